This is an optimization exercise on Yosys and OpenROAD, whose aim is small area, a short achievable clock period and few clock cycles per item, not a production implementation. In this exercise RTL edits were held to simulation tests only and were not proved equivalent to the original. Order is by start time. A run may have started before the one above it ended, and the first run may already hold edits. Some runs may be left out. An edit can pass the tests and still lose a function that they never use. No activity file was given, so power comes from the tool's default toggle rates.

--- flow/config.mk ---
export PLATFORM = sky130hd
export DESIGN_NAME = ex_stage_muldiv
export DESIGN_NICKNAME = ex_stage_muldiv
export VERILOG_FILES = /design/flow/design.v
export SDC_FILE = /design/flow/constraint.sdc
export NUM_CORES = 4
export LEC_CHECK = 0
export CAP_MARGIN = 20
export CORE_MARGIN = 2
export CORE_UTILIZATION = 40
export SLEW_MARGIN = 20
--- flow/constraint.sdc ---
create_clock -name core_clock -period 10.0 [get_ports {clk}]
set_input_delay 2.0000 -clock core_clock [delete_from_list [all_inputs] [get_ports {clk}]]
set_output_delay 2.0000 -clock core_clock [all_outputs]
set_load 0.01 [all_outputs]
--- flow/design.v ---
module ex_stage_muldiv #(
  parameter int unsigned DATA_W  = 32,
  parameter int unsigned SHAMT_W = $clog2(DATA_W)
) (
  input  logic              clk,
  input  logic              rst_n,
  input  logic              pridictor_wrong,
  input  logic [3:0]        id_ex_alu_op,
  input  logic              id_ex_reg_dst,
  input  logic              id_ex_alu_src,
  input  logic              id_ex_mem_read,
  input  logic              id_ex_mem_write,
  input  logic              id_ex_mem_to_reg,
  input  logic              id_ex_reg_write,
  input  logic              id_ex_branch,
  input  logic              id_ex_branch_bne,
  input  logic [DATA_W-1:0] id_ex_reg_read_data1,
  input  logic [DATA_W-1:0] id_ex_reg_read_data2,
  input  logic [4:0]        id_ex_rs,
  input  logic [4:0]        id_ex_rt,
  input  logic [4:0]        id_ex_rd,
  input  logic [DATA_W-1:0] id_ex_sign_extended,
  input  logic [DATA_W-1:0] ex_mem_alu_result,
  input  logic [DATA_W-1:0] wb_write_data,
  input  logic [4:0]        ex_mem_rd,
  input  logic [4:0]        mem_wb_rd,
  input  logic              ex_mem_reg_write_in,
  input  logic              mem_wb_reg_write,
  output logic [DATA_W-1:0] ex_mem_alu_result_out,
  output logic [DATA_W-1:0] ex_mem_reg_read_data2,
  output logic [4:0]        ex_mem_rd_out,
  output logic              ex_mem_mem_read,
  output logic              ex_mem_mem_write,
  output logic              ex_mem_mem_to_reg,
  output logic              ex_mem_reg_write,
  output logic              ex_mem_branch,
  output logic              ex_mem_branch_bne,
  output logic [4:0]        id_ex_rt_out,
  output logic              id_ex_mem_read_out,
  output logic              ex_stall,
  output logic              md_busy
);
  localparam int unsigned P_W = 2 * DATA_W;
  typedef enum logic {MD_IDLE = 1'b0, MD_BUSY = 1'b1} md_state_e;
  md_state_e         state_q, state_d;
  logic              accept, finish;
  logic [1:0]        fwd_sel_a, fwd_sel_b;
  logic [DATA_W-1:0] fwd_a, fwd_b, alu_b, alu_res;
  logic [5:0]        funct;
  logic [SHAMT_W-1:0] shamt;
  logic              is_r, is_md, is_mf, flush, bubble;
  logic [4:0]        dest;
  logic [DATA_W-1:0] hi_q, lo_q;
  logic [DATA_W-1:0] md_a_q;
  logic [P_W-1:0]    md_p_q;
  logic              md_div_q, md_neg_lo_q, md_neg_hi_q, md_dz_q;
  logic [SHAMT_W-1:0] cnt_q;
  logic [DATA_W:0]   mul_sum, div_rem_sh, div_diff;
  logic              div_ge;
  logic [P_W-1:0]    mul_next, div_next, step_p, prod_fix;
  logic [DATA_W-1:0] quo, rem, quo_fix, rem_fix;
  logic              op_signed, a_neg, b_neg;
  logic [DATA_W-1:0] a_mag, b_mag;
  assign flush = pridictor_wrong;
  assign funct = id_ex_sign_extended[5:0];
  assign shamt = id_ex_sign_extended[6 +: SHAMT_W];
  assign is_r  = (id_ex_alu_op == 4'b0010);
  assign is_md = is_r && (funct[5:2] == 4'b0110);
  assign is_mf = is_r && (funct == 6'b010000 || funct == 6'b010010);
  assign dest  = id_ex_reg_dst ? id_ex_rd : id_ex_rt;
  always_comb begin
    fwd_sel_a = 2'b00;
    fwd_sel_b = 2'b00;
    if (ex_mem_reg_write_in && ex_mem_rd != 5'd0 && ex_mem_rd == id_ex_rs)
      fwd_sel_a = 2'b10;
    else if (mem_wb_reg_write && mem_wb_rd != 5'd0 && mem_wb_rd == id_ex_rs)
      fwd_sel_a = 2'b01;
    if (ex_mem_reg_write_in && ex_mem_rd != 5'd0 && ex_mem_rd == id_ex_rt)
      fwd_sel_b = 2'b10;
    else if (mem_wb_reg_write && mem_wb_rd != 5'd0 && mem_wb_rd == id_ex_rt)
      fwd_sel_b = 2'b01;
  end
  always_comb begin
    case (fwd_sel_a)
      2'b10:   fwd_a = ex_mem_alu_result;
      2'b01:   fwd_a = wb_write_data;
      default: fwd_a = id_ex_reg_read_data1;
    endcase
    case (fwd_sel_b)
      2'b10:   fwd_b = ex_mem_alu_result;
      2'b01:   fwd_b = wb_write_data;
      default: fwd_b = id_ex_reg_read_data2;
    endcase
  end
  assign alu_b = id_ex_alu_src ? id_ex_sign_extended : fwd_b;
  always_comb begin
    alu_res = '0;
    if (is_r) begin
      case (funct)
        6'b100000, 6'b100001: alu_res = fwd_a + alu_b;
        6'b100010, 6'b100011: alu_res = fwd_a - alu_b;
        6'b100100:            alu_res = fwd_a & alu_b;
        6'b100101:            alu_res = fwd_a | alu_b;
        6'b100110:            alu_res = fwd_a ^ alu_b;
        6'b100111:            alu_res = ~(fwd_a | alu_b);
        6'b101010:            alu_res = DATA_W'($signed(fwd_a) < $signed(alu_b));
        6'b101011:            alu_res = DATA_W'(fwd_a < alu_b);
        6'b000000:            alu_res = fwd_b << shamt;
        6'b000010:            alu_res = fwd_b >> shamt;
        6'b000011:            alu_res = DATA_W'($signed(fwd_b) >>> shamt);
        6'b010000:            alu_res = hi_q;
        6'b010010:            alu_res = lo_q;
        default:              alu_res = '0;
      endcase
    end else begin
      case (id_ex_alu_op)
        4'b0000, 4'b0100: alu_res = fwd_a + alu_b;
        4'b0001:          alu_res = fwd_a - alu_b;
        4'b0101:          alu_res = fwd_a & alu_b;
        4'b0110:          alu_res = fwd_a | alu_b;
        4'b0111:          alu_res = DATA_W'($signed(fwd_a) < $signed(alu_b));
        4'b1000:          alu_res = fwd_a ^ alu_b;
        default:          alu_res = '0;
      endcase
    end
  end
  assign ex_stall           = !flush && md_busy && (is_md || is_mf);
  assign id_ex_rt_out       = flush ? 5'd0 : id_ex_rt;
  assign id_ex_mem_read_out = flush ? 1'b0 : id_ex_mem_read;
  assign bubble = flush || ex_stall || is_md;
  always_ff @(posedge clk or negedge rst_n) begin
    if (!rst_n) begin
      ex_mem_alu_result_out <= '0;
      ex_mem_reg_read_data2 <= '0;
      ex_mem_rd_out         <= '0;
      ex_mem_mem_read       <= 1'b0;
      ex_mem_mem_write      <= 1'b0;
      ex_mem_mem_to_reg     <= 1'b0;
      ex_mem_reg_write      <= 1'b0;
      ex_mem_branch         <= 1'b0;
      ex_mem_branch_bne     <= 1'b0;
    end else if (bubble) begin
      ex_mem_alu_result_out <= '0;
      ex_mem_reg_read_data2 <= '0;
      ex_mem_rd_out         <= '0;
      ex_mem_mem_read       <= 1'b0;
      ex_mem_mem_write      <= 1'b0;
      ex_mem_mem_to_reg     <= 1'b0;
      ex_mem_reg_write      <= 1'b0;
      ex_mem_branch         <= 1'b0;
      ex_mem_branch_bne     <= 1'b0;
    end else begin
      ex_mem_alu_result_out <= alu_res;
      ex_mem_reg_read_data2 <= fwd_b;
      ex_mem_rd_out         <= dest;
      ex_mem_mem_read       <= id_ex_mem_read;
      ex_mem_mem_write      <= id_ex_mem_write;
      ex_mem_mem_to_reg     <= id_ex_mem_to_reg;
      ex_mem_reg_write      <= id_ex_reg_write;
      ex_mem_branch         <= id_ex_branch;
      ex_mem_branch_bne     <= id_ex_branch_bne;
    end
  end
  always_ff @(posedge clk or negedge rst_n) begin
    if (!rst_n) state_q <= MD_IDLE;
    else        state_q <= state_d;
  end
  always_comb begin
    state_d = state_q;
    accept  = 1'b0;
    finish  = 1'b0;
    case (state_q)
      MD_IDLE: if (is_md && !flush) begin
        accept  = 1'b1;
        state_d = MD_BUSY;
      end
      MD_BUSY: if (cnt_q == SHAMT_W'(DATA_W - 1)) begin
        finish  = 1'b1;
        state_d = MD_IDLE;
      end
      default: state_d = MD_IDLE;
    endcase
  end
  assign md_busy = (state_q == MD_BUSY);
  assign op_signed = !funct[0];
  assign a_neg     = op_signed && fwd_a[DATA_W-1];
  assign b_neg     = op_signed && fwd_b[DATA_W-1];
  assign a_mag     = a_neg ? -fwd_a : fwd_a;
  assign b_mag     = b_neg ? -fwd_b : fwd_b;
  assign mul_sum    = {1'b0, md_p_q[P_W-1:DATA_W]} + (md_p_q[0] ? {1'b0, md_a_q} : '0);
  assign mul_next   = {mul_sum, md_p_q[DATA_W-1:1]};
  assign div_rem_sh = {md_p_q[P_W-1:DATA_W], md_p_q[DATA_W-1]};
  assign div_diff   = div_rem_sh - {1'b0, md_a_q};
  assign div_ge     = !div_diff[DATA_W];
  assign div_next   = {(div_ge ? div_diff[DATA_W-1:0] : div_rem_sh[DATA_W-1:0]),
                       md_p_q[DATA_W-2:0], div_ge};
  assign step_p     = md_div_q ? div_next : mul_next;
  assign prod_fix = md_neg_lo_q ? -step_p : step_p;
  assign quo      = step_p[DATA_W-1:0];
  assign rem      = step_p[P_W-1:DATA_W];
  assign quo_fix  = md_dz_q ? '1 : (md_neg_lo_q ? -quo : quo);
  assign rem_fix  = md_neg_hi_q ? -rem : rem;
  always_ff @(posedge clk or negedge rst_n) begin
    if (!rst_n) begin
      hi_q        <= '0;
      lo_q        <= '0;
      md_a_q      <= '0;
      md_p_q      <= '0;
      md_div_q    <= 1'b0;
      md_neg_lo_q <= 1'b0;
      md_neg_hi_q <= 1'b0;
      md_dz_q     <= 1'b0;
      cnt_q       <= '0;
    end else if (accept) begin
      md_div_q    <= funct[1];
      md_neg_lo_q <= a_neg ^ b_neg;
      md_neg_hi_q <= funct[1] && a_neg;
      md_dz_q     <= funct[1] && (fwd_b == '0);
      md_a_q      <= funct[1] ? b_mag : a_mag;
      md_p_q      <= {{DATA_W{1'b0}}, (funct[1] ? a_mag : b_mag)};
      cnt_q       <= '0;
    end else if (state_q == MD_BUSY) begin
      md_p_q <= step_p;
      cnt_q  <= cnt_q + 1'b1;
      if (finish) begin
        if (md_div_q) begin
          hi_q <= rem_fix;
          lo_q <= quo_fix;
        end else begin
          hi_q <= prod_fix[P_W-1:DATA_W];
          lo_q <= prod_fix[DATA_W-1:0];
        end
      end
    end
  end
endmodule
--- flow/run.sh ---
#!/bin/bash
# synth_recipe.tcl (not shown) runs the flow's synth.tcl, then flattens the netlist and writes it again
# the make line also repeats each setting of config.mk as NAME=value (left out here)
make -C /OpenROAD-flow-scripts/flow DESIGN_CONFIG=/design/flow/config.mk WORK_HOME=/design/flow/orfs CLKGATE_MAP_FILE= SYNTH_SCRIPT=/design/flow/synth_recipe.tcl finish
==> flow_summary_export.csv, run 1 <==
group,metric,value,unit
power_and_ir_drop,p_leak,0.01477,uW
grt,grt_overflow_total,0,
setup_path,r2r-end,"hi_q[26]$_DFFE_PN0P_",
finish,nets,4676,
logic_synthesis,synth_edf_count,0,
setup_path,critPathMaxFanout,9,
clock_network,clockRootBuffer,"clkbuf_16",
setup_path,cp_num_buf_inv,3,
logic_synthesis,syn_area,30700,um^2
timing,clock_skew,0.02083,ns
power_and_ir_drop,p_total,7691,uW
route,via_per_inst,6.515,
clock_network,insertion_delay,0.57,ns
setup_path,start_kind,"primary input",
clock_network,h-tree-depth,2,
setup_path,cp_common_cell,"o21ai_0",
setup_path,worst-path-stages,23,
route,wire_per_inst,30.25,um
logic_synthesis,synth_compound_area_frac,0.3003,
finish,regMostFlops,"md_p_q",
route,ant_nets,0,
setup_path,r2r-start,"md_p_q[31]$_DFFE_PN0P_",
logic_synthesis,syn_inst,4138,
grt,grt_pass1_wl,231100,um
finish,final_layout_size_suffix_gt1_frac,0.08573,
grt,grt_use_total,0.3991,
route,drt_iter0_drc,4677,
clock_network,holdBufCountCts,0,
logic_synthesis,synthXorXnorAreaFrac,0.07303,
timing,period_needed,8.870,ns
finish,seqCellArea,6138,um^2
floorplan,die_height,281.1,um
timing,max_freq,0.1127,GHz
min_path,hold_path.class,"register to register",
floorplan,rows,101,
timing,relSlewSlack,0.1879,
logic_synthesis,synth-adder-area-share,0.07588,
clock_network,cts_tree,"done",
logic_synthesis,yosysWarnings,1,
setup_path,critPathMaxStageDelay,0.96,ns
timing,tightest_slew,1.218,ns
logic_synthesis,synth_flop_cell,"dfrtp_1",
setup_path,endpoint_kind,"register",
route,totalWireLength,161700,um
placement,place_congestion,1.081,
power_and_ir_drop,irDropWorstVdd,127.4,uV
timing,drv_slew,0,
finish,largest_register_ffs,64,
finish,synthToLayoutAreaGrowth,17.04,%
floorplan,initial_core_util,0.4043,
timing,rsz0062_at_grt,"false",
timing,fin_crit_sh,0.8870,
route,vias,34830,
setup_path,path_cells,"clkdlybuf4s50_1 > xnor2_1 > nand3_1 > or3_1 > buf_4 > nand2_1 > o221ai_1 > o21ai_0 > fa_1 > o21bai_1 > a21oi_1 > buf_4 > o21ai_0 > a211oi_1 > nor2_1 > nor4_1 > o31a_1 > o31a_1 > o21ai_0 > a2111oi_0 > a31oi_1 > o21ai_0 > and3_1",
setup_path,required,10.50,ns
logic_synthesis,seq_area_frac_synth,0.1997,
grt,antenna_found_initial,6,
logic_synthesis,async_flop_share,1.000,
setup_path,reg2reg_depth,27,
placement,hpwl,126200,um
setup_path,critical_path_class,"primary input to register",
timing,setup_viol,0,
clock_network,cts_buffers,36,
finish,multi_input_area,22800,um^2
logic_synthesis,synth.area.mux_share,0.08615,
finish,fillers,7732,
placement,io_buffer_count,284,
setup_path,crit_end,"ex_mem_alu_result_out[0]$_DFF_PN0_",
route,drt-pass1-iter-count,14,
logic_synthesis,synth-seq-cells,245,
power_and_ir_drop,pwr_density_cell,214.0,nW/um^2
status,outcome,"timing/DRC/antenna clean",
logic_synthesis,synth_comb_area_leader,"compound AO/OA/AOI/OAI gates",
floorplan,core_area,75950,um^2
setup_path,arrival,9.37,ns
floorplan,io_pins,285,
route,drc_errors,0,
logic_synthesis,yosys.area.top_type_share,0.1997,
grt,grt_pass1_vias,32690,
logic_synthesis,synthDistinctLibCells,97,
logic_synthesis,synth-simple-area-share,0.2044,
setup_path,slowest_stage,"o21ai_0",
logic_synthesis,synth_nets,4523,
setup_path,crit_start,"id_ex_rt[0]",
logic_synthesis,yosysTopAreaCell,"dfrtp_1",
grt,grt_max_degree,140,
clock_network,clock_sinks,245,
logic_synthesis,synth_area_leaders,"dfrtp_1 (20%), ha_1 (7.3%), o21ai_0 (6.1%)",
clock_network,cts_setup_buffers,0,
timing,tns,0,ns
timing,hold_violations,0,
setup_path,r2r_slack,2.82,ns
flow_run,cap_violations,0,
floorplan,die_area,78990,um^2
placement,dp_slack,0.8967,ns
clock_network,clk_pin_slew_worst_paths,0.06,ns
clock_network,cts_resized,0,
setup_path,cp_top_family,"compound AO/OA/AOI/OAI gates",
logic_synthesis,avgSynthCellArea,7.420,um^2
clock_network,clock_path_buffers,3,
floorplan,die_x,281.1,um
timing,layout_setup_ws,1.130,ns
[kinds of logic after synthesis]
| logic type | Yosys count |
|---|---|
| flops | 245 |
| mux | 217 |
| compound gates | 1407 |
| simple gates | 1343 |
| xor+xnor | 256 |
| buf+inv | 486 |
| fa+ha+maj | 184 |
[worst min-delay path, cell delays in order, from the launching register on]
cell and delay (ns):
dfrtp_1 0.35, nand2_1 0.05, o31ai_1 0.05
[stage by stage]
stage	area, um^2	hold slack [ns]	cells	util
2_1_floorplan	30700	0.4449	4138	-
3_3_place_gp	34770	0.4755	5283	0.4579
3_5_place_dp	34770	0.4751	5283	0.4579
4_1_cts	35930	0.4873	5346	0.4731
5_1_grt	35930	0.5069	5346	0.4731
6_report	35940	0.4886	5347	0.4732
[layer usage]
layer  global-route usage  up-vias  part of all wire  wire [um]
li1                     -    15490                 -          -
met1               0.4954    16610              0.38      62080
met2               0.6104     2187              0.43      69500
met3              0.08563      546             0.098      15870
met4               0.2903        4             0.088      14260
met5                    0        -           0.00019         30
[worst min path at each step]
stage                            start                 endpoint  slack [ns]  cells past startpoint
6_report       md_neg_lo_q$_DFFE_PN0P_  md_neg_lo_q$_DFFE_PN0P_        0.49                      2
5_1_grt        md_neg_lo_q$_DFFE_PN0P_  md_neg_lo_q$_DFFE_PN0P_        0.51                      2
4_1_cts        md_neg_lo_q$_DFFE_PN0P_  md_neg_lo_q$_DFFE_PN0P_        0.49                      2
3_5_place_dp   md_neg_lo_q$_DFFE_PN0P_  md_neg_lo_q$_DFFE_PN0P_        0.48                      2
3_3_place_gp   md_neg_lo_q$_DFFE_PN0P_  md_neg_lo_q$_DFFE_PN0P_        0.48                      2
2_1_floorplan      hi_q[1]$_DFFE_PN0P_      hi_q[1]$_DFFE_PN0P_        0.44                      2
[synth_stat cells (62+ instances only)]
library cell and n:
a211oi_1 90, a21oi_1 342, and2_1 67, clkbuf_1 253, dfrtp_1 245, ha_1 179, inv_1 172, mux2i_1 154
nand2_1 406, nand3_1 76, nor2_1 416, nor3_1 106, o21ai_0 372, xnor2_1 194, xor2_1 62
[cell usage in the layout (no fill, tap or decap), types with 17 or more instances in the layout]
master and n:
nand4_1 17, nand3_1 76, nor2_1 414, a21oi_1 341
a22oi_1 29, xnor2_1 194, mux2i_1 154, xor2_1 62
a31oi_1 53, o211ai_1 56, clkdlybuf4s50_1 276, a211oi_1 90
ha_1 179, o21ai_0 371, nor4_1 27, dfrtp_1 243
o221ai_1 50, or2_2 22, nor3_1 99, o22ai_1 27
o221a_2 19, o21a_1 17, a21o_1 43, o21bai_1 25
o31ai_1 29, clkbuf_16 36, nor2b_1 22, nand2_1 404
or4_1 17, mux4_2 35, nand2b_1 47, mux2_2 28
and2_1 66, a222oi_1 24, a31o_2 17, or3_1 38
and3_1 22, buf_4 140, a221oi_1 44, inv_1 171
[cell type report]
cell class	instances	area share
multi-input cells	3407	0.6343
flip-flops and latches	245	0.1708
repair buffers	425	0.1082
well taps	1030	0.03586
clock buffers	47	0.02789
inverters	176	0.01838
clock inverters	16	0.004387
diodes	1	0.00006964
[power by group]
part	internal (uW)	switching [uW]	leakage, uW
clock	759	533	0.000560
sequential	1220	304	0.00312
combinational	1750	3130	0.0111
total	3730	3960	0.0148
Testbench counts, summed over its fixed seeds: cycles 14,851, instrs 4,816.
==> inputs of run 2 (changes only) <==
==> flow/design.v (replaced) <==
module ex_stage_muldiv #(
  parameter int unsigned DATA_W  = 32,
  parameter int unsigned SHAMT_W = $clog2(DATA_W)
) (
  input  logic              clk,
  input  logic              rst_n,
  input  logic              pridictor_wrong,
  input  logic [3:0]        id_ex_alu_op,
  input  logic              id_ex_reg_dst,
  input  logic              id_ex_alu_src,
  input  logic              id_ex_mem_read,
  input  logic              id_ex_mem_write,
  input  logic              id_ex_mem_to_reg,
  input  logic              id_ex_reg_write,
  input  logic              id_ex_branch,
  input  logic              id_ex_branch_bne,
  input  logic [DATA_W-1:0] id_ex_reg_read_data1,
  input  logic [DATA_W-1:0] id_ex_reg_read_data2,
  input  logic [4:0]        id_ex_rs,
  input  logic [4:0]        id_ex_rt,
  input  logic [4:0]        id_ex_rd,
  input  logic [DATA_W-1:0] id_ex_sign_extended,
  input  logic [DATA_W-1:0] ex_mem_alu_result,
  input  logic [DATA_W-1:0] wb_write_data,
  input  logic [4:0]        ex_mem_rd,
  input  logic [4:0]        mem_wb_rd,
  input  logic              ex_mem_reg_write_in,
  input  logic              mem_wb_reg_write,
  output logic [DATA_W-1:0] ex_mem_alu_result_out,
  output logic [DATA_W-1:0] ex_mem_reg_read_data2,
  output logic [4:0]        ex_mem_rd_out,
  output logic              ex_mem_mem_read,
  output logic              ex_mem_mem_write,
  output logic              ex_mem_mem_to_reg,
  output logic              ex_mem_reg_write,
  output logic              ex_mem_branch,
  output logic              ex_mem_branch_bne,
  output logic [4:0]        id_ex_rt_out,
  output logic              id_ex_mem_read_out,
  output logic              ex_stall,
  output logic              md_busy
);
  localparam int unsigned W = 32;
  logic [5:0] funct;
  logic [4:0] shamt;
  logic       is_r, is_md, is_mf, flush, bubble, keep;
  assign flush = pridictor_wrong;
  assign funct = id_ex_sign_extended[5:0];
  assign shamt = id_ex_sign_extended[10:6];
  assign is_r  = (id_ex_alu_op == 4'b0010);
  assign is_md = is_r && (funct[5:2] == 4'b0110);
  assign is_mf = is_r && (funct[5:2] == 4'b0100) && !funct[0];
  assign ex_stall           = !flush && md_busy && (is_md || is_mf);
  assign id_ex_rt_out       = flush ? 5'd0 : id_ex_rt;
  assign id_ex_mem_read_out = flush ? 1'b0 : id_ex_mem_read;
  assign bubble = flush || ex_stall || is_md;
  assign keep   = !bubble;
  logic sel_a_ex, sel_a_wb, sel_b_ex, sel_b_wb;
  logic [W-1:0] fwd_a, fwd_b, alu_b;
  assign sel_a_ex = ex_mem_reg_write_in && (ex_mem_rd != 5'd0) && (ex_mem_rd == id_ex_rs);
  assign sel_a_wb = mem_wb_reg_write && (mem_wb_rd != 5'd0) && (mem_wb_rd == id_ex_rs);
  assign sel_b_ex = ex_mem_reg_write_in && (ex_mem_rd != 5'd0) && (ex_mem_rd == id_ex_rt);
  assign sel_b_wb = mem_wb_reg_write && (mem_wb_rd != 5'd0) && (mem_wb_rd == id_ex_rt);
  assign fwd_a = sel_a_ex ? ex_mem_alu_result : (sel_a_wb ? wb_write_data : id_ex_reg_read_data1);
  assign fwd_b = sel_b_ex ? ex_mem_alu_result : (sel_b_wb ? wb_write_data : id_ex_reg_read_data2);
  assign alu_b = id_ex_alu_src ? id_ex_sign_extended : fwd_b;
  logic op_add, op_sub, op_and, op_or, op_xor, op_nor, op_slt, op_sltu;
  logic op_sll, op_srl, op_sra, op_hi, op_lo;
  always_comb begin
    {op_add, op_sub, op_and, op_or, op_xor, op_nor, op_slt, op_sltu} = '0;
    {op_sll, op_srl, op_sra, op_hi, op_lo} = '0;
    if (is_r) begin
      case (funct)
        6'b100000, 6'b100001: op_add  = 1'b1;
        6'b100010, 6'b100011: op_sub  = 1'b1;
        6'b100100:            op_and  = 1'b1;
        6'b100101:            op_or   = 1'b1;
        6'b100110:            op_xor  = 1'b1;
        6'b100111:            op_nor  = 1'b1;
        6'b101010:            op_slt  = 1'b1;
        6'b101011:            op_sltu = 1'b1;
        6'b000000:            op_sll  = 1'b1;
        6'b000010:            op_srl  = 1'b1;
        6'b000011:            op_sra  = 1'b1;
        6'b010000:            op_hi   = 1'b1;
        6'b010010:            op_lo   = 1'b1;
        default: ;
      endcase
    end else begin
      case (id_ex_alu_op)
        4'b0000, 4'b0100: op_add = 1'b1;
        4'b0001:          op_sub = 1'b1;
        4'b0101:          op_and = 1'b1;
        4'b0110:          op_or  = 1'b1;
        4'b0111:          op_slt = 1'b1;
        4'b1000:          op_xor = 1'b1;
        default: ;
      endcase
    end
  end
  logic         sub;
  logic [W:0]   sum;
  logic         lt_s, lt_u;
  assign sub  = op_sub || op_slt || op_sltu;
  assign sum  = {1'b0, fwd_a} + {1'b0, alu_b ^ {W{sub}}} + {{W{1'b0}}, sub};
  assign lt_u = !sum[W];
  assign lt_s = (fwd_a[W-1] ^ alu_b[W-1]) ? fwd_a[W-1] : sum[W-1];
  logic [W-1:0] sh_in, sh_out, sh_rev;
  logic         sh_fill;
  always_comb begin
    for (int i = 0; i < W; i++) sh_in[i] = op_sll ? fwd_b[W-1-i] : fwd_b[i];
  end
  assign sh_fill = op_sra && fwd_b[W-1];
  assign sh_out  = W'($signed({sh_fill, sh_in}) >>> shamt);
  always_comb begin
    for (int i = 0; i < W; i++) sh_rev[i] = sh_out[W-1-i];
  end
  logic [W-1:0] hi_q, lo_q, alu_res;
  always_comb begin
    alu_res = ({W{keep && (op_add || op_sub)}} & sum[W-1:0])
            | ({W{keep && op_and}} & (fwd_a & alu_b))
            | ({W{keep && op_or }} & (fwd_a | alu_b))
            | ({W{keep && op_xor}} & (fwd_a ^ alu_b))
            | ({W{keep && op_nor}} & ~(fwd_a | alu_b))
            | ({W{keep && (op_srl || op_sra)}} & sh_out)
            | ({W{keep && op_sll}} & sh_rev)
            | ({W{keep && op_hi }} & hi_q)
            | ({W{keep && op_lo }} & lo_q);
    alu_res[0] = alu_res[0] | (keep && op_slt && lt_s) | (keep && op_sltu && lt_u);
  end
  always_ff @(posedge clk or negedge rst_n) begin
    if (!rst_n) begin
      ex_mem_alu_result_out <= '0;
      ex_mem_reg_read_data2 <= '0;
      ex_mem_rd_out         <= '0;
      ex_mem_mem_read       <= 1'b0;
      ex_mem_mem_write      <= 1'b0;
      ex_mem_mem_to_reg     <= 1'b0;
      ex_mem_reg_write      <= 1'b0;
      ex_mem_branch         <= 1'b0;
      ex_mem_branch_bne     <= 1'b0;
    end else begin
      ex_mem_alu_result_out <= alu_res;
      ex_mem_reg_read_data2 <= fwd_b & {W{keep}};
      ex_mem_rd_out         <= (id_ex_reg_dst ? id_ex_rd : id_ex_rt) & {5{keep}};
      ex_mem_mem_read       <= id_ex_mem_read   && keep;
      ex_mem_mem_write      <= id_ex_mem_write  && keep;
      ex_mem_mem_to_reg     <= id_ex_mem_to_reg && keep;
      ex_mem_reg_write      <= id_ex_reg_write  && keep;
      ex_mem_branch         <= id_ex_branch     && keep;
      ex_mem_branch_bne     <= id_ex_branch_bne && keep;
    end
  end
  localparam logic [1:0] PH_STEP = 2'd0, PH_NEGA = 2'd1, PH_NEGQ = 2'd2, PH_NEGR = 2'd3;
  logic         busy_q, dv_q, sg_q, an_q, qn_q;
  logic [1:0]   ph_q;
  logic [3:0]   cnt_q;
  logic [W-1:0] d_q;
  logic         accept, last, step, neg_l, neg_h;
  assign md_busy = busy_q;
  assign accept  = is_md && !flush && !busy_q;
  assign step    = busy_q && (ph_q == PH_STEP);
  assign neg_l   = busy_q && (ph_q == PH_NEGA || ph_q == PH_NEGQ);
  assign neg_h   = busy_q && (ph_q == PH_NEGR);
  assign last    = (cnt_q == 4'd15);
  logic         dneg, sd;
  logic         en1, inv1, en2, inv2;
  logic [W:0]   x1, y1, s1, x2, y2, s2;
  logic [W-1:0] n1, n2;
  logic         g1, g2;
  assign dneg = sg_q && d_q[W-1];
  assign sd   = sg_q && d_q[W-1];
  always_comb begin
    if (neg_l)      x1 = {1'b1, ~lo_q};
    else if (neg_h) x1 = {1'b1, ~hi_q};
    else if (dv_q)  x1 = {hi_q, lo_q[W-1]};
    else            x1 = {sg_q && hi_q[W-1], hi_q};
  end
  assign en1  = !(neg_l || neg_h) && (dv_q || lo_q[0]);
  assign inv1 = dv_q && !dneg;
  assign y1   = {(W+1){en1}} & ({sd, d_q} ^ {(W+1){inv1}});
  assign s1   = x1 + y1 + {{W{1'b0}}, (en1 && inv1) || neg_l || neg_h};
  assign g1   = !s1[W];
  assign n1   = g1 ? s1[W-1:0] : x1[W-1:0];
  assign x2   = dv_q ? {n1, lo_q[W-2]} : {sg_q && s1[W], s1[W:1]};
  assign en2  = dv_q || lo_q[1];
  assign inv2 = dv_q ? !dneg : (sg_q && last);
  assign y2   = {(W+1){en2}} & ({sd, d_q} ^ {(W+1){inv2}});
  assign s2   = x2 + y2 + {{W{1'b0}}, en2 && inv2};
  assign g2   = !s2[W];
  assign n2   = g2 ? s2[W-1:0] : x2[W-1:0];
  always_ff @(posedge clk) begin
    if (accept) d_q <= fwd_b;
  end
  always_ff @(posedge clk or negedge rst_n) begin
    if (!rst_n) begin
      busy_q <= 1'b0;
      ph_q   <= PH_STEP;
      cnt_q  <= '0;
      dv_q   <= 1'b0;
      sg_q   <= 1'b0;
      an_q   <= 1'b0;
      qn_q   <= 1'b0;
      hi_q   <= '0;
      lo_q   <= '0;
    end else if (accept) begin
      busy_q <= 1'b1;
      dv_q   <= funct[1];
      sg_q   <= !funct[0];
      an_q   <= !funct[0] && fwd_a[W-1];
      qn_q   <= !funct[0] && (fwd_a[W-1] ^ fwd_b[W-1]);
      ph_q   <= (funct[1] && !funct[0] && fwd_a[W-1]) ? PH_NEGA : PH_STEP;
      cnt_q  <= '0;
      hi_q   <= '0;
      lo_q   <= fwd_a;
    end else if (busy_q) begin
      case (ph_q)
        PH_NEGA: begin
          lo_q <= s1[W-1:0];
          ph_q <= PH_STEP;
        end
        PH_STEP: begin
          cnt_q <= cnt_q + 4'd1;
          if (dv_q) begin
            hi_q <= n2;
            lo_q <= {lo_q[W-3:0], g1, g2};
          end else begin
            hi_q <= s2[W:1];
            lo_q <= {s2[0], s1[0], lo_q[W-1:2]};
          end
          if (last) begin
            if (dv_q && qn_q && (d_q != '0)) ph_q <= PH_NEGQ;
            else if (dv_q && an_q)           ph_q <= PH_NEGR;
            else                             busy_q <= 1'b0;
          end
        end
        PH_NEGQ: begin
          lo_q <= s1[W-1:0];
          if (an_q) ph_q <= PH_NEGR;
          else      begin ph_q <= PH_STEP; busy_q <= 1'b0; end
        end
        default: begin
          hi_q   <= s1[W-1:0];
          ph_q   <= PH_STEP;
          busy_q <= 1'b0;
        end
      endcase
    end
  end
endmodule
==> run 2 against run 1 <==
  * Still clean on timing, DRC and antenna
  * Non-clock buffer count shrank 45
  * Wire length fell by 30%
  * Sequential share of layout area grew 0.18 points
  * Count of clock-buffer cells in the layout shrank 30
  * Register-to-register slack worse by 2.2 ns
  * Clock power decreased by 43%
  * Critical path type is now register to register
  * Largest cell class unchanged
  * Largest power group unchanged
==> flow_summary_export.csv, run 2 <==
group,metric,value,unit
route,wire_per_inst,29.16,um
grt,grt_overflow_total,0,
power_and_ir_drop,pwr_density_cell,140.7,nW/um^2
logic_synthesis,avgSynthCellArea,7.836,um^2
clock_network,cts_buffers,17,
status,outcome,"timing/DRC/antenna clean",
timing,tns,0,ns
setup_path,critPathMaxStageDelay,0.82,ns
logic_synthesis,synthDistinctLibCells,92,
timing,period_needed,9.411,ns
clock_network,clock_path_buffers,2,
timing,relSlewSlack,0.1401,
timing,hold_violations,0,
logic_synthesis,synth_most_common_cell,"a21oi_1",
floorplan,core_area,56500,um^2
setup_path,slowest_stage,"o21ai_0",
logic_synthesis,yosysWarnings,1,
logic_synthesis,synth_nets,3286,
logic_synthesis,synth-seq-cells,182,
floorplan,die_x,243.1,um
placement,place_area,26700,um^2
placement,place_congestion,1.001,
flow_run,cap_violations,0,
clock_network,cts_resized,0,
clock_network,h-tree-depth,4,
floorplan,initial_core_util,0.4048,
grt,grt_max_degree,78,
setup_path,required,10.41,ns
setup_path,critical_path_class,"register to register",
logic_synthesis,yosysTopAreaCell,"dfrtp_1",
setup_path,start_kind,"register",
timing,clock_skew,0.01533,ns
floorplan,die_height,243.1,um
floorplan,io_pins,285,
timing,max_freq,0.1063,GHz
logic_synthesis,synth_edf_count,32,
clock_network,cts_tree,"done",
grt,grt_pass1_vias,24340,
finish,fin_area,27330,um^2
grt,antenna_found_initial,6,
finish,fillers,5555,
placement,dp_slack,0.8419,ns
route,totalWireLength,113100,um
clock_network,clk_pin_slew_worst_paths,0.09,ns
clock_network,holdBufCountCts,0,
clock_network,clock_sinks,182,
logic_synthesis,yosys.area.top_type_share,0.1641,
setup_path,critPathMaxFanout,25,
timing,fin_crit_sh,0.9411,
finish,layout_common_cells,"clkdlybuf4s50_1 (281), a21oi_1 (272), mux2i_1 (263)",
route,ant_nets,0,
finish,final_common_cell,"clkdlybuf4s50_1",
clock_network,insertion_delay,0.53,ns
route,drt_iter0_drc,2973,
timing,layout_setup_ws,0.5889,ns
timing,tightest_slew,1.276,ns
logic_synthesis,syn_area,22870,um^2
logic_synthesis,async_flop_share,0.8242,
setup_path,endpoint_kind,"register",
placement,io_buffer_count,284,
route,vias,24880,
timing,drv_slew,0,
floorplan,die_area,59110,um^2
route,drc_errors,0,
grt,grt_use_total,0.3726,
route,drt-pass1-iter-count,6,
clock_network,clockRootBuffer,"clkbuf_16",
setup_path,r2r-start,"ph_q[0]$_DFFE_PN0P_",
finish,synthToLayoutAreaGrowth,19.47,%
clock_network,cts_setup_buffers,0,
finish,nets,3475,
route,via_per_inst,6.415,
finish,final_layout_size_suffix_gt1_frac,0.06472,
floorplan,rows,87,
logic_synthesis,seq_area_frac_synth,0.2061,
timing,setup_viol,0,
logic_synthesis,syn_inst,2919,
power_and_ir_drop,p_leak,0.01185,uW
timing,rsz0062_at_grt,"false",
placement,hpwl,90170,um
logic_synthesis,synth_flop_cell,"dfrtp_1",
power_and_ir_drop,irDropWorstVdd,149.9,uV
logic_synthesis,synthTopCellsByCount,"a21oi_1 (272), mux2i_1 (263), nand2_1 (254)",
min_path,hold_path.class,"register to register",
setup_path,arrival,9.82,ns
min_path,min-delay-start,"qn_q$_DFFE_PN0P_",
setup_path,crit_start,"ph_q[0]$_DFFE_PN0P_",
logic_synthesis,synth_area_leaders,"dfrtp_1 (16%), mux2i_1 (12%), ha_1 (8.8%)",
grt,grt_pass1_wl,163800,um
[run 2: cell families (layout without fill, tap and decap cells)]
family | count (synthesis) | in the layout | share of synthesized area
buffers and inverters | 320 | 522 | 0.05378
flip-flops | 182 | 182 | 0.2061
multiplexers | 278 | 278 | 0.1249
AND/OR/NAND/NOR | 833 | 833 | 0.1718
adder cells (fa/ha/maj) | 165 | 165 | 0.09190
other | 0 | 1 | 0
XOR/XNOR | 201 | 201 | 0.07730
AO/OA/AOI/OAI | 940 | 940 | 0.2741
[run 2: worst paths after layout]
path | to | cells past startpoint | slack [ns]
setup / recovery | hi_q[31]$_DFFE_PN0P_ | 32 | 0.59
hold / removal | qn_q$_DFFE_PN0P_ | 1 | 0.52
setup reg to reg | hi_q[31]$_DFFE_PN0P_ | 32 | 0.59
hold reg to reg | qn_q$_DFFE_PN0P_ | 1 | 0.52
max in group asynchronous | ex_mem_reg_read_data2[2]$_DFF_PN0_ | 3 | 6.65
min in group asynchronous | hi_q[18]$_DFFE_PN0P_ | 1 | 1.39
[run 2: worst max-delay path, delay by kind of cell (launching register included)]
family                   cells  cell delay (ns)
adder cells (fa/ha/maj)      3             1.05
AND/OR/NAND/NOR              6             1.06
XOR/XNOR                     1             0.40
AO/OA/AOI/OAI               17             5.08
buffers and inverters        5             1.25
flip-flops                   1             0.43
[run 2: routing by layer]
metal  wire, um  track usage  vias up
met5         34            0        -
met4       6710       0.1969        6
met3       9327      0.07972      278
met2      52280       0.6146     1390
met1      44740       0.4549    12030
li1           -            -    11180
[run 2: through the flow]
stage	power, uW	utilization	cells	hold slack [ns]
after floorplan	2273	-	2919	0.4734
after global placement	3046	0.4722	3844	0.4990
after detailed placement	3056	0.4726	3845	0.5022
after CTS	3806	0.4834	3877	0.5201
after global routing	4035	0.4836	3877	0.5480
final	3845	0.4837	3878	0.5221
[run 2: final cells by class]
| type | count | area (um^2) | area share |
|---|---|---|---|
| Inverter | 110 | 414.1 | 0.01516 |
| Clock inverter | 15 | 181.4 | 0.006639 |
| Timing Repair Buffer | 380 | 3565 | 0.1304 |
| Multi-Input combinational cell | 2417 | 17070 | 0.6248 |
| Clock buffer | 17 | 425.4 | 0.01557 |
| Tap cell | 756 | 945.9 | 0.03462 |
| Sequential cell | 182 | 4718 | 0.1727 |
| Antenna cell | 1 | 2.502 | 0.00009158 |
[run 2: power by group]
part | switching, uW | total, uW | leakage (uW) | internal (uW)
sequential | 129 | 951 | 0.00227 | 822
clock | 395 | 733 | 0.000294 | 337
combinational | 1330 | 2160 | 0.00929 | 830
total | 1860 | 3840 | 0.0118 | 1990
Testbench counts for the RTL of run 2, summed over its fixed seeds: cycles 9,586, instrs 4,816.
==> inputs of run 3 (changes only) <==
--- a/flow/config.mk
+++ b/flow/config.mk
@@ -10,2 +10,3 @@
 export CORE_UTILIZATION = 40
+export SETUP_SLACK_MARGIN = 3.5
 export SLEW_MARGIN = 20
==> run 3 against run 2 <==
  * Register-to-register slack improved by 2.3 ns
  * Sequential power about the same
  * Utilization increased by 7.6 points
  * Worst hold slack improved by 0.0050 ns
  * Sequential share of layout area decreased by 2.3 points
  * Die area unchanged
  * Largest power group unchanged
==> flow_summary_export.csv, run 3 <==
group,metric,value,unit
setup_path,start_kind,"register",
finish,final_layout_size_suffix_gt1_frac,0.2080,
clock_network,cts_tree,"done",
finish,seqCellArea,4726,um^2
timing,setup_viol,0,
setup_path,slowest_stage,"dfrtp_2",
finish,final_common_cell,"buf_4",
grt,grt_use_total,0.4122,
clock_network,clock_sinks,182,
route,drc_errors,0,
placement,place_congestion,1.003,
timing,rsz0062_at_grt,"true",
power_and_ir_drop,p_leak,0.01365,uW
setup_path,critical_path_class,"register to register",
timing,max_freq,0.1408,GHz
logic_synthesis,async_flop_share,0.8242,
route,totalWireLength,127600,um
clock_network,insertion_delay,0.51,ns
timing,whs,0.5270,ns
floorplan,die_x,243.1,um
timing,clock_skew,0.01773,ns
finish,layout_common_cells,"buf_4 (284), clkdlybuf4s50_1 (262), nand2_1 (248)",
timing,tns,0,ns
finish,nets,3734,
setup_path,reg2reg_depth,35,
route,wire_per_inst,30.83,um
timing,period_needed,7.100,ns
logic_synthesis,avgSynthCellArea,7.836,um^2
grt,antenna_found_initial,9,
power_and_ir_drop,pwr_density_cell,140.6,nW/um^2
timing,layout_setup_ws,2.900,ns
placement,hpwl,91260,um
setup_path,endpoint_kind,"register",
timing,fin_crit_sh,0.7100,
power_and_ir_drop,swShare,0.4656,
floorplan,initial_core_util,0.4048,
setup_path,cp_num_buf_inv,9,
clock_network,clk_pin_slew_worst_paths,0.08,ns
status,outcome,"timing/DRC/antenna clean",
grt,grt_overflow_total,0,
flow_run,cap_violations,0,
logic_synthesis,syn_inst,2919,
clock_network,h-tree-depth,4,
setup_path,critPathMaxFanout,8,
logic_synthesis,yosysWarnings,1,
logic_synthesis,yosysTopAreaCell,"dfrtp_1",
power_and_ir_drop,p_comb_frac,0.615,
logic_synthesis,yosys.area.top_type_share,0.1641,
logic_synthesis,seq_area_frac_synth,0.2061,
power_and_ir_drop,irDropWorstVdd,129.2,uV
finish,utilization,0.5600,
setup_path,critPathMaxStageDelay,0.42,ns
clock_network,clockRootBuffer,"clkbuf_16",
floorplan,rows,87,
clock_network,clock_path_buffers,2,
floorplan,io_pins,285,
power_and_ir_drop,internal_power,2377,uW
power_and_ir_drop,seqPwrFrac,0.214,
route,drt-pass1-iter-count,8,
timing,relSlewSlack,0.1560,
grt,grt_max_degree,67,
route,vias,27230,
finish,synthToLayoutAreaGrowth,38.33,%
floorplan,die_area,59110,um^2
route,drt_iter0_drc,3415,
setup_path,r2r-end,"lo_q[0]$_DFFE_PN0P_",
setup_path,r2r-start,"ph_q[0]$_DFFE_PN0P_",
clock_network,holdBufCountCts,0,
clock_network,cts_buffers,17,
min_path,hold_path_end,"qn_q$_DFFE_PN0P_",
min_path,min-delay-start,"qn_q$_DFFE_PN0P_",
floorplan,die_height,243.1,um
floorplan,core_area,56500,um^2
route,ant_nets,0,
timing,drv_slew,0,
logic_synthesis,synth_edf_count,32,
logic_synthesis,synth_nets,3286,
logic_synthesis,syn_area,22870,um^2
logic_synthesis,synthTopCellsByCount,"a21oi_1 (272), mux2i_1 (263), nand2_1 (254)",
grt,grt_pass1_vias,26310,
setup_path,required,10.38,ns
route,via_per_inst,6.579,
logic_synthesis,synth_flop_cell,"dfrtp_1",
min_path,hold_path.class,"register to register",
setup_path,cp_top_family,"compound AO/OA/AOI/OAI gates",
logic_synthesis,synth-seq-cells,182,
logic_synthesis,synth_most_common_cell,"a21oi_1",
timing,hold_violations,0,
finish,fillers,5075,
min_path,hold_depth,1,
power_and_ir_drop,p_sw,2072,uW
finish,multi_input_area,18800,um^2
timing,tightest_slew,1.253,ns
logic_synthesis,synthDistinctLibCells,92,
setup_path,r2r_slack,2.90,ns
power_and_ir_drop,clockPowerShare,0.171,
logic_synthesis,synth_area_leaders,"dfrtp_1 (16%), mux2i_1 (12%), ha_1 (8.8%)",
placement,io_buffer_count,284,
setup_path,arrival,7.48,ns
grt,grt_pass1_wl,180100,um
placement,dp_slack,1.268,ns
## run 3: timing repair
item	CTS	global route
cloned	17	7
gates resized for setup	285	147
endpoints found under the hold margin	0	0
setup endpoints to repair	62	44
setup buffers	174	69
pin swaps	114	80
## run 3: power groups by stage
stage                     Sequential, uW  Clock [uW]  Combinational (uW)
after floorplan                      899           0                1430
after global placement               954           0                2100
after detailed placement             953           0                2110
after CTS                            943         765                2520
after global routing                 955         798                2880
final                                952         760                2740
## run 3: worst max path at each step
stage | from | to | slack [ns] | depth (start not counted)
final | ph_q[0]$_DFFE_PN0P_ | lo_q[0]$_DFFE_PN0P_ | 2.90 | 35
after global placement | mem_wb_rd[0] | ex_mem_alu_result_out[0]$_DFF_PN0_ | 0.82 | 20
after CTS | ph_q[0]$_DFFE_PN0P_ | hi_q[6]$_DFFE_PN0P_ | 3.22 | 35
after floorplan | ph_q[0]$_DFFE_PN0P_ | hi_q[31]$_DFFE_PN0P_ | 3.26 | 34
after detailed placement | ex_mem_rd[1] | ex_mem_alu_result_out[0]$_DFF_PN0_ | 1.27 | 22
after global routing | ph_q[0]$_DFFE_PN0P_ | lo_q[0]$_DFFE_PN0P_ | 2.82 | 36
## run 3: kinds of logic (layout without fill, tap and decap cells)
| kind of cell | Yosys count | in the layout | synth area share |
|---|---|---|---|
| flip-flops | 182 | 182 | 0.2061 |
| multiplexers | 278 | 278 | 0.1249 |
| XOR/XNOR | 201 | 201 | 0.07730 |
| AND/OR/NAND/NOR | 833 | 842 | 0.1718 |
| other | 0 | 3 | 0 |
| adder cells (fa/ha/maj) | 165 | 165 | 0.09190 |
| buffers and inverters | 320 | 771 | 0.05378 |
| AO/OA/AOI/OAI | 940 | 941 | 0.2741 |
## run 3: per-layer routing
metal / GRT usage / vias to the layer above / share of wire
met2: 0.6663 / 1813 / 0.45
li1: - / 11710 / -
met4: 0.2779 / 10 / 0.089
met3: 0.09686 / 542 / 0.097
met1: 0.4861 / 13150 / 0.37
met5: 0 / - / 0.00080
## run 3: area by class of cell
cell class,count,share of cell area
multi-input combinational,2427,0.5944
timing repair buffer,629,0.1937
sequential,182,0.1494
tap,756,0.02990
clock buffer,18,0.01356
inverter,110,0.01309
clock inverter,14,0.005774
antenna,3,0.0002373
## run 3: per-stage QoR
| stage | instances | total power, uW | instance area, um^2 |
|---|---|---|---|
| floorplan | 2919 | 2324 | 23300 |
| global placement | 3835 | 3053 | 26810 |
| detailed placement | 3837 | 3061 | 26840 |
| CTS | 4060 | 4224 | 30440 |
| global route | 4136 | 4629 | 31630 |
| finish | 4139 | 4449 | 31640 |
==> inputs of run 4 (changes only) <==
--- a/flow/design.v
+++ b/flow/design.v
@@ -104,3 +104,3 @@
   assign sub  = op_sub || op_slt || op_sltu;
-  assign sum  = {1'b0, fwd_a} + {1'b0, alu_b ^ {W{sub}}} + {{W{1'b0}}, sub};
+  pfx_add #(.W(W)) u_alu_add (.a(fwd_a), .b(alu_b ^ {W{sub}}), .ci(sub), .s(sum[W-1:0]), .co(sum[W]));
   assign lt_u = !sum[W];
@@ -153,38 +153,31 @@
   end
-  localparam logic [1:0] PH_STEP = 2'd0, PH_NEGA = 2'd1, PH_NEGQ = 2'd2, PH_NEGR = 2'd3;
-  logic         busy_q, dv_q, sg_q, an_q, qn_q;
-  logic [1:0]   ph_q;
+  logic         busy_q, m_div_q, m_mul_q, m_nl_q, m_nh_q;    
+  logic         dv_q, sg_q, an_q, qn_q, dneg_q, last_q, nega_q;
   logic [3:0]   cnt_q;
   logic [W-1:0] d_q;
-  logic         accept, last, step, neg_l, neg_h;
+  logic         accept;
   assign md_busy = busy_q;
   assign accept  = is_md && !flush && !busy_q;
-  assign step    = busy_q && (ph_q == PH_STEP);
-  assign neg_l   = busy_q && (ph_q == PH_NEGA || ph_q == PH_NEGQ);
-  assign neg_h   = busy_q && (ph_q == PH_NEGR);
-  assign last    = (cnt_q == 4'd15);
-  logic         dneg, sd;
-  logic         en1, inv1, en2, inv2;
-  logic [W:0]   x1, y1, s1, x2, y2, s2;
+  logic         en1, inv1, en2, inv2, c1, c2;
+  logic [W:0]   x1, y1, s1, x2, y2, s2, dx;
   logic [W-1:0] n1, n2;
   logic         g1, g2;
-  assign dneg = sg_q && d_q[W-1];
-  assign sd   = sg_q && d_q[W-1];
-  always_comb begin
-    if (neg_l)      x1 = {1'b1, ~lo_q};
-    else if (neg_h) x1 = {1'b1, ~hi_q};
-    else if (dv_q)  x1 = {hi_q, lo_q[W-1]};
-    else            x1 = {sg_q && hi_q[W-1], hi_q};
-  end
-  assign en1  = !(neg_l || neg_h) && (dv_q || lo_q[0]);
-  assign inv1 = dv_q && !dneg;
-  assign y1   = {(W+1){en1}} & ({sd, d_q} ^ {(W+1){inv1}});
-  assign s1   = x1 + y1 + {{W{1'b0}}, (en1 && inv1) || neg_l || neg_h};
+  assign dx = {dneg_q || (sg_q && !dv_q && d_q[W-1]), d_q};
+  assign x1   = ({(W+1){m_div_q}} & {hi_q, lo_q[W-1]})
+              | ({(W+1){m_mul_q}} & {sg_q && hi_q[W-1], hi_q})
+              | ({(W+1){m_nl_q}}  & {1'b1, ~lo_q})
+              | ({(W+1){m_nh_q}}  & {1'b1, ~hi_q});
+  assign en1  = m_div_q || (m_mul_q && lo_q[0]);
+  assign inv1 = m_div_q && !dneg_q;
+  assign c1   = (m_div_q && !dneg_q) || m_nl_q || m_nh_q;
+  assign y1   = {(W+1){en1}} & (dx ^ {(W+1){inv1}});
+  pfx_add #(.W(W+1)) u_add1 (.a(x1), .b(y1), .ci(c1), .s(s1), .co());
   assign g1   = !s1[W];
   assign n1   = g1 ? s1[W-1:0] : x1[W-1:0];
-  assign x2   = dv_q ? {n1, lo_q[W-2]} : {sg_q && s1[W], s1[W:1]};
-  assign en2  = dv_q || lo_q[1];
-  assign inv2 = dv_q ? !dneg : (sg_q && last);
-  assign y2   = {(W+1){en2}} & ({sd, d_q} ^ {(W+1){inv2}});
-  assign s2   = x2 + y2 + {{W{1'b0}}, en2 && inv2};
+  assign x2   = m_div_q ? {n1, lo_q[W-2]} : {sg_q && s1[W], s1[W:1]};
+  assign en2  = m_div_q || lo_q[1];
+  assign inv2 = m_div_q ? !dneg_q : last_q;
+  assign c2   = m_div_q ? !dneg_q : (last_q && lo_q[1]);
+  assign y2   = {(W+1){en2}} & (dx ^ {(W+1){inv2}});
+  pfx_add #(.W(W+1)) u_add2 (.a(x2), .b(y2), .ci(c2), .s(s2), .co());
   assign g2   = !s2[W];
@@ -194,55 +187,68 @@
   end
+  logic to_nl, to_nh, fin_step;
+  assign to_nl    = dv_q && qn_q && (d_q != '0);
+  assign to_nh    = dv_q && an_q;
   always_ff @(posedge clk or negedge rst_n) begin
     if (!rst_n) begin
-      busy_q <= 1'b0;
-      ph_q   <= PH_STEP;
-      cnt_q  <= '0;
-      dv_q   <= 1'b0;
-      sg_q   <= 1'b0;
-      an_q   <= 1'b0;
-      qn_q   <= 1'b0;
-      hi_q   <= '0;
-      lo_q   <= '0;
+      busy_q  <= 1'b0;
+      m_div_q <= 1'b0;
+      m_mul_q <= 1'b0;
+      m_nl_q  <= 1'b0;
+      m_nh_q  <= 1'b0;
+      nega_q  <= 1'b0;
+      cnt_q   <= '0;
+      last_q  <= 1'b0;
+      dv_q    <= 1'b0;
+      sg_q    <= 1'b0;
+      an_q    <= 1'b0;
+      qn_q    <= 1'b0;
+      dneg_q  <= 1'b0;
+      hi_q    <= '0;
+      lo_q    <= '0;
     end else if (accept) begin
-      busy_q <= 1'b1;
-      dv_q   <= funct[1];
-      sg_q   <= !funct[0];
-      an_q   <= !funct[0] && fwd_a[W-1];
-      qn_q   <= !funct[0] && (fwd_a[W-1] ^ fwd_b[W-1]);
-      ph_q   <= (funct[1] && !funct[0] && fwd_a[W-1]) ? PH_NEGA : PH_STEP;
-      cnt_q  <= '0;
-      hi_q   <= '0;
-      lo_q   <= fwd_a;
+      busy_q  <= 1'b1;
+      dv_q    <= funct[1];
+      sg_q    <= !funct[0];
+      an_q    <= !funct[0] && fwd_a[W-1];
+      qn_q    <= !funct[0] && (fwd_a[W-1] ^ fwd_b[W-1]);
+      dneg_q  <= funct[1] && !funct[0] && fwd_b[W-1];
+      nega_q  <= funct[1] && !funct[0] && fwd_a[W-1];
+      m_nl_q  <= funct[1] && !funct[0] && fwd_a[W-1];
+      m_div_q <= funct[1] && !(!funct[0] && fwd_a[W-1]);
+      m_mul_q <= !funct[1];
+      m_nh_q  <= 1'b0;
+      cnt_q   <= '0;
+      last_q  <= 1'b0;
+      hi_q    <= '0;
+      lo_q    <= fwd_a;
     end else if (busy_q) begin
-      case (ph_q)
-        PH_NEGA: begin
-          lo_q <= s1[W-1:0];
-          ph_q <= PH_STEP;
+      if (m_div_q || m_mul_q) begin
+        cnt_q  <= cnt_q + 4'd1;
+        last_q <= (cnt_q == 4'd14) && !dv_q && sg_q;
+        if (m_div_q) begin
+          hi_q <= n2;
+          lo_q <= {lo_q[W-3:0], g1, g2};
+        end else begin
+          hi_q <= s2[W:1];
+          lo_q <= {s2[0], s1[0], lo_q[W-1:2]};
         end
-        PH_STEP: begin
-          cnt_q <= cnt_q + 4'd1;
-          if (dv_q) begin
-            hi_q <= n2;
-            lo_q <= {lo_q[W-3:0], g1, g2};
-          end else begin
-            hi_q <= s2[W:1];
-            lo_q <= {s2[0], s1[0], lo_q[W-1:2]};
-          end
-          if (last) begin
-            if (dv_q && qn_q && (d_q != '0)) ph_q <= PH_NEGQ;
-            else if (dv_q && an_q)           ph_q <= PH_NEGR;
-            else                             busy_q <= 1'b0;
-          end
+        if (cnt_q == 4'd15) begin
+          m_div_q <= 1'b0;
+          m_mul_q <= 1'b0;
+          m_nl_q  <= to_nl;
+          m_nh_q  <= !to_nl && to_nh;
+          busy_q  <= to_nl || to_nh;
         end
-        PH_NEGQ: begin
-          lo_q <= s1[W-1:0];
-          if (an_q) ph_q <= PH_NEGR;
-          else      begin ph_q <= PH_STEP; busy_q <= 1'b0; end
-        end
-        default: begin
-          hi_q   <= s1[W-1:0];
-          ph_q   <= PH_STEP;
-          busy_q <= 1'b0;
-        end
-      endcase
+      end else if (m_nl_q) begin
+        lo_q    <= s1[W-1:0];
+        nega_q  <= 1'b0;
+        m_nl_q  <= 1'b0;
+        m_div_q <= nega_q;
+        m_nh_q  <= !nega_q && an_q;
+        busy_q  <= nega_q || an_q;
+      end else begin
+        hi_q    <= s1[W-1:0];
+        m_nh_q  <= 1'b0;
+        busy_q  <= 1'b0;
+      end
     end
@@ -250 +256,28 @@
 endmodule
+module pfx_add #(parameter int W = 32) (
+  input  logic [W-1:0] a, b,
+  input  logic         ci,
+  output logic [W-1:0] s,
+  output logic         co
+);
+  localparam int L = $clog2(W);
+  logic [W-1:0] x, g, p, gn, pn;
+  assign x = a ^ b;
+  always_comb begin
+    g = a & b;
+    p = x;
+    g[0] = (a[0] & b[0]) | (x[0] & ci);
+    for (int l = 0; l < L; l++) begin
+      gn = g;
+      pn = p;
+      for (int i = (1 << l); i < W; i++) begin
+        gn[i] = g[i] | (p[i] & g[i - (1 << l)]);
+        pn[i] = p[i] & p[i - (1 << l)];
+      end
+      g = gn;
+      p = pn;
+    end
+  end
+  assign s  = x ^ {g[W-2:0], ci};
+  assign co = g[W-1];
+endmodule
==> run 4 against run 3 <==
  * Still clean
  * Global-route usage fell by 1.3 points
  * Clock skew grew 0.011 ns
  * Register-to-register slack improved by 0.62 ns
  * Utilization down 2.5 points
==> flow_summary_export.csv, run 4 <==
group,metric,value,unit
finish,synthToLayoutAreaGrowth,32.21,%
finish,nets,3704,
clock_network,clock_path_buffers,2,
setup_path,crit_start,"m_div_q$_DFFE_PN0P_",
grt,grt_use_total,0.3990,
setup_path,r2r-end,"hi_q[1]$_DFFE_PN0P_",
setup_path,cp_num_buf_inv,7,
timing,setup_viol,0,
grt,antenna_found_initial,8,
logic_synthesis,async_flop_share,0.8289,
logic_synthesis,synth_edf_count,32,
power_and_ir_drop,swShare,0.4155,
logic_synthesis,synth-seq-cells,187,
floorplan,core_area,57810,um^2
setup_path,r2r_slack,3.52,ns
setup_path,worst-path-stages,31,
setup_path,crit_end,"hi_q[1]$_DFFE_PN0P_",
timing,fin_crit_sh,0.6484,
floorplan,die_height,245.9,um
logic_synthesis,synth_area_leaders,"dfrtp_1 (17%), mux2i_1 (10%), ha_1 (8.4%)",
route,vias,26970,
setup_path,critPathMaxStageDelay,0.57,ns
setup_path,reg2reg_depth,31,
finish,final_common_cell,"nand2_1",
placement,io_buffer_count,284,
route,via_per_inst,6.547,
timing,drv_slew,0,
logic_synthesis,synthTopCellsByCount,"nand2_1 (278), nor2_1 (257), mux2i_1 (245)",
timing,tightest_slew,1.173,ns
setup_path,cp_top_family,"compound AO/OA/AOI/OAI gates",
timing,whs,0.4958,ns
grt,grt_overflow_total,0,
clock_network,clockRootBuffer,"clkbuf_16",
power_and_ir_drop,p_sw,1228,uW
logic_synthesis,yosysWarnings,3,
floorplan,die_x,245.9,um
setup_path,slowest_stage,"or4_4",
timing,relSlewSlack,0.2178,
logic_synthesis,yosysTopAreaCell,"dfrtp_1",
clock_network,clk_pin_slew_worst_paths,0.08,ns
power_and_ir_drop,pwr_density_cell,95.53,nW/um^2
clock_network,h-tree-depth,4,
setup_path,start_kind,"register",
clock_network,cts_buffers,17,
logic_synthesis,synth_nets,3365,
finish,layout_common_cells,"nand2_1 (274), clkdlybuf4s50_1 (262), nor2_1 (248)",
logic_synthesis,synth_most_common_cell,"nand2_1",
placement,hpwl,94610,um
clock_network,insertion_delay,0.51,ns
timing,clock_skew,0.02921,ns
logic_synthesis,synthDistinctLibCells,99,
flow_run,cap_violations,0,
power_and_ir_drop,internal_power,1727,uW
setup_path,required,10.32,ns
route,totalWireLength,124200,um
logic_synthesis,syn_inst,3000,
logic_synthesis,seq_area_frac_synth,0.2068,
power_and_ir_drop,irDropWorstVdd,141.1,uV
min_path,hold_depth,2,
setup_path,r2r-start,"m_div_q$_DFFE_PN0P_",
setup_path,endpoint_kind,"register",
timing,max_freq,0.1542,GHz
floorplan,io_pins,285,
placement,place_congestion,1.036,
route,ant_nets,0,
logic_synthesis,avgSynthCellArea,7.800,um^2
min_path,hold_path.class,"register to register",
setup_path,critPathMaxFanout,7,
power_and_ir_drop,p_leak,0.01304,uW
grt,grt_pass1_vias,25720,
timing,hold_violations,0,
power_and_ir_drop,p_comb_frac,0.463,
power_and_ir_drop,clockPowerShare,0.242,
logic_synthesis,yosys.area.top_type_share,0.1658,
grt,grt_max_degree,90,
route,drt_iter0_drc,3065,
status,outcome,"timing/DRC/antenna clean",
timing,tns,0,ns
route,wire_per_inst,30.14,um
logic_synthesis,synth_flop_cell,"dfrtp_1",
route,drc_errors,0,
clock_network,clock_sinks,187,
route,drt-pass1-iter-count,6,
setup_path,critical_path_class,"register to register",
floorplan,rows,88,
finish,final_layout_size_suffix_gt1_frac,0.1802,
clock_network,cts_tree,"done",
setup_path,arrival,6.81,ns
logic_synthesis,syn_area,23400,um^2
floorplan,initial_core_util,0.4048,
power_and_ir_drop,seqPwrFrac,0.295,
grt,grt_pass1_wl,177100,um
floorplan,die_area,60450,um^2
timing,period_needed,6.484,ns
timing,rsz0062_at_grt,"true",
## run 4: cell types whose count changed after synthesis, moves of 24 or more
cell	change
a22oi_1	+40
xnor2_1	-35
a211oi_1	-31
a221oi_1	-25
a21oi_1	-30
a222oi_1	-29
nand2_1	+24
o21ai_0	+42
## run 4: how the worst min path moves through the flow
stage                                 from                to  slack (ns)
final                     qn_q$_DFFE_PN0P_  qn_q$_DFFE_PN0P_        0.50
after global routing      qn_q$_DFFE_PN0P_  qn_q$_DFFE_PN0P_        0.52
after CTS                 qn_q$_DFFE_PN0P_  qn_q$_DFFE_PN0P_        0.50
after detailed placement  qn_q$_DFFE_PN0P_  qn_q$_DFFE_PN0P_        0.48
after global placement    qn_q$_DFFE_PN0P_  qn_q$_DFFE_PN0P_        0.47
after floorplan           qn_q$_DFFE_PN0P_  qn_q$_DFFE_PN0P_        0.45
## run 4: kinds of logic (layout without fill, tap and decap cells)
| family | count (synthesis) | in the layout | synth area share |
|---|---|---|---|
| flops | 187 | 187 | 0.2068 |
| fa+ha+maj | 163 | 163 | 0.08877 |
| buf+inv | 332 | 684 | 0.05620 |
| simple gates | 907 | 907 | 0.1845 |
| mux | 287 | 287 | 0.1338 |
| xor+xnor | 166 | 166 | 0.06304 |
| other cells | 0 | 2 | 0 |
| compound gates | 958 | 958 | 0.2668 |
## run 4: through the flow
stage | setup slack, ns | util | std cells | instance area [um^2] | total power, uW
floorplan | 3.513 | - | 3000 | 23470 | 1555
global placement | 1.504 | 0.4705 | 3929 | 27200 | 2057
detailed placement | 1.472 | 0.4705 | 3929 | 27200 | 2055
CTS | 3.461 | 0.5140 | 4064 | 29710 | 2855
global route | 3.338 | 0.5351 | 4117 | 30930 | 3065
finish | 3.516 | 0.5352 | 4119 | 30930 | 2955
## run 4: area by class of cell
class | count | area (um^2)
Clock buffer | 19 | 454.2
Antenna cell | 2 | 5.005
Multi-Input combinational cell | 2481 | 18850
Clock inverter | 13 | 118.9
Timing Repair Buffer | 530 | 5230
Inverter | 122 | 467.9
Sequential cell | 187 | 4851
Tap cell | 765 | 957.2
Fill cell | 5478 | 26870
## run 4: timing repair
item	CTS	global route
gates resized for setup	217	180
pin swaps	57	86
hold buffers	0	0
setup endpoints to repair	64	58
cloned	7	2
setup buffers	96	51
## run 4: power groups by stage
stage | Sequential [uW] | Clock [uW] | Combinational, uW
final | 871 | 716 | 1370
after global routing | 874 | 750 | 1440
after CTS | 869 | 724 | 1260
after detailed placement | 883 | 0 | 1170
after global placement | 882 | 0 | 1180
after floorplan | 872 | 0 | 683
## run 4: metal layers
metal	wire (um)	share of wire	vias to the layer above	global-route usage
met5	13	0.00010	-	0
met4	8777	0.071	2	0.2439
met3	10320	0.083	397	0.07159
met2	56340	0.45	1745	0.6389
met1	48710	0.39	13060	0.4982
li1	-	-	11770	-
## run 4: worst reg2reg max path, delay by kind of cell (launching register included)
kind / cells / cell delay [ns]
xor+xnor: 1 / 0.16
mux: 1 / 0.27
flops: 1 / 0.51
simple gates: 5 / 1.41
compound gates: 15 / 2.32
buf+inv: 7 / 1.06
fa+ha+maj: 2 / 0.60
Testbench counts for the RTL of run 4, summed over its fixed seeds: cycles 9,586, instrs 4,816.
==> inputs of run 5 (changes only) <==
--- a/flow/design.v
+++ b/flow/design.v
@@ -153,4 +153,6 @@
   end
-  logic         busy_q, m_div_q, m_mul_q, m_nl_q, m_nh_q;    
-  logic         dv_q, sg_q, an_q, qn_q, dneg_q, last_q, nega_q;
+  localparam int unsigned WA = W + 3;
+  logic         busy_q, m_div_q, m_mul_q, m_nl_q, m_hi_q;    
+  logic         hinv_q;                                      
+  logic         dv_q, sg_q, an_q, qn_q, dneg_q, fixu_q, nega_q, bp_q;
   logic [3:0]   cnt_q;
@@ -160,26 +162,48 @@
   assign accept  = is_md && !flush && !busy_q;
-  logic         en1, inv1, en2, inv2, c1, c2;
-  logic [W:0]   x1, y1, s1, x2, y2, s2, dx;
-  logic [W-1:0] n1, n2;
-  logic         g1, g2;
-  assign dx = {dneg_q || (sg_q && !dv_q && d_q[W-1]), d_q};
-  assign x1   = ({(W+1){m_div_q}} & {hi_q, lo_q[W-1]})
-              | ({(W+1){m_mul_q}} & {sg_q && hi_q[W-1], hi_q})
-              | ({(W+1){m_nl_q}}  & {1'b1, ~lo_q})
-              | ({(W+1){m_nh_q}}  & {1'b1, ~hi_q});
-  assign en1  = m_div_q || (m_mul_q && lo_q[0]);
-  assign inv1 = m_div_q && !dneg_q;
-  assign c1   = (m_div_q && !dneg_q) || m_nl_q || m_nh_q;
-  assign y1   = {(W+1){en1}} & (dx ^ {(W+1){inv1}});
-  pfx_add #(.W(W+1)) u_add1 (.a(x1), .b(y1), .ci(c1), .s(s1), .co());
-  assign g1   = !s1[W];
-  assign n1   = g1 ? s1[W-1:0] : x1[W-1:0];
-  assign x2   = m_div_q ? {n1, lo_q[W-2]} : {sg_q && s1[W], s1[W:1]};
-  assign en2  = m_div_q || lo_q[1];
-  assign inv2 = m_div_q ? !dneg_q : last_q;
-  assign c2   = m_div_q ? !dneg_q : (last_q && lo_q[1]);
-  assign y2   = {(W+1){en2}} & (dx ^ {(W+1){inv2}});
-  pfx_add #(.W(W+1)) u_add2 (.a(x2), .b(y2), .ci(c2), .s(s2), .co());
-  assign g2   = !s2[W];
-  assign n2   = g2 ? s2[W-1:0] : x2[W-1:0];
+  logic [WA-1:0] bx, x1, y1, s1, x2, y2, s2;
+  logic [W-1:0]  n1, n2;
+  logic          g1, g2;
+  logic          en1, two1, inv1, c1, en2, two2, inv2, c2;
+  assign bx = {{3{sg_q && d_q[W-1]}}, d_q};
+  logic [2:0] bd1, bd2;
+  assign bd1 = {lo_q[1], lo_q[0], bp_q};
+  assign bd2 = {lo_q[3], lo_q[2], lo_q[1]};
+  always_comb begin
+    en1  = 1'b0; two1 = 1'b0; inv1 = 1'b0; c1 = 1'b0;
+    if (m_div_q) begin
+      en1 = 1'b1; inv1 = !dneg_q; c1 = !dneg_q;
+    end else if (m_mul_q) begin
+      en1  = (bd1 != 3'b000) && (bd1 != 3'b111);
+      two1 = (bd1 == 3'b011) || (bd1 == 3'b100);
+      inv1 = bd1[2];
+      c1   = en1 && bd1[2];
+    end else if (m_hi_q) begin
+      en1 = !hinv_q; c1 = hinv_q;
+    end else if (m_nl_q) begin
+      c1 = 1'b1;
+    end
+    en2  = 1'b0; two2 = 1'b0; inv2 = 1'b0; c2 = 1'b0;
+    if (m_div_q) begin
+      en2 = 1'b1; inv2 = !dneg_q; c2 = !dneg_q;
+    end else begin
+      en2  = (bd2 != 3'b000) && (bd2 != 3'b111);
+      two2 = (bd2 == 3'b011) || (bd2 == 3'b100);
+      inv2 = bd2[2];
+      c2   = en2 && bd2[2];
+    end
+  end
+  assign x1 = ({WA{m_div_q}} & {2'b00, hi_q, lo_q[W-1]})
+            | ({WA{m_mul_q || m_hi_q}} & ({{3{hi_q[W-1]}}, hi_q} ^ {WA{m_hi_q && hinv_q}}))
+            | ({WA{m_nl_q}} & {3'b111, ~lo_q});
+  assign y1 = {WA{en1}} & ((two1 ? {bx[WA-2:0], 1'b0} : bx) ^ {WA{inv1}});
+  pfx_add #(.W(WA)) u_add1 (.a(x1), .b(y1), .ci(c1), .s(s1), .co());
+  assign g1 = !s1[WA-1];
+  assign n1 = g1 ? s1[W-1:0] : x1[W-1:0];
+  assign x2 = m_div_q ? {2'b00, n1, lo_q[W-2]} : {{2{s1[WA-1]}}, s1[WA-1:2]};
+  assign y2 = {WA{en2}} & ((two2 ? {bx[WA-2:0], 1'b0} : bx) ^ {WA{inv2}});
+  pfx_add #(.W(WA)) u_add2 (.a(x2), .b(y2), .ci(c2), .s(s2), .co());
+  assign g2 = !s2[WA-1];
+  assign n2 = g2 ? s2[W-1:0] : x2[W-1:0];
+  logic skip;
+  assign skip = (hi_q == '0) && (lo_q[W-1:W-8] == '0) && (d_q != '0) && (cnt_q <= 4'd11);
   always_ff @(posedge clk) begin
@@ -187,5 +211,8 @@
   end
-  logic to_nl, to_nh, fin_step;
-  assign to_nl    = dv_q && qn_q && (d_q != '0);
-  assign to_nh    = dv_q && an_q;
+  logic to_nl, to_nh, to_fx, div_end, mul_end;
+  assign to_nl   = dv_q && qn_q && (d_q != '0);
+  assign to_nh   = dv_q && an_q;
+  assign to_fx   = !dv_q && fixu_q;
+  assign div_end = (cnt_q == 4'd15);
+  assign mul_end = (cnt_q == 4'd7);
   always_ff @(posedge clk or negedge rst_n) begin
@@ -196,6 +223,7 @@
       m_nl_q  <= 1'b0;
-      m_nh_q  <= 1'b0;
+      m_hi_q  <= 1'b0;
+      hinv_q  <= 1'b0;
       nega_q  <= 1'b0;
       cnt_q   <= '0;
-      last_q  <= 1'b0;
+      bp_q    <= 1'b0;
       dv_q    <= 1'b0;
@@ -205,2 +233,3 @@
       dneg_q  <= 1'b0;
+      fixu_q  <= 1'b0;
       hi_q    <= '0;
@@ -214,2 +243,3 @@
       dneg_q  <= funct[1] && !funct[0] && fwd_b[W-1];
+      fixu_q  <= funct[0] && fwd_a[W-1];
       nega_q  <= funct[1] && !funct[0] && fwd_a[W-1];
@@ -218,5 +248,6 @@
       m_mul_q <= !funct[1];
-      m_nh_q  <= 1'b0;
+      m_hi_q  <= 1'b0;
+      hinv_q  <= 1'b0;
       cnt_q   <= '0;
-      last_q  <= 1'b0;
+      bp_q    <= 1'b0;
       hi_q    <= '0;
@@ -224,18 +255,28 @@
     end else if (busy_q) begin
-      if (m_div_q || m_mul_q) begin
-        cnt_q  <= cnt_q + 4'd1;
-        last_q <= (cnt_q == 4'd14) && !dv_q && sg_q;
-        if (m_div_q) begin
-          hi_q <= n2;
-          lo_q <= {lo_q[W-3:0], g1, g2};
+      if (m_div_q) begin
+        if (skip) begin
+          cnt_q <= cnt_q + 4'd4;
+          lo_q  <= {lo_q[W-9:0], 8'd0};
         end else begin
-          hi_q <= s2[W:1];
-          lo_q <= {s2[0], s1[0], lo_q[W-1:2]};
+          cnt_q <= cnt_q + 4'd1;
+          hi_q  <= n2;
+          lo_q  <= {lo_q[W-3:0], g1, g2};
+          if (div_end) begin
+            m_div_q <= 1'b0;
+            m_nl_q  <= to_nl;
+            m_hi_q  <= !to_nl && to_nh;
+            hinv_q  <= 1'b1;
+            busy_q  <= to_nl || to_nh;
+          end
         end
-        if (cnt_q == 4'd15) begin
-          m_div_q <= 1'b0;
+      end else if (m_mul_q) begin
+        cnt_q <= cnt_q + 4'd1;
+        bp_q  <= lo_q[3];
+        hi_q  <= s2[W+1:2];
+        lo_q  <= {s2[1:0], s1[1:0], lo_q[W-1:4]};
+        if (mul_end) begin
           m_mul_q <= 1'b0;
-          m_nl_q  <= to_nl;
-          m_nh_q  <= !to_nl && to_nh;
-          busy_q  <= to_nl || to_nh;
+          m_hi_q  <= to_fx;
+          hinv_q  <= 1'b0;
+          busy_q  <= to_fx;
         end
@@ -246,3 +287,4 @@
         m_div_q <= nega_q;
-        m_nh_q  <= !nega_q && an_q;
+        m_hi_q  <= !nega_q && an_q;
+        hinv_q  <= 1'b1;
         busy_q  <= nega_q || an_q;
@@ -250,3 +292,3 @@
         hi_q    <= s1[W-1:0];
-        m_nh_q  <= 1'b0;
+        m_hi_q  <= 1'b0;
         busy_q  <= 1'b0;
==> run 5 against run 4 <==
  * Now fails the layout checks on antenna rules
  * Critical path depth up 1
  * Worst hold slack better by 0.0034 ns
  * Highest routed layer unchanged
  * Critical path type unchanged
  * Wire length up 15%
  * Largest cell class unchanged
==> flow_summary_export.csv, run 5 <==
group,metric,value,unit
timing,max_freq,0.1482,GHz
logic_synthesis,synth_most_common_cell,"nor2_1",
clock_network,cts_buffers,17,
finish,final_layout_size_suffix_gt1_frac,0.2313,
grt,grt_use_total,0.4370,
floorplan,die_area,63160,um^2
logic_synthesis,synth_area_leaders,"dfrtp_1 (16%), mux2i_1 (12%), ha_1 (8.3%)",
floorplan,core_area,60470,um^2
logic_synthesis,synthDistinctLibCells,91,
timing,whs,0.4991,ns
logic_synthesis,yosysTopAreaCell,"dfrtp_1",
setup_path,start_kind,"register",
setup_path,critPathMaxFanout,8,
finish,fin_area,34060,um^2
setup_path,endpoint_kind,"register",
floorplan,die_height,251.3,um
logic_synthesis,async_flop_share,0.8307,
setup_path,r2r_slack,3.25,ns
setup_path,critPathMaxStageDelay,0.57,ns
status,so.violations,"antenna rules",
placement,dp.cells,4131,
timing,hold_violations,0,
floorplan,rows,90,
finish,nets,4024,
flow_run,cap_violations,0,
grt,grt_overflow_total,0,
finish,layout_common_cells,"buf_4 (322), nor2_1 (303), nand2_1 (299)",
route,totalWireLength,142600,um
logic_synthesis,syn_area,24470,um^2
floorplan,io_pins,285,
placement,hpwl,105200,um
clock_network,insertion_delay,0.52,ns
route,drt-pass1-iter-count,8,
setup_path,cp_common_cell,"buf_12",
finish,synthToLayoutAreaGrowth,39.20,%
grt,grt_max_degree,65,
clock_network,cts_tree,"done",
setup_path,reg2reg_depth,32,
min_path,hold_depth,2,
logic_synthesis,synth-seq-cells,189,
logic_synthesis,yosys.area.top_type_share,0.1606,
finish,final_common_cell,"buf_4",
route,ant_nets,1,
setup_path,slowest_stage,"a2111o_1",
clock_network,h-tree-depth,4,
finish,instances_no_fill,4457,
timing,clock_skew,0.01797,ns
clock_network,holdBufCountCts,0,
placement,place_area,28490,um^2
logic_synthesis,synth_edf_count,32,
clock_network,clock_path_buffers,2,
status,outcome,"complete, but fails checks",
timing,tightest_slew,1.257,ns
clock_network,clock_sinks,189,
clock_network,clockRootBuffer,"clkbuf_16",
grt,grt_pass1_wl,200800,um
timing,fin_crit_sh,0.6748,
setup_path,required,10.38,ns
route,drc_errors,0,
setup_path,arrival,7.12,ns
route,via_per_inst,6.687,
timing,drv_slew,0,
placement,io_buffer_count,284,
route,drt_iter0_drc,4003,
logic_synthesis,yosysWarnings,3,
timing,period_needed,6.748,ns
placement,place_congestion,1.099,
timing,rsz0062_at_grt,"true",
timing,tns,0,ns
logic_synthesis,synthTopCellsByCount,"nor2_1 (321), nand2_1 (310), a21oi_1 (299)",
floorplan,die_x,251.3,um
logic_synthesis,synth_flop_cell,"dfrtp_1",
grt,antenna_found_initial,9,
logic_synthesis,avgSynthCellArea,7.692,um^2
route,vias,29810,
min_path,hold_path.class,"register to register",
timing,relSlewSlack,0.1566,
grt,grt_pass1_vias,28260,
clock_network,clk_pin_slew_worst_paths,0.09,ns
logic_synthesis,synth_nets,3551,
setup_path,critical_path_class,"register to register",
logic_synthesis,seq_area_frac_synth,0.1998,
logic_synthesis,syn_inst,3181,
timing,setup_viol,0,
floorplan,initial_core_util,0.4046,
route,wire_per_inst,32.00,um
## run 5: changes by cell type after synthesis, moves of 23 or more
cell and change:
mux2i_1 +39, xnor2_1 +37, nor2b_1 -31, and2_1 +23
nand4_1 -24, nor2_1 +64, a21oi_1 +57, nand2_1 +32
a22oi_1 -41, a211oi_1 +54
## run 5: per-stage QoR
| step | util | worst slack (ns) |
|---|---|---|
| finish | 0.5632 | 3.252 |
| global route | 0.5630 | 3.081 |
| CTS | 0.5314 | 3.432 |
| detailed placement | 0.4711 | 1.081 |
| global placement | 0.4711 | 0.8550 |
| floorplan | - | 3.371 |
## run 5: worst paths after layout
path | startpoint | end
min | qn_q$_DFFE_PN0P_ | qn_q$_DFFE_PN0P_
max in group asynchronous | rst_n | m_mul_q$_DFFE_PN0P_
min in group asynchronous | rst_n | ex_mem_alu_result_out[24]$_DFF_PN0_
max reg2reg | lo_q[0]$_DFFE_PN0P_ | hi_q[11]$_DFFE_PN0P_
min reg2reg | qn_q$_DFFE_PN0P_ | qn_q$_DFFE_PN0P_
max | lo_q[0]$_DFFE_PN0P_ | hi_q[11]$_DFFE_PN0P_
## run 5: metal layers
| metal | up-vias | wire (um) | track usage |
|---|---|---|---|
| li1 | 12650 | - | - |
| met1 | 14480 | 53710 | 0.5455 |
| met5 | - | 19 | 0 |
| met4 | 2 | 12170 | 0.2804 |
| met2 | 2131 | 61000 | 0.6654 |
| met3 | 547 | 15740 | 0.1178 |
## run 5: logic make-up (layout without fill, tap and decap cells)
family | after synthesis | count (layout) | share of synthesized area
AO/OA/AOI/OAI | 997 | 997 | 0.2685
multiplexers | 317 | 317 | 0.1374
adder cells (fa/ha/maj) | 168 | 168 | 0.08745
buffers and inverters | 342 | 826 | 0.05451
XOR/XNOR | 199 | 199 | 0.07123
AND/OR/NAND/NOR | 969 | 971 | 0.1811
other | 0 | 8 | 0
flip-flops | 189 | 189 | 0.1998
## run 5: layout make-up
class                   instances  area [um^2]
diodes                          8        20.02
clock buffers                  17        425.4
inverters                     122        470.5
multi-input cells            2652        20620
fillers                      5496        26410
repair buffers                672         6426
well taps                     782        978.4
clock inverters                15        214.0
flip-flops and latches        189         4903
## run 5: repair_timing
action                     CTS  global route
cloned                      10             2
pin swaps                  124           185
resized for setup          323           257
setup endpoints to repair   66            51
setup buffers              179            95
## run 5: worst max-delay path, delay by kind of cell, from the launching register on
kind / cells / cell delay [ns]
and+or+nand+nor: 7 / 1.12
xor gates and xnor gates: 1 / 0.19
buffers and inverters: 6 / 0.87
adders and majority gates: 2 / 0.56
AOI/OAI and AO/OA: 13 / 2.60
DFF: 1 / 0.47
muxes: 3 / 0.78
Testbench counts for the RTL of run 5, summed over its fixed seeds: cycles 7,772, instrs 4,816.
Power of run 5 is not shown: default switching activity piles up to over one toggle a cycle in this logic, so the estimate is an artifact.
==> inputs of run 6 (changes only) <==
==> flow/flow/run.sh (new file) <==
#!/bin/bash
# Standard layout, except that the port buffers are buf_2 cells rather than the
# delay-cell buffers buffer_ports picks by default.
set -euo pipefail
export BUFFER_PORTS_ARGS="-buffer_cell sky130_fd_sc_hd__buf_2"
bash standard.sh > standard_flow.log 2>&1
==> flow/standard.sh (new file) <==
#!/bin/bash
# synth_recipe.tcl (not shown) runs the flow's synth.tcl, then flattens the netlist and writes it again
# the make line also repeats each setting of config.mk as NAME=value (left out here)
make -C /OpenROAD-flow-scripts/flow DESIGN_CONFIG=/design/flow/config.mk WORK_HOME=/design/flow/orfs CLKGATE_MAP_FILE= SYNTH_SCRIPT=/design/flow/synth_recipe.tcl "${@:-finish}"
removed: flow/run.sh
==> run 6 against run 5 <==
  * The run now finishes clean
  * Worst setup slack worse by 0.0065 ns
  * Count of clock-buffer cells in the layout did not move
  * Final area decreased by 6.1%
  * First-iteration DRC count increased by 16%
  * Via count down 2.8%
  * Maximum frequency hardly changed
  * Global-route usage shrank 3.7 points
  * Synthesized cell count did not move
  * Non-clock buffer count fell by 60
  * Sequential share of layout area grew 0.93 points
  * Wire length fell by 7.7%
  * Largest cell class unchanged
==> flow_summary_export.csv, run 6 <==
group,metric,value,unit
status,outcome,"timing/DRC/antenna clean",
grt,grt_use_total,0.3995,
logic_synthesis,async_flop_share,0.8307,
timing,period_needed,6.754,ns
setup_path,r2r-start,"m_div_q$_DFFE_PN0P_",
placement,hpwl,97160,um
clock_network,clockRootBuffer,"clkbuf_16",
clock_network,cts_buffers,17,
grt,grt_pass1_wl,185500,um
finish,seqCellArea,4905,um^2
logic_synthesis,syn_area,24470,um^2
finish,layout_common_cells,"nor2_1 (305), nand2_1 (303), buf_2 (280)",
setup_path,arrival,7.16,ns
setup_path,critical_path_class,"register to register",
grt,grt_max_degree,94,
finish,final_layout_size_suffix_gt1_frac,0.2867,
timing,tightest_slew,1.123,ns
timing,tns,0,ns
setup_path,crit_end,"hi_q[25]$_DFFE_PN0P_",
setup_path,r2r-end,"hi_q[25]$_DFFE_PN0P_",
floorplan,core_area,60470,um^2
timing,whs,0.5023,ns
placement,place_area,27060,um^2
logic_synthesis,avgSynthCellArea,7.692,um^2
grt,grt_pass1_vias,26680,
route,drc_errors,0,
route,ant_nets,0,
route,wire_per_inst,29.93,um
grt,grt_overflow_total,0,
logic_synthesis,syn_inst,3181,
logic_synthesis,synth_most_common_cell,"nor2_1",
setup_path,required,10.41,ns
clock_network,h-tree-depth,4,
logic_synthesis,yosysTopAreaCell,"dfrtp_1",
clock_network,insertion_delay,0.52,ns
logic_synthesis,synth_edf_count,32,
logic_synthesis,synthTopCellsByCount,"nor2_1 (321), nand2_1 (310), a21oi_1 (299)",
timing,clock_skew,0.02690,ns
logic_synthesis,synthDistinctLibCells,91,
clock_network,clk_pin_slew_worst_paths,0.10,ns
setup_path,slowest_stage,"dfrtp_4",
setup_path,endpoint_kind,"register",
floorplan,die_x,251.3,um
route,drt_iter0_drc,4662,
timing,rsz0062_at_grt,"true",
setup_path,critPathMaxFanout,7,
setup_path,crit_start,"m_div_q$_DFFE_PN0P_",
clock_network,cts_tree,"done",
setup_path,cp_common_cell,"a211o_1",
timing,setup_viol,0,
timing,relSlewSlack,0.2486,
logic_synthesis,synth_nets,3551,
logic_synthesis,yosysWarnings,3,
route,via_per_inst,6.585,
route,vias,28980,
setup_path,critPathMaxStageDelay,0.55,ns
finish,fillers,5715,
logic_synthesis,synth_flop_cell,"dfrtp_1",
finish,nets,3971,
floorplan,die_area,63160,um^2
placement,io_buffer_count,284,
floorplan,initial_core_util,0.4046,
route,drt-pass1-iter-count,9,
clock_network,clock_sinks,189,
logic_synthesis,synth-seq-cells,189,
flow_run,cap_violations,0,
finish,final_common_cell,"nor2_1",
timing,drv_slew,0,
grt,antenna_found_initial,4,
finish,multi_input_area,20570,um^2
finish,synthToLayoutAreaGrowth,30.77,%
finish,fin_area,32000,um^2
floorplan,io_pins,285,
min_path,hold_path.class,"register to register",
setup_path,r2r_slack,3.25,ns
logic_synthesis,yosys.area.top_type_share,0.1606,
timing,fin_crit_sh,0.6754,
floorplan,rows,90,
route,totalWireLength,131700,um
logic_synthesis,synth_area_leaders,"dfrtp_1 (16%), mux2i_1 (12%), ha_1 (8.3%)",
floorplan,die_height,251.3,um
timing,hold_violations,0,
placement,place_congestion,1.086,
setup_path,start_kind,"register",
timing,max_freq,0.1481,GHz
clock_network,clock_path_buffers,2,
setup_path,reg2reg_depth,30,
logic_synthesis,seq_area_frac_synth,0.1998,
[run 6: cell counts after synthesis]
Identical to the previous run, type by type.
[run 6: final cells by class]
cell class / instances / area share
tap: 782 / 0.03058
inverter: 122 / 0.01466
timing repair buffer: 612 / 0.1391
clock buffer: 17 / 0.01330
antenna: 4 / 0.0003128
sequential: 189 / 0.1533
clock inverter: 15 / 0.005788
multi-input combinational: 2659 / 0.6430
[run 6: through the flow]
stage	std cells	worst slack, ns	util
after floorplan	3181	3.371	-
after CTS	4319	3.476	0.4984
after global placement	4125	1.591	0.4474
after global routing	4399	3.072	0.5291
after detailed placement	4125	1.547	0.4474
final	4400	3.246	0.5291
[run 6: cell families (layout without fill, tap and decap cells)]
logic type / Yosys count / in the layout / share of synthesized area
multiplexers: 317 / 317 / 0.1374
other: 0 / 4 / 0
flip-flops: 189 / 189 / 0.1998
buffers and inverters: 342 / 766 / 0.05451
XOR/XNOR: 199 / 199 / 0.07123
AND/OR/NAND/NOR: 969 / 977 / 0.1811
adder cells (fa/ha/maj): 168 / 168 / 0.08745
AO/OA/AOI/OAI: 997 / 998 / 0.2685
[run 6: critical path: cells and delay by family (launching register included)]
| family | cells | cell delay (ns) |
|---|---|---|
| and+or+nand+nor | 7 | 1.15 |
| muxes | 3 | 0.74 |
| xor gates and xnor gates | 2 | 0.26 |
| DFF | 1 | 0.55 |
| adders and majority gates | 2 | 0.58 |
| buffers and inverters | 5 | 0.80 |
| AOI/OAI and AO/OA | 11 | 2.52 |
[run 6: how the worst min path moves through the flow]
| stage | startpoint | endpoint | slack [ns] | depth (start not counted) |
|---|---|---|---|---|
| floorplan | fixu_q$_DFFE_PN0P_ | fixu_q$_DFFE_PN0P_ | 0.44 | 2 |
| global placement | fixu_q$_DFFE_PN0P_ | fixu_q$_DFFE_PN0P_ | 0.47 | 2 |
| detailed placement | qn_q$_DFFE_PN0P_ | qn_q$_DFFE_PN0P_ | 0.48 | 2 |
| CTS | qn_q$_DFFE_PN0P_ | qn_q$_DFFE_PN0P_ | 0.50 | 2 |
| global route | fixu_q$_DFFE_PN0P_ | fixu_q$_DFFE_PN0P_ | 0.55 | 2 |
| finish | fixu_q$_DFFE_PN0P_ | fixu_q$_DFFE_PN0P_ | 0.50 | 2 |
[run 6: timing repair]
action | CTS | global route
setup endpoints to repair | 53 | 44
hold buffers | 0 | 0
endpoints found under the hold margin | 0 | 0
gates cloned | 11 | 7
gates resized for setup | 249 | 234
pin swaps | 131 | 133
setup buffers | 151 | 70
[run 6: metal layers]
metal | vias to the layer above | GRT usage | part of all wire | wire, um
li1 | 12550 | - | - | -
met1 | 13850 | 0.5294 | 0.39 | 51770
met2 | 2071 | 0.5724 | 0.41 | 53890
met3 | 497 | 0.1070 | 0.12 | 15610
met4 | 2 | 0.2539 | 0.079 | 10390
met5 | - | 0 | 0.00012 | 16
Power of run 6 is left out for the same reason.
==> inputs of run 7 (changes only) <==
--- a/flow/design.v
+++ b/flow/design.v
@@ -206,4 +206,8 @@
   assign n2 = g2 ? s2[W-1:0] : x2[W-1:0];
-  logic skip;
-  assign skip = (hi_q == '0) && (lo_q[W-1:W-8] == '0) && (d_q != '0) && (cnt_q <= 4'd11);
+  logic [WA-1:0] yd, xk, sk;
+  logic          skip;
+  assign yd   = bx ^ {WA{!dneg_q}};
+  assign xk   = {3'b000, hi_q[W-9:0], lo_q[W-1:W-8]};
+  pfx_add #(.W(WA)) u_addk (.a(xk), .b(yd), .ci(!dneg_q), .s(sk), .co());
+  assign skip = (hi_q[W-1:W-8] == '0) && sk[WA-1] && (cnt_q <= 4'd11);
   always_ff @(posedge clk) begin
@@ -258,2 +262,3 @@
           cnt_q <= cnt_q + 4'd4;
+          hi_q  <= {hi_q[W-9:0], lo_q[W-1:W-8]};
           lo_q  <= {lo_q[W-9:0], 8'd0};
==> flow/run.sh (new file) <==
#!/bin/bash
# synth_recipe.tcl (not shown) runs the flow's synth.tcl, then flattens the netlist and writes it again
# the make line also repeats each setting of config.mk as NAME=value (left out here)
make -C /OpenROAD-flow-scripts/flow DESIGN_CONFIG=/design/flow/config.mk WORK_HOME=/design/flow/orfs CLKGATE_MAP_FILE= SYNTH_SCRIPT=/design/flow/synth_recipe.tcl finish
removed: flow/flow/run.sh
removed: flow/standard.sh
==> run 7 against run 6 <==
  * Still clean
  * Cell count up 2.8%
  * Sequential cell count unchanged
  * Global-route usage decreased by 2.0 points
  * Non-clock buffer count shrank 79
  * Area after synthesis increased by 4.3%
  * Sequential share of layout area down 0.55 points
  * Critical path depth decreased by 1
  * Final area up 3.7%
  * Worst setup slack got worse by 0.45 ns
  * First-iteration DRC count down 12%
  * Synthesized cell count grew 4.5%
==> flow_summary_export.csv, run 7 <==
group,metric,value,unit
setup_path,r2r-end,"hi_q[25]$_DFFE_PN0P_",
min_path,hold_path.class,"register to register",
timing,setup_viol,0,
setup_path,reg2reg_depth,29,
timing,max_freq,0.1388,GHz
finish,final_common_cell,"nor2_1",
floorplan,die_x,256.6,um
route,ant_nets,0,
logic_synthesis,avgSynthCellArea,7.678,um^2
finish,utilization,0.5259,
setup_path,r2r_slack,2.79,ns
floorplan,die_height,256.6,um
placement,io_buffer_count,284,
route,totalWireLength,128700,um
min_path,min-delay-start,"fixu_q$_DFFE_PN0P_",
finish,seqCellArea,4903,um^2
clock_network,insertion_delay,0.53,ns
clock_network,holdBufCountCts,0,
setup_path,r2r-start,"m_div_q$_DFFE_PN0P_",
timing,period_needed,7.206,ns
logic_synthesis,synth_most_common_cell,"nor2_1",
status,outcome,"timing/DRC/antenna clean",
placement,dp.cells,4332,
timing,rsz0062_at_grt,"true",
min_path,hold_path_end,"fixu_q$_DFFE_PN0P_",
route,via_per_inst,6.459,
clock_network,clock_path_buffers,2,
timing,clock_skew,0.01806,ns
floorplan,io_pins,285,
logic_synthesis,synth_flop_cell,"dfrtp_1",
finish,multi_input_area,20880,um^2
setup_path,critical_path_class,"register to register",
route,drc_errors,0,
finish,layout_common_cells,"nor2_1 (336), nand2_1 (279), mux2i_1 (267)",
route,drt_iter0_drc,4123,
clock_network,cts_tree,"done",
grt,grt_overflow_total,0,
flow_run,cap_violations,0,
min_path,hold_depth,2,
clock_network,clockRootBuffer,"clkbuf_16",
finish,synthToLayoutAreaGrowth,29.99,%
route,drt-pass1-iter-count,10,
logic_synthesis,syn_inst,3324,
clock_network,clk_pin_slew_worst_paths,0.08,ns
floorplan,initial_core_util,0.4046,
timing,hold_violations,0,
floorplan,rows,92,
setup_path,endpoint_kind,"register",
setup_path,required,10.42,ns
setup_path,slowest_stage,"dfrtp_4",
setup_path,critPathMaxFanout,7,
timing,relSlewSlack,0.2278,
grt,antenna_found_initial,4,
grt,grt_pass1_wl,185200,um
clock_network,clock_sinks,189,
placement,place_congestion,1.041,
clock_network,h-tree-depth,4,
logic_synthesis,async_flop_share,0.8307,
grt,grt_max_degree,85,
route,wire_per_inst,28.47,um
logic_synthesis,synth_nets,3726,
logic_synthesis,seq_area_frac_synth,0.1916,
finish,final_layout_size_suffix_gt1_frac,0.1621,
finish,nets,4060,
setup_path,arrival,7.63,ns
floorplan,die_area,65840,um^2
route,vias,29200,
clock_network,cts_buffers,17,
logic_synthesis,synth-seq-cells,189,
logic_synthesis,synthTopCellsByCount,"nor2_1 (356), mux2i_1 (291), a21oi_1 (290)",
logic_synthesis,synth_area_leaders,"dfrtp_1 (15%), mux2i_1 (11%), ha_1 (9.6%)",
grt,grt_pass1_vias,27120,
logic_synthesis,synthDistinctLibCells,94,
logic_synthesis,yosysWarnings,3,
grt,grt_use_total,0.3790,
timing,fin_crit_sh,0.7206,
finish,fillers,6127,
timing,tightest_slew,1.151,ns
finish,instances_no_fill,4521,
logic_synthesis,syn_area,25520,um^2
floorplan,core_area,63080,um^2
placement,hpwl,96210,um
timing,tns,0,ns
timing,drv_slew,0,
setup_path,start_kind,"register",
setup_path,critPathMaxStageDelay,0.54,ns
logic_synthesis,synth_edf_count,32,
logic_synthesis,yosysTopAreaCell,"dfrtp_1",
logic_synthesis,yosys.area.top_type_share,0.1539,
==> run 7: cell count changes in the layout (fill, tap and decap cells not counted), sizes merged, moves of 20 or more <==
cell	before	now
clkdlybuf4s50	0	261
nor2	321	356
ha	163	195
o221ai	15	35
inv	127	154
nand2	316	291
xnor2	135	156
nand3	72	42
buf	604	247
a221oi	15	37
==> run 7: what timing repair did <==
item	4_1_cts	5_1_grt
setup buffers	93	44
setup endpoints to repair	58	47
pin swaps	93	65
resized for setup	270	136
cloned	14	1
==> run 7: kinds of logic (layout without fill, tap and decap cells) <==
family / Yosys count / in the layout / synth area share
xor+xnor: 227 / 227 / 0.07790
flops: 189 / 189 / 0.1916
simple gates: 965 / 968 / 0.1729
fa+ha+maj: 200 / 200 / 0.09951
mux: 311 / 315 / 0.1254
buf+inv: 373 / 713 / 0.05535
compound gates: 1059 / 1059 / 0.2774
other cells: 0 / 4 / 0
==> run 7: worst max path at each step <==
stage	startpoint	slack (ns)	endpoint
2_1_floorplan	m_div_q$_DFFE_PN0P_	2.47	hi_q[25]$_DFFE_PN0P_
3_3_place_gp	m_div_q$_DFFE_PN0P_	1.01	hi_q[24]$_DFFE_PN0P_
3_5_place_dp	m_div_q$_DFFE_PN0P_	0.89	hi_q[24]$_DFFE_PN0P_
4_1_cts	m_div_q$_DFFE_PN0P_	3.02	hi_q[22]$_DFFE_PN0P_
5_1_grt	bp_q$_DFFE_PN0P_	2.56	hi_q[22]$_DFFE_PN0P_
6_report	m_div_q$_DFFE_PN0P_	2.79	hi_q[25]$_DFFE_PN0P_
==> run 7: critical path: cells and delay by family (launching register included) <==
family / cells / cell delay, ns
DFF: 1 / 0.54
muxes: 2 / 0.47
adders and majority gates: 3 / 0.90
AOI/OAI and AO/OA: 14 / 3.88
and+or+nand+nor: 5 / 0.56
buffers and inverters: 4 / 0.51
xor gates and xnor gates: 1 / 0.23
==> run 7: routing by layer <==
layer | GRT usage | vias to the layer above | share of wire
met2 | 0.5667 | 1903 | 0.42
met4 | 0.2560 | 2 | 0.084
met3 | 0.08096 | 474 | 0.10
met5 | 0 | - | 0.000093
met1 | 0.4892 | 13910 | 0.39
li1 | - | 12910 | -
==> run 7: area by class of cell <==
type                    instances  share of cell area
flip-flops and latches        189              0.1478
multi-input cells            2769              0.6292
clock inverters                13            0.004450
well taps                     846             0.03191
clock buffers                  19             0.01305
diodes                          4           0.0003017
repair buffers                533              0.1563
inverters                     148             0.01697
==> run 7: metrics by stage <==
step	setup WS [ns]	hold WS [ns]	instance area, um^2
floorplan	2.468	0.4422	25700
global route	2.564	0.5164	33170
CTS	3.017	0.4860	32200
finish	2.794	0.4834	33180
detailed placement	0.8870	0.4687	29520
global placement	1.011	0.4544	29520
Testbench counts for the RTL of run 7, summed over its fixed seeds: cycles 7,077, instrs 4,816.
Power of run 7 is left out for the same reason.
==> inputs of run 8 (changes only) <==
==> flow/flow/run.sh (new file) <==
#!/bin/bash
# Standard layout, except that the port buffers are buf_2 cells rather than the
# delay-cell buffers buffer_ports picks by default.
set -euo pipefail
export BUFFER_PORTS_ARGS="-buffer_cell sky130_fd_sc_hd__buf_2"
bash standard.sh > standard_flow.log 2>&1
==> flow/standard.sh (new file) <==
#!/bin/bash
# synth_recipe.tcl (not shown) runs the flow's synth.tcl, then flattens the netlist and writes it again
# the make line also repeats each setting of config.mk as NAME=value (left out here)
make -C /OpenROAD-flow-scripts/flow DESIGN_CONFIG=/design/flow/config.mk WORK_HOME=/design/flow/orfs CLKGATE_MAP_FILE= SYNTH_SCRIPT=/design/flow/synth_recipe.tcl "${@:-finish}"
removed: flow/run.sh
==> run 8 against run 7 <==
  * Still clean
  * Sequential share of layout area increased by 0.69 points
  * Die area unchanged
  * Sequential cell count unchanged
  * Worst hold slack improved by 0.0076 ns
  * Worst setup slack got worse by 0.0065 ns
  * Global-route usage increased by 0.061 points
  * Maximum frequency about the same
  * Critical path depth increased by 2
  * Count of clock-buffer cells in the layout increased by 3
  * Wire length increased by 1.2%
  * Synthesized cell count unchanged
  * Critical endpoint is now hi_q[24]$_DFFE_PN0P_
==> flow_summary_export.csv, run 8 <==
group,metric,value,unit
timing,fin_crit_sh,0.7213,
finish,layout_common_cells,"nor2_1 (341), buf_2 (283), nand2_1 (279)",
finish,final_layout_size_suffix_gt1_frac,0.2337,
min_path,min-delay-start,"fixu_q$_DFFE_PN0P_",
route,wl_met3,15030,um
timing,setup_viol,0,
logic_synthesis,yosys.area.top_type_share,0.1539,
floorplan,io_pins,285,
route,drt-pass1-iter-count,8,
timing,drv_slew,0,
floorplan,core_area,63080,um^2
placement,io_buffer_count,284,
logic_synthesis,synth-seq-cells,189,
setup_path,endpoint_kind,"register",
timing,clock_skew,0.01863,ns
finish,nets,4061,
flow_run,cap_violations,0,
timing,rsz0062_at_grt,"true",
route,vias,29380,
setup_path,cp_num_buf_inv,5,
logic_synthesis,synth_area_leaders,"dfrtp_1 (15%), mux2i_1 (11%), ha_1 (9.6%)",
floorplan,die_height,256.6,um
finish,utilization,0.5024,
floorplan,die_x,256.6,um
placement,dp_slack,1.299,ns
logic_synthesis,synth_edf_count,32,
setup_path,r2r_slack,2.79,ns
logic_synthesis,syn_inst,3324,
route,wire_per_inst,28.82,um
clock_network,clock_sinks,189,
grt,grt_overflow_total,0,
clock_network,holdBufCountCts,0,
logic_synthesis,synthTopCellsByCount,"nor2_1 (356), mux2i_1 (291), a21oi_1 (290)",
setup_path,arrival,7.63,ns
finish,synthToLayoutAreaGrowth,24.17,%
timing,relSlewSlack,0.1601,
logic_synthesis,synth_nets,3726,
clock_network,clock_path_buffers,2,
setup_path,worst-path-stages,31,
floorplan,rows,92,
setup_path,critPathMaxStageDelay,0.52,ns
min_path,hold_path_end,"fixu_q$_DFFE_PN0P_",
min_path,hold_path.class,"register to register",
logic_synthesis,yosysTopAreaCell,"dfrtp_1",
setup_path,r2r-start,"m_div_q$_DFFE_PN0P_",
route,ant_nets,0,
placement,place_congestion,1.040,
finish,final_common_cell,"nor2_1",
status,outcome,"timing/DRC/antenna clean",
clock_network,clk_pin_slew_worst_paths,0.08,ns
setup_path,reg2reg_depth,31,
setup_path,cp_top_family,"compound AO/OA/AOI/OAI gates",
timing,tns,0,ns
setup_path,slowest_stage,"dfrtp_4",
grt,grt_max_degree,80,
setup_path,r2r-end,"hi_q[24]$_DFFE_PN0P_",
clock_network,h-tree-depth,4,
route,wl_met1,49450,um
setup_path,required,10.41,ns
grt,antenna_found_initial,6,
logic_synthesis,seq_area_frac_synth,0.1916,
clock_network,cts_buffers,17,
clock_network,cts_tree,"done",
logic_synthesis,syn_area,25520,um^2
logic_synthesis,synthDistinctLibCells,94,
timing,max_freq,0.1386,GHz
route,drc_errors,0,
timing,tightest_slew,1.247,ns
grt,grt_use_total,0.3796,
floorplan,initial_core_util,0.4046,
clock_network,insertion_delay,0.53,ns
setup_path,critical_path_class,"register to register",
grt,grt_pass1_vias,26970,
logic_synthesis,synth_most_common_cell,"nor2_1",
floorplan,die_area,65840,um^2
clock_network,clockRootBuffer,"clkbuf_16",
timing,period_needed,7.213,ns
timing,hold_violations,0,
grt,grt_pass1_wl,185000,um
logic_synthesis,synth_flop_cell,"dfrtp_1",
logic_synthesis,async_flop_share,0.8307,
timing,layout_setup_ws,2.787,ns
route,via_per_inst,6.499,
placement,hpwl,95590,um
route,dr.max_layer_used,"met5",
logic_synthesis,avgSynthCellArea,7.678,um^2
logic_synthesis,yosysWarnings,3,
route,drt_iter0_drc,4204,
setup_path,critPathMaxFanout,17,
route,totalWireLength,130300,um
min_path,hold_depth,2,
route,wl_met2,54720,um
setup_path,start_kind,"register",
run 8: worst min-delay path, cell delays in order, from the launching register on:
cell and delay [ns]:
dfrtp_1 0.35, nand2_1 0.05, o21ai_0 0.06
run 8: worst max path at each step:
stage	end	start	slack (ns)
global route	hi_q[28]$_DFFE_PN0P_	m_div_q$_DFFE_PN0P_	2.64
global placement	hi_q[24]$_DFFE_PN0P_	m_mul_q$_DFFE_PN0P_	1.39
detailed placement	hi_q[24]$_DFFE_PN0P_	m_mul_q$_DFFE_PN0P_	1.30
finish	hi_q[24]$_DFFE_PN0P_	m_div_q$_DFFE_PN0P_	2.79
CTS	hi_q[17]$_DFFE_PN0P_	bp_q$_DFFE_PN0P_	3.07
floorplan	hi_q[25]$_DFFE_PN0P_	m_div_q$_DFFE_PN0P_	2.47
run 8: through the flow:
step	hold WS, ns	std cells	instance area (um^2)
4_1_cts	0.4798	4466	30740
3_3_place_gp	0.4642	4328	28100
3_5_place_dp	0.4626	4328	28100
2_1_floorplan	0.4422	3324	25700
6_report	0.4910	4521	31690
5_1_grt	0.5404	4519	31690
run 8: cell families (layout without fill, tap and decap cells):
| logic type | count (synthesis) | count (layout) | synth area share |
|---|---|---|---|
| AO/OA/AOI/OAI | 1059 | 1059 | 0.2774 |
| XOR/XNOR | 227 | 227 | 0.07790 |
| adder cells (fa/ha/maj) | 200 | 200 | 0.09951 |
| buffers and inverters | 373 | 715 | 0.05535 |
| flip-flops | 189 | 189 | 0.1916 |
| multiplexers | 311 | 315 | 0.1254 |
| other | 0 | 3 | 0 |
| AND/OR/NAND/NOR | 965 | 967 | 0.1729 |
run 8: cell type report:
type,instances,area (um^2)
antenna,3,7.507
fill,6281,31390
inverter,148,561.8
sequential,189,4903
timing repair buffer,535,3899
clock buffer,22,485.5
clock inverter,10,101.3
multi-input combinational,2768,20670
tap,846,1059
run 8: metal layers:
layer,vias up,GRT usage
li1,12920,-
met1,13920,0.4828
met2,2027,0.5638
met3,505,0.09618
met4,6,0.2587
met5,-,0
run 8: repair_timing:
action	in CTS	in global routing
setup endpoints to repair	43	44
gates resized for setup	227	122
gates cloned	17	2
pin swaps	71	57
setup buffers	89	49
Power of run 8 is left out for the same reason.
==> inputs of run 9 (changes only) <==
--- a/flow/design.v
+++ b/flow/design.v
@@ -159,2 +159,3 @@
   logic [W-1:0] d_q;
+  logic         p1_q, p2_q, n1_q, n2_q, q1_q, q2_q, r1_q, r2_q, cx_q;
   logic         accept;
@@ -162,34 +163,7 @@
   assign accept  = is_md && !flush && !busy_q;
-  logic [WA-1:0] bx, x1, y1, s1, x2, y2, s2;
-  logic [W-1:0]  n1, n2;
+  logic [WA-1:0] bx, bx2, x1, y1, s1, x2, y2, s2;
+  logic [W-1:0]  m1, m2;
   logic          g1, g2;
-  logic          en1, two1, inv1, c1, en2, two2, inv2, c2;
-  assign bx = {{3{sg_q && d_q[W-1]}}, d_q};
-  logic [2:0] bd1, bd2;
-  assign bd1 = {lo_q[1], lo_q[0], bp_q};
-  assign bd2 = {lo_q[3], lo_q[2], lo_q[1]};
-  always_comb begin
-    en1  = 1'b0; two1 = 1'b0; inv1 = 1'b0; c1 = 1'b0;
-    if (m_div_q) begin
-      en1 = 1'b1; inv1 = !dneg_q; c1 = !dneg_q;
-    end else if (m_mul_q) begin
-      en1  = (bd1 != 3'b000) && (bd1 != 3'b111);
-      two1 = (bd1 == 3'b011) || (bd1 == 3'b100);
-      inv1 = bd1[2];
-      c1   = en1 && bd1[2];
-    end else if (m_hi_q) begin
-      en1 = !hinv_q; c1 = hinv_q;
-    end else if (m_nl_q) begin
-      c1 = 1'b1;
-    end
-    en2  = 1'b0; two2 = 1'b0; inv2 = 1'b0; c2 = 1'b0;
-    if (m_div_q) begin
-      en2 = 1'b1; inv2 = !dneg_q; c2 = !dneg_q;
-    end else begin
-      en2  = (bd2 != 3'b000) && (bd2 != 3'b111);
-      two2 = (bd2 == 3'b011) || (bd2 == 3'b100);
-      inv2 = bd2[2];
-      c2   = en2 && bd2[2];
-    end
-  end
+  assign bx  = {{3{sg_q && d_q[W-1]}}, d_q};
+  assign bx2 = {bx[WA-2:0], 1'b0};
   assign x1 = ({WA{m_div_q}} & {2'b00, hi_q, lo_q[W-1]})
@@ -197,11 +171,11 @@
             | ({WA{m_nl_q}} & {3'b111, ~lo_q});
-  assign y1 = {WA{en1}} & ((two1 ? {bx[WA-2:0], 1'b0} : bx) ^ {WA{inv1}});
-  pfx_add #(.W(WA)) u_add1 (.a(x1), .b(y1), .ci(c1), .s(s1), .co());
+  assign y1 = ({WA{p1_q}} & bx) | ({WA{p2_q}} & bx2) | ({WA{n1_q}} & ~bx) | ({WA{n2_q}} & ~bx2);
+  pfx_add #(.W(WA)) u_add1 (.a(x1), .b(y1), .ci(n1_q || n2_q || cx_q), .s(s1), .co());
   assign g1 = !s1[WA-1];
-  assign n1 = g1 ? s1[W-1:0] : x1[W-1:0];
-  assign x2 = m_div_q ? {2'b00, n1, lo_q[W-2]} : {{2{s1[WA-1]}}, s1[WA-1:2]};
-  assign y2 = {WA{en2}} & ((two2 ? {bx[WA-2:0], 1'b0} : bx) ^ {WA{inv2}});
-  pfx_add #(.W(WA)) u_add2 (.a(x2), .b(y2), .ci(c2), .s(s2), .co());
+  assign m1 = g1 ? s1[W-1:0] : x1[W-1:0];
+  assign x2 = m_div_q ? {2'b00, m1, lo_q[W-2]} : {{2{s1[WA-1]}}, s1[WA-1:2]};
+  assign y2 = ({WA{q1_q}} & bx) | ({WA{q2_q}} & bx2) | ({WA{r1_q}} & ~bx) | ({WA{r2_q}} & ~bx2);
+  pfx_add #(.W(WA)) u_add2 (.a(x2), .b(y2), .ci(r1_q || r2_q), .s(s2), .co());
   assign g2 = !s2[WA-1];
-  assign n2 = g2 ? s2[W-1:0] : x2[W-1:0];
+  assign m2 = g2 ? s2[W-1:0] : x2[W-1:0];
   logic [WA-1:0] yd, xk, sk;
@@ -221,2 +195,100 @@
   assign mul_end = (cnt_q == 4'd7);
+  logic         busy_d, m_div_d, m_mul_d, m_nl_d, m_hi_d, hinv_d, nega_d, bp_d;
+  logic         dv_d, sg_d, an_d, qn_d, dneg_d, fixu_d;
+  logic [3:0]   cnt_d;
+  logic [W-1:0] hi_d, lo_d;
+  logic [3:0]   nb;        
+  always_comb begin
+    busy_d = busy_q; m_div_d = m_div_q; m_mul_d = m_mul_q; m_nl_d = m_nl_q; m_hi_d = m_hi_q;
+    hinv_d = hinv_q; nega_d = nega_q; bp_d = bp_q; cnt_d = cnt_q;
+    dv_d = dv_q; sg_d = sg_q; an_d = an_q; qn_d = qn_q; dneg_d = dneg_q; fixu_d = fixu_q;
+    hi_d = hi_q; lo_d = lo_q;
+    nb = lo_q[7:4];
+    if (accept) begin
+      busy_d  = 1'b1;
+      dv_d    = funct[1];
+      sg_d    = !funct[0];
+      an_d    = !funct[0] && fwd_a[W-1];
+      qn_d    = !funct[0] && (fwd_a[W-1] ^ fwd_b[W-1]);
+      dneg_d  = funct[1] && !funct[0] && fwd_b[W-1];
+      fixu_d  = funct[0] && fwd_a[W-1];
+      nega_d  = funct[1] && !funct[0] && fwd_a[W-1];
+      m_nl_d  = funct[1] && !funct[0] && fwd_a[W-1];
+      m_div_d = funct[1] && !(!funct[0] && fwd_a[W-1]);
+      m_mul_d = !funct[1];
+      m_hi_d  = 1'b0;
+      hinv_d  = 1'b0;
+      cnt_d   = '0;
+      bp_d    = 1'b0;
+      hi_d    = '0;
+      lo_d    = fwd_a;
+      nb      = fwd_a[3:0];
+    end else if (busy_q) begin
+      if (m_div_q) begin
+        if (skip) begin
+          cnt_d = cnt_q + 4'd4;
+          hi_d  = {hi_q[W-9:0], lo_q[W-1:W-8]};
+          lo_d  = {lo_q[W-9:0], 8'd0};
+        end else begin
+          cnt_d = cnt_q + 4'd1;
+          hi_d  = m2;
+          lo_d  = {lo_q[W-3:0], g1, g2};
+          if (div_end) begin
+            m_div_d = 1'b0;
+            m_nl_d  = to_nl;
+            m_hi_d  = !to_nl && to_nh;
+            hinv_d  = 1'b1;
+            busy_d  = to_nl || to_nh;
+          end
+        end
+      end else if (m_mul_q) begin
+        cnt_d = cnt_q + 4'd1;
+        bp_d  = lo_q[3];
+        hi_d  = s2[W+1:2];
+        lo_d  = {s2[1:0], s1[1:0], lo_q[W-1:4]};
+        if (mul_end) begin
+          m_mul_d = 1'b0;
+          m_hi_d  = to_fx;
+          hinv_d  = 1'b0;
+          busy_d  = to_fx;
+        end
+      end else if (m_nl_q) begin
+        lo_d    = s1[W-1:0];
+        nega_d  = 1'b0;
+        m_nl_d  = 1'b0;
+        m_div_d = nega_q;
+        m_hi_d  = !nega_q && an_q;
+        hinv_d  = 1'b1;
+        busy_d  = nega_q || an_q;
+      end else begin
+        hi_d    = s1[W-1:0];
+        m_hi_d  = 1'b0;
+        busy_d  = 1'b0;
+      end
+    end
+  end
+  logic [2:0] bd1, bd2;
+  logic       p1_d, p2_d, n1_d, n2_d, q1_d, q2_d, r1_d, r2_d, cx_d;
+  assign bd1 = {nb[1], nb[0], bp_d};
+  assign bd2 = {nb[3], nb[2], nb[1]};
+  always_comb begin
+    {p1_d, p2_d, n1_d, n2_d, q1_d, q2_d, r1_d, r2_d, cx_d} = '0;
+    if (m_div_d) begin
+      p1_d = dneg_d;  n1_d = !dneg_d;
+      q1_d = dneg_d;  r1_d = !dneg_d;
+    end else if (m_mul_d) begin
+      p1_d = (bd1 == 3'b001) || (bd1 == 3'b010);
+      p2_d = (bd1 == 3'b011);
+      n2_d = (bd1 == 3'b100);
+      n1_d = (bd1 == 3'b101) || (bd1 == 3'b110);
+      q1_d = (bd2 == 3'b001) || (bd2 == 3'b010);
+      q2_d = (bd2 == 3'b011);
+      r2_d = (bd2 == 3'b100);
+      r1_d = (bd2 == 3'b101) || (bd2 == 3'b110);
+    end else if (m_hi_d) begin
+      p1_d = !hinv_d; cx_d = hinv_d;
+    end else if (m_nl_d) begin
+      cx_d = 1'b1;
+    end
+  end
   always_ff @(posedge clk or negedge rst_n) begin
@@ -240,62 +312,23 @@
       lo_q    <= '0;
-    end else if (accept) begin
-      busy_q  <= 1'b1;
-      dv_q    <= funct[1];
-      sg_q    <= !funct[0];
-      an_q    <= !funct[0] && fwd_a[W-1];
-      qn_q    <= !funct[0] && (fwd_a[W-1] ^ fwd_b[W-1]);
-      dneg_q  <= funct[1] && !funct[0] && fwd_b[W-1];
-      fixu_q  <= funct[0] && fwd_a[W-1];
-      nega_q  <= funct[1] && !funct[0] && fwd_a[W-1];
-      m_nl_q  <= funct[1] && !funct[0] && fwd_a[W-1];
-      m_div_q <= funct[1] && !(!funct[0] && fwd_a[W-1]);
-      m_mul_q <= !funct[1];
-      m_hi_q  <= 1'b0;
-      hinv_q  <= 1'b0;
-      cnt_q   <= '0;
-      bp_q    <= 1'b0;
-      hi_q    <= '0;
-      lo_q    <= fwd_a;
-    end else if (busy_q) begin
-      if (m_div_q) begin
-        if (skip) begin
-          cnt_q <= cnt_q + 4'd4;
-          hi_q  <= {hi_q[W-9:0], lo_q[W-1:W-8]};
-          lo_q  <= {lo_q[W-9:0], 8'd0};
-        end else begin
-          cnt_q <= cnt_q + 4'd1;
-          hi_q  <= n2;
-          lo_q  <= {lo_q[W-3:0], g1, g2};
-          if (div_end) begin
-            m_div_q <= 1'b0;
-            m_nl_q  <= to_nl;
-            m_hi_q  <= !to_nl && to_nh;
-            hinv_q  <= 1'b1;
-            busy_q  <= to_nl || to_nh;
-          end
-        end
-      end else if (m_mul_q) begin
-        cnt_q <= cnt_q + 4'd1;
-        bp_q  <= lo_q[3];
-        hi_q  <= s2[W+1:2];
-        lo_q  <= {s2[1:0], s1[1:0], lo_q[W-1:4]};
-        if (mul_end) begin
-          m_mul_q <= 1'b0;
-          m_hi_q  <= to_fx;
-          hinv_q  <= 1'b0;
-          busy_q  <= to_fx;
-        end
-      end else if (m_nl_q) begin
-        lo_q    <= s1[W-1:0];
-        nega_q  <= 1'b0;
-        m_nl_q  <= 1'b0;
-        m_div_q <= nega_q;
-        m_hi_q  <= !nega_q && an_q;
-        hinv_q  <= 1'b1;
-        busy_q  <= nega_q || an_q;
-      end else begin
-        hi_q    <= s1[W-1:0];
-        m_hi_q  <= 1'b0;
-        busy_q  <= 1'b0;
-      end
+      {p1_q, p2_q, n1_q, n2_q, q1_q, q2_q, r1_q, r2_q, cx_q} <= '0;
+    end else begin
+      busy_q  <= busy_d;
+      m_div_q <= m_div_d;
+      m_mul_q <= m_mul_d;
+      m_nl_q  <= m_nl_d;
+      m_hi_q  <= m_hi_d;
+      hinv_q  <= hinv_d;
+      nega_q  <= nega_d;
+      cnt_q   <= cnt_d;
+      bp_q    <= bp_d;
+      dv_q    <= dv_d;
+      sg_q    <= sg_d;
+      an_q    <= an_d;
+      qn_q    <= qn_d;
+      dneg_q  <= dneg_d;
+      fixu_q  <= fixu_d;
+      hi_q    <= hi_d;
+      lo_q    <= lo_d;
+      {p1_q, p2_q, n1_q, n2_q, q1_q, q2_q, r1_q, r2_q, cx_q} <=
+        {p1_d, p2_d, n1_d, n2_d, q1_d, q2_d, r1_d, r2_d, cx_d};
     end
==> run 9 against run 8 <==
  * Critical path type unchanged
  * Non-clock buffer count shrank 37
  * Sequential cell count rose by 9
  * Global-route usage barely moved
  * Die area increased by 6.1%
  * Worst hold slack worse by 0.0090 ns
  * Utilization down 1.7 points
  * Wire length is 5.5% higher
  * Critical path depth rose by 3
  * Count of clock-buffer cells in the layout decreased by 5
  * First-iteration DRC count is 8.2% higher
  * Still clean
==> flow_summary_export.csv, run 9 <==
group,metric,value,unit
status,outcome,"timing/DRC/antenna clean",
logic_synthesis,syn_inst,3543,
logic_synthesis,synth_nets,3946,
logic_synthesis,avgSynthCellArea,7.651,um^2
logic_synthesis,async_flop_share,0.8384,
timing,setup_viol,0,
grt,grt_overflow_total,0,
setup_path,slowest_stage,"dfrtp_2",
setup_path,endpoint_kind,"register",
finish,fillers,6565,
finish,multi_input_area,21840,um^2
timing,rsz0062_at_grt,"true",
min_path,hold_path.class,"register to register",
setup_path,critPathMaxFanout,6,
timing,max_freq,0.1457,GHz
setup_path,arrival,7.30,ns
clock_network,cts_buffers,17,
route,drt_iter0_drc,4547,
logic_synthesis,synth_edf_count,32,
timing,tightest_slew,1.200,ns
clock_network,cts_tree,"done",
grt,grt_use_total,0.3792,
timing,hold_violations,0,
clock_network,holdBufCountCts,0,
route,via_per_inst,6.666,
setup_path,critPathMaxStageDelay,0.47,ns
route,drc_errors,0,
route,dr.max_layer_used,"met4",
timing,fin_crit_sh,0.6863,
route,wl_met1,53280,um
clock_network,clk_pin_slew_worst_paths,0.10,ns
setup_path,required,10.44,ns
logic_synthesis,syn_area,27110,um^2
floorplan,die_x,264.3,um
setup_path,crit_start,"m_hi_q$_DFF_PN0_",
finish,synthToLayoutAreaGrowth,20.21,%
flow_run,cap_violations,0,
route,wire_per_inst,29.51,um
finish,final_layout_size_suffix_gt1_frac,0.2251,
timing,period_needed,6.863,ns
grt,antenna_found_initial,7,
logic_synthesis,synthDistinctLibCells,95,
finish,final_common_cell,"nand2_1",
clock_network,clock_sinks,198,
finish,nets,4170,
timing,drv_slew,0,
floorplan,die_area,69870,um^2
route,wl_met3,16090,um
floorplan,rows,95,
logic_synthesis,synth_most_common_cell,"nand2_1",
logic_synthesis,synth_flop_cell,"dfrtp_1",
min_path,min-delay-start,"fixu_q$_DFFE_PN0P_",
placement,place_congestion,1.021,
setup_path,critical_path_class,"register to register",
floorplan,initial_core_util,0.4036,
route,drt-pass1-iter-count,8,
placement,io_buffer_count,284,
grt,grt_max_degree,69,
timing,clock_skew,0.02263,ns
finish,seqCellArea,5127,um^2
logic_synthesis,seq_area_frac_synth,0.1887,
floorplan,io_pins,285,
clock_network,clockRootBuffer,"clkbuf_16",
finish,layout_common_cells,"nand2_1 (411), nor2_1 (295), buf_2 (283)",
timing,tns,0,ns
logic_synthesis,synth_area_leaders,"dfrtp_1 (15%), mux2i_1 (10%), ha_1 (9.0%)",
route,vias,31040,
logic_synthesis,synthTopCellsByCount,"nand2_1 (416), nor2_1 (304), mux2i_1 (277)",
grt,grt_pass1_wl,195700,um
grt,grt_pass1_vias,28470,
clock_network,insertion_delay,0.52,ns
route,ant_nets,0,
clock_network,h-tree-depth,4,
route,totalWireLength,137400,um
floorplan,core_area,67160,um^2
setup_path,r2r-start,"m_hi_q$_DFF_PN0_",
logic_synthesis,synth-seq-cells,198,
route,wl_met2,56260,um
setup_path,cp_common_cell,"buf_6",
placement,hpwl,101200,um
logic_synthesis,yosys.area.top_type_share,0.1532,
logic_synthesis,yosysWarnings,3,
clock_network,clock_path_buffers,2,
floorplan,die_height,264.3,um
setup_path,start_kind,"register",
logic_synthesis,yosysTopAreaCell,"dfrtp_1",
timing,relSlewSlack,0.1946,
==> run 9: cells by family after synthesis <==
logic type	Yosys count	share of synthesized area
buf+inv	464	0.06744
xor+xnor	165	0.05331
simple gates	1059	0.1769
mux	331	0.1339
compound gates	1125	0.2857
fa+ha+maj	201	0.09416
flops	198	0.1887
==> run 9: critical path, delay by kind of cell (launching register included) <==
| family | cells | cell delay (ns) |
|---|---|---|
| compound gates | 17 | 3.25 |
| fa+ha+maj | 2 | 0.56 |
| buf+inv | 9 | 1.51 |
| flops | 1 | 0.47 |
| mux | 2 | 0.46 |
| simple gates | 4 | 0.49 |
==> run 9: final timing paths <==
kind / to / slack (ns) / cells after the start
setup / recovery: hi_q[3]$_DFFE_PN0P_ / 3.14 / 34
hold / removal: fixu_q$_DFFE_PN0P_ / 0.48 / 2
setup reg to reg: hi_q[3]$_DFFE_PN0P_ / 3.14 / 34
hold reg to reg: fixu_q$_DFFE_PN0P_ / 0.48 / 2
max in group asynchronous: dneg_q$_DFF_PN0_ / 6.42 / 3
min in group asynchronous: ex_mem_alu_result_out[25]$_DFF_PN0_ / 1.45 / 1
==> run 9: metrics by stage <==
step	instance area [um^2]	hold WS, ns	utilization	std cells	worst slack, ns
6_report	32590	0.4820	0.4852	4656	3.137
5_1_grt	32580	0.5180	0.4852	4655	3.024
4_1_cts	31140	0.4877	0.4637	4587	3.270
3_5_place_dp	29200	0.4716	0.4348	4481	1.561
3_3_place_gp	29190	0.4694	0.4347	4481	1.647
2_1_floorplan	27250	0.4490	-	3543	3.461
==> run 9: cell type report <==
cell class | instances | area share
Tap cell | 873 | 0.03352
Timing Repair Buffer | 498 | 0.1011
Clock inverter | 15 | 0.005644
Clock buffer | 17 | 0.01305
Antenna cell | 3 | 0.0002304
Inverter | 163 | 0.01878
Multi-Input combinational cell | 2889 | 0.6703
Sequential cell | 198 | 0.1573
==> run 9: routing by layer <==
| metal | up-vias | global-route usage |
|---|---|---|
| met2 | 2253 | 0.5486 |
| met4 | 0 | 0.2603 |
| met1 | 14740 | 0.4971 |
| met3 | 475 | 0.09116 |
| li1 | 13570 | - |
| met5 | - | 0 |
==> run 9: what timing repair did <==
| item | CTS | global route |
|---|---|---|
| setup endpoints to repair | 60 | 53 |
| pin swaps | 49 | 72 |
| cloned | 9 | 2 |
| gates resized for setup | 149 | 185 |
| setup buffers | 65 | 64 |
Testbench counts for the RTL of run 9, summed over its fixed seeds: cycles 7,077, instrs 4,816.
Power of run 9 is not shown: the default activity estimate is doubtful for this run.
==> inputs of run 10 (changes only) <==
--- a/flow/config.mk
+++ b/flow/config.mk
@@ -10,3 +10,3 @@
 export CORE_UTILIZATION = 40
-export SETUP_SLACK_MARGIN = 3.5
+export SETUP_SLACK_MARGIN = 4.5
 export SLEW_MARGIN = 20
==> run 10 against run 9 <==
  * Worst hold slack better by 0.016 ns
  * Non-clock buffer count up 122
  * Count of clock-buffer cells in the layout unchanged
  * Via count up 2.7%
==> flow_summary_export.csv, run 10 <==
group,metric,value,unit
placement,place_congestion,1.028,
route,totalWireLength,139100,um
clock_network,clock_sinks,198,
logic_synthesis,synth_nets,3946,
logic_synthesis,seq_area_frac_synth,0.1887,
setup_path,critical_path_class,"register to register",
placement,hpwl,98260,um
setup_path,reg2reg_depth,32,
setup_path,r2r-start,"m_hi_q$_DFF_PN0_",
grt,grt_pass1_vias,28950,
timing,clock_skew,0.02339,ns
setup_path,critPathMaxStageDelay,0.46,ns
grt,antenna_found_initial,11,
finish,final_layout_size_suffix_gt1_frac,0.2833,
logic_synthesis,synth_area_leaders,"dfrtp_1 (15%), mux2i_1 (10%), ha_1 (9.0%)",
floorplan,initial_core_util,0.4036,
logic_synthesis,synth_flop_cell,"dfrtp_1",
grt,grt_overflow_total,0,
floorplan,io_pins,285,
logic_synthesis,syn_inst,3543,
clock_network,cts_tree,"done",
timing,drv_slew,0,
floorplan,core_area,67160,um^2
finish,nets,4294,
setup_path,endpoint_kind,"register",
floorplan,die_area,69870,um^2
grt,grt_use_total,0.3810,
min_path,hold_path.class,"register to register",
route,drc_errors,0,
grt,grt_pass1_wl,198000,um
clock_network,clockRootBuffer,"clkbuf_16",
finish,utilization,0.5198,
route,vias,31870,
clock_network,cts_buffers,17,
flow_run,cap_violations,0,
floorplan,die_x,264.3,um
route,drt-pass1-iter-count,9,
logic_synthesis,synthDistinctLibCells,95,
timing,tns,0,ns
logic_synthesis,synth-seq-cells,198,
setup_path,r2r_slack,3.06,ns
finish,final_common_cell,"nand2_1",
floorplan,rows,95,
setup_path,crit_end,"hi_q[28]$_DFFE_PN0P_",
logic_synthesis,yosysTopAreaCell,"dfrtp_1",
clock_network,h-tree-depth,4,
timing,max_freq,0.1442,GHz
logic_synthesis,async_flop_share,0.8384,
min_path,hold_depth,2,
clock_network,clk_pin_slew_worst_paths,0.09,ns
setup_path,crit_start,"m_hi_q$_DFF_PN0_",
logic_synthesis,avgSynthCellArea,7.651,um^2
logic_synthesis,synth_most_common_cell,"nand2_1",
logic_synthesis,synth_edf_count,32,
setup_path,start_kind,"register",
timing,hold_violations,0,
logic_synthesis,yosys.area.top_type_share,0.1532,
clock_network,clock_path_buffers,2,
clock_network,holdBufCountCts,0,
setup_path,critPathMaxFanout,8,
logic_synthesis,yosysWarnings,3,
clock_network,insertion_delay,0.52,ns
route,via_per_inst,6.658,
timing,relSlewSlack,0.2603,
logic_synthesis,synthTopCellsByCount,"nand2_1 (416), nor2_1 (304), mux2i_1 (277)",
setup_path,required,10.41,ns
finish,layout_common_cells,"nand2_1 (410), nor2_1 (287), buf_2 (280)",
floorplan,die_height,264.3,um
setup_path,slowest_stage,"dfrtp_2",
timing,period_needed,6.937,ns
setup_path,arrival,7.34,ns
route,ant_nets,0,
finish,synthToLayoutAreaGrowth,28.77,%
placement,io_buffer_count,284,
setup_path,r2r-end,"hi_q[28]$_DFFE_PN0P_",
route,drt_iter0_drc,5034,
timing,tightest_slew,1.106,ns
timing,rsz0062_at_grt,"true",
status,outcome,"timing/DRC/antenna clean",
timing,setup_viol,0,
timing,fin_crit_sh,0.6937,
logic_synthesis,syn_area,27110,um^2
route,wire_per_inst,29.07,um
grt,grt_max_degree,76,
## run 10: cell counts after synthesis
Identical to the previous run, type by type.
## run 10: routing by layer
| layer | track usage | vias up | share of wire |
|---|---|---|---|
| met5 | 0 | - | 0 |
| met1 | 0.5011 | 15080 | 0.38 |
| met4 | 0.2692 | 0 | 0.095 |
| met2 | 0.5483 | 2374 | 0.40 |
| met3 | 0.08799 | 578 | 0.12 |
| li1 | - | 13830 | - |
## run 10: worst max-delay path: cells and delay by family (launching register included)
kind            cells  cell delay (ns)
simple gates        4             0.98
compound gates     13             2.71
fa+ha+maj           2             0.59
mux                 3             0.67
flops               1             0.46
buf+inv            10             1.40
## run 10: area by class of cell
type | count | area [um^2]
timing repair buffer | 620 | 4594
multi-input combinational | 2891 | 22870
clock buffer | 17 | 425.4
inverter | 163 | 615.6
tap | 873 | 1092
sequential | 198 | 5131
antenna | 9 | 22.52
clock inverter | 15 | 152.6
fill | 6309 | 32250
## run 10: repair_timing
action	4_1_cts	5_1_grt
setup endpoints to repair	67	69
cloned	14	2
resized for setup	329	232
setup buffers	157	80
pin swaps	134	150
hold endpoints to repair	0	0
## run 10: per-stage QoR
stage	setup WS, ns	instances	hold WS [ns]	area (um^2)
2_1_floorplan	3.534	3543	0.4490	27610
3_3_place_gp	1.879	4492	0.4720	29500
3_5_place_dp	1.866	4492	0.4791	29500
4_1_cts	3.231	4695	0.4968	33070
5_1_grt	2.869	4782	0.5451	34900
6_report	3.063	4786	0.4976	34910
## run 10: worst min path at each step
stage                  startpoint            endpoint  slack (ns)
2_1_floorplan    qn_q$_DFFE_PN0P_    qn_q$_DFFE_PN0P_        0.45
3_3_place_gp   fixu_q$_DFFE_PN0P_  fixu_q$_DFFE_PN0P_        0.47
3_5_place_dp   fixu_q$_DFFE_PN0P_  fixu_q$_DFFE_PN0P_        0.48
4_1_cts        fixu_q$_DFFE_PN0P_  fixu_q$_DFFE_PN0P_        0.50
5_1_grt          qn_q$_DFFE_PN0P_    qn_q$_DFFE_PN0P_        0.55
6_report       fixu_q$_DFFE_PN0P_  fixu_q$_DFFE_PN0P_        0.50
## run 10: cells by family after synthesis
group	count (synthesis)	synth area share
adders and majority gates	201	0.09416
xor gates and xnor gates	165	0.05331
muxes	331	0.1339
AOI/OAI and AO/OA	1125	0.2857
buffers and inverters	464	0.06744
DFF	198	0.1887
and+or+nand+nor	1059	0.1769
Power of run 10 is not shown: the default activity estimate is doubtful for this run.
==> inputs of run 11 (changes only) <==
--- a/flow/design.v
+++ b/flow/design.v
@@ -103,3 +103,3 @@
   logic         lt_s, lt_u;
-  assign sub  = op_sub || op_slt || op_sltu;
+  assign sub  = is_r ? funct[1] : id_ex_alu_op[0];
   pfx_add #(.W(W)) u_alu_add (.a(fwd_a), .b(alu_b ^ {W{sub}}), .ci(sub), .s(sum[W-1:0]), .co(sum[W]));
@@ -110,5 +110,5 @@
   always_comb begin
-    for (int i = 0; i < W; i++) sh_in[i] = op_sll ? fwd_b[W-1-i] : fwd_b[i];
+    for (int i = 0; i < W; i++) sh_in[i] = funct[1] ? fwd_b[i] : fwd_b[W-1-i];
   end
-  assign sh_fill = op_sra && fwd_b[W-1];
+  assign sh_fill = funct[1] && funct[0] && fwd_b[W-1];
   assign sh_out  = W'($signed({sh_fill, sh_in}) >>> shamt);
@@ -157,2 +157,3 @@
   logic         dv_q, sg_q, an_q, qn_q, dneg_q, fixu_q, nega_q, bp_q;
+  logic         hs_q;                                        
   logic [3:0]   cnt_q;
@@ -164,8 +165,7 @@
   logic [WA-1:0] bx, bx2, x1, y1, s1, x2, y2, s2;
-  logic [W-1:0]  m1, m2;
-  logic          g1, g2;
+  logic          g1, g2, sb2;
   assign bx  = {{3{sg_q && d_q[W-1]}}, d_q};
   assign bx2 = {bx[WA-2:0], 1'b0};
-  assign x1 = ({WA{m_div_q}} & {2'b00, hi_q, lo_q[W-1]})
-            | ({WA{m_mul_q || m_hi_q}} & ({{3{hi_q[W-1]}}, hi_q} ^ {WA{m_hi_q && hinv_q}}))
+  assign x1 = ({WA{m_div_q}} & {hs_q, hs_q, hi_q, lo_q[W-1]})
+            | ({WA{m_mul_q || m_hi_q}} & ({{3{hs_q}}, hi_q} ^ {WA{m_hi_q && hinv_q}}))
             | ({WA{m_nl_q}} & {3'b111, ~lo_q});
@@ -174,8 +174,8 @@
   assign g1 = !s1[WA-1];
-  assign m1 = g1 ? s1[W-1:0] : x1[W-1:0];
-  assign x2 = m_div_q ? {2'b00, m1, lo_q[W-2]} : {{2{s1[WA-1]}}, s1[WA-1:2]};
-  assign y2 = ({WA{q1_q}} & bx) | ({WA{q2_q}} & bx2) | ({WA{r1_q}} & ~bx) | ({WA{r2_q}} & ~bx2);
-  pfx_add #(.W(WA)) u_add2 (.a(x2), .b(y2), .ci(r1_q || r2_q), .s(s2), .co());
+  assign sb2 = g1 ^ dneg_q;
+  assign x2 = m_div_q ? {s1[WA-2:0], lo_q[W-2]} : {{2{s1[WA-1]}}, s1[WA-1:2]};
+  assign y2 = m_div_q ? (bx ^ {WA{sb2}})
+                      : (({WA{q1_q}} & bx) | ({WA{q2_q}} & bx2) | ({WA{r1_q}} & ~bx) | ({WA{r2_q}} & ~bx2));
+  pfx_add #(.W(WA)) u_add2 (.a(x2), .b(y2), .ci(m_div_q ? sb2 : (r1_q || r2_q)), .s(s2), .co());
   assign g2 = !s2[WA-1];
-  assign m2 = g2 ? s2[W-1:0] : x2[W-1:0];
   logic [WA-1:0] yd, xk, sk;
@@ -185,3 +185,3 @@
   pfx_add #(.W(WA)) u_addk (.a(xk), .b(yd), .ci(!dneg_q), .s(sk), .co());
-  assign skip = (hi_q[W-1:W-8] == '0) && sk[WA-1] && (cnt_q <= 4'd11);
+  assign skip = !hs_q && (hi_q[W-1:W-8] == '0) && sk[WA-1] && (cnt_q <= 4'd11);
   always_ff @(posedge clk) begin
@@ -196,3 +196,3 @@
   logic         busy_d, m_div_d, m_mul_d, m_nl_d, m_hi_d, hinv_d, nega_d, bp_d;
-  logic         dv_d, sg_d, an_d, qn_d, dneg_d, fixu_d;
+  logic         dv_d, sg_d, an_d, qn_d, dneg_d, fixu_d, hs_d;
   logic [3:0]   cnt_d;
@@ -204,2 +204,3 @@
     dv_d = dv_q; sg_d = sg_q; an_d = an_q; qn_d = qn_q; dneg_d = dneg_q; fixu_d = fixu_q;
+    hs_d = hs_q;
     hi_d = hi_q; lo_d = lo_q;
@@ -223,2 +224,3 @@
       hi_d    = '0;
+      hs_d    = 1'b0;
       lo_d    = fwd_a;
@@ -233,3 +235,4 @@
           cnt_d = cnt_q + 4'd1;
-          hi_d  = m2;
+          hi_d  = s2[W-1:0];
+          hs_d  = s2[WA-1];
           lo_d  = {lo_q[W-3:0], g1, g2};
@@ -237,6 +240,6 @@
             m_div_d = 1'b0;
-            m_nl_d  = to_nl;
-            m_hi_d  = !to_nl && to_nh;
-            hinv_d  = 1'b1;
-            busy_d  = to_nl || to_nh;
+            m_nl_d  = !s2[WA-1] && to_nl;
+            m_hi_d  = s2[WA-1] || (!to_nl && to_nh);
+            hinv_d  = !s2[WA-1];
+            busy_d  = s2[WA-1] || to_nl || to_nh;
           end
@@ -247,2 +250,3 @@
         hi_d  = s2[W+1:2];
+        hs_d  = s2[W+1];
         lo_d  = {s2[1:0], s1[1:0], lo_q[W-1:4]};
@@ -262,4 +266,12 @@
         busy_d  = nega_q || an_q;
+      end else if (dv_q && !hinv_q) begin
+        hi_d    = s1[W-1:0];
+        hs_d    = 1'b0;
+        m_nl_d  = to_nl;
+        m_hi_d  = !to_nl && to_nh;
+        hinv_d  = 1'b1;
+        busy_d  = to_nl || to_nh;
       end else begin
         hi_d    = s1[W-1:0];
+        hs_d    = s1[W-1];
         m_hi_d  = 1'b0;
@@ -276,4 +288,3 @@
     if (m_div_d) begin
-      p1_d = dneg_d;  n1_d = !dneg_d;
-      q1_d = dneg_d;  r1_d = !dneg_d;
+      n1_d = !hs_d ^ dneg_d;  p1_d = !(!hs_d ^ dneg_d);
     end else if (m_mul_d) begin
@@ -288,3 +299,3 @@
     end else if (m_hi_d) begin
-      p1_d = !hinv_d; cx_d = hinv_d;
+      p1_d = !hinv_d && !(dv_d && dneg_d); n1_d = !hinv_d && dv_d && dneg_d; cx_d = hinv_d;
     end else if (m_nl_d) begin
@@ -310,2 +321,3 @@
       fixu_q  <= 1'b0;
+      hs_q    <= 1'b0;
       hi_q    <= '0;
@@ -329,2 +341,3 @@
       fixu_q  <= fixu_d;
+      hs_q    <= hs_d;
       hi_q    <= hi_d;
--- a/flow/config.mk
+++ b/flow/config.mk
@@ -10,3 +10,3 @@
 export CORE_UTILIZATION = 40
-export SETUP_SLACK_MARGIN = 4.5
+export SETUP_SLACK_MARGIN = 3.5
 export SLEW_MARGIN = 20
==> run 11 against run 10 <==
  * Still clean on timing, DRC and antenna
  * Synthesized cell count down 3.9%
  * Via count decreased by 8.6%
  * Sequential cell count rose by 1
  * Cell count is 5.7% lower
  * Clock skew down 0.0047 ns
  * Wire length is 8.0% lower
  * Critical path type unchanged
  * Critical endpoint is now p1_q$_DFF_PN0_
  * Largest cell class unchanged
==> flow_summary_export.csv, run 11 <==
group,metric,value,unit
status,outcome,"timing/DRC/antenna clean",
finish,multi_input_area,21160,um^2
logic_synthesis,avgSynthCellArea,7.910,um^2
logic_synthesis,synth_most_common_cell,"mux2i_1",
route,ant_nets,0,
clock_network,insertion_delay,0.53,ns
logic_synthesis,yosysWarnings,3,
floorplan,die_area,69440,um^2
timing,hold_violations,0,
logic_synthesis,yosysTopAreaCell,"dfrtp_1",
setup_path,slowest_stage,"a2111o_1",
placement,dp_slack,1.717,ns
finish,fillers,6711,
route,drt_iter0_drc,3651,
route,via_per_inst,6.458,
floorplan,die_height,263.5,um
clock_network,holdBufCountCts,0,
grt,grt_max_degree,99,
setup_path,reg2reg_depth,32,
logic_synthesis,seq_area_frac_synth,0.1908,
setup_path,r2r-end,"p1_q$_DFF_PN0_",
route,drt-pass1-iter-count,6,
setup_path,critical_path_class,"register to register",
logic_synthesis,synthDistinctLibCells,94,
placement,io_buffer_count,284,
logic_synthesis,synth_area_leaders,"dfrtp_1 (16%), mux2i_1 (12%), ha_1 (9.1%)",
clock_network,clock_sinks,199,
timing,layout_setup_ws,2.937,ns
timing,max_freq,0.1416,GHz
placement,hpwl,95110,um
finish,synthToLayoutAreaGrowth,17.45,%
finish,layout_common_cells,"mux2i_1 (304), nand2_1 (284), buf_2 (282)",
clock_network,clockRootBuffer,"clkbuf_16",
floorplan,io_pins,285,
clock_network,clock_path_buffers,2,
route,totalWireLength,128000,um
setup_path,critPathMaxFanout,6,
logic_synthesis,synth_flop_cell,"dfrtp_1",
setup_path,required,10.40,ns
timing,rsz0062_at_grt,"true",
setup_path,cp_common_cell,"buf_12",
logic_synthesis,syn_area,26940,um^2
clock_network,clk_pin_slew_worst_paths,0.08,ns
route,drc_errors,0,
floorplan,initial_core_util,0.4026,
setup_path,endpoint_kind,"register",
min_path,hold_depth,2,
finish,seqCellArea,5151,um^2
timing,whs,0.5217,ns
floorplan,die_x,263.5,um
logic_synthesis,synthTopCellsByCount,"mux2i_1 (313), nand2_1 (288), a21oi_1 (287)",
grt,grt_pass1_wl,184400,um
finish,nets,4024,
timing,tightest_slew,1.142,ns
floorplan,core_area,66920,um^2
timing,setup_viol,0,
timing,fin_crit_sh,0.7063,
placement,place_congestion,1.019,
setup_path,arrival,7.46,ns
grt,grt_overflow_total,0,
logic_synthesis,async_flop_share,0.8392,
grt,grt_pass1_vias,27070,
logic_synthesis,synth_nets,3808,
clock_network,cts_tree,"done",
setup_path,start_kind,"register",
finish,final_layout_size_suffix_gt1_frac,0.2107,
min_path,min-delay-start,"fixu_q$_DFFE_PN0P_",
logic_synthesis,yosys.area.top_type_share,0.1551,
min_path,hold_path.class,"register to register",
grt,antenna_found_initial,4,
route,wire_per_inst,28.37,um
finish,utilization,0.4728,
timing,clock_skew,0.01870,ns
clock_network,h-tree-depth,4,
min_path,hold_path_end,"fixu_q$_DFFE_PN0P_",
timing,relSlewSlack,0.2377,
flow_run,cap_violations,0,
floorplan,rows,95,
timing,drv_slew,0,
timing,period_needed,7.063,ns
setup_path,r2r-start,"m_hi_q$_DFF_PN0_",
grt,grt_use_total,0.3569,
route,vias,29130,
clock_network,cts_buffers,17,
logic_synthesis,syn_inst,3406,
timing,tns,0,ns
setup_path,r2r_slack,2.94,ns
logic_synthesis,synth_edf_count,32,
finish,final_common_cell,"mux2i_1",
setup_path,critPathMaxStageDelay,0.56,ns
logic_synthesis,synth-seq-cells,199,
[run 11: cell families (layout without fill, tap and decap cells)]
logic type	Yosys count	in the layout	synth area share
multiplexers	375	375	0.1547
XOR/XNOR	205	205	0.06665
adder cells (fa/ha/maj)	200	200	0.09428
AND/OR/NAND/NOR	944	945	0.1638
buffers and inverters	432	659	0.06089
AO/OA/AOI/OAI	1051	1052	0.2689
flip-flops	199	199	0.1908
other	0	3	0
[run 11: metrics by stage]
stage	instances	area, um^2
floorplan	3406	27250
global placement	4373	29350
detailed placement	4374	29360
CTS	4470	30950
global route	4509	31640
finish	4511	31640
[run 11: worst max-delay path, delay by kind of cell (launching register included)]
family | cells | cell delay, ns
compound gates | 14 | 3.18
simple gates | 6 | 1.30
buf+inv | 7 | 0.95
fa+ha+maj | 2 | 0.69
xor+xnor | 3 | 0.45
flops | 1 | 0.37
[run 11: per-layer routing]
metal | share of wire | vias up | track usage
met5 | 0.000094 | - | 0
met4 | 0.073 | 2 | 0.2272
met3 | 0.10 | 353 | 0.08110
met2 | 0.42 | 1738 | 0.5206
met1 | 0.41 | 13990 | 0.4739
li1 | - | 13050 | -
[run 11: worst max path at each step]
stage,start,end,slack (ns)
after global placement,m_hi_q$_DFF_PN0_,p1_q$_DFF_PN0_,1.80
after floorplan,m_hi_q$_DFF_PN0_,p1_q$_DFF_PN0_,3.38
after global routing,m_hi_q$_DFF_PN0_,p1_q$_DFF_PN0_,2.77
after detailed placement,m_hi_q$_DFF_PN0_,p1_q$_DFF_PN0_,1.72
final,m_hi_q$_DFF_PN0_,p1_q$_DFF_PN0_,2.94
after CTS,m_hi_q$_DFF_PN0_,p1_q$_DFF_PN0_,3.21
[run 11: area by class of cell]
class | count | share of cell area
clock buffer | 17 | 0.01344
timing repair buffer | 471 | 0.09624
inverter | 156 | 0.01858
tap | 873 | 0.03452
multi-input combinational | 2777 | 0.6687
clock inverter | 15 | 0.005496
sequential | 199 | 0.1628
antenna | 3 | 0.0002372
[run 11: what timing repair did]
action | 4_1_cts | 5_1_grt
setup buffers | 60 | 37
pin swaps | 71 | 51
gates cloned | 4 | 1
resized for setup | 104 | 73
setup endpoints to repair | 58 | 50
Testbench counts for the RTL of run 11, summed over its fixed seeds: cycles 7,189, instrs 4,816.
Power of run 11 is not shown: the default activity estimate is doubtful for this run.
==> inputs of run 12 (changes only) <==
==> flow/design.v: back to that of run 9 <==
--- a/flow/config.mk
+++ b/flow/config.mk
@@ -10,3 +10,3 @@
 export CORE_UTILIZATION = 40
-export SETUP_SLACK_MARGIN = 3.5
+export SETUP_SLACK_MARGIN = 3.0
 export SLEW_MARGIN = 20
==> run 12 against run 11 <==
  * Still clean
  * Wire length up 2.3%
  * Register-to-register slack improved by 0.18 ns
  * Worst hold slack got worse by 0.023 ns
  * Sequential cell count shrank 1
  * Cell count increased by 2.0%
  * Global-route usage is 0.64 points higher
  * Area after synthesis up 0.62%
  * Count of clock-buffer cells in the layout rose by 2
  * Clock skew barely moved
  * Die area grew 0.61%
  * Sequential share of layout area grew 0.22 points
  * Critical endpoint is now hi_q[28]$_DFFE_PN0P_
==> flow_summary_export.csv, run 12 <==
group,metric,value,unit
logic_synthesis,synth_flop_cell,"dfrtp_1",
clock_network,cts_buffers,17,
logic_synthesis,synth-seq-cells,198,
grt,grt_use_total,0.3632,
setup_path,r2r_slack,3.12,ns
grt,grt_overflow_total,0,
finish,nets,4113,
timing,setup_viol,0,
clock_network,clockRootBuffer,"clkbuf_16",
logic_synthesis,synth_area_leaders,"dfrtp_1 (15%), mux2i_1 (10%), ha_1 (9.0%)",
logic_synthesis,synth_most_common_cell,"nand2_1",
finish,final_layout_size_suffix_gt1_frac,0.1808,
floorplan,io_pins,285,
timing,fin_crit_sh,0.6884,
finish,synthToLayoutAreaGrowth,14.54,%
floorplan,die_height,264.3,um
placement,place_congestion,1.027,
floorplan,rows,95,
setup_path,critPathMaxFanout,24,
min_path,hold_path.class,"register to register",
setup_path,endpoint_kind,"register",
logic_synthesis,yosys.area.top_type_share,0.1532,
setup_path,required,10.40,ns
logic_synthesis,synth_nets,3946,
finish,final_common_cell,"nand2_1",
timing,clock_skew,0.01917,ns
timing,tns,0,ns
route,ant_nets,0,
timing,rsz0062_at_grt,"true",
timing,tightest_slew,1.076,ns
route,drc_errors,0,
grt,antenna_found_initial,5,
logic_synthesis,synth_edf_count,32,
logic_synthesis,yosysTopAreaCell,"dfrtp_1",
grt,grt_max_degree,74,
timing,period_needed,6.884,ns
grt,grt_pass1_wl,188900,um
setup_path,arrival,7.28,ns
flow_run,cap_violations,0,
logic_synthesis,seq_area_frac_synth,0.1887,
logic_synthesis,synthTopCellsByCount,"nand2_1 (416), nor2_1 (304), mux2i_1 (277)",
grt,grt_pass1_vias,27840,
floorplan,core_area,67160,um^2
timing,drv_slew,0,
setup_path,start_kind,"register",
floorplan,die_area,69870,um^2
finish,layout_common_cells,"nand2_1 (413), nor2_1 (301), buf_2 (284)",
floorplan,initial_core_util,0.4036,
clock_network,clock_sinks,198,
placement,io_buffer_count,284,
route,totalWireLength,130900,um
setup_path,slowest_stage,"xnor2_1",
floorplan,die_x,264.3,um
logic_synthesis,yosysWarnings,3,
clock_network,h-tree-depth,4,
route,vias,30210,
timing,hold_violations,0,
setup_path,critical_path_class,"register to register",
setup_path,critPathMaxStageDelay,0.75,ns
timing,relSlewSlack,0.2777,
timing,max_freq,0.1453,GHz
finish,fillers,6777,
placement,hpwl,100100,um
logic_synthesis,syn_inst,3543,
route,drt_iter0_drc,4498,
logic_synthesis,avgSynthCellArea,7.651,um^2
route,wire_per_inst,28.47,um
route,drt-pass1-iter-count,8,
status,outcome,"timing/DRC/antenna clean",
clock_network,insertion_delay,0.51,ns
clock_network,holdBufCountCts,0,
clock_network,cts_tree,"done",
logic_synthesis,async_flop_share,0.8384,
route,via_per_inst,6.569,
clock_network,clock_path_buffers,2,
clock_network,clk_pin_slew_worst_paths,0.08,ns
logic_synthesis,syn_area,27110,um^2
logic_synthesis,synthDistinctLibCells,95,
==> run 12: cell families after synthesis <==
family	share of synthesized area
flops	0.1887
compound gates	0.2857
simple gates	0.1769
xor+xnor	0.05331
fa+ha+maj	0.09416
buf+inv	0.06744
mux	0.1339
==> run 12: final timing paths <==
| path | to | startpoint | depth (start not counted) |
|---|---|---|---|
| max in group asynchronous | m_div_q$_DFF_PN0_ | rst_n | 2 |
| min in group asynchronous | ex_mem_alu_result_out[27]$_DFF_PN0_ | rst_n | 1 |
| worst min-delay path | qn_q$_DFFE_PN0P_ | qn_q$_DFFE_PN0P_ | 2 |
| worst max-delay path | hi_q[28]$_DFFE_PN0P_ | m_hi_q$_DFF_PN0_ | 30 |
| worst max register to register | hi_q[28]$_DFFE_PN0P_ | m_hi_q$_DFF_PN0_ | 30 |
| worst min register to register | qn_q$_DFFE_PN0P_ | qn_q$_DFFE_PN0P_ | 2 |
==> run 12: worst max-delay path: cells and delay by family, from the launching register on <==
family / cells / cell delay (ns)
AO/OA/AOI/OAI: 12 / 2.13
XOR/XNOR: 1 / 0.75
adder cells (fa/ha/maj): 3 / 1.14
buffers and inverters: 4 / 0.72
flip-flops: 1 / 0.41
multiplexers: 2 / 0.49
AND/OR/NAND/NOR: 8 / 1.14
==> run 12: what timing repair did <==
action,CTS,global route
resized for setup,57,89
endpoints found under the setup margin,41,48
pin swaps,15,36
gates cloned,4,2
setup buffers,33,28
==> run 12: metal layers <==
metal  GRT usage  part of all wire  up-vias
li1            -                 -    13410
met5           0          0.000099        -
met2      0.5203              0.41     1977
met1      0.4964              0.41    14430
met3     0.06581              0.10      386
met4      0.2426             0.080        2
==> run 12: layout make-up <==
type                    count  area (um^2)  area share
well taps                 873         1092     0.03518
diodes                      3        7.507   0.0002418
clock inverters            13        187.7    0.006044
flip-flops and latches    198         5122      0.1650
inverters                 163        611.8     0.01971
multi-input cells        2885        20850      0.6714
repair buffers            445         2726     0.08781
clock buffers              19        454.2     0.01463
==> run 12: through the flow <==
step	setup WS [ns]	utilization	area, um^2	cells	hold slack (ns)
after floorplan	3.047	-	27120	3543	0.4490
after global routing	2.885	0.4623	31050	4599	0.5352
after global placement	1.982	0.4352	29230	4496	0.4755
after CTS	3.004	0.4527	30400	4565	0.5059
after detailed placement	1.778	0.4352	29230	4496	0.4893
final	3.116	0.4623	31050	4599	0.4984
Testbench counts for the RTL of run 12, summed over its fixed seeds: cycles 7,077, instrs 4,816.
Power of run 12 is not shown: the default activity estimate is doubtful for this run.
==> inputs of run 13 (changes only) <==
--- a/flow/config.mk
+++ b/flow/config.mk
@@ -7,2 +7,3 @@
 export LEC_CHECK = 0
+export ABC_AREA = 1
 export CAP_MARGIN = 20
==> run 13 against run 12 <==
  * Still clean on timing, DRC and antenna
  * Worst hold slack improved by 0.018 ns
  * Synthesized cell count rose by 19%
  * Via count rose by 8.6%
  * Count of clock-buffer cells in the layout fell by 1
  * Cell count rose by 15%
  * Clock skew rose by 0.0035 ns
  * Critical path type is now primary input to register
  * Largest cell class unchanged
==> flow_summary_export.csv, run 13 <==
group,metric,value,unit
route,totalWireLength,151800,um
timing,relSlewSlack,0.1513,
timing,rsz0062_at_grt,"true",
floorplan,core_area,65630,um^2
route,drt-pass1-iter-count,8,
logic_synthesis,syn_inst,4213,
timing,tns,0,ns
clock_network,h-tree-depth,4,
logic_synthesis,yosysTopAreaCell,"dfrtp_1",
finish,nets,4799,
finish,synthToLayoutAreaGrowth,12.35,%
setup_path,endpoint_kind,"register",
finish,final_common_cell,"nand2_1",
floorplan,rows,94,
setup_path,cp_common_cell,"nand2_1",
clock_network,clk_pin_slew_worst_paths,0.09,ns
logic_synthesis,synth_flop_cell,"dfrtp_1",
placement,hpwl,121600,um
route,vias,32800,
logic_synthesis,syn_area,26420,um^2
grt,grt_pass1_wl,214200,um
clock_network,cts_tree,"done",
setup_path,critical_path_class,"primary input to register",
logic_synthesis,synthTopCellsByCount,"nand2_1 (929), nand3_1 (497), inv_1 (463)",
grt,grt_use_total,0.4370,
logic_synthesis,synth_edf_count,32,
grt,grt_overflow_total,0,
timing,fin_crit_sh,0.6867,
clock_network,holdBufCountCts,0,
floorplan,initial_core_util,0.4026,
setup_path,path_cells,"buf_2 > inv_1 > nand2_1 > a21oi_2 > nand3b_4 > inv_6 > nand2_1 > nand2_1 > inv_1 > nand2_1 > o21ai_0 > xor2_1 > ha_1 > a21oi_1 > o21ai_0 > a21oi_1 > nand3_1 > nand2_1 > o211ai_1 > a21o_1 > o21ai_0 > nand4_1",
logic_synthesis,synthDistinctLibCells,65,
timing,tightest_slew,1.241,ns
logic_synthesis,synth-seq-cells,198,
route,drt_iter0_drc,4420,
grt,grt_pass1_vias,30520,
route,drc_errors,0,
setup_path,arrival,7.22,ns
floorplan,die_area,68120,um^2
clock_network,clock_path_buffers,2,
finish,num_antenna_cells,0,
logic_synthesis,yosys.area.top_type_share,0.1572,
placement,io_buffer_count,284,
finish,seqCellArea,5125,um^2
logic_synthesis,seq_area_frac_synth,0.1936,
floorplan,io_pins,285,
clock_network,clock_sinks,198,
clock_network,clockRootBuffer,"clkbuf_16",
logic_synthesis,avgSynthCellArea,6.271,um^2
setup_path,critPathMaxStageDelay,0.56,ns
timing,drv_slew,0,
floorplan,die_x,261.0,um
route,ant_nets,0,
timing,hold_violations,0,
clock_network,insertion_delay,0.53,ns
timing,max_freq,0.1456,GHz
setup_path,critPathMaxFanout,30,
floorplan,die_height,261.0,um
route,via_per_inst,6.220,
clock_network,cts_buffers,17,
timing,setup_viol,0,
timing,period_needed,6.867,ns
finish,final_layout_size_suffix_gt1_frac,0.1322,
timing,clock_skew,0.02264,ns
logic_synthesis,synth_most_common_cell,"nand2_1",
logic_synthesis,synth_area_leaders,"dfrtp_1 (16%), nand2_1 (13%), nand3_1 (9.4%)",
logic_synthesis,async_flop_share,0.8384,
grt,antenna_found_initial,1,
grt,grt_max_degree,71,
setup_path,slowest_stage,"o21ai_0",
placement,place_congestion,1.111,
setup_path,start_kind,"primary input",
min_path,hold_path.class,"register to register",
flow_run,cap_violations,0,
finish,fillers,7204,
finish,layout_common_cells,"nand2_1 (926), nand3_1 (496), inv_1 (458)",
logic_synthesis,synth_nets,4616,
finish,multi_input_area,18880,um^2
setup_path,required,10.35,ns
status,outcome,"timing/DRC/antenna clean",
logic_synthesis,yosysWarnings,3,
route,wire_per_inst,28.79,um
[run 13: cell types whose count changed in the layout (fill, tap and decap cells not counted), moves of 130 or more]
cell / change
o21ai_0: +130
nand2_1: +513
inv_1: +299
nand3_1: +440
mux2i_1: -272
[run 13: cells by family after synthesis]
group,Yosys count,share of synthesized area
buffers and inverters,707,0.1063
AOI/OAI and AO/OA,1071,0.2413
adders and majority gates,201,0.09661
and+or+nand+nor,1897,0.3158
DFF,198,0.1936
xor gates and xnor gates,139,0.04637
[run 13: critical path, delay by kind of cell]
| kind | cells | cell delay [ns] |
|---|---|---|
| buffers and inverters | 4 | 0.79 |
| adders and majority gates | 1 | 0.44 |
| AOI/OAI and AO/OA | 8 | 2.30 |
| xor gates and xnor gates | 1 | 0.31 |
| and+or+nand+nor | 8 | 1.35 |
[run 13: layer usage]
| layer | wire length, um | vias up | GRT usage |
|---|---|---|---|
| met2 | 63510 | 2135 | 0.6531 |
| li1 | - | 14860 | - |
| met4 | 15930 | 2 | 0.3799 |
| met1 | 56730 | 15260 | 0.5286 |
| met3 | 15610 | 539 | 0.1011 |
| met5 | 13 | - | 0 |
[run 13: repair_timing]
item	CTS	global route
cloned	2	2
setup buffers	10	7
gates resized for setup	25	55
pin swaps	4	4
endpoints found under the setup margin	36	38
[run 13: area by class of cell]
cell class                      instances  area share
Clock buffer                           18     0.01480
Clock inverter                         14    0.005185
Inverter                              498     0.06403
Multi-Input combinational cell       3311      0.6362
Sequential cell                       198      0.1727
Tap cell                              864     0.03642
Timing Repair Buffer                  369     0.07052
Timing Repair inverter                  1   0.0001686
[run 13: final timing paths]
| kind | from | end | slack, ns | cells after the start |
|---|---|---|---|---|
| min in group asynchronous | rst_n | ex_mem_rd_out[1]$_DFF_PN0_ | 1.43 | 1 |
| worst max-delay path | id_ex_rt[4] | ex_mem_alu_result_out[28]$_DFF_PN0_ | 3.13 | 22 |
| max in group asynchronous | rst_n | m_nl_q$_DFF_PN0_ | 6.47 | 3 |
| worst min-delay path | qn_q$_DFFE_PN0P_ | qn_q$_DFFE_PN0P_ | 0.52 | 2 |
| worst max register to register | m_hi_q$_DFF_PN0_ | hi_q[31]$_DFFE_PN0P_ | 3.15 | 29 |
| worst min register to register | qn_q$_DFFE_PN0P_ | qn_q$_DFFE_PN0P_ | 0.52 | 2 |
[run 13: per-stage QoR]
step	cell area, um^2	instances	setup slack [ns]	hold WS [ns]	util
after floorplan	26420	4213	4.505	0.4538	-
after global placement	28520	5220	1.782	0.4964	0.4346
after detailed placement	28520	5220	1.622	0.4986	0.4346
after CTS	29320	5264	2.953	0.5208	0.4468
after global routing	29680	5273	2.972	0.5402	0.4523
final	29680	5273	3.133	0.5166	0.4523
Power of run 13 is not shown: the default activity estimate is doubtful for this run.
==> inputs of run 14 (changes only) <==
--- a/flow/design.v
+++ b/flow/design.v
@@ -103,3 +103,3 @@
   logic         lt_s, lt_u;
-  assign sub  = op_sub || op_slt || op_sltu;
+  assign sub  = is_r ? funct[1] : id_ex_alu_op[0];
   pfx_add #(.W(W)) u_alu_add (.a(fwd_a), .b(alu_b ^ {W{sub}}), .ci(sub), .s(sum[W-1:0]), .co(sum[W]));
@@ -110,5 +110,5 @@
   always_comb begin
-    for (int i = 0; i < W; i++) sh_in[i] = op_sll ? fwd_b[W-1-i] : fwd_b[i];
+    for (int i = 0; i < W; i++) sh_in[i] = funct[1] ? fwd_b[i] : fwd_b[W-1-i];
   end
-  assign sh_fill = op_sra && fwd_b[W-1];
+  assign sh_fill = funct[1] && funct[0] && fwd_b[W-1];
   assign sh_out  = W'($signed({sh_fill, sh_in}) >>> shamt);
==> run 14 against run 13 <==
  * Worst setup slack better by 0.038 ns
  * Sequential share of layout area rose by 0.16 points
  * Synthesized cell count rose by 0.93%
  * Critical endpoint is now hi_q[0]$_DFFE_PN0P_
  * Area after synthesis fell by 0.52%
  * First-iteration DRC count grew 9.5%
  * Global-route usage down 0.92 points
  * Critical path depth up 5
  * Clock skew decreased by 0.0066 ns
==> flow_summary_export.csv, run 14 <==
group,metric,value,unit
grt,grt_pass1_vias,30350,
timing,tns,0,ns
route,drt_iter0_drc,4840,
setup_path,r2r-end,"hi_q[0]$_DFFE_PN0P_",
timing,hold_violations,0,
finish,layout_common_cells,"nand2_1 (983), nand3_1 (562), inv_1 (448)",
logic_synthesis,syn_area,26280,um^2
clock_network,clk_pin_slew_worst_paths,0.10,ns
grt,grt_pass1_wl,210400,um
grt,grt_max_degree,74,
logic_synthesis,synth_most_common_cell,"nand2_1",
setup_path,critical_path_class,"register to register",
timing,drv_slew,0,
clock_network,cts_tree,"done",
route,drt-pass1-iter-count,7,
timing,relSlewSlack,0.1325,
logic_synthesis,synth-seq-cells,198,
setup_path,endpoint_kind,"register",
clock_network,clock_path_buffers,2,
logic_synthesis,synth_nets,4655,
finish,nets,4832,
floorplan,rows,93,
setup_path,r2r-start,"hinv_q$_DFF_PN0_",
clock_network,h-tree-depth,4,
finish,final_layout_size_suffix_gt1_frac,0.1189,
setup_path,r2r_slack,3.17,ns
route,wire_per_inst,27.85,um
setup_path,critPathMaxFanout,37,
setup_path,worst-path-stages,27,
clock_network,cts_buffers,17,
timing,max_freq,0.1464,GHz
placement,place_congestion,1.061,
grt,grt_overflow_total,0,
setup_path,slowest_stage,"o2111ai_1",
grt,antenna_found_initial,8,
timing,fin_crit_sh,0.6829,
floorplan,io_pins,285,
timing,clock_skew,0.01605,ns
setup_path,cp_common_cell,"nor2_1",
floorplan,initial_core_util,0.4062,
finish,synthToLayoutAreaGrowth,11.82,%
clock_network,insertion_delay,0.52,ns
logic_synthesis,synth_area_leaders,"dfrtp_1 (16%), nand2_1 (14%), nand3_1 (11%)",
status,outcome,"timing/DRC/antenna clean",
route,ant_nets,0,
logic_synthesis,syn_inst,4252,
route,via_per_inst,6.197,
logic_synthesis,avgSynthCellArea,6.181,um^2
setup_path,start_kind,"register",
min_path,min-delay-start,"cnt_q[0]$_DFFE_PN0P_",
timing,rsz0062_at_grt,"true",
logic_synthesis,seq_area_frac_synth,0.1946,
logic_synthesis,synth_edf_count,32,
placement,hpwl,119000,um
grt,grt_use_total,0.4278,
placement,io_buffer_count,284,
clock_network,clock_sinks,198,
setup_path,required,10.45,ns
logic_synthesis,async_flop_share,0.8384,
logic_synthesis,yosys.area.top_type_share,0.1581,
logic_synthesis,synthTopCellsByCount,"nand2_1 (986), nand3_1 (562), inv_1 (456)",
min_path,hold_depth,1,
floorplan,die_area,67770,um^2
finish,final_common_cell,"nand2_1",
setup_path,cp_num_buf_inv,4,
route,drc_errors,0,
min_path,hold_path_end,"cnt_q[0]$_DFFE_PN0P_",
setup_path,arrival,7.28,ns
route,vias,32880,
logic_synthesis,synth_flop_cell,"dfrtp_1",
floorplan,core_area,64700,um^2
min_path,hold_path.class,"register to register",
route,totalWireLength,147700,um
logic_synthesis,yosysWarnings,3,
setup_path,critPathMaxStageDelay,0.84,ns
logic_synthesis,yosysTopAreaCell,"dfrtp_1",
setup_path,cp_top_family,"compound AO/OA/AOI/OAI gates",
floorplan,die_x,260.3,um
timing,period_needed,6.829,ns
setup_path,reg2reg_depth,27,
logic_synthesis,synthDistinctLibCells,62,
timing,tightest_slew,1.288,ns
clock_network,clockRootBuffer,"clkbuf_16",
flow_run,cap_violations,0,
floorplan,die_height,260.3,um
timing,setup_viol,0,
-- run 14: cell types whose count changed after synthesis, moves of 12 or more --
| cell | previous run | this run |
|---|---|---|
| buf_1 | 26 | 38 |
| o21ai_1 | 23 | 8 |
| nand2_1 | 929 | 986 |
| nand3_1 | 497 | 562 |
| a21oi_1 | 301 | 321 |
| o21ai_0 | 352 | 339 |
| inv_2 | 31 | 13 |
-- run 14: worst max path at each step --
stage	start	endpoint	slack, ns
floorplan	m_div_q$_DFF_PN0_	hi_q[12]$_DFFE_PN0P_	4.36
global placement	id_ex_rt[0]	ex_mem_alu_result_out[14]$_DFF_PN0_	2.32
detailed placement	id_ex_rt[0]	ex_mem_alu_result_out[8]$_DFF_PN0_	2.24
CTS	p1_q$_DFF_PN0_	hi_q[25]$_DFFE_PN0P_	2.97
global route	n2_q$_DFF_PN0_	hi_q[0]$_DFFE_PN0P_	2.88
finish	hinv_q$_DFF_PN0_	hi_q[0]$_DFFE_PN0P_	3.17
-- run 14: per-stage QoR --
| step | setup slack [ns] | hold WS, ns | util | cell area (um^2) | cells |
|---|---|---|---|---|---|
| after floorplan | 4.364 | 0.4640 | - | 26280 | 4252 |
| after global placement | 2.316 | 0.4997 | 0.4396 | 28440 | 5251 |
| after detailed placement | 2.242 | 0.5045 | 0.4396 | 28440 | 5251 |
| after CTS | 2.974 | 0.5171 | 0.4499 | 29110 | 5284 |
| after global routing | 2.882 | 0.5535 | 0.4542 | 29380 | 5303 |
| final | 3.171 | 0.5195 | 0.4543 | 29390 | 5305 |
-- run 14: cells by family (layout without fill, tap and decap cells) --
group | Yosys count | after routing | share of synthesized area
AO/OA/AOI/OAI | 1012 | 1012 | 0.2252
XOR/XNOR | 134 | 134 | 0.04465
adder cells (fa/ha/maj) | 201 | 201 | 0.09712
buffers and inverters | 687 | 877 | 0.1022
flip-flops | 198 | 198 | 0.1946
other | 0 | 8 | 0
AND/OR/NAND/NOR | 2020 | 2020 | 0.3362
-- run 14: layer usage --
metal,track usage,vias to the layer above,share of wire
met5,0,-,0.00017
met4,0.3375,4,0.097
met3,0.07780,491,0.099
met2,0.6528,2133,0.42
met1,0.5318,15340,0.38
li1,-,14910,-
-- run 14: area by class of cell --
type                       count  area (um^2)
fill                        7217        35310
multi-input combinational   3367        18640
sequential                   198         5121
timing repair buffer         367         2082
inverter                     475         1817
tap                          855         1070
clock buffer                  17        425.4
clock inverter                15        192.7
timing repair inverter         3        20.02
antenna                        8        20.02
-- run 14: repair_timing --
item                                    4_1_cts  5_1_grt
endpoints found under the setup margin       38       44
setup buffers                                 0       11
hold buffers                                  0        0
gates resized for setup                      10       46
gates cloned                                  1        2
-- run 14: worst reg2reg max path, stage by stage, from the launching register on --
cell	delay, ns
dfrtp_1	0.45
nand2_4	0.21
buf_6	0.28
o2111ai_1	0.85
ha_1	0.45
a21oi_1	0.23
o21a_1	0.20
o21ai_0	0.28
a21o_1	0.26
nor2_1	0.26
xor2_2	0.53
nand2_1	0.11
nand2_1	0.17
inv_1	0.06
ha_1	0.34
nand2_1	0.10
nor2_1	0.21
inv_1	0.10
nor3_1	0.26
nand3_1	0.12
nand4_1	0.21
xor2_4	0.33
inv_4	0.20
nor2_1	0.15
nor2_1	0.05
o21ai_0	0.12
o2111ai_1	0.15
o21ai_0	0.10
Testbench counts for the RTL of run 14, summed over its fixed seeds: cycles 7,077, instrs 4,816.
Power of run 14 is not shown: the default activity estimate is doubtful for this run.
==> inputs of run 15 (changes only) <==
--- a/flow/design.v
+++ b/flow/design.v
@@ -103,3 +103,3 @@
   logic         lt_s, lt_u;
-  assign sub  = is_r ? funct[1] : id_ex_alu_op[0];
+  assign sub  = op_sub || op_slt || op_sltu;
   pfx_add #(.W(W)) u_alu_add (.a(fwd_a), .b(alu_b ^ {W{sub}}), .ci(sub), .s(sum[W-1:0]), .co(sum[W]));
@@ -110,5 +110,5 @@
   always_comb begin
-    for (int i = 0; i < W; i++) sh_in[i] = funct[1] ? fwd_b[i] : fwd_b[W-1-i];
+    for (int i = 0; i < W; i++) sh_in[i] = op_sll ? fwd_b[W-1-i] : fwd_b[i];
   end
-  assign sh_fill = funct[1] && funct[0] && fwd_b[W-1];
+  assign sh_fill = op_sra && fwd_b[W-1];
   assign sh_out  = W'($signed({sh_fill, sh_in}) >>> shamt);
--- a/flow/config.mk
+++ b/flow/config.mk
@@ -11,3 +11,3 @@
 export CORE_UTILIZATION = 40
-export SETUP_SLACK_MARGIN = 3.0
+export SETUP_SLACK_MARGIN = 3.5
 export SLEW_MARGIN = 20
==> run 15 against run 14 <==
  * Still clean on timing, DRC and antenna
  * Non-clock buffer count up 41
  * Clock skew up 0.0017 ns
  * Sequential cell count unchanged
  * Global-route usage up 1.2 points
  * Register-to-register slack better by 0.43 ns
==> flow_summary_export.csv, run 15 <==
group,metric,value,unit
setup_path,endpoint_kind,"register",
route,drt_iter0_drc,4602,
grt,grt_pass1_vias,30600,
clock_network,clockRootBuffer,"clkbuf_16",
setup_path,r2r-end,"hi_q[6]$_DFFE_PN0P_",
clock_network,clock_sinks,198,
timing,whs,0.5213,ns
finish,instances_no_fill,5316,
setup_path,critical_path_class,"register to register",
logic_synthesis,syn_inst,4213,
flow_run,cap_violations,0,
placement,io_buffer_count,284,
finish,utilization,0.4660,
min_path,hold_depth,1,
route,drt-pass1-iter-count,8,
logic_synthesis,yosysTopAreaCell,"dfrtp_1",
setup_path,reg2reg_depth,28,
finish,final_layout_size_suffix_gt1_frac,0.1591,
logic_synthesis,synth-seq-cells,198,
logic_synthesis,synth_area_leaders,"dfrtp_1 (16%), nand2_1 (13%), nand3_1 (9.4%)",
placement,dp.cells,5220,
logic_synthesis,synthTopCellsByCount,"nand2_1 (929), nand3_1 (497), inv_1 (463)",
logic_synthesis,synth_nets,4616,
route,wire_per_inst,28.90,um
clock_network,cts_tree,"done",
floorplan,die_x,261.0,um
placement,place_congestion,1.111,
status,outcome,"timing/DRC/antenna clean",
grt,grt_max_degree,71,
timing,fin_crit_sh,0.6396,
finish,nets,4841,
timing,hold_violations,0,
timing,max_freq,0.1564,GHz
logic_synthesis,async_flop_share,0.8384,
timing,tightest_slew,1.303,ns
route,via_per_inst,6.245,
floorplan,rows,94,
timing,period_needed,6.396,ns
route,totalWireLength,153600,um
setup_path,cp_common_cell,"o21ai_0",
logic_synthesis,synth_flop_cell,"dfrtp_1",
setup_path,r2r_slack,3.60,ns
setup_path,slowest_stage,"dfrtp_2",
logic_synthesis,yosys.area.top_type_share,0.1572,
finish,synthToLayoutAreaGrowth,15.75,%
finish,layout_common_cells,"nand2_1 (921), nand3_1 (492), inv_1 (455)",
setup_path,required,10.46,ns
logic_synthesis,synth_most_common_cell,"nand2_1",
timing,rsz0062_at_grt,"true",
logic_synthesis,yosysWarnings,3,
logic_synthesis,seq_area_frac_synth,0.1936,
min_path,hold_path.class,"register to register",
logic_synthesis,synth_edf_count,32,
clock_network,clk_pin_slew_worst_paths,0.09,ns
finish,final_common_cell,"nand2_1",
setup_path,start_kind,"register",
floorplan,io_pins,285,
timing,setup_viol,0,
clock_network,cts_buffers,17,
clock_network,h-tree-depth,4,
timing,drv_slew,0,
floorplan,die_area,68120,um^2
setup_path,r2r-start,"m_hi_q$_DFF_PN0_",
route,drc_errors,0,
grt,antenna_found_initial,1,
min_path,hold_path_end,"cnt_q[0]$_DFFE_PN0P_",
timing,tns,0,ns
grt,grt_use_total,0.4402,
timing,relSlewSlack,0.1091,
grt,grt_pass1_wl,215600,um
setup_path,critPathMaxFanout,18,
placement,hpwl,121600,um
timing,clock_skew,0.01777,ns
floorplan,initial_core_util,0.4026,
logic_synthesis,syn_area,26420,um^2
floorplan,die_height,261.0,um
route,ant_nets,0,
floorplan,core_area,65630,um^2
logic_synthesis,avgSynthCellArea,6.271,um^2
route,vias,33200,
min_path,min-delay-start,"cnt_q[0]$_DFFE_PN0P_",
clock_network,clock_path_buffers,2,
grt,grt_overflow_total,0,
setup_path,arrival,6.85,ns
setup_path,critPathMaxStageDelay,0.49,ns
clock_network,insertion_delay,0.54,ns
logic_synthesis,synthDistinctLibCells,65,
[run 15: timing repair]
action                     4_1_cts  5_1_grt
gates cloned                     4        4
pin swaps                        8       25
hold endpoints to repair         0        0
resized for setup               81      127
setup buffers                   17       37
setup endpoints to repair       46       46
hold buffers                     0        0
[run 15: area by class of cell]
cell class,instances,area [um^2]
Multi-Input combinational cell,3312,19400
Inverter,498,1932
Antenna cell,1,2.502
Sequential cell,198,5126
Clock buffer,18,439.2
Fill cell,7108,35050
Timing Repair inverter,3,21.27
Clock inverter,14,153.9
Timing Repair Buffer,408,2427
Tap cell,864,1081
[run 15: kinds of logic (layout without fill, tap and decap cells)]
logic type / after synthesis / count (layout) / share of synthesized area
AOI/OAI and AO/OA: 1071 / 1071 / 0.2413
xor gates and xnor gates: 139 / 139 / 0.04637
adders and majority gates: 201 / 201 / 0.09661
buffers and inverters: 707 / 941 / 0.1063
DFF: 198 / 198 / 0.1936
other: 0 / 1 / 0
and+or+nand+nor: 1897 / 1901 / 0.3158
[run 15: stage by stage]
stage / area (um^2) / worst slack, ns
after floorplan: 26420 / 4.505
after global placement: 28520 / 1.782
after detailed placement: 28520 / 1.622
after CTS: 29620 / 3.503
after global routing: 30580 / 3.484
final: 30580 / 3.604
[run 15: how the worst max path moves through the flow]
stage	from	end	cells after the start
6_report	m_hi_q$_DFF_PN0_	hi_q[6]$_DFFE_PN0P_	28
5_1_grt	m_hi_q$_DFF_PN0_	hi_q[6]$_DFFE_PN0P_	34
4_1_cts	m_hi_q$_DFF_PN0_	hi_q[6]$_DFFE_PN0P_	33
3_5_place_dp	m_nl_q$_DFF_PN0_	hi_q[20]$_DFFE_PN0P_	30
3_3_place_gp	m_nl_q$_DFF_PN0_	hi_q[2]$_DFFE_PN0P_	29
2_1_floorplan	m_div_q$_DFF_PN0_	hi_q[23]$_DFFE_PN0P_	30
[run 15: metal layers]
metal  GRT usage  wire (um)  vias up
met5           0          0        -
met4      0.3715      15880        0
met3      0.1010      15710      536
met2      0.6581      64670     2186
met1      0.5371      57370    15510
li1            -          -    14960
[run 15: critical path, delay by kind of cell (launching register included)]
kind,cells,cell delay [ns]
fa+ha+maj,2,0.86
buf+inv,3,0.50
flops,1,0.49
compound gates,15,3.03
xor+xnor,1,0.49
simple gates,7,0.92
Testbench counts for the RTL of run 15, summed over its fixed seeds: cycles 7,077, instrs 4,816.
Power of run 15 is not shown: the default activity estimate is doubtful for this run.
==> inputs of run 16 (changes only) <==
--- a/flow/design.v
+++ b/flow/design.v
@@ -103,3 +103,3 @@
   logic         lt_s, lt_u;
-  assign sub  = op_sub || op_slt || op_sltu;
+  assign sub  = is_r ? funct[1] : id_ex_alu_op[0];
   pfx_add #(.W(W)) u_alu_add (.a(fwd_a), .b(alu_b ^ {W{sub}}), .ci(sub), .s(sum[W-1:0]), .co(sum[W]));
@@ -110,5 +110,5 @@
   always_comb begin
-    for (int i = 0; i < W; i++) sh_in[i] = op_sll ? fwd_b[W-1-i] : fwd_b[i];
+    for (int i = 0; i < W; i++) sh_in[i] = funct[1] ? fwd_b[i] : fwd_b[W-1-i];
   end
-  assign sh_fill = op_sra && fwd_b[W-1];
+  assign sh_fill = funct[1] && funct[0] && fwd_b[W-1];
   assign sh_out  = W'($signed({sh_fill, sh_in}) >>> shamt);
==> run 16 against run 15 <==
  * Utilization hardly changed
  * Highest routed layer unchanged
  * Global-route usage down 1.1 points
  * Sequential share of layout area rose by 0.24 points
  * Critical endpoint is now hi_q[0]$_DFFE_PN0P_
==> flow_summary_export.csv, run 16 <==
group,metric,value,unit
route,vias,33310,
clock_network,holdBufCountCts,0,
status,outcome,"timing/DRC/antenna clean",
clock_network,clock_path_buffers,2,
setup_path,endpoint_kind,"register",
floorplan,die_height,260.3,um
setup_path,critPathMaxFanout,37,
min_path,hold_path.class,"register to register",
grt,grt_max_degree,74,
setup_path,r2r-start,"m_hi_q$_DFF_PN0_",
setup_path,required,10.40,ns
finish,fin_area,30160,um^2
finish,instances_no_fill,5346,
clock_network,clk_pin_slew_worst_paths,0.10,ns
timing,rsz0062_at_grt,"true",
placement,hpwl,119000,um
floorplan,die_x,260.3,um
logic_synthesis,yosys.area.top_type_share,0.1581,
setup_path,slowest_stage,"o2111ai_1",
setup_path,arrival,6.94,ns
clock_network,clock_sinks,198,
route,drc_errors,0,
floorplan,core_area,64700,um^2
logic_synthesis,synthTopCellsByCount,"nand2_1 (986), nand3_1 (562), inv_1 (456)",
clock_network,cts_tree,"done",
logic_synthesis,synth_flop_cell,"dfrtp_1",
placement,io_buffer_count,284,
floorplan,io_pins,285,
setup_path,r2r_slack,3.46,ns
logic_synthesis,syn_inst,4252,
route,drt_iter0_drc,4696,
finish,final_layout_size_suffix_gt1_frac,0.1386,
min_path,min-delay-start,"cnt_q[0]$_DFFE_PN0P_",
timing,max_freq,0.1530,GHz
logic_synthesis,yosysTopAreaCell,"dfrtp_1",
setup_path,critical_path_class,"register to register",
clock_network,insertion_delay,0.53,ns
logic_synthesis,synth_area_leaders,"dfrtp_1 (16%), nand2_1 (14%), nand3_1 (11%)",
placement,place_area,28440,um^2
grt,grt_pass1_vias,30440,
logic_synthesis,synthDistinctLibCells,62,
finish,nets,4871,
logic_synthesis,syn_area,26280,um^2
setup_path,cp_common_cell,"o21ai_0",
clock_network,cts_buffers,17,
timing,hold_violations,0,
grt,grt_overflow_total,0,
finish,final_common_cell,"nand2_1",
min_path,hold_path_end,"cnt_q[0]$_DFFE_PN0P_",
timing,tns,0,ns
finish,layout_common_cells,"nand2_1 (981), nand3_1 (562), inv_1 (445)",
finish,synthToLayoutAreaGrowth,14.75,%
logic_synthesis,yosysWarnings,3,
flow_run,cap_violations,0,
grt,grt_use_total,0.4288,
grt,antenna_found_initial,9,
logic_synthesis,async_flop_share,0.8384,
logic_synthesis,synth_nets,4655,
timing,setup_viol,0,
route,via_per_inst,6.231,
timing,fin_crit_sh,0.6535,
setup_path,r2r-end,"hi_q[0]$_DFFE_PN0P_",
timing,period_needed,6.535,ns
floorplan,initial_core_util,0.4062,
setup_path,critPathMaxStageDelay,0.71,ns
timing,relSlewSlack,0.1523,
grt,grt_pass1_wl,210900,um
route,drt-pass1-iter-count,8,
logic_synthesis,synth_edf_count,32,
route,wire_per_inst,27.92,um
setup_path,reg2reg_depth,28,
timing,tightest_slew,1.258,ns
logic_synthesis,seq_area_frac_synth,0.1946,
setup_path,start_kind,"register",
floorplan,die_area,67770,um^2
route,totalWireLength,149200,um
placement,dp.cells,5251,
logic_synthesis,synth-seq-cells,198,
min_path,hold_depth,1,
logic_synthesis,synth_most_common_cell,"nand2_1",
clock_network,h-tree-depth,4,
timing,drv_slew,0,
clock_network,clockRootBuffer,"clkbuf_16",
logic_synthesis,avgSynthCellArea,6.181,um^2
placement,place_congestion,1.061,
floorplan,rows,93,
timing,clock_skew,0.01910,ns
route,ant_nets,0,
## run 16: cells by family (layout without fill, tap and decap cells)
logic type	after synthesis	after routing	share of synthesized area
AND/OR/NAND/NOR	2020	2023	0.3362
AO/OA/AOI/OAI	1012	1012	0.2252
buffers and inverters	687	913	0.1022
adder cells (fa/ha/maj)	201	201	0.09712
flip-flops	198	198	0.1946
XOR/XNOR	134	134	0.04465
other	0	10	0
## run 16: final cells by class
type / count / area, um^2
diodes: 10 / 25.02
clock buffers: 17 / 425.4
clock inverters: 15 / 192.7
fillers: 7142 / 34540
inverters: 475 / 1828
multi-input cells: 3370 / 18980
flip-flops and latches: 198 / 5127
well taps: 855 / 1070
repair buffers: 402 / 2482
repair inverters: 4 / 30.03
## run 16: metal layers
layer	up-vias	global-route usage	wire [um]
li1	15000	-	-
met5	-	0	0
met4	0	0.3375	14520
met1	15520	0.5342	55660
met3	501	0.07537	15560
met2	2292	0.6552	63490
## run 16: how the worst max path moves through the flow
stage,from,endpoint,slack (ns),cells past startpoint
finish,m_hi_q$_DFF_PN0_,hi_q[0]$_DFFE_PN0P_,3.46,28
global route,m_hi_q$_DFF_PN0_,hi_q[0]$_DFFE_PN0P_,3.33,35
CTS,m_div_q$_DFF_PN0_,hi_q[0]$_DFFE_PN0P_,3.49,37
detailed placement,id_ex_rt[0],ex_mem_alu_result_out[8]$_DFF_PN0_,2.24,28
global placement,id_ex_rt[0],ex_mem_alu_result_out[14]$_DFF_PN0_,2.32,24
floorplan,m_div_q$_DFF_PN0_,hi_q[12]$_DFFE_PN0P_,4.36,39
## run 16: critical path: cells and delay by family (launching register included)
kind / cells / cell delay, ns
compound gates: 12 / 2.67
xor+xnor: 2 / 0.78
fa+ha+maj: 2 / 0.77
buf+inv: 5 / 0.69
flops: 1 / 0.42
simple gates: 7 / 1.03
## run 16: stage by stage
| stage | utilization | hold slack [ns] | worst slack, ns |
|---|---|---|---|
| detailed placement | 0.4396 | 0.5045 | 2.242 |
| global placement | 0.4396 | 0.4997 | 2.316 |
| CTS | 0.4532 | 0.5171 | 3.490 |
| floorplan | - | 0.4640 | 4.364 |
| global route | 0.4661 | 0.5535 | 3.329 |
| finish | 0.4662 | 0.5139 | 3.465 |
## run 16: repair_timing
| action | CTS | global route |
|---|---|---|
| endpoints found under the setup margin | 50 | 50 |
| gates cloned | 3 | 5 |
| pin swaps | 0 | 14 |
| resized for setup | 42 | 95 |
| setup buffers | 10 | 35 |
| hold endpoints to repair | 0 | 0 |
Testbench counts for the RTL of run 16, summed over its fixed seeds: cycles 7,077, instrs 4,816.
Power of run 16 is not shown: the default activity estimate is doubtful for this run.
==> inputs of run 17 (changes only) <==
--- a/flow/design.v
+++ b/flow/design.v
@@ -160,2 +160,3 @@
   logic         p1_q, p2_q, n1_q, n2_q, q1_q, q2_q, r1_q, r2_q, cx_q;
+  logic         xm_q, xi_q, xl_q;
   logic         accept;
@@ -169,4 +170,4 @@
   assign x1 = ({WA{m_div_q}} & {2'b00, hi_q, lo_q[W-1]})
-            | ({WA{m_mul_q || m_hi_q}} & ({{3{hi_q[W-1]}}, hi_q} ^ {WA{m_hi_q && hinv_q}}))
-            | ({WA{m_nl_q}} & {3'b111, ~lo_q});
+            | ({WA{xm_q}} & ({{3{hi_q[W-1]}}, hi_q} ^ {WA{xi_q}}))
+            | ({WA{xl_q}} & {3'b111, ~lo_q});
   assign y1 = ({WA{p1_q}} & bx) | ({WA{p2_q}} & bx2) | ({WA{n1_q}} & ~bx) | ({WA{n2_q}} & ~bx2);
@@ -313,2 +314,3 @@
       {p1_q, p2_q, n1_q, n2_q, q1_q, q2_q, r1_q, r2_q, cx_q} <= '0;
+      {xm_q, xi_q, xl_q} <= '0;
     end else begin
@@ -333,2 +335,5 @@
         {p1_d, p2_d, n1_d, n2_d, q1_d, q2_d, r1_d, r2_d, cx_d};
+      xm_q    <= m_mul_d || m_hi_d;
+      xi_q    <= m_hi_d && hinv_d;
+      xl_q    <= m_nl_d;
     end
==> run 17 against run 16 <==
  * Synthesized cell count about the same
  * Area after synthesis is 3.3% higher
  * Sequential share of layout area decreased by 0.25 points
  * Maximum frequency is 2.2% higher
  * Worst hold slack improved by 0.017 ns
  * Utilization down 0.60 points
  * Critical path type unchanged
  * Critical endpoint is now hi_q[19]$_DFFE_PN0P_
  * Largest cell class unchanged
==> flow_summary_export.csv, run 17 <==
group,metric,value,unit
logic_synthesis,synth-seq-cells,200,
timing,max_freq,0.1564,GHz
placement,place_area,29040,um^2
clock_network,cts_tree,"done",
route,ant_nets,0,
finish,layout_common_cells,"nand2_1 (806), nand3_1 (565), inv_1 (473)",
status,outcome,"timing/DRC/antenna clean",
finish,instances_no_fill,5354,
finish,final_layout_size_suffix_gt1_frac,0.1709,
setup_path,cp_common_cell,"nand2_1",
timing,fin_crit_sh,0.6392,
flow_run,cap_violations,0,
logic_synthesis,syn_inst,4255,
floorplan,initial_core_util,0.4044,
placement,dp.cells,5247,
setup_path,cp_top_family,"simple AND/OR/NAND/NOR gates",
logic_synthesis,yosysWarnings,3,
grt,grt_max_degree,71,
min_path,hold_path.class,"register to register",
logic_synthesis,synthDistinctLibCells,74,
placement,io_buffer_count,284,
logic_synthesis,avgSynthCellArea,6.383,um^2
setup_path,critPathMaxStageDelay,0.56,ns
power_and_ir_drop,p_leak,0.01495,uW
grt,grt_pass1_vias,30790,
timing,whs,0.5312,ns
placement,place_congestion,1.101,
setup_path,slowest_stage,"o221ai_1",
setup_path,r2r-start,"m_div_q$_DFF_PN0_",
grt,grt_overflow_total,0,
clock_network,clockRootBuffer,"clkbuf_16",
clock_network,clock_sinks,200,
floorplan,die_x,264.6,um
grt,antenna_found_initial,2,
logic_synthesis,yosys.area.top_type_share,0.1548,
timing,tightest_slew,1.235,ns
clock_network,clock_path_buffers,2,
grt,grt_pass1_wl,209900,um
grt,grt_use_total,0.4091,
clock_network,insertion_delay,0.53,ns
logic_synthesis,syn_area,27160,um^2
logic_synthesis,synth_edf_count,32,
route,drt-pass1-iter-count,8,
timing,period_needed,6.392,ns
setup_path,required,10.43,ns
timing,drv_slew,0,
power_and_ir_drop,irDropWorstVdd,165.5,uV
finish,synthToLayoutAreaGrowth,13.77,%
floorplan,rows,95,
setup_path,start_kind,"register",
floorplan,core_area,67160,um^2
logic_synthesis,synth_most_common_cell,"nand2_1",
timing,rsz0062_at_grt,"true",
route,wire_per_inst,27.64,um
placement,hpwl,116700,um
setup_path,r2r-end,"hi_q[19]$_DFFE_PN0P_",
power_and_ir_drop,pwr_density_cell,110.8,nW/um^2
logic_synthesis,synth_nets,4658,
timing,setup_viol,0,
logic_synthesis,synth_area_leaders,"dfrtp_1 (15%), nand2_1 (11%), nand3_1 (10%)",
route,totalWireLength,148000,um
timing,relSlewSlack,0.1551,
clock_network,clk_pin_slew_worst_paths,0.10,ns
setup_path,critical_path_class,"register to register",
logic_synthesis,synthTopCellsByCount,"nand2_1 (811), nand3_1 (566), inv_1 (482)",
setup_path,reg2reg_depth,33,
min_path,hold_depth,1,
setup_path,endpoint_kind,"register",
route,drt_iter0_drc,5232,
logic_synthesis,async_flop_share,0.8400,
clock_network,holdBufCountCts,0,
finish,final_common_cell,"nand2_1",
timing,hold_violations,0,
finish,fin_area,30900,um^2
setup_path,critPathMaxFanout,54,
floorplan,die_height,264.6,um
finish,nets,4871,
setup_path,cp_num_buf_inv,7,
clock_network,h-tree-depth,4,
route,via_per_inst,6.244,
logic_synthesis,synth_flop_cell,"dfrtp_1",
logic_synthesis,seq_area_frac_synth,0.1902,
logic_synthesis,yosysTopAreaCell,"dfrtp_1",
floorplan,io_pins,285,
timing,tns,0,ns
setup_path,r2r_slack,3.61,ns
floorplan,die_area,70000,um^2
power_and_ir_drop,p_total,3424,uW
finish,num_antenna_cells,0,
clock_network,cts_buffers,17,
timing,clock_skew,0.02413,ns
route,vias,33430,
route,drc_errors,0,
min_path,min-delay-start,"cnt_q[0]$_DFFE_PN0P_",
min_path,hold_path_end,"cnt_q[0]$_DFFE_PN0P_",
setup_path,arrival,6.82,ns
run 17: cell count changes after synthesis, moves of 18 or more:
cell | previous run | this run
clkbuf_1 | 122 | 103
nand2_2 | 11 | 52
nor2_1 | 276 | 242
o21ai_1 | 8 | 33
nand3_2 | 0 | 57
inv_2 | 13 | 31
buf_2 | 44 | 62
nand2_1 | 986 | 811
inv_1 | 456 | 482
o22ai_1 | 91 | 112
o2111ai_1 | 43 | 9
run 17: how the worst max path moves through the flow:
stage,start,to,cells past startpoint
2_1_floorplan,m_div_q$_DFF_PN0_,hi_q[3]$_DFFE_PN0P_,37
3_3_place_gp,n2_q$_DFF_PN0_,hi_q[12]$_DFFE_PN0P_,33
3_5_place_dp,xi_q$_DFF_PN0_,hi_q[1]$_DFFE_PN0P_,36
4_1_cts,ex_mem_rd[0],ex_mem_alu_result_out[30]$_DFF_PN0_,23
5_1_grt,xi_q$_DFF_PN0_,hi_q[7]$_DFFE_PN0P_,33
6_report,m_div_q$_DFF_PN0_,hi_q[19]$_DFFE_PN0P_,33
run 17: final cells by class:
cell class                      count  area, um^2
Fill cell                        7203       36260
Multi-Input combinational cell   3319       19450
Sequential cell                   200        5176
Timing Repair Buffer              407        2512
Inverter                          518        1981
Tap cell                          873        1092
Clock buffer                       17       425.4
Clock inverter                     15       232.7
Timing Repair inverter              5       35.03
run 17: cell families (layout without fill, tap and decap cells):
logic type,after synthesis,count (layout),synth area share
AOI/OAI and AO/OA,1065,1065,0.2300
xor gates and xnor gates,135,135,0.04353
buffers and inverters,738,962,0.1112
DFF,200,200,0.1902
adders and majority gates,201,201,0.09397
and+or+nand+nor,1916,1918,0.3312
run 17: worst register-to-register path, delay by kind of cell, from the launching register on:
family,cells,cell delay [ns]
AO/OA/AOI/OAI,9,1.88
AND/OR/NAND/NOR,14,1.86
buffers and inverters,7,1.10
adder cells (fa/ha/maj),2,0.79
flip-flops,1,0.38
XOR/XNOR,1,0.29
run 17: where the power goes:
group	total, uW	switching (uW)	internal (uW)
clock network	828	467	361
logic	1600	1110	492
registers	994	105	889
total	3420	1680	1740
run 17: metal layers:
metal	global-route usage	up-vias	part of all wire
met1	0.5158	15530	0.38
met3	0.08110	544	0.11
met5	0	-	0.000074
met4	0.3447	2	0.10
met2	0.6009	2305	0.41
li1	-	15050	-
run 17: metrics by stage:
step	utilization	setup WS [ns]
floorplan	-	4.453
global placement	0.4325	2.503
detailed placement	0.4325	2.498
CTS	0.4467	3.528
global route	0.4601	3.407
finish	0.4601	3.608
run 17: timing repair:
action | 4_1_cts | 5_1_grt
gates cloned | 3 | 5
endpoints found under the hold margin | 0 | 0
resized for setup | 52 | 97
endpoints found under the setup margin | 38 | 49
setup buffers | 13 | 50
pin swaps | 6 | 24
Testbench counts for the RTL of run 17, summed over its fixed seeds: cycles 7,077, instrs 4,816.
==> inputs of run 18 (changes only) <==
--- a/flow/design.v
+++ b/flow/design.v
@@ -103,3 +103,3 @@
   logic         lt_s, lt_u;
-  assign sub  = is_r ? funct[1] : id_ex_alu_op[0];
+  assign sub  = op_sub || op_slt || op_sltu;
   pfx_add #(.W(W)) u_alu_add (.a(fwd_a), .b(alu_b ^ {W{sub}}), .ci(sub), .s(sum[W-1:0]), .co(sum[W]));
@@ -110,5 +110,5 @@
   always_comb begin
-    for (int i = 0; i < W; i++) sh_in[i] = funct[1] ? fwd_b[i] : fwd_b[W-1-i];
+    for (int i = 0; i < W; i++) sh_in[i] = op_sll ? fwd_b[W-1-i] : fwd_b[i];
   end
-  assign sh_fill = funct[1] && funct[0] && fwd_b[W-1];
+  assign sh_fill = op_sra && fwd_b[W-1];
   assign sh_out  = W'($signed({sh_fill, sh_in}) >>> shamt);
@@ -160,3 +160,2 @@
   logic         p1_q, p2_q, n1_q, n2_q, q1_q, q2_q, r1_q, r2_q, cx_q;
-  logic         xm_q, xi_q, xl_q;
   logic         accept;
@@ -170,4 +169,4 @@
   assign x1 = ({WA{m_div_q}} & {2'b00, hi_q, lo_q[W-1]})
-            | ({WA{xm_q}} & ({{3{hi_q[W-1]}}, hi_q} ^ {WA{xi_q}}))
-            | ({WA{xl_q}} & {3'b111, ~lo_q});
+            | ({WA{m_mul_q || m_hi_q}} & ({{3{hi_q[W-1]}}, hi_q} ^ {WA{m_hi_q && hinv_q}}))
+            | ({WA{m_nl_q}} & {3'b111, ~lo_q});
   assign y1 = ({WA{p1_q}} & bx) | ({WA{p2_q}} & bx2) | ({WA{n1_q}} & ~bx) | ({WA{n2_q}} & ~bx2);
@@ -314,3 +313,2 @@
       {p1_q, p2_q, n1_q, n2_q, q1_q, q2_q, r1_q, r2_q, cx_q} <= '0;
-      {xm_q, xi_q, xl_q} <= '0;
     end else begin
@@ -335,5 +333,2 @@
         {p1_d, p2_d, n1_d, n2_d, q1_d, q2_d, r1_d, r2_d, cx_d};
-      xm_q    <= m_mul_d || m_hi_d;
-      xi_q    <= m_hi_d && hinv_d;
-      xl_q    <= m_nl_d;
     end
--- a/flow/config.mk
+++ b/flow/config.mk
@@ -8,3 +8,3 @@
 export ABC_AREA = 1
-export CAP_MARGIN = 20
+export CAP_MARGIN = 10
 export CORE_MARGIN = 2
@@ -12,2 +12,2 @@
 export SETUP_SLACK_MARGIN = 3.5
-export SLEW_MARGIN = 20
+export SLEW_MARGIN = 10
==> run 18 against run 17 <==
  * Still clean on timing, DRC and antenna
  * Cell count decreased by 0.71%
  * Critical path depth decreased by 7
  * Non-clock buffer count up 2
  * Count of clock-buffer cells in the layout increased by 1
  * Sequential share of layout area barely moved
  * Worst setup slack better by 0.017 ns
  * Via count is 0.86% lower
==> flow_summary_export.csv, run 18 <==
group,metric,value,unit
timing,rsz0062_at_grt,"true",
finish,final_layout_size_suffix_gt1_frac,0.1588,
floorplan,core_area,65630,um^2
timing,clock_skew,0.01814,ns
logic_synthesis,synth-seq-cells,198,
setup_path,critical_path_class,"register to register",
logic_synthesis,synth_area_leaders,"dfrtp_1 (16%), nand2_1 (13%), nand3_1 (9.4%)",
setup_path,start_kind,"register",
grt,grt_pass1_wl,215600,um
timing,hold_violations,0,
finish,num_antenna_cells,0,
route,vias,33140,
logic_synthesis,synthDistinctLibCells,65,
finish,seqCellArea,5126,um^2
clock_network,cts_buffers,17,
placement,io_buffer_count,284,
timing,fin_crit_sh,0.6375,
setup_path,critPathMaxFanout,10,
route,drt_iter0_drc,4513,
logic_synthesis,synth_edf_count,32,
floorplan,die_height,261.0,um
logic_synthesis,synth_most_common_cell,"nand2_1",
flow_run,cap_violations,0,
clock_network,insertion_delay,0.53,ns
logic_synthesis,synth_nets,4616,
route,totalWireLength,153400,um
timing,setup_viol,0,
route,drc_errors,0,
timing,period_needed,6.375,ns
finish,multi_input_area,19390,um^2
route,wire_per_inst,28.86,um
floorplan,die_area,68120,um^2
setup_path,endpoint_kind,"register",
logic_synthesis,yosysWarnings,3,
setup_path,r2r-start,"hi_q[15]$_DFFE_PN0P_",
finish,instances_no_fill,5316,
clock_network,clockRootBuffer,"clkbuf_16",
setup_path,arrival,6.83,ns
logic_synthesis,synthTopCellsByCount,"nand2_1 (929), nand3_1 (497), inv_1 (463)",
logic_synthesis,async_flop_share,0.8384,
finish,layout_common_cells,"nand2_1 (921), nand3_1 (492), inv_1 (456)",
placement,hpwl,121600,um
finish,fillers,7108,
timing,tightest_slew,1.262,ns
timing,relSlewSlack,0.1372,
placement,place_congestion,1.111,
floorplan,initial_core_util,0.4026,
status,outcome,"timing/DRC/antenna clean",
timing,drv_slew,0,
grt,grt_max_degree,71,
route,ant_nets,0,
grt,grt_overflow_total,0,
finish,nets,4842,
grt,grt_pass1_vias,30600,
logic_synthesis,seq_area_frac_synth,0.1936,
logic_synthesis,syn_area,26420,um^2
clock_network,cts_tree,"done",
logic_synthesis,avgSynthCellArea,6.271,um^2
setup_path,slowest_stage,"dfrtp_1",
clock_network,clock_sinks,198,
setup_path,critPathMaxStageDelay,0.77,ns
placement,dp.cells,5220,
logic_synthesis,synth_flop_cell,"dfrtp_1",
logic_synthesis,yosys.area.top_type_share,0.1572,
finish,synthToLayoutAreaGrowth,15.74,%
timing,tns,0,ns
grt,grt_use_total,0.4402,
floorplan,die_x,261.0,um
clock_network,h-tree-depth,4,
clock_network,clk_pin_slew_worst_paths,0.09,ns
floorplan,io_pins,285,
route,drt-pass1-iter-count,6,
min_path,hold_path.class,"register to register",
setup_path,crit_start,"hi_q[15]$_DFFE_PN0P_",
setup_path,cp_common_cell,"o21ai_0",
logic_synthesis,yosysTopAreaCell,"dfrtp_1",
floorplan,rows,94,
clock_network,clock_path_buffers,2,
logic_synthesis,syn_inst,4213,
route,via_per_inst,6.234,
timing,max_freq,0.1569,GHz
finish,final_common_cell,"nand2_1",
setup_path,required,10.46,ns
grt,antenna_found_initial,1,
min_path,min-delay-start,"cnt_q[0]$_DFFE_PN0P_",
## run 18: cell types whose count changed in the layout (fill, tap and decap cells not counted), sizes merged, moves of 25 or more
cell	previous run	this run
a21oi	337	302
o2111ai	9	47
nor2	253	283
o22ai	112	87
nand3	625	502
nand2	866	948
## run 18: layout make-up
class / count / share of cell area
clock buffers: 18 / 0.01436
clock inverters: 14 / 0.005033
inverters: 498 / 0.06318
multi-input cells: 3312 / 0.6341
flip-flops and latches: 198 / 0.1676
well taps: 864 / 0.03535
repair buffers: 409 / 0.07963
repair inverters: 3 / 0.0006956
## run 18: repair_timing
item                                    4_1_cts  5_1_grt
hold endpoints to repair                      0        0
hold buffers                                  0        0
resized for setup                            81      126
pin swaps                                     8       26
gates cloned                                  4        4
endpoints found under the setup margin       46       46
setup buffers                                17       38
## run 18: routing by layer
layer / track usage / wire (um)
met5: 0 / 12
met4: 0.3715 / 16100
met3: 0.1010 / 15550
met2: 0.6580 / 64400
met1: 0.5372 / 57370
## run 18: cell families after synthesis
kind of cell	after synthesis	share of synthesized area
AO/OA/AOI/OAI	1071	0.2413
XOR/XNOR	139	0.04637
adder cells (fa/ha/maj)	201	0.09661
buffers and inverters	707	0.1063
flip-flops	198	0.1936
AND/OR/NAND/NOR	1897	0.3158
## run 18: final timing paths
check,to,slack (ns),cells past startpoint
setup / recovery,hi_q[6]$_DFFE_PN0P_,3.62,26
hold / removal,cnt_q[0]$_DFFE_PN0P_,0.52,1
setup reg to reg,hi_q[6]$_DFFE_PN0P_,3.62,26
hold reg to reg,cnt_q[0]$_DFFE_PN0P_,0.52,1
max in group asynchronous,m_nl_q$_DFF_PN0_,6.47,3
min in group asynchronous,ex_mem_rd_out[1]$_DFF_PN0_,1.42,1
## run 18: metrics by stage
| stage | util | cell area (um^2) | hold slack (ns) | setup WS [ns] |
|---|---|---|---|---|
| after CTS | 0.4514 | 29620 | 0.5208 | 3.503 |
| after detailed placement | 0.4346 | 28520 | 0.4986 | 1.622 |
| after floorplan | - | 26420 | 0.4538 | 4.505 |
| final | 0.4659 | 30580 | 0.5217 | 3.625 |
| after global routing | 0.4659 | 30580 | 0.5402 | 3.484 |
| after global placement | 0.4346 | 28520 | 0.4964 | 1.782 |
## run 18: critical path: cells and delay by family, from the launching register on
family / cells / cell delay, ns
DFF: 1 / 0.77
buffers and inverters: 3 / 0.30
xor gates and xnor gates: 1 / 0.52
adders and majority gates: 2 / 0.82
and+or+nand+nor: 4 / 0.59
AOI/OAI and AO/OA: 16 / 3.25
Testbench counts for the RTL of run 18, summed over its fixed seeds: cycles 7,077, instrs 4,816.
Power of run 18 is not shown: the default activity estimate is doubtful for this run.

port drivers added, routing unchanged:
The flow's constraints put no driver on any port. The routed layouts listed below were extracted and timed again, unchanged, in two steps.
Step 1, drivers: a clkbuf_16 drives clk and a buf_2 each remaining input, both assumed.
Step 2 also shifts input and output timing later by t, the mid clock arrival at the registers, as if the neighbouring blocks saw the same clock.
a / b / c = no drivers / after step 1 / after step 2; a / b = the first two.
run	t (ns)	slack for setup (ns)	worst setup path after step 2
run 1	0.631	1.130 / 1.169 / 0.538	input to register
run 2	0.587	0.589 / 0.589 / 0.589	register to register
run 3	0.573	2.900 / 2.900 / 2.900	register to register
run 4	0.548	3.516 / 3.516 / 3.003	input to register
run 5	0.574	3.252 / 3.252 / 2.880	input to register
run 6	0.570	3.246 / 3.246 / 2.797	input to register
run 7	0.591	2.794 / 2.794 / 2.794	register to register
run 8	0.583	2.787 / 2.787 / 2.787	register to register
run 9	0.562	3.137 / 3.137 / 3.036	input to register
run 10	0.562	3.063 / 3.063 / 3.063	register to register
run 11	0.581	2.937 / 2.937 / 2.937	register to register
run 12	0.560	3.116 / 3.116 / 2.582	input to register
run 13	0.589	3.133 / 3.150 / 2.585	input to register
run 14	0.577	3.171 / 3.171 / 2.738	input to register
run 15	0.590	3.604 / 3.604 / 3.090	input to register
run 16	0.586	3.465 / 3.465 / 3.220	input to register
run 17	0.587	3.608 / 3.608 / 3.169	input to register
run 18	0.588	3.625 / 3.625 / 3.114	input to register
The setup slack of run 1, which loses most, moves by +0.039 ns with the drivers and by -0.592 ns with both steps.
